Background: an optimization exercise with open tools, aiming at small area, a short achievable clock period and few clock cycles per item. Do not read the settings as production practice. In this exercise RTL edits were held to simulation tests only and were not proved equivalent to the original. The runs stand in the order in which they began. Some may have run side by side, so a run need not build on the results above it, and the first need not be the original design. The series may have gaps, and a smaller design here may also do less where the tests do not look.

==> design/flow/design.v <==
`timescale 1ns / 1ps
`default_nettype none
package mps_pkg;
  localparam int SAMPLE_BITS = 16;
  localparam int POOLED_W    = SAMPLE_BITS - 1;
  localparam int COL_W       = 8;
  localparam int CHAN_W      = 10;
  localparam int IN_DATA_W   = 16;
  localparam int OUT_DATA_W  = 48;
  localparam int CFG_IDX_W   = 2;
  localparam int CFG_DATA_W  = 11;
  localparam int MEM_DEPTH   = 128;
  localparam int MEM_AW      = 7;
endpackage
`default_nettype wire
`timescale 1ns / 1ps
`default_nettype none
import mps_pkg::*;
module max_pool_stream (
  input  wire logic                           clk,
  input  wire logic                           rst_n,
  input  wire logic                           in_tvalid,
  output logic                                in_tready,
  input  wire logic [mps_pkg::IN_DATA_W-1:0]  in_tdata,
  output logic                                out_tvalid,
  input  wire logic                           out_tready,
  output logic [mps_pkg::OUT_DATA_W-1:0]      out_tdata,
  output logic                                out_tlast,
  input  wire logic                           cfg_wr_en,
  input  wire logic [mps_pkg::CFG_IDX_W-1:0]  cfg_index,
  input  wire logic [mps_pkg::CFG_DATA_W-1:0] cfg_wr_data
);
  logic [2:0] pm1;
  logic [7:0] wm1, hm1;
  logic [9:0] cm1;
  logic       restart;    
  always_ff @(posedge clk) begin
    if (!rst_n) begin
      pm1 <= 3'd1;
      wm1 <= 8'd27;
      hm1 <= 8'd27;
      cm1 <= 10'd0;
    end else if (cfg_wr_en) begin
      case (cfg_index)
        2'd0: pm1 <= (cfg_wr_data[3:0] == 4'd0) ? 3'd0 :
                     (cfg_wr_data[3] ? 3'd7 : cfg_wr_data[2:0] - 3'd1);
        2'd1: wm1 <= (cfg_wr_data[8:0] == 9'd0) ? 8'd0 :
                     (cfg_wr_data[8] ? 8'd255 : cfg_wr_data[7:0] - 8'd1);
        2'd2: hm1 <= (cfg_wr_data[8:0] == 9'd0) ? 8'd0 :
                     (cfg_wr_data[8] ? 8'd255 : cfg_wr_data[7:0] - 8'd1);
        default: cm1 <= (cfg_wr_data[10:0] == 11'd0) ? 10'd0 :
                        (cfg_wr_data[10] ? 10'd1023 : cfg_wr_data[9:0] - 10'd1);
      endcase
    end
  end
  always_ff @(posedge clk) begin
    restart <= !rst_n || cfg_wr_en;
  end
  logic one_win;
  always_ff @(posedge clk) begin
    one_win <= wm1 <= {4'd0, pm1, 1'b0};
  end
  logic                skid_v, s1_v, out_v;
  logic [POOLED_W-1:0] skid_s, s1_s;
  logic                s1_emit, s1_go, s1_free, s1_load, in_fire, adv;
  logic [2:0] cw, rw;           
  logic [7:0] colrem, rowrem;   
  logic [7:0] oc, orow;
  logic [9:0] ch;
  logic       col_ok, row_ok;   
  logic [MEM_AW-1:0] ra;        
  logic cw_end, rw_end, row_end, chan_end, in_win, last_ch;
  always_comb begin
    cw_end   = cw == pm1;
    rw_end   = rw == pm1;
    row_end  = colrem == 8'd0;
    chan_end = rowrem == 8'd0;
    last_ch  = ch == cm1;
    in_win   = col_ok && row_ok;
    s1_emit  = s1_v && in_win && cw_end && rw_end;
    s1_go    = s1_v && (!s1_emit || !out_v || out_tready);
    s1_free  = !s1_v || s1_go;
    in_tready = !skid_v;
    in_fire  = in_tvalid && !skid_v;
    s1_load  = s1_free && (skid_v || in_fire);
    adv      = s1_go;
  end
  always_ff @(posedge clk) begin
    if (!rst_n) begin
      skid_v <= 1'b0;
      s1_v   <= 1'b0;
    end else begin
      skid_v <= skid_v ? !s1_free : (in_fire && !s1_free);
      s1_v   <= s1_load || (s1_v && !s1_go);
    end
  end
  always_ff @(posedge clk) begin
    if (in_fire && !s1_free)
      skid_s <= in_tdata[15] ? '0 : in_tdata[14:0];
    if (s1_load)
      s1_s <= skid_v ? skid_s : (in_tdata[15] ? '0 : in_tdata[14:0]);
  end
  always_ff @(posedge clk) begin
    if (restart) begin
      cw     <= 3'd0;
      rw     <= 3'd0;
      colrem <= wm1;
      rowrem <= hm1;
      oc     <= 8'd0;
      orow   <= 8'd0;
      ch     <= 10'd0;
      col_ok <= wm1 >= {5'd0, pm1};
      row_ok <= hm1 >= {5'd0, pm1};
      ra     <= '0;
    end else if (adv) begin
      if (cw == 3'd0)
        ra <= (colrem > {4'd0, pm1, 1'b0}) ? oc[MEM_AW-1:0] + 1'b1 : '0;
      if (row_end) begin
        ra     <= '0;
        cw     <= 3'd0;
        colrem <= wm1;
        oc     <= 8'd0;
        col_ok <= wm1 >= {5'd0, pm1};
        if (chan_end) begin
          rw     <= 3'd0;
          rowrem <= hm1;
          orow   <= 8'd0;
          row_ok <= hm1 >= {5'd0, pm1};
          ch     <= last_ch ? 10'd0 : ch + 10'd1;
        end else begin
          rowrem <= rowrem - 8'd1;
          if (rw_end) begin
            rw     <= 3'd0;
            orow   <= orow + 8'd1;
            row_ok <= rowrem > {5'd0, pm1};
          end else begin
            rw <= rw + 3'd1;
          end
        end
      end else begin
        colrem <= colrem - 8'd1;
        if (cw_end) begin
          cw     <= 3'd0;
          oc     <= oc + 8'd1;
          col_ok <= colrem > {5'd0, pm1};
        end else begin
          cw <= cw + 3'd1;
        end
      end
    end
  end
  logic [POOLED_W-1:0] mem [MEM_DEPTH];
  logic [POOLED_W-1:0] rd_r, acc, base, acc_nxt;
  logic                wr_v;
  logic [MEM_AW-1:0]   wr_a;
  always_comb begin
    if (cw != 3'd0) base = acc;
    else if (rw == 3'd0) base = '0;
    else if (one_win) base = acc;
    else base = rd_r;
    acc_nxt = (s1_s > base) ? s1_s : base;
  end
  always_ff @(posedge clk) begin
    rd_r <= mem[ra];
    if (wr_v) mem[wr_a] <= acc;
    if (s1_v && in_win) acc <= acc_nxt;
    wr_a <= oc[MEM_AW-1:0];
  end
  always_ff @(posedge clk) begin
    if (!rst_n) wr_v <= 1'b0;
    else wr_v <= s1_v && in_win && cw_end && !rw_end && !one_win;
  end
  logic [POOLED_W-1:0] out_p;
  logic [7:0]          out_c, out_r;
  logic [9:0]          out_ch;
  logic                out_l;
  always_ff @(posedge clk) begin
    if (!rst_n) out_v <= 1'b0;
    else if (s1_emit && (!out_v || out_tready)) out_v <= 1'b1;
    else if (out_tready) out_v <= 1'b0;
  end
  always_ff @(posedge clk) begin
    if (s1_emit && (!out_v || out_tready)) begin
      out_p  <= acc_nxt;
      out_c  <= oc;
      out_r  <= orow;
      out_ch <= ch;
      out_l  <= last_ch && (colrem <= {5'd0, pm1}) && (rowrem <= {5'd0, pm1});
    end
  end
  assign out_tvalid = out_v;
  assign out_tdata  = {7'd0, out_ch, out_r, out_c, out_p};
  assign out_tlast  = out_l;
endmodule
`default_nettype wire
==> design/flow/run.sh <==
#!/bin/bash
# synth_recipe.tcl (not shown) runs the flow's synth.tcl, then flattens the netlist and writes it again
# the make line also repeats each setting of config.mk as NAME=value (left out here)
make -C /OpenROAD-flow-scripts/flow DESIGN_CONFIG=/design/flow/config.mk WORK_HOME=/design/flow/orfs CLKGATE_MAP_FILE= SYNTH_SCRIPT=/design/flow/synth_recipe.tcl finish
==> design/flow/config.mk <==
export PLATFORM = sky130hd
export DESIGN_NAME = max_pool_stream
export DESIGN_NICKNAME = max_pool_stream
export VERILOG_FILES = /design/flow/design.v
export SDC_FILE = /design/flow/constraint.sdc
export NUM_CORES = 4
export LEC_CHECK = 0
export CAP_MARGIN = 20
export CORE_MARGIN = 2
export CORE_UTILIZATION = 40
export SLEW_MARGIN = 20
==> design/flow/constraint.sdc <==
create_clock -name core_clock -period 5.5 [get_ports {clk}]
set_input_delay 1.1000 -clock core_clock [delete_from_list [all_inputs] [get_ports {clk}]]
set_output_delay 1.1000 -clock core_clock [all_outputs]
set_load 0.01 [all_outputs]
==> summary.txt, run 1 <==
Clock Latency Late Sink 0.85 ns; drt pass-1 iters 6; Final GP Congestion between 0.8 and 0.9; critical path class flip-flop to flip-flop; io pins 85; Cell Area, Synth about 84,000 sq um; Fin. Hold Viols 0; count of filler cells inserted in the layout approximately 18,000; GRT Total Usage between 10% and 20%; Layout Skew just under 0.03 ns; starting density of the core 40.1%; final worst-path cycle share 73.5%; CP Data Arrival Time between 4 and 5 ns; Post-Place Worst Slack 1.27 ns; sequential area share after synthesis 74.8%; Max-Cap Viols 0; Final setup viols 0; vias in the first global route around 44,000; Root Driver clkbuf_16; Max Root-Sink Buffers 3; #FFs+latches synth 2,121; Max Fanout on Critical Path 19; Final Core Density 45.5%; row count around 170; Post-Syn Area per Cell between 15 and 20 sq um; post-synth cell types 73; kind of start point of the critical path flip-flop; CTS Buf Count about 210; core area ~210,000 sq um; P&R area growth vs syn 13.5%; drc violations 0; largest net degree at the start of global routing 130; CP max stage delay between 0.5 and 0.6 ns; GR Overflow Total 0; worst-path cell chain inv_1, ha_1, nand2b_1, buf_4, nor2_2, mux2_2, o21ai_0, ha_1, nand4_1, nor3_1, o2111ai_1, a22oi_2, buf_4, mux2i_1; post-CTS sizing 0; Post-Synthesis Cells approximately 5,000; Final ANT Viol Nets 0; Top delay family on crit path simple AND/OR/NAND/NOR gates; postcts setup bufs 0; fraction of layout cells with a size suffix above 1 14.4%; Least-Margin Pin Slew between 1 and 1.5 ns; Die Y roughly 460 microns; initial DRC count between 4,000 and 5,000; clock-pin slew on the worst setup and hold paths ~0.07 ns; die width between 400 and 500 microns; dominant synthesized flop cell edfxtp_1; CTS H-tree lvls 4; Nets 5,364; FFs w/ async S/R, synth 0%; worst min-delay path category flip-flop to flip-flop; RSZ-0062 raised after global routing no; Warnings, synthesis 1; worst path required time slightly above 6 ns; DP HPWL between 100,000 and 150,000 microns; CTS Hold Bufs 0; run status timing/DRC/antenna clean; setup slack, reg-to-reg around 1.5 ns; antenna violations before repair 8; setup_tns 0 ns; port bufs 77; Post-synth EDFFs ~2,000; CTS tree built; worst path bufs/invs 3; average routed wire per standard cell ~25 microns; Num Clock Sinks ~2,100; Max-slew headroom a little over a fifth; final worst setup slack 1.46 ns; crit end category flip-flop; Slowest-stage cell, CP nor2_2; Pins Over Slew Limit 0; Die ar. 213,000 sq um; Avg Vias per Cell between 5 and 6; Routed WL 208,000 microns; via count approximately 45,000; Max Fclk 0.247 GHz; Period minus WS final between 4 and 5 ns; first-pass GRT wire length just over 300,000 microns
[area by class of cell]
cell class	count	area (sq um)	share of cell area, %
clock buffers	275	5530	5.81
clock inverters	104	781	0.821
flip-flops and latches	2121	62700	65.9
multi-input cells	2640	19900	21.0
repair buffers	272	2450	2.58
diodes	3	7.51	0.00789
inverters	45	169	0.178
well taps	2805	3510	3.69
[registers in the layout, summed over array words and instances, names as in the netlist, 7 cells and up]
register,count
out_c,8
acc,15
out_ch,10
wm1,8
rowrem,8
out_p,15
oc,8
out_r,8
ra,7
hm1,8
skid_s,15
mem,1920
rd_r,15
orow,8
s1_s,15
colrem,8
cm1,10
wr_a,7
ch,10
[layout by cell type (no fill, tap or decap), types with 10 or more instances in the layout]
master	count
a21oi_1	183
mux2_2	256
xnor2_1	25
clkbuf_16	210
or4_1	22
clkinv_2	32
nand2b_1	20
dfxtp_1	95
xor2_1	30
a211oi_1	69
nand4_1	20
nand2_1	206
buf_12	16
buf_4	177
a21boi_0	10
nor2_1	212
nor2_2	30
nor2b_1	95
clkbuf_1	62
mux2i_1	675
a21o_1	13
clkdlybuf4s50_1	77
inv_1	44
nand3_1	138
clkinv_1	51
a22oi_1	234
o21ai_0	41
nor3_1	76
edfxtp_1	2025
o22ai_1	116
ha_1	42
[metal layers]
metal  part of all wire [%]  routed length (microns)  global-route usage [%]
met5                 0.0072                       15                       0
met4                    2.3                     4700                    5.04
met3                    6.0                    12500                    3.30
met2                     49                   102000                    32.0
met1                     42                    88200                    26.2
[cells by family after synthesis]
family | Yosys count | share of synthesized area [%]
fa+ha+maj | 43 | 0.639
simple gates | 893 | 5.14
flops | 2121 | 74.8
compound gates | 711 | 5.60
xor+xnor | 55 | 0.575
buf+inv | 314 | 1.73
other cells | 1 | 0.00447
mux | 931 | 11.5
[through the flow]
step                cell area, sq um  hold slack (ns)  cells
finish                         95100            0.451   8265
global route                   95100            0.466   8263
detailed placement             88800            0.439   7882
global placement               88800            0.437   7880
CTS                            95100            0.452   8261
floorplan                      83900            0.373   5075
[Yosys cell counts, types with 3 or more instances]
cell type	number	share of area (%)
edfxtp_1	2025	73
mux2i_1	675	8.1
mux2_2	256	3.4
nor2_1	244	1.1
a22oi_1	234	2.1
nand2_1	206	0.92
a21oi_1	183	1.1
buf_2	143	0.85
nand3_1	138	0.82
o22ai_1	116	0.87
clkbuf_1	99	0.44
dfxtp_1	96	2.3
nor2b_1	95	0.71
nor3_1	85	0.51
a211oi_1	69	0.62
inv_1	44	0.20
ha_1	42	0.63
o21ai_0	41	0.24
xor2_1	30	0.31
xnor2_1	25	0.26
or4_1	22	0.20
nand2b_1	20	0.15
nand4_1	20	0.15
buf_4	14	0.13
a21o_1	13	0.12
a21boi_0	10	0.090
o211ai_1	9	0.081
or3_1	9	0.067
buf_1	8	0.036
nor4_1	8	0.060
and3_1	7	0.052
nand3b_1	7	0.063
o211a_1	7	0.084
a221oi_1	5	0.052
buf_6	5	0.067
a31oi_1	4	0.030
nor2_2	4	0.030
nor3_2	4	0.048
nor3b_1	3	0.027
o22a_1	3	0.031
[path summary, 6_finish.rpt]
check / endpoint / from / cells after the start
max: out_p[3]$_DFFE_PP_ / cw[0]$_SDFFE_PP0P_ / 14
min reg2reg: out_r[7]$_DFFE_PP_ / orow[7]$_SDFFE_PP0P_ / 0
max reg2reg: out_p[3]$_DFFE_PP_ / cw[0]$_SDFFE_PP0P_ / 14
min: out_r[7]$_DFFE_PP_ / orow[7]$_SDFFE_PP0P_ / 0
Testbench counts, summed over its fixed seeds: cycles 177,372, samples 176,956.
Power of run 1 is not shown: the default activity estimate is doubtful for this run.
==> run 2, diff against run 1 <==
--- a/design/flow/design.v
+++ b/design/flow/design.v
@@ -61,7 +61,46 @@
     one_win <= wm1 <= {4'd0, pm1, 1'b0};
   end
-  logic                skid_v, s1_v, out_v;
+  logic       div_go, div_busy, div_busy_n;
+  logic [3:0] div_cnt;
+  logic [3:0] div_r;      
+  logic [7:0] div_q;      
+  logic [4:0] div_t;
+  logic       div_ge;
+  logic [6:0] n;
+  always_ff @(posedge clk) begin
+    div_go <= !rst_n || (cfg_wr_en && !cfg_index[1]);
+  end
+  always_comb begin
+    div_t  = {div_r, div_q[7]};
+    div_ge = div_t >= {1'b0, {1'b0, pm1} + 4'd1};
+    if (div_go) div_busy_n = 1'b1;
+    else if (div_busy && div_cnt == 4'd0) div_busy_n = 1'b0;
+    else div_busy_n = div_busy;
+  end
+  always_ff @(posedge clk) begin
+    div_busy <= div_busy_n;
+    if (div_go) begin
+      div_r   <= '0;
+      div_q   <= wm1 - {5'd0, pm1};
+      div_cnt <= 4'd8;
+    end else if (div_busy && div_cnt != 4'd0) begin
+      div_r   <= div_ge ? 4'(div_t - {1'b0, {1'b0, pm1} + 4'd1}) : div_t[3:0];
+      div_q   <= {div_q[6:0], div_ge};
+      div_cnt <= div_cnt - 4'd1;
+    end
+  end
+  assign n = div_q[6:0];
+  logic p_one, w_fit, h_fit, w_one, h_one, c_one;
+  always_comb begin
+    p_one = pm1 == 3'd0;
+    w_fit = wm1 >= {5'd0, pm1};
+    h_fit = hm1 >= {5'd0, pm1};
+    w_one = wm1 == 8'd0;
+    h_one = hm1 == 8'd0;
+    c_one = cm1 == 10'd0;
+  end
+  logic                skid_v, s1_v, out_v, s1_v_n;
   logic [POOLED_W-1:0] skid_s, s1_s;
-  logic                s1_emit, s1_go, s1_free, s1_load, in_fire, adv;
+  logic                s1_emit, s1_hold, s1_go, s1_free, s1_load, in_fire;
   logic [2:0] cw, rw;           
   logic [7:0] colrem, rowrem;   
@@ -69,29 +108,26 @@
   logic [9:0] ch;
   logic       col_ok, row_ok;   
-  logic [MEM_AW-1:0] ra;        
-  logic cw_end, rw_end, row_end, chan_end, in_win, last_ch;
-  always_comb begin
-    cw_end   = cw == pm1;
-    rw_end   = rw == pm1;
-    row_end  = colrem == 8'd0;
-    chan_end = rowrem == 8'd0;
-    last_ch  = ch == cm1;
-    in_win   = col_ok && row_ok;
-    s1_emit  = s1_v && in_win && cw_end && rw_end;
-    s1_go    = s1_v && (!s1_emit || !out_v || out_tready);
-    s1_free  = !s1_v || s1_go;
+  logic       cw0, cwl, rw0, rwl, row_end, chan_end, last_ch, oc0;
+  logic [2:0] cw_n, rw_n;
+  logic [7:0] colrem_n, rowrem_n, oc_n, orow_n;
+  logic [9:0] ch_n;
+  logic       col_ok_n, row_ok_n;
+  logic       cw0_n, cwl_n, rw0_n, rwl_n, row_end_n, chan_end_n, last_ch_n, oc0_n;
+  logic in_win;
+  always_comb begin
+    in_win    = col_ok && row_ok;
+    s1_emit   = s1_v && in_win && cwl && rwl;
+    s1_hold   = div_busy && in_win && cw0 && !p_one && !(rw0 && oc0);
+    s1_go     = s1_v && !s1_hold && (!s1_emit || !out_v || out_tready);
+    s1_free   = !s1_v || s1_go;
     in_tready = !skid_v;
-    in_fire  = in_tvalid && !skid_v;
-    s1_load  = s1_free && (skid_v || in_fire);
-    adv      = s1_go;
-  end
-  always_ff @(posedge clk) begin
-    if (!rst_n) begin
-      skid_v <= 1'b0;
-      s1_v   <= 1'b0;
-    end else begin
-      skid_v <= skid_v ? !s1_free : (in_fire && !s1_free);
-      s1_v   <= s1_load || (s1_v && !s1_go);
-    end
+    in_fire   = in_tvalid && !skid_v;
+    s1_load   = s1_free && (skid_v || in_fire);
+    s1_v_n    = !(!rst_n || cfg_wr_en) && (s1_load || (s1_v && !s1_go));
+  end
+  always_ff @(posedge clk) begin
+    if (!rst_n || cfg_wr_en) skid_v <= 1'b0;
+    else skid_v <= skid_v ? !s1_free : (in_fire && !s1_free);
+    s1_v <= s1_v_n;
   end
   always_ff @(posedge clk) begin
@@ -101,73 +137,118 @@
       s1_s <= skid_v ? skid_s : (in_tdata[15] ? '0 : in_tdata[14:0]);
   end
-  always_ff @(posedge clk) begin
+  always_comb begin
+    cw_n = cw;  cw0_n = cw0;  cwl_n = cwl;
+    rw_n = rw;  rw0_n = rw0;  rwl_n = rwl;
+    colrem_n = colrem;  row_end_n = row_end;
+    rowrem_n = rowrem;  chan_end_n = chan_end;
+    oc_n = oc;  oc0_n = oc0;  orow_n = orow;
+    ch_n = ch;  last_ch_n = last_ch;
+    col_ok_n = col_ok;  row_ok_n = row_ok;
     if (restart) begin
-      cw     <= 3'd0;
-      rw     <= 3'd0;
-      colrem <= wm1;
-      rowrem <= hm1;
-      oc     <= 8'd0;
-      orow   <= 8'd0;
-      ch     <= 10'd0;
-      col_ok <= wm1 >= {5'd0, pm1};
-      row_ok <= hm1 >= {5'd0, pm1};
-      ra     <= '0;
-    end else if (adv) begin
-      if (cw == 3'd0)
-        ra <= (colrem > {4'd0, pm1, 1'b0}) ? oc[MEM_AW-1:0] + 1'b1 : '0;
+      cw_n = 3'd0;  cw0_n = 1'b1;  cwl_n = p_one;
+      rw_n = 3'd0;  rw0_n = 1'b1;  rwl_n = p_one;
+      colrem_n = wm1;  row_end_n = w_one;
+      rowrem_n = hm1;  chan_end_n = h_one;
+      oc_n = 8'd0;  oc0_n = 1'b1;  orow_n = 8'd0;
+      ch_n = 10'd0;  last_ch_n = c_one;
+      col_ok_n = w_fit;  row_ok_n = h_fit;
+    end else if (s1_go) begin
       if (row_end) begin
-        ra     <= '0;
-        cw     <= 3'd0;
-        colrem <= wm1;
-        oc     <= 8'd0;
-        col_ok <= wm1 >= {5'd0, pm1};
+        cw_n = 3'd0;  cw0_n = 1'b1;  cwl_n = p_one;
+        colrem_n = wm1;  row_end_n = w_one;
+        oc_n = 8'd0;  oc0_n = 1'b1;
+        col_ok_n = w_fit;
         if (chan_end) begin
-          rw     <= 3'd0;
-          rowrem <= hm1;
-          orow   <= 8'd0;
-          row_ok <= hm1 >= {5'd0, pm1};
-          ch     <= last_ch ? 10'd0 : ch + 10'd1;
+          rw_n = 3'd0;  rw0_n = 1'b1;  rwl_n = p_one;
+          rowrem_n = hm1;  chan_end_n = h_one;
+          orow_n = 8'd0;
+          row_ok_n = h_fit;
+          ch_n = last_ch ? 10'd0 : ch + 10'd1;
+          last_ch_n = last_ch ? c_one : (ch + 10'd1 == cm1);
         end else begin
-          rowrem <= rowrem - 8'd1;
-          if (rw_end) begin
-            rw     <= 3'd0;
-            orow   <= orow + 8'd1;
-            row_ok <= rowrem > {5'd0, pm1};
+          rowrem_n = rowrem - 8'd1;
+          chan_end_n = rowrem == 8'd1;
+          if (rwl) begin
+            rw_n = 3'd0;  rw0_n = 1'b1;  rwl_n = p_one;
+            orow_n = orow + 8'd1;
+            row_ok_n = rowrem > {5'd0, pm1};
           end else begin
-            rw <= rw + 3'd1;
+            rw_n = rw + 3'd1;  rw0_n = 1'b0;  rwl_n = rw + 3'd1 == pm1;
           end
         end
       end else begin
-        colrem <= colrem - 8'd1;
-        if (cw_end) begin
-          cw     <= 3'd0;
-          oc     <= oc + 8'd1;
-          col_ok <= colrem > {5'd0, pm1};
+        colrem_n = colrem - 8'd1;
+        row_end_n = colrem == 8'd1;
+        if (cwl) begin
+          cw_n = 3'd0;  cw0_n = 1'b1;  cwl_n = p_one;
+          oc_n = oc + 8'd1;  oc0_n = 1'b0;
+          col_ok_n = colrem > {5'd0, pm1};
         end else begin
-          cw <= cw + 3'd1;
+          cw_n = cw + 3'd1;  cw0_n = 1'b0;  cwl_n = cw + 3'd1 == pm1;
         end
       end
     end
   end
-  logic [POOLED_W-1:0] mem [MEM_DEPTH];
-  logic [POOLED_W-1:0] rd_r, acc, base, acc_nxt;
-  logic                wr_v;
-  logic [MEM_AW-1:0]   wr_a;
-  always_comb begin
-    if (cw != 3'd0) base = acc;
-    else if (rw == 3'd0) base = '0;
-    else if (one_win) base = acc;
-    else base = rd_r;
-    acc_nxt = (s1_s > base) ? s1_s : base;
-  end
-  always_ff @(posedge clk) begin
-    rd_r <= mem[ra];
-    if (wr_v) mem[wr_a] <= acc;
-    if (s1_v && in_win) acc <= acc_nxt;
-    wr_a <= oc[MEM_AW-1:0];
-  end
-  always_ff @(posedge clk) begin
-    if (!rst_n) wr_v <= 1'b0;
-    else wr_v <= s1_v && in_win && cw_end && !rw_end && !one_win;
+  always_ff @(posedge clk) begin
+    cw <= cw_n;  cw0 <= cw0_n;  cwl <= cwl_n;
+    rw <= rw_n;  rw0 <= rw0_n;  rwl <= rwl_n;
+    colrem <= colrem_n;  row_end <= row_end_n;
+    rowrem <= rowrem_n;  chan_end <= chan_end_n;
+    oc <= oc_n;  oc0 <= oc0_n;  orow <= orow_n;
+    ch <= ch_n;  last_ch <= last_ch_n;
+    col_ok <= col_ok_n;  row_ok <= row_ok_n;
+  end
+  logic [POOLED_W-1:0] rd_r, acc, acc_nxt;
+  logic                push, gt_acc, gt_rd, from_acc, from_rd;
+  always_ff @(posedge clk) begin
+    push <= s1_v_n && col_ok_n && row_ok_n && cw0_n &&
+            !(div_busy_n && !p_one && !(rw0_n && oc0_n));
+  end
+  always_comb begin
+    gt_acc   = s1_s > acc;
+    gt_rd    = s1_s > rd_r;
+    from_acc = !cw0 || (!rw0 && one_win);
+    from_rd  = cw0 && !rw0 && !one_win;
+    if (from_acc) acc_nxt = gt_acc ? s1_s : acc;
+    else if (from_rd) acc_nxt = gt_rd ? s1_s : rd_r;
+    else acc_nxt = s1_s;
+  end
+  always_ff @(posedge clk) begin
+    if (s1_v && in_win && !s1_hold) acc <= acc_nxt;
+  end
+  logic [POOLED_W-1:0] seg64 [64];
+  logic [POOLED_W-1:0] seg32 [32];
+  logic [POOLED_W-1:0] seg16 [16];
+  logic [POOLED_W-1:0] seg8  [8];
+  logic [POOLED_W-1:0] seg4  [4];
+  logic [POOLED_W-1:0] seg2  [2];
+  logic [POOLED_W-1:0] seg1;
+  logic [POOLED_W-1:0] x32, x16, x8, x4, x2, x1, tail;
+  always_comb begin
+    x32  = n[6] ? seg64[63] : acc;
+    x16  = n[5] ? seg32[31] : x32;
+    x8   = n[4] ? seg16[15] : x16;
+    x4   = n[3] ? seg8[7]   : x8;
+    x2   = n[2] ? seg4[3]   : x4;
+    x1   = n[1] ? seg2[1]   : x2;
+    tail = n[0] ? seg1      : x1;
+  end
+  always_ff @(posedge clk) begin
+    if (push) begin
+      seg64[0] <= acc;
+      for (int i = 1; i < 64; i++) seg64[i] <= seg64[i-1];
+      seg32[0] <= x32;
+      for (int i = 1; i < 32; i++) seg32[i] <= seg32[i-1];
+      seg16[0] <= x16;
+      for (int i = 1; i < 16; i++) seg16[i] <= seg16[i-1];
+      seg8[0] <= x8;
+      for (int i = 1; i < 8; i++) seg8[i] <= seg8[i-1];
+      seg4[0] <= x4;
+      for (int i = 1; i < 4; i++) seg4[i] <= seg4[i-1];
+      seg2[0] <= x2;
+      seg2[1] <= seg2[0];
+      seg1    <= x1;
+    end
+    rd_r <= tail;
   end
   logic [POOLED_W-1:0] out_p;
--- a/design/flow/config.mk
+++ b/design/flow/config.mk
@@ -9,3 +9,4 @@
 export CORE_MARGIN = 2
 export CORE_UTILIZATION = 40
+export SETUP_SLACK_MARGIN = 3.2
 export SLEW_MARGIN = 20
==> run 2 against run 1 <==
  * Still clean
  * Fmax increased by 41%
  * Final area decreased by 15%
  * Non-clock buffer count decreased by 63
  * Area after synthesis decreased by 17%
  * Largest cell class unchanged
==> summary.txt, run 2 <==
Num Clock Sinks 2,118 (was 2,121); Max Root-Sink Buffers 3 (unchanged); Post-Synthesis Cells 3,090 (was 5,069); max reg flops 960 (was 1,920); Root Driver clkbuf_16 (unchanged); P&R area growth vs syn 16.4% (was 13.5%); FFs w/ async S/R, synth 0% (unchanged); average routed wire per standard cell 18.0 microns (was 25.2 microns); drt pass-1 iters 5 (was 6); reg2reg path depth 7 (was 14); initial DRC count 2,724 (was 4,196); setup_tns 0 ns (unchanged); #FFs+latches synth 2,118 (was 2,121); count leader, synth edfxtp_1 (unchanged); CP Data Arrival Time 3.41 ns (was 4.70 ns); CTS Buf Count 198 (was 208); Least-Margin Pin Slew 1.17 ns (was 1.18 ns); core area 172,000 sq um (was 209,000 sq um); Layout Skew 0.0255 ns (was 0.0296 ns); Final ANT Viol Nets 0 (unchanged); ant diodes 0 (was 3); drc violations 0 (unchanged); post-synth cell types 71 (was 73); worst hold stages 0 (unchanged); Pins Over Slew Limit 0 (unchanged); port bufs 77 (unchanged); starting density of the core 40.3% (was 40.1%); critical path class flip-flop to flip-flop (unchanged); via count 27,900 (was 45,000); Max Fclk 0.349 GHz (was 0.247 GHz); Post-Syn Area per Cell 22.4 sq um (was 16.5 sq um); run status timing/DRC/antenna clean (unchanged); Routed WL 107,000 microns (was 208,000 microns); Max-Cap Viols 0 (unchanged); DP HPWL 58,500 microns (was 122,000 microns); clock-pin slew on the worst setup and hold paths 0.06 ns (was 0.07 ns); Die Y 420 microns (was 462 microns); biggest regs seg64: 960 flops, seg32: 480 flops, seg16: 240 flops; most frequent cells in the layout edfxtp_1 (2,021), clkbuf_16 (200), buf_4 (102) (was edfxtp_1 (2,025), mux2i_1 (675), mux2_2 (256)); RSZ-0062 raised after global routing yes (was no); Die ar. 177,000 sq um (was 213,000 sq um); Max Fanout on Critical Path 8 (was 19); GRT Total Usage 11.8% (was 19.3%); Warnings, synthesis 7 (was 1); Area contributors post-synth edfxtp_1 (88%), dfxtp_1 (2.8%), ha_1 (1.1%) (was edfxtp_1 (73%), mux2i_1 (8.1%), mux2_2 (3.4%)); commonest cells in the synthesized netlist edfxtp_1 (2,021), dfxtp_1 (97), nand2_1 (93) (was edfxtp_1 (2,025), mux2i_1 (675), mux2_2 (256)); kind of start point of the critical path flip-flop (unchanged); Max-slew headroom 22.0% (was 21.0%); largest net degree at the start of global routing 180 (was 130); Yosys top cell area share 87.5% (was 72.5%); CTS H-tree lvls 4 (unchanged); most common cell after layout, fill and taps aside edfxtp_1 (unchanged); dominant synthesized flop cell edfxtp_1 (unchanged); Fin. Hold Viols 0 (unchanged); first-pass GRT wire length 160,000 microns (was 303,000 microns); Cell Area, Synth 69,300 sq um (was 83,800 sq um); Avg Vias per Cell 4.71 (was 5.44); die width 420 microns (was 462 microns); sequential area share after synthesis 90.3% (was 74.8%); GR Overflow Total 0 (unchanged); Nets 3,551 (was 5,364); Reg with most FFs seg64 (was mem); Period minus WS final 2.87 ns (was 4.04 ns); Post-synth EDFFs 2,021 (was 2,025); antenna violations before repair 1 (was 8); final worst-path cycle share 52.2% (was 73.5%); CTS tree built (unchanged); io pins 85 (unchanged); crit end category flip-flop (unchanged); Final GP Congestion 0.804 (was 0.829); worst min-delay path category flip-flop to flip-flop (unchanged); worst path required time 6.04 ns (was 6.16 ns); vias in the first global route 26,800 (was 44,200); Final setup viols 0 (unchanged); fraction of layout cells with a size suffix above 1 17.2% (was 14.4%); row count 152 (was 168); post-synth top area cell edfxtp_1 (unchanged); Clock Latency Late Sink 0.81 ns (was 0.85 ns)
[run 2: critical path, cell delays in order (launching register included)]
cell      delay [ns]
edfxtp_1        0.53
ha_4            0.28
a211o_1         0.26
a21oi_2         0.19
or4b_4          0.50
o21ai_4         0.19
a22oi_2         0.21
a221o_2         0.44
[run 2: cells by family (layout without fill, tap and decap cells)]
group / count (synthesis) / in the layout / share of synthesized area (%)
AND/OR/NAND/NOR: 376 / 376 / 2.80
AO/OA/AOI/OAI: 245 / 247 / 2.43
buffers and inverters: 138 / 660 / 0.893
XOR/XNOR: 65 / 65 / 0.821
flip-flops: 2118 / 2118 / 90.3
other: 1 / 7 / 0.00541
adder cells (fa/ha/maj): 64 / 64 / 1.18
multiplexers: 83 / 83 / 1.54
[run 2: area by class of cell]
| class | count | area [sq um] |
|---|---|---|
| clock buffer | 257 | 5290 |
| clock inverter | 110 | 1110 |
| fill | 14100 | 91200 |
| inverter | 84 | 337 |
| multi-input combinational | 842 | 6500 |
| sequential | 2118 | 62600 |
| tap | 2310 | 2890 |
| timing repair buffer | 209 | 1920 |
[run 2: per-layer routing]
metal  global-route usage [%]  share of wire, %  vias to the layer above
met4                     3.72               2.0                        0
met5                        0                 0                        -
li1                         -                 -                    12900
met1                     17.9                49                    14400
met3                     2.66               4.4                      172
met2                     17.0                44                      530
[run 2: final timing paths]
path                                             start                endpoint  slack, ns
worst min-delay path            seg64[57][9]$_DFFE_PP_  seg64[58][9]$_DFFE_PP_       0.40
worst max register to register      s1_s[12]$_DFFE_PP_      out_p[1]$_DFFE_PP_       2.63
worst min register to register  seg64[57][9]$_DFFE_PP_  seg64[58][9]$_DFFE_PP_       0.40
worst max-delay path                s1_s[12]$_DFFE_PP_      out_p[1]$_DFFE_PP_       2.63
[run 2: through the flow]
step / hold WS, ns / worst slack [ns] / instances / util (%) / area (sq um)
floorplan: 0.400 / -8.32 / 3096 / - / 69400
global placement: 0.400 / 1.89 / 5469 / 42.6 / 73200
detailed placement: 0.405 / 1.84 / 5469 / 42.6 / 73200
CTS: 0.394 / 2.60 / 5898 / 46.7 / 80200
global route: 0.407 / 2.61 / 5930 / 46.9 / 80700
finish: 0.401 / 2.63 / 5930 / 46.9 / 80700
[run 2: what timing repair did]
action                                  in CTS  in global routing
pin swaps                                   29                 36
gates cloned                                 2                  1
gates resized for setup                    270                 56
setup buffers                               60                 31
hold buffers                                 0                  0
endpoints found under the setup margin     962                405
Testbench counts for the RTL of run 2, summed over its fixed seeds: cycles 177,616, samples 176,956.
Power of run 2 is not shown: the default activity estimate is doubtful for this run.
==> run 3, diff against run 2 <==
--- a/design/flow/design.v
+++ b/design/flow/design.v
@@ -82,5 +82,5 @@
     if (div_go) begin
       div_r   <= '0;
-      div_q   <= wm1 - {5'd0, pm1};
+      div_q   <= wm1 - {4'd0, pm1, 1'b0} - 8'd1;
       div_cnt <= 4'd8;
     end else if (div_busy && div_cnt != 4'd0) begin
@@ -130,10 +130,4 @@
     else skid_v <= skid_v ? !s1_free : (in_fire && !s1_free);
     s1_v <= s1_v_n;
-  end
-  always_ff @(posedge clk) begin
-    if (in_fire && !s1_free)
-      skid_s <= in_tdata[15] ? '0 : in_tdata[14:0];
-    if (s1_load)
-      s1_s <= skid_v ? skid_s : (in_tdata[15] ? '0 : in_tdata[14:0]);
   end
   always_comb begin
@@ -199,6 +193,8 @@
     col_ok <= col_ok_n;  row_ok <= row_ok_n;
   end
-  logic [POOLED_W-1:0] rd_r, acc, acc_nxt;
-  logic                push, gt_acc, gt_rd, from_acc, from_rd;
+  logic [POOLED_W-1:0] acc, acc_nxt, x_in;
+  logic [POOLED_W-1:0] x32, x16, x8, x4, x2, x1, x0, tail;
+  logic                push, gt_acc, gt_rd, from_acc, from_rd, upd;
+  logic                c_acc, c_tail, c_s;
   always_ff @(posedge clk) begin
     push <= s1_v_n && col_ok_n && row_ok_n && cw0_n &&
@@ -206,14 +202,31 @@
   end
   always_comb begin
-    gt_acc   = s1_s > acc;
-    gt_rd    = s1_s > rd_r;
     from_acc = !cw0 || (!rw0 && one_win);
     from_rd  = cw0 && !rw0 && !one_win;
+    upd      = s1_v && in_win && !s1_hold;
+    x_in     = skid_v ? skid_s : (in_tdata[15] ? '0 : in_tdata[14:0]);
+    c_acc    = x_in > acc;
+    c_tail   = x_in > tail;
+    c_s      = x_in > s1_s;
+  end
+  always_ff @(posedge clk) begin
+    if (in_fire && !s1_free)
+      skid_s <= in_tdata[15] ? '0 : in_tdata[14:0];
+    if (s1_load) begin
+      s1_s  <= x_in;
+      gt_rd <= c_tail;
+      if (!upd) gt_acc <= c_acc;
+      else if (from_acc) gt_acc <= c_acc && c_s;
+      else if (from_rd) gt_acc <= c_tail && c_s;
+      else gt_acc <= c_s;
+    end
+  end
+  always_comb begin
     if (from_acc) acc_nxt = gt_acc ? s1_s : acc;
-    else if (from_rd) acc_nxt = gt_rd ? s1_s : rd_r;
+    else if (from_rd) acc_nxt = gt_rd ? s1_s : tail;
     else acc_nxt = s1_s;
   end
   always_ff @(posedge clk) begin
-    if (s1_v && in_win && !s1_hold) acc <= acc_nxt;
+    if (upd) acc <= acc_nxt;
   end
   logic [POOLED_W-1:0] seg64 [64];
@@ -224,13 +237,12 @@
   logic [POOLED_W-1:0] seg2  [2];
   logic [POOLED_W-1:0] seg1;
-  logic [POOLED_W-1:0] x32, x16, x8, x4, x2, x1, tail;
-  always_comb begin
-    x32  = n[6] ? seg64[63] : acc;
-    x16  = n[5] ? seg32[31] : x32;
-    x8   = n[4] ? seg16[15] : x16;
-    x4   = n[3] ? seg8[7]   : x8;
-    x2   = n[2] ? seg4[3]   : x4;
-    x1   = n[1] ? seg2[1]   : x2;
-    tail = n[0] ? seg1      : x1;
+  always_comb begin
+    x32 = n[6] ? seg64[63] : acc;
+    x16 = n[5] ? seg32[31] : x32;
+    x8  = n[4] ? seg16[15] : x16;
+    x4  = n[3] ? seg8[7]   : x8;
+    x2  = n[2] ? seg4[3]   : x4;
+    x1  = n[1] ? seg2[1]   : x2;
+    x0  = n[0] ? seg1      : x1;
   end
   always_ff @(posedge clk) begin
@@ -249,6 +261,6 @@
       seg2[1] <= seg2[0];
       seg1    <= x1;
-    end
-    rd_r <= tail;
+      tail    <= x0;
+    end
   end
   logic [POOLED_W-1:0] out_p;
--- a/design/flow/config.mk
+++ b/design/flow/config.mk
@@ -7,6 +7,10 @@
 export LEC_CHECK = 0
 export CAP_MARGIN = 20
+export CORE_ASPECT_RATIO = 0.5
 export CORE_MARGIN = 2
-export CORE_UTILIZATION = 40
+export CORE_UTILIZATION = 65
+export CTS_CLUSTER_DIAMETER = 100
+export CTS_CLUSTER_SIZE = 30
+export PLACE_DENSITY = 0.75
 export SETUP_SLACK_MARGIN = 3.2
 export SLEW_MARGIN = 20
==> run 3 against run 2 <==
  * Via count increased by 0.95%
  * Count of clock-buffer cells in the layout fell by 164
  * Still clean
  * Area after synthesis up 0.75%
  * Critical endpoint is now gt_acc$_DFFE_PP_
==> summary.txt, run 3 <==
run status timing/DRC/antenna clean (unchanged); critical path class input pin to flip-flop (was flip-flop to flip-flop); initial DRC count 3,031 (was 2,724); most frequent cells in the layout edfxtp_1 (2,038), nor2_1 (109), buf_4 (103) (was edfxtp_1 (2,021), clkbuf_16 (200), buf_4 (102)); Final setup viols 0 (unchanged); starting density of the core 66.0% (was 40.3%); last element of the critical path gt_acc$_DFFE_PP_ (was out_p[1]$_DFFE_PP_); Period minus WS final 2.52 ns (was 2.87 ns); Max Fanout on Critical Path 4 (was 8); Slowest-stage cell, CP mux2_4 (was edfxtp_1); CTS tree built (unchanged); Levels on crit path 10 (was 7); Num Clock Sinks 2,120 (was 2,118); setup_tns 0 ns (unchanged); CTS Buf Count 80 (was 198); Post-Synthesis Cells 3,180 (was 3,090); Nets 3,547 (was 3,551); final worst-path cycle share 45.7% (was 52.2%); sequential area share after synthesis 90.0% (was 90.3%); antenna violations before repair 4 (was 1); Die ar. 110,000 sq um (was 177,000 sq um); reg2reg path depth 8 (was 7); Max Root-Sink Buffers 3 (unchanged); GR Overflow Total 0 (unchanged); row count 84 (was 152); crit end category flip-flop (unchanged); Avg Vias per Cell 5.79 (was 4.71); CP max stage delay 0.30 ns (was 0.53 ns); worst min-delay path category flip-flop to flip-flop (unchanged); FFs w/ async S/R, synth 0% (unchanged); Top delay family on crit path compound AO/OA/AOI/OAI gates (unchanged); Die Y 236 microns (was 420 microns); GRT Total Usage 19.8% (was 11.8%); Final GP Congestion 0.808 (was 0.804); most common cell after layout, fill and taps aside edfxtp_1 (unchanged); Max Fclk 0.397 GHz (was 0.349 GHz); die width 468 microns (was 420 microns); drc violations 0 (unchanged); DP HPWL 61,000 microns (was 58,500 microns); Cell Area, Synth 69,900 sq um (was 69,300 sq um); worst-path cell chain dlygate4sd2_1, nor2b_4, mux2_4, buf_4, ha_1, and3_4, a221oi_2, a21boi_1, o21ai_1, a22oi_2 (was ha_4, a211o_1, a21oi_2, or4b_4, o21ai_4, a22oi_2, a221o_2); Post-Syn Area per Cell 22.0 sq um (was 22.4 sq um); Final ANT Viol Nets 0 (unchanged); worst path bufs/invs 2 (was 0); RSZ-0062 raised after global routing yes (unchanged); kind of start point of the critical path input pin (was flip-flop); drt pass-1 iters 6 (was 5); Reg with most FFs seg64 (unchanged); Fin. Hold Viols 0 (unchanged); clock-pin slew on the worst setup and hold paths 0.12 ns (was 0.06 ns); dominant synthesized flop cell edfxtp_1 (unchanged); Critical Path Start in_tdata[4] (was s1_s[12]$_DFFE_PP_); Warnings, synthesis 7 (unchanged); first-pass GRT wire length 163,000 microns (was 160,000 microns); P&R area growth vs syn 9.69% (was 16.4%); setup slack, reg-to-reg 2.99 ns (was 2.63 ns); largest net degree at the start of global routing 209 (was 180); via count 28,200 (was 27,900); design area 76,600 sq um (was 80,700 sq um); Layout Skew 0.0303 ns (was 0.0255 ns); worst path required time 5.95 ns (was 6.04 ns); Routed WL 111,000 microns (was 107,000 microns); port bufs 77 (unchanged); CTS H-tree lvls 3 (was 4); average routed wire per standard cell 22.9 microns (was 18.0 microns); max reg flops 960 (unchanged); Clock Latency Late Sink 0.71 ns (was 0.81 ns); Least-Margin Pin Slew 1.09 ns (was 1.17 ns); Placed Area 72,500 sq um (was 73,200 sq um); core area 106,000 sq um (was 172,000 sq um); Max-Cap Viols 0 (unchanged); Max-slew headroom 27.3% (was 22.0%); Area contributors post-synth edfxtp_1 (88%), dfxtp_1 (2.3%), ha_1 (1.4%) (was edfxtp_1 (88%), dfxtp_1 (2.8%), ha_1 (1.1%)); commonest cells in the synthesized netlist edfxtp_1 (2,038), nor2_1 (115), nand2_1 (105) (was edfxtp_1 (2,021), dfxtp_1 (97), nand2_1 (93)); post-synth top area cell edfxtp_1 (unchanged); Yosys top cell area share 87.6% (was 87.5%); hold slack 0.407 ns (was 0.401 ns); vias in the first global route 26,900 (was 26,800); #FFs+latches synth 2,120 (was 2,118); CP Data Arrival Time 2.97 ns (was 3.41 ns); Root Driver clkbuf_16 (unchanged); FF-to-FF Start div_q[6]$_DFFE_PP_ (was s1_s[12]$_DFFE_PP_); biggest regs seg64: 960 flops, seg32: 480 flops, seg16: 240 flops (unchanged); count leader, synth edfxtp_1 (unchanged); fraction of layout cells with a size suffix above 1 14.4% (was 17.2%); post-synth cell types 70 (was 71); io pins 85 (unchanged); worst flop-to-flop path endpoint tail[1]$_DFFE_PP_ (was out_p[1]$_DFFE_PP_); Pins Over Slew Limit 0 (unchanged); Post-synth EDFFs 2,038 (was 2,021)
run 3: stage by stage:
step,util [%],instances,worst slack (ns)
6_report,72.4,4870,2.98
5_1_grt,72.4,4870,2.92
4_1_cts,71.8,4833,2.93
3_5_place_dp,68.5,4647,1.32
3_3_place_gp,68.5,4647,1.37
2_1_floorplan,-,3186,-8.42
run 3: final cells by class:
cell class	count	area (sq um)
inverter	93	362
fill	5884	29200
timing repair buffer	225	2010
multi-input combinational	912	7450
antenna	1	2.50
clock inverter	7	92.6
sequential	2120	62900
clock buffer	93	2070
tap	1419	1780
run 3: timing repair:
item | in CTS | in global routing
cloned | 0 | 1
pin swaps | 56 | 43
hold buffers | 0 | 0
hold endpoints to repair | 0 | 0
setup buffers | 86 | 32
resized for setup | 399 | 77
endpoints found under the setup margin | 818 | 263
run 3: worst min path at each step:
stage	startpoint	endpoint	slack, ns	cells after the start
after floorplan	seg16[9][0]$_DFFE_PP_	seg16[10][0]$_DFFE_PP_	0.40	0
after global placement	seg64[30][0]$_DFFE_PP_	seg64[31][0]$_DFFE_PP_	0.40	0
after detailed placement	seg16[10][4]$_DFFE_PP_	seg16[11][4]$_DFFE_PP_	0.40	0
after CTS	seg64[17][3]$_DFFE_PP_	seg64[18][3]$_DFFE_PP_	0.42	0
after global routing	seg16[6][9]$_DFFE_PP_	seg16[7][9]$_DFFE_PP_	0.42	0
final	seg16[14][3]$_DFFE_PP_	seg16[15][3]$_DFFE_PP_	0.41	0
run 3: cell families (layout without fill, tap and decap cells):
family                     Yosys count  after routing  synth area share (%)
xor gates and xnor gates            55             55                 0.690
AOI/OAI and AO/OA                  277            277                  2.61
buffers and inverters              154            418                 0.917
and+or+nand+nor                    411            411                  2.86
adders and majority gates           82             82                  1.49
muxes                               80             80                  1.47
DFF                               2120           2120                  90.0
other                                1              8               0.00537
run 3: metal layers:
layer  part of all wire, %  vias to the layer above  global-route usage, %
met5                 0.026                        -                      0
met4                   1.8                        4                   4.15
met3                   4.7                      135                   2.80
met2                    45                      681                   29.2
met1                    48                    14600                   32.4
li1                      -                    12800                      -
Testbench counts for the RTL of run 3, summed over its fixed seeds: cycles 177,616, samples 176,956.
Power of run 3 is not shown: the default activity estimate is doubtful for this run.
==> run 4, diff against run 3 <==
--- a/design/flow/design.v
+++ b/design/flow/design.v
@@ -31,4 +31,22 @@
   input  wire logic [mps_pkg::CFG_DATA_W-1:0] cfg_wr_data
 );
+  function automatic logic gt15(input logic [14:0] a, input logic [14:0] b);
+    logic [15:0] g, e;
+    g = {1'b0, a & ~b};
+    e = {1'b1, ~(a ^ b)};
+    for (int i = 1; i < 16; i += 2) begin
+      g[i] = g[i] | (e[i] & g[i-1]);
+      e[i] = e[i] & e[i-1];
+    end
+    for (int i = 3; i < 16; i += 4) begin
+      g[i] = g[i] | (e[i] & g[i-2]);
+      e[i] = e[i] & e[i-2];
+    end
+    for (int i = 7; i < 16; i += 8) begin
+      g[i] = g[i] | (e[i] & g[i-4]);
+      e[i] = e[i] & e[i-4];
+    end
+    gt15 = g[15] | (e[15] & g[7]);
+  endfunction
   logic [2:0] pm1;
   logic [7:0] wm1, hm1;
@@ -57,8 +75,4 @@
     restart <= !rst_n || cfg_wr_en;
   end
-  logic one_win;
-  always_ff @(posedge clk) begin
-    one_win <= wm1 <= {4'd0, pm1, 1'b0};
-  end
   logic       div_go, div_busy, div_busy_n;
   logic [3:0] div_cnt;
@@ -66,12 +80,16 @@
   logic [7:0] div_q;      
   logic [4:0] div_t;
-  logic       div_ge;
+  logic       div_ge, div_adj;
+  logic [7:0] nwin;
   logic [6:0] n;
+  logic       one_win, two_win;
   always_ff @(posedge clk) begin
     div_go <= !rst_n || (cfg_wr_en && !cfg_index[1]);
   end
   always_comb begin
-    div_t  = {div_r, div_q[7]};
-    div_ge = div_t >= {1'b0, {1'b0, pm1} + 4'd1};
+    div_t   = {div_r, div_q[7]};
+    div_ge  = div_t > {2'd0, pm1};
+    div_adj = div_r == {1'b0, pm1};
+    nwin    = div_q + {7'd0, div_adj};
     if (div_go) div_busy_n = 1'b1;
     else if (div_busy && div_cnt == 4'd0) div_busy_n = 1'b0;
@@ -82,13 +100,17 @@
     if (div_go) begin
       div_r   <= '0;
-      div_q   <= wm1 - {4'd0, pm1, 1'b0} - 8'd1;
+      div_q   <= wm1;
       div_cnt <= 4'd8;
     end else if (div_busy && div_cnt != 4'd0) begin
-      div_r   <= div_ge ? 4'(div_t - {1'b0, {1'b0, pm1} + 4'd1}) : div_t[3:0];
+      div_r   <= div_ge ? 4'(div_t + ~{2'd0, pm1}) : div_t[3:0];
       div_q   <= {div_q[6:0], div_ge};
       div_cnt <= div_cnt - 4'd1;
     end
+    if (div_busy && div_cnt == 4'd0) begin
+      n       <= 7'(nwin - 8'd3);
+      one_win <= nwin <= 8'd1;
+      two_win <= nwin == 8'd2;
+    end
   end
-  assign n = div_q[6:0];
   logic p_one, w_fit, h_fit, w_one, h_one, c_one;
   always_comb begin
@@ -121,5 +143,4 @@
     s1_go     = s1_v && !s1_hold && (!s1_emit || !out_v || out_tready);
     s1_free   = !s1_v || s1_go;
-    in_tready = !skid_v;
     in_fire   = in_tvalid && !skid_v;
     s1_load   = s1_free && (skid_v || in_fire);
@@ -194,7 +215,8 @@
   end
   logic [POOLED_W-1:0] acc, acc_nxt, x_in;
-  logic [POOLED_W-1:0] x32, x16, x8, x4, x2, x1, x0, tail;
+  logic [POOLED_W-1:0] x32, x16, x8, xm, x2, x1, xt, mid, tail;
   logic                push, gt_acc, gt_rd, from_acc, from_rd, upd;
   logic                c_acc, c_tail, c_s;
+  logic                ci_acc, ci_tail, ci_s, ck_acc, ck_tail, ck_s;
   always_ff @(posedge clk) begin
     push <= s1_v_n && col_ok_n && row_ok_n && cw0_n &&
@@ -206,7 +228,13 @@
     upd      = s1_v && in_win && !s1_hold;
     x_in     = skid_v ? skid_s : (in_tdata[15] ? '0 : in_tdata[14:0]);
-    c_acc    = x_in > acc;
-    c_tail   = x_in > tail;
-    c_s      = x_in > s1_s;
+    ci_acc   = !in_tdata[15] && gt15(in_tdata[14:0], acc);
+    ci_tail  = !in_tdata[15] && gt15(in_tdata[14:0], tail);
+    ci_s     = !in_tdata[15] && gt15(in_tdata[14:0], s1_s);
+    ck_acc   = gt15(skid_s, acc);
+    ck_tail  = gt15(skid_s, tail);
+    ck_s     = gt15(skid_s, s1_s);
+    c_acc    = skid_v ? ck_acc  : ci_acc;
+    c_tail   = skid_v ? ck_tail : ci_tail;
+    c_s      = skid_v ? ck_s    : ci_s;
   end
   always_ff @(posedge clk) begin
@@ -241,8 +269,8 @@
     x16 = n[5] ? seg32[31] : x32;
     x8  = n[4] ? seg16[15] : x16;
-    x4  = n[3] ? seg8[7]   : x8;
-    x2  = n[2] ? seg4[3]   : x4;
+    xm  = n[3] ? seg8[7]   : x8;
+    x2  = n[2] ? seg4[3]   : mid;
     x1  = n[1] ? seg2[1]   : x2;
-    x0  = n[0] ? seg1      : x1;
+    xt  = n[0] ? seg1      : x1;
   end
   always_ff @(posedge clk) begin
@@ -256,33 +284,64 @@
       seg8[0] <= x8;
       for (int i = 1; i < 8; i++) seg8[i] <= seg8[i-1];
-      seg4[0] <= x4;
+      mid     <= xm;
+      seg4[0] <= mid;
       for (int i = 1; i < 4; i++) seg4[i] <= seg4[i-1];
       seg2[0] <= x2;
       seg2[1] <= seg2[0];
       seg1    <= x1;
-      tail    <= x0;
+      tail    <= two_win ? acc : xt;
     end
   end
-  logic [POOLED_W-1:0] out_p;
-  logic [7:0]          out_c, out_r;
-  logic [9:0]          out_ch;
-  logic                out_l;
+  logic [POOLED_W-1:0] out_p, od_p;
+  logic [7:0]          out_c, out_r, od_c, od_r;
+  logic [9:0]          out_ch, od_ch;
+  logic                out_l, od_l, out_l_n, out_ld, ov, rdy;
+  always_comb begin
+    out_ld  = s1_emit && (!out_v || out_tready);
+    out_l_n = last_ch && (colrem <= {5'd0, pm1}) && (rowrem <= {5'd0, pm1});
+  end
   always_ff @(posedge clk) begin
     if (!rst_n) out_v <= 1'b0;
-    else if (s1_emit && (!out_v || out_tready)) out_v <= 1'b1;
+    else if (out_ld) out_v <= 1'b1;
     else if (out_tready) out_v <= 1'b0;
   end
   always_ff @(posedge clk) begin
-    if (s1_emit && (!out_v || out_tready)) begin
+    if (!rst_n) ov <= 1'b0;
+    else if (s1_emit && (!ov || out_tready)) ov <= 1'b1;
+    else if (out_tready) ov <= 1'b0;
+  end
+  always_ff @(posedge clk) begin
+    if (!rst_n || cfg_wr_en) rdy <= 1'b1;
+    else if (!rdy) rdy <= s1_free;
+    else rdy <= !(in_tvalid && !s1_free);
+  end
+  always_ff @(posedge clk) begin
+    if (out_ld) begin
       out_p  <= acc_nxt;
       out_c  <= oc;
       out_r  <= orow;
       out_ch <= ch;
-      out_l  <= last_ch && (colrem <= {5'd0, pm1}) && (rowrem <= {5'd0, pm1});
+      out_l  <= out_l_n;
+    end
+  end
+  always_ff @(posedge clk) begin
+    if (!rst_n) begin
+      od_p  <= '0;
+      od_c  <= '0;
+      od_r  <= '0;
+      od_ch <= '0;
+      od_l  <= 1'b0;
+    end else begin
+      od_p  <= out_ld ? acc_nxt : out_p;
+      od_c  <= out_ld ? oc      : out_c;
+      od_r  <= out_ld ? orow    : out_r;
+      od_ch <= out_ld ? ch      : out_ch;
+      od_l  <= out_ld ? out_l_n : out_l;
     end
   end
-  assign out_tvalid = out_v;
-  assign out_tdata  = {7'd0, out_ch, out_r, out_c, out_p};
-  assign out_tlast  = out_l;
+  assign in_tready  = rdy;
+  assign out_tvalid = ov;
+  assign out_tdata  = {7'd0, od_ch, od_r, od_c, od_p};
+  assign out_tlast  = od_l;
 endmodule
 `default_nettype wire
--- a/design/flow/config.mk
+++ b/design/flow/config.mk
@@ -11,6 +11,6 @@
 export CORE_UTILIZATION = 65
 export CTS_CLUSTER_DIAMETER = 100
-export CTS_CLUSTER_SIZE = 30
+export CTS_CLUSTER_SIZE = 24
 export PLACE_DENSITY = 0.75
-export SETUP_SLACK_MARGIN = 3.2
+export SETUP_SLACK_MARGIN = 3.1
 export SLEW_MARGIN = 20
==> run 4 against run 3 <==
  * Non-clock buffer count decreased by 74
  * Largest cell class unchanged
  * Critical path type is now flip-flop to flip-flop
  * Die area grew 3.7%
  * Critical endpoint is now n[6]$_DFFE_PP_
  * Count of clock-buffer cells in the layout increased by 32
  * Highest routed layer is now met4
  * Flip-flop and latch count rose by 67
==> summary.txt, run 4 <==
run status timing/DRC/antenna clean (unchanged); Clock Latency Late Sink 0.75 ns (was 0.71 ns); worst min-delay path category flip-flop to flip-flop (unchanged); antenna violations before repair 10 (was 4); Adder-Cell Fraction of Synth Area 2.05% (was 1.49%); Max-Cap Viols 0 (unchanged); Final setup viols 0 (unchanged); GR Overflow Total 0 (unchanged); largest family of logic cells by synthesized area simple AND/OR/NAND/NOR gates (unchanged); Root Driver clkbuf_16 (unchanged); Post-synth EDFFs 2,020 (was 2,038); core area 110,000 sq um (was 106,000 sq um); fraction of layout cells with a size suffix above 1 13.3% (was 14.4%); vias in the first global route 29,100 (was 26,900); sequential area share after synthesis 88.3% (was 90.0%); CTS H-tree lvls 3 (unchanged); setup_tns 0 ns (unchanged); Post-Synthesis Cells 3,410 (was 3,180); critical path class flip-flop to flip-flop (was input pin to flip-flop); Compound-Gate Fraction of Synth Area 2.41% (was 2.61%); via count 30,000 (was 28,200); post-synth top area cell edfxtp_1 (unchanged); worst-path cell chain xor2_2, nor4_2, ha_2, ha_4, nand3_4, xor2_2, nand2_2, o31a_1, nor3_2, xnor2_1 (was dlygate4sd2_1, nor2b_4, mux2_4, buf_4, ha_1, and3_4, a221oi_2, a21boi_1, o21ai_1, a22oi_2); Top delay family on crit path simple AND/OR/NAND/NOR gates (was compound AO/OA/AOI/OAI gates); Fin. Hold Viols 0 (unchanged); CTS tree built (unchanged); FFs w/ async S/R, synth 0% (unchanged); final worst-path cycle share 46.6% (was 45.7%); DP HPWL 68,800 microns (was 61,000 microns); worst path required time 5.98 ns (was 5.95 ns); largest net degree at the start of global routing 196 (was 209); average routed wire per standard cell 24.6 microns (was 22.9 microns); dpl cells 4,949 (was 4,647); RSZ-0062 raised after global routing yes (unchanged); drt pass-1 iters 5 (was 6); biggest regs seg64: 960 flops, seg32: 480 flops, seg16: 240 flops (unchanged); CP max stage delay 0.38 ns (was 0.30 ns); post-synthesis mux area share 2.45% (was 1.47%); Slowest-stage cell, CP dfxtp_4 (was mux2_4); Die ar. 114,000 sq um (was 110,000 sq um); Max Fclk 0.390 GHz (was 0.397 GHz); Post-Syn Area per Cell 21.3 sq um (was 22.0 sq um); count of filler cells inserted in the layout 6,371 (was 5,884); row count 86 (was 84); Non-Filler Instances 5,116 (was 4,870); Num Clock Sinks 2,187 (was 2,120); Yosys top cell area share 83.7% (was 87.6%); Least-Margin Pin Slew 1.09 ns (about the same); kind of start point of the critical path flip-flop (was input pin); hold slack 0.377 ns (was 0.407 ns); Final GP Congestion 0.847 (was 0.808); Cell Area, Synth 72,500 sq um (was 69,900 sq um); Routed WL 126,000 microns (was 111,000 microns); initial DRC count 3,262 (was 3,031); Die Y 240 microns (was 236 microns); commonest cells in the synthesized netlist edfxtp_1 (2,020), dfxtp_1 (167), mux2_2 (139) (was edfxtp_1 (2,038), nor2_1 (115), nand2_1 (105)); count leader, synth edfxtp_1 (unchanged); post-synth cell types 69 (was 70); CTS Buf Count 101 (was 80); Max-slew headroom 27.0% (was 27.3%); P&R area growth vs syn 8.53% (was 9.69%); GRT Total Usage 21.8% (was 19.8%); dominant synthesized flop cell edfxtp_1 (unchanged); starting density of the core 65.7% (was 66.0%); die width 476 microns (was 468 microns); clock-pin slew on the worst setup and hold paths 0.11 ns (was 0.12 ns); Final ANT Viol Nets 0 (unchanged); port bufs 77 (unchanged); io pins 85 (unchanged); most common cell after layout, fill and taps aside edfxtp_1 (unchanged); Reg with most FFs seg64 (unchanged); xor/xnor cell area share of the yosys netlist 0.846% (was 0.690%); Period minus WS final 2.56 ns (was 2.52 ns); CP Data Arrival Time 3.04 ns (was 2.97 ns); most frequent cells in the layout edfxtp_1 (2,020), mux2_2 (139), dfxtp_1 (132) (was edfxtp_1 (2,038), nor2_1 (109), buf_4 (103)); crit end category flip-flop (unchanged); first-pass GRT wire length 184,000 microns (was 163,000 microns); Area contributors post-synth edfxtp_1 (84%), dfxtp_1 (4.6%), mux2_2 (2.2%) (was edfxtp_1 (88%), dfxtp_1 (2.3%), ha_1 (1.4%)); worst path bufs/invs 0 (was 2); Warnings, synthesis 7 (unchanged); Pins Over Slew Limit 0 (unchanged); most used cell, CP xor2_2; Max Root-Sink Buffers 3 (unchanged); Nets 3,745 (was 3,547); max reg flops 960 (unchanged); Max Fanout on Critical Path 5 (was 4); Layout Skew 0.0614 ns (was 0.0303 ns); #FFs+latches synth 2,187 (was 2,120); ant diodes 0 (was 1); Avg Vias per Cell 5.87 (was 5.79); drc violations 0 (unchanged); simple-gate share of the synthesized area 3.09% (was 2.86%)
-- run 4: kinds of logic after synthesis --
logic type	count (synthesis)
other	1
AO/OA/AOI/OAI	281
AND/OR/NAND/NOR	440
adder cells (fa/ha/maj)	118
flip-flops	2187
multiplexers	160
XOR/XNOR	70
buffers and inverters	153
-- run 4: final cells by class --
cell class,instances,area [sq um],area share (%)
sequential,2187,64100,81.4
multi-input combinational,1077,8290,10.5
clock buffer,125,2660,3.38
tap,1496,1870,2.38
timing repair buffer,151,1370,1.75
inverter,75,303,0.385
clock inverter,5,115,0.146
-- run 4: worst paths after layout --
check	startpoint	endpoint	slack [ns]	cells after the start
min reg2reg	seg4[1][5]$_DFFE_PP_	seg4[2][5]$_DFFE_PP_	0.38	0
min	seg4[1][5]$_DFFE_PP_	seg4[2][5]$_DFFE_PP_	0.38	0
max reg2reg	div_r[2]$_SDFFE_PP0P_	n[6]$_DFFE_PP_	2.94	10
max	div_r[2]$_SDFFE_PP0P_	n[6]$_DFFE_PP_	2.94	10
-- run 4: routing by layer --
layer	routed length [microns]	global-route usage [%]	vias to the layer above
met5	0	0	-
met4	2170	4.37	0
met3	7300	3.00	146
met2	58000	33.4	921
met1	58300	34.4	15500
li1	-	-	13400
-- run 4: per-stage QoR --
stage	worst slack [ns]	utilization [%]	instance area [sq um]
floorplan	-8.52	-	72500
global placement	1.84	68.2	75300
detailed placement	1.81	68.2	75300
CTS	2.87	70.9	78300
global route	2.84	71.3	78700
finish	2.94	71.3	78700
-- run 4: what timing repair did --
action,in CTS,in global routing
setup buffers,15,21
gates cloned,0,1
hold buffers,0,0
resized for setup,284,60
endpoints found under the setup margin,198,371
pin swaps,5,17
Testbench counts for the RTL of run 4, summed over its fixed seeds: cycles 177,616, samples 176,956.
Power of run 4 is not shown: the default activity estimate is doubtful for this run.
==> run 5, diff against run 4 <==
--- a/design/flow/config.mk
+++ b/design/flow/config.mk
@@ -13,4 +13,4 @@
 export CTS_CLUSTER_SIZE = 24
 export PLACE_DENSITY = 0.75
-export SETUP_SLACK_MARGIN = 3.1
+export SETUP_SLACK_MARGIN = 2.9
 export SLEW_MARGIN = 20
==> run 5 against run 4 <==
  * Non-clock buffer count fell by 25
  * Hold slack improved by 0.0017 ns
  * Critical path depth did not move
  * Routed wire length fell by 1.7%
  * Final cell count down 0.49%
  * Final area decreased by 0.38%
  * Setup slack got worse by 0.047 ns
  * Register-to-register slack lost 0.05 ns
  * Highest routed layer unchanged
  * Global-route usage is 0.057 points lower
  * Core utilization is 0.27 points lower
  * Count of clock-buffer cells in the layout stayed put
==> summary.txt, run 5 <==
run status timing/DRC/antenna clean (unchanged); Avg Vias per Cell 5.84 (was 5.87); kind of start point of the critical path flip-flop (unchanged); Max-Cap Viols 0 (unchanged); DP HPWL 68,800 microns (unchanged); Fin. Hold Viols 0 (unchanged); Final ANT Viol Nets 0 (unchanged); worst path required time 5.98 ns (about the same); Clock Latency Late Sink 0.75 ns (about the same); RSZ-0062 raised after global routing yes (unchanged); drc violations 0 (unchanged); largest family of logic cells by synthesized area simple AND/OR/NAND/NOR gates (unchanged); Max Fanout on Critical Path 7 (was 5); Warnings, synthesis 7 (unchanged); CTS tree built (unchanged); P&R area growth vs syn 8.12% (was 8.53%); post-synth cell types 69 (unchanged); Levels on crit path 10 (unchanged); setup_tns 0 ns (unchanged); worst-path cell chain xor2_1, nor4_2, ha_2, ha_4, nand3_2, xor2_2, nand2_2, o31a_1, nor3_2, xnor2_1 (was xor2_2, nor4_2, ha_2, ha_4, nand3_4, xor2_2, nand2_2, o31a_1, nor3_2, xnor2_1); die width 476 microns (unchanged); worst path bufs/invs 0 (unchanged); first-pass GRT wire length 184,000 microns (about the same); most common cell after layout, fill and taps aside edfxtp_1 (unchanged); FFs w/ async S/R, synth 0% (unchanged); biggest regs seg64: 960 flops, seg32: 480 flops, seg16: 240 flops (unchanged); core area 110,000 sq um (unchanged); worst min-delay path category flip-flop to flip-flop (unchanged); Max Root-Sink Buffers 3 (unchanged); last element of the critical path n[6]$_DFFE_PP_ (unchanged); #FFs+latches synth 2,187 (unchanged); Pins Over Slew Limit 0 (unchanged); Period minus WS final 2.61 ns (was 2.56 ns); Post-Synthesis Cells 3,410 (unchanged); Nets 3,719 (was 3,745); Post-Syn Area per Cell 21.3 sq um (unchanged); fraction of layout cells with a size suffix above 1 10.1% (was 13.3%); commonest cells in the synthesized netlist edfxtp_1 (2,020), dfxtp_1 (167), mux2_2 (139) (unchanged); GR Overflow Total 0 (unchanged); setup slack, reg-to-reg 2.89 ns (was 2.94 ns); clock-pin slew on the worst setup and hold paths 0.09 ns (was 0.11 ns); Final setup viols 0 (unchanged); antenna violations before repair 13 (was 10); vias in the first global route 29,000 (was 29,100); Num Clock Sinks 2,187 (unchanged); Yosys top cell area share 83.7% (unchanged); via count 29,700 (was 30,000); CTS Buf Count 101 (unchanged); Slowest-stage cell, CP dfxtp_4 (unchanged); Max-slew headroom 28.8% (was 27.0%); CP Data Arrival Time 3.09 ns (was 3.04 ns); post-synthesis mux area share 2.45% (unchanged); simple-gate share of the synthesized area 3.09% (unchanged); Post-synth EDFFs 2,020 (unchanged); FF-to-FF Start pm1[1]$_SDFFE_PN0P_ (was div_r[2]$_SDFFE_PP0P_); crit end category flip-flop (unchanged); Adder-Cell Fraction of Synth Area 2.05% (unchanged); port bufs 77 (unchanged); sequential area share after synthesis 88.3% (unchanged); Final GP Congestion 0.847 (unchanged); dominant synthesized flop cell edfxtp_1 (unchanged); Routed WL 124,000 microns (was 126,000 microns); Die ar. 114,000 sq um (unchanged); worst flop-to-flop path endpoint n[6]$_DFFE_PP_ (unchanged); CTS H-tree lvls 3 (unchanged); Cell Area, Synth 72,500 sq um (unchanged); Reg with most FFs seg64 (unchanged); max reg flops 960 (unchanged); most frequent cells in the layout edfxtp_1 (2,020), dfxtp_1 (157), mux2_2 (139) (was edfxtp_1 (2,020), mux2_2 (139), dfxtp_1 (132)); io pins 85 (unchanged); Critical Path Start pm1[1]$_SDFFE_PN0P_ (was div_r[2]$_SDFFE_PP0P_); CP max stage delay 0.40 ns (was 0.38 ns); largest net degree at the start of global routing 196 (unchanged); GRT Total Usage 21.7% (was 21.8%); Least-Margin Pin Slew 1.07 ns (was 1.09 ns); Top delay family on crit path simple AND/OR/NAND/NOR gates (unchanged); Area contributors post-synth edfxtp_1 (84%), dfxtp_1 (4.6%), mux2_2 (2.2%) (unchanged); average routed wire per standard cell 24.3 microns (was 24.6 microns); critical path class flip-flop to flip-flop (unchanged); Layout Skew 0.0520 ns (was 0.0614 ns); Max Fclk 0.383 GHz (was 0.390 GHz); reg2reg path depth 10 (unchanged); final worst-path cycle share 47.4% (was 46.6%); Compound-Gate Fraction of Synth Area 2.41% (unchanged); drt pass-1 iters 6 (was 5); starting density of the core 65.7% (unchanged); Die Y 240 microns (unchanged); Root Driver clkbuf_16 (unchanged); row count 86 (unchanged); count leader, synth edfxtp_1 (unchanged); xor/xnor cell area share of the yosys netlist 0.846% (unchanged); initial DRC count 3,267 (was 3,262); post-synth top area cell edfxtp_1 (unchanged)
-- run 5: stage by stage --
stage	std cells	worst slack [ns]	utilization [%]	instance area, sq um	hold slack (ns)
2_1_floorplan	3416	-8.52	-	72500	0.400
3_3_place_gp	4949	1.84	68.2	75300	0.400
3_5_place_dp	4949	1.81	68.2	75300	0.405
4_1_cts	5082	2.70	70.7	78100	0.383
5_1_grt	5090	2.72	71.0	78400	0.391
6_report	5091	2.89	71.0	78400	0.378
-- run 5: final cells by class --
| type | count | area (sq um) |
|---|---|---|
| antenna | 1 | 2.50 |
| inverter | 75 | 293 |
| clock inverter | 5 | 115 |
| fill | 6405 | 32000 |
| multi-input combinational | 1076 | 8120 |
| clock buffer | 125 | 2660 |
| tap | 1496 | 1870 |
| sequential | 2187 | 64000 |
| timing repair buffer | 126 | 1290 |
-- run 5: worst min-delay path by stage --
stage / startpoint / endpoint / slack (ns) / cells past startpoint
after floorplan: seg16[9][0]$_DFFE_PP_ / seg16[10][0]$_DFFE_PP_ / 0.40 / 0
after global placement: seg64[21][0]$_DFFE_PP_ / seg64[22][0]$_DFFE_PP_ / 0.40 / 0
after detailed placement: seg16[9][10]$_DFFE_PP_ / seg16[10][10]$_DFFE_PP_ / 0.40 / 0
after CTS: seg4[1][5]$_DFFE_PP_ / seg4[2][5]$_DFFE_PP_ / 0.38 / 0
after global routing: seg4[1][5]$_DFFE_PP_ / seg4[2][5]$_DFFE_PP_ / 0.39 / 0
final: seg4[1][5]$_DFFE_PP_ / seg4[2][5]$_DFFE_PP_ / 0.38 / 0
-- run 5: repair_timing --
| item | 4_1_cts | 5_1_grt |
|---|---|---|
| hold buffers | 0 | 0 |
| endpoints found under the setup margin | 117 | 38 |
| setup buffers | 3 | 8 |
| pin swaps | 0 | 6 |
| gates resized for setup | 72 | 44 |
| cloned | 0 | 0 |
-- run 5: cells by family after synthesis --
family          after synthesis
other cells                   1
compound gates              281
fa+ha+maj                   118
mux                         160
xor+xnor                     70
buf+inv                     153
flops                      2187
simple gates                440
-- run 5: layer usage --
metal / vias up / part of all wire [%] / wire, microns / global-route usage [%]
li1: 13400 / - / - / -
met1: 15300 / 47 / 57900 / 34.3
met2: 854 / 46 / 56600 / 33.2
met3: 143 / 5.8 / 7110 / 3.14
met4: 0 / 1.7 / 2070 / 4.33
met5: - / 0 / 0 / 0
-- run 5: worst register-to-register path: cells and delay by family (launching register included) --
kind / cells / cell delay, ns
simple gates: 4 / 0.72
xor+xnor: 3 / 0.48
fa+ha+maj: 2 / 0.44
flops: 1 / 0.40
compound gates: 1 / 0.32
Power of run 5 is not shown: the default activity estimate is doubtful for this run.
==> run 6, diff against run 5 <==
--- a/design/flow/design.v
+++ b/design/flow/design.v
@@ -81,5 +81,6 @@
   logic [4:0] div_t;
   logic       div_ge, div_adj;
-  logic [7:0] nwin;
+  logic [7:0] nwin, nwin_r;
+  logic       div_fin;
   logic [6:0] n;
   logic       one_win, two_win;
@@ -92,6 +93,7 @@
     div_adj = div_r == {1'b0, pm1};
     nwin    = div_q + {7'd0, div_adj};
+    div_fin = div_busy && div_cnt == 4'd0;
     if (div_go) div_busy_n = 1'b1;
-    else if (div_busy && div_cnt == 4'd0) div_busy_n = 1'b0;
+    else if (div_fin) div_busy_n = 1'b0;
     else div_busy_n = div_busy;
   end
@@ -101,15 +103,21 @@
       div_r   <= '0;
       div_q   <= wm1;
-      div_cnt <= 4'd8;
-    end else if (div_busy && div_cnt != 4'd0) begin
+      div_cnt <= 4'd9;
+    end else if (div_busy && div_cnt > 4'd1) begin
       div_r   <= div_ge ? 4'(div_t + ~{2'd0, pm1}) : div_t[3:0];
       div_q   <= {div_q[6:0], div_ge};
       div_cnt <= div_cnt - 4'd1;
+    end else if (div_busy && div_cnt == 4'd1) begin
+      div_cnt <= 4'd0;
     end
-    if (div_busy && div_cnt == 4'd0) begin
-      n       <= 7'(nwin - 8'd3);
-      one_win <= nwin <= 8'd1;
-      two_win <= nwin == 8'd2;
+    if (div_busy && div_cnt == 4'd1)
+      nwin_r <= nwin;
+    if (div_fin) begin
+      one_win <= nwin_r <= 8'd1;
+      two_win <= nwin_r == 8'd2;
     end
+    if (div_fin)
+      n <= (nwin_r >= 8'd67) ? {1'b1, 6'(nwin_r[5:0] - 6'd1)}
+                              : {1'b0, 6'(nwin_r[5:0] - 6'd3)};
   end
   logic p_one, w_fit, h_fit, w_one, h_one, c_one;
@@ -258,5 +266,5 @@
     if (upd) acc <= acc_nxt;
   end
-  logic [POOLED_W-1:0] seg64 [64];
+  logic [POOLED_W-1:0] seg62 [62];
   logic [POOLED_W-1:0] seg32 [32];
   logic [POOLED_W-1:0] seg16 [16];
@@ -266,5 +274,5 @@
   logic [POOLED_W-1:0] seg1;
   always_comb begin
-    x32 = n[6] ? seg64[63] : acc;
+    x32 = n[6] ? seg62[61] : acc;
     x16 = n[5] ? seg32[31] : x32;
     x8  = n[4] ? seg16[15] : x16;
@@ -276,6 +284,6 @@
   always_ff @(posedge clk) begin
     if (push) begin
-      seg64[0] <= acc;
-      for (int i = 1; i < 64; i++) seg64[i] <= seg64[i-1];
+      seg62[0] <= acc;
+      for (int i = 1; i < 62; i++) seg62[i] <= seg62[i-1];
       seg32[0] <= x32;
       for (int i = 1; i < 32; i++) seg32[i] <= seg32[i-1];
--- a/design/flow/config.mk
+++ b/design/flow/config.mk
@@ -13,4 +13,4 @@
 export CTS_CLUSTER_SIZE = 24
 export PLACE_DENSITY = 0.75
-export SETUP_SLACK_MARGIN = 2.9
+export SETUP_SLACK_MARGIN = 3.2
 export SLEW_MARGIN = 20
==> run 6 against run 5 <==
  * Still clean on timing, DRC and antenna
  * Synthesized cell count fell by 1.6%
  * Setup slack improved by 0.15 ns
  * Sequential share of layout area fell by 0.47 points
  * Core utilization rose by 0.082 points
  * Non-clock buffer count rose by 28
  * Area after synthesis fell by 0.90%
  * Register-to-register slack improved by 0.15 ns
  * Count of clock-buffer cells in the layout rose by 13
  * Critical path depth did not move
  * Final area fell by 0.37%
  * Flip-flop and latch count fell by 22
  * Critical endpoint is now gt_acc$_DFFE_PP_
  * Largest cell class unchanged
  * Highest routed layer unchanged
==> summary.txt, run 6 <==
dominant synthesized flop cell edfxtp_1 (unchanged); worst path required time 6.01 ns (was 5.98 ns); Root Driver clkbuf_16 (unchanged); fraction of layout cells with a size suffix above 1 13.7% (was 10.1%); Yosys top cell area share 83.5% (was 83.7%); dpl cells 4,901 (was 4,949); count leader, synth edfxtp_1 (unchanged); worst min-delay path category flip-flop to flip-flop (unchanged); Period minus WS final 2.46 ns (was 2.61 ns); Layout Skew 0.0338 ns (was 0.0520 ns); Max Fclk 0.407 GHz (was 0.383 GHz); FFs w/ async S/R, synth 0% (unchanged); P&R area growth vs syn 8.69% (was 8.12%); row count 86 (unchanged); via count 29,300 (was 29,700); crit end category flip-flop (unchanged); RSZ-0062 raised after global routing yes (unchanged); Compound-Gate Fraction of Synth Area 2.53% (was 2.41%); final worst-path cycle share 44.6% (was 47.4%); most frequent cells in the layout edfxtp_1 (1,998), mux2_2 (138), nand2_1 (125), dfxtp_1 (125), ha_1 (111) (was edfxtp_1 (2,020), dfxtp_1 (157), mux2_2 (139)); io pins 85 (unchanged); CP Data Arrival Time 2.96 ns (was 3.09 ns); Die Y 239 microns (was 240 microns); area of the multi-input gates 8170 sq um (was 8120 sq um); first-pass GRT wire length 173,000 microns (was 184,000 microns); Adder-Cell Fraction of Synth Area 2.08% (was 2.05%); post-synthesis mux area share 2.44% (was 2.45%); count of filler cells inserted in the layout 6,269 (was 6,405); Final setup viols 0 (unchanged); worst hold stages 0 (unchanged); Routed WL 117,000 microns (was 124,000 microns); port bufs 77 (unchanged); Num Clock Sinks 2,165 (was 2,187); CTS Buf Count 100 (was 101); average routed wire per standard cell 22.9 microns (was 24.3 microns); sequential area share after synthesis 88.2% (was 88.3%); post-synth cell types 79 (was 69); FF-to-FF Start pm1[0]$_SDFFE_PN1P_ (was pm1[1]$_SDFFE_PN0P_); drt pass-1 iters 6 (unchanged); CTS tree built (unchanged); Post-Synthesis Cells 3,357 (was 3,410); Avg Vias per Cell 5.75 (was 5.84); xor/xnor cell area share of the yosys netlist 0.841% (was 0.846%); DP HPWL 64,500 microns (was 68,800 microns); Max Root-Sink Buffers 3 (unchanged); Final ANT Viol Nets 0 (unchanged); Area contributors post-synth edfxtp_1 (84%), dfxtp_1 (4.7%), mux2_2 (2.2%) (was edfxtp_1 (84%), dfxtp_1 (4.6%), mux2_2 (2.2%)); commonest cells in the synthesized netlist edfxtp_1 (1,998), dfxtp_1 (167), mux2_2 (138) (was edfxtp_1 (2,020), dfxtp_1 (167), mux2_2 (139)); HP Start seg62[28][14]$_DFFE_PP_ (was seg4[1][5]$_DFFE_PP_); GR Overflow Total 0 (unchanged); Final GP Congestion 0.840 (was 0.847); core area 110,000 sq um (about the same); largest family of logic cells by synthesized area simple AND/OR/NAND/NOR gates (unchanged); most common cell after layout, fill and taps aside edfxtp_1 (unchanged); simple-gate share of the synthesized area 3.06% (was 3.09%); register area 63,400 sq um (was 64,000 sq um); critical path class flip-flop to flip-flop (unchanged); worst flop-to-flop path endpoint gt_acc$_DFFE_PP_ (was n[6]$_DFFE_PP_); Fin. Hold Viols 0 (unchanged); Least-Margin Pin Slew 1.05 ns (was 1.07 ns); Warnings, synthesis 7 (unchanged); biggest regs seg62: 930 flops, seg32: 480 flops, seg16: 240 flops (was seg64: 960 flops, seg32: 480 flops, seg16: 240 flops); GRT Total Usage 20.6% (was 21.7%); Max-slew headroom 29.9% (was 28.8%); Pins Over Slew Limit 0 (unchanged); Post-synth EDFFs 1,998 (was 2,020); reg2reg path depth 10 (unchanged); starting density of the core 65.4% (was 65.7%); setup slack, reg-to-reg 3.04 ns (was 2.89 ns); setup_tns 0 ns (unchanged); die width 474 microns (was 476 microns); vias in the first global route 28,100 (was 29,000); max reg flops 930 (was 960); Max-Cap Viols 0 (unchanged); CTS H-tree lvls 3 (unchanged); Nets 3,700 (was 3,719); drc violations 0 (unchanged); Max Fanout on Critical Path 8 (was 7); run status timing/DRC/antenna clean (unchanged); clock-pin slew on the worst setup and hold paths 0.10 ns (was 0.09 ns); Non-Filler Instances 5,088 (was 5,091); #FFs+latches synth 2,165 (was 2,187); post-synth top area cell edfxtp_1 (unchanged); Clock Latency Late Sink 0.75 ns (about the same); Die ar. 113,000 sq um (was 114,000 sq um); WHS Endpoint seg62[29][14]$_DFFE_PP_ (was seg4[2][5]$_DFFE_PP_); initial DRC count 3,121 (was 3,267); Post-Syn Area per Cell 21.4 sq um (was 21.3 sq um); Reg with most FFs seg62 (was seg64); Cell Area, Synth 71,800 sq um (was 72,500 sq um); kind of start point of the critical path flip-flop (unchanged); antenna violations before repair 14 (was 13); Final Core Density 71.1% (was 71.0%); largest net degree at the start of global routing 199 (was 196)
run 6: cell families after synthesis:
kind of cell | count (synthesis)
flip-flops | 2165
AND/OR/NAND/NOR | 423
AO/OA/AOI/OAI | 277
multiplexers | 158
buffers and inverters | 146
adder cells (fa/ha/maj) | 118
XOR/XNOR | 69
other | 1
run 6: stage by stage:
stage	worst slack (ns)	hold slack (ns)	instance area [sq um]
after CTS	2.99	0.404	77800
final	3.04	0.414	78100
after floorplan	-8.32	0.400	71900
after detailed placement	1.51	0.405	74600
after global routing	2.99	0.416	78100
after global placement	1.62	0.400	74600
run 6: metal layers:
layer,wire [microns],vias up,share of wire [%],track usage (%)
met1,54000,15000,46,32.1
met2,53500,847,46,31.3
met5,0,-,0,0
li1,-,13300,-,-
met3,7260,120,6.2,3.94
met4,1830,0,1.6,3.82
run 6: how the worst max path moves through the flow:
| stage | from | end | slack [ns] |
|---|---|---|---|
| after global routing | pm1[0]$_SDFFE_PN1P_ | gt_acc$_DFFE_PP_ | 2.99 |
| after floorplan | push$_DFF_P_ | mid[0]$_DFFE_PP_ | -8.32 |
| after detailed placement | in_tdata[2] | gt_acc$_DFFE_PP_ | 1.51 |
| after CTS | tail[2]$_DFFE_PP_ | gt_acc$_DFFE_PP_ | 2.99 |
| final | pm1[0]$_SDFFE_PN1P_ | gt_acc$_DFFE_PP_ | 3.04 |
| after global placement | in_tdata[2] | gt_acc$_DFFE_PP_ | 1.62 |
run 6: worst max-delay path: stages, from the launching register on:
cell and delay (ns):
dfxtp_1 0.37, buf_8 0.15, nor3_4 0.06, or3_1 0.39
nand4_1 0.23, buf_4 0.18, clkinvlp_4 0.11, a32o_1 0.28
a211oi_2 0.21, o211ai_1 0.11, o221a_2 0.14
run 6: area by class of cell:
| class | count | area share (%) |
|---|---|---|
| Clock buffer | 138 | 3.41 |
| Inverter | 75 | 0.375 |
| Timing Repair Buffer | 154 | 1.97 |
| Tap cell | 1496 | 2.40 |
| Sequential cell | 2165 | 81.2 |
| Clock inverter | 7 | 0.154 |
| Multi-Input combinational cell | 1052 | 10.5 |
| Antenna cell | 1 | 0.00320 |
run 6: repair_timing:
item	in CTS	in global routing
gates resized for setup	324	55
cloned	1	0
pin swaps	20	18
hold buffers	0	0
endpoints found under the setup margin	426	112
setup buffers	20	19
Testbench counts for the RTL of run 6, summed over its fixed seeds: cycles 177,681, samples 176,956.
Power of run 6 is not shown: the default activity estimate is doubtful for this run.
==> run 7, diff against run 6 <==
--- a/design/flow/design.v
+++ b/design/flow/design.v
@@ -52,4 +52,5 @@
   logic [7:0] wm1, hm1;
   logic [9:0] cm1;
+  logic [8:0] wfull;      
   logic       restart;    
   always_ff @(posedge clk) begin
@@ -59,10 +60,15 @@
       hm1 <= 8'd27;
       cm1 <= 10'd0;
+      wfull <= 9'd28;
     end else if (cfg_wr_en) begin
       case (cfg_index)
         2'd0: pm1 <= (cfg_wr_data[3:0] == 4'd0) ? 3'd0 :
                      (cfg_wr_data[3] ? 3'd7 : cfg_wr_data[2:0] - 3'd1);
-        2'd1: wm1 <= (cfg_wr_data[8:0] == 9'd0) ? 8'd0 :
-                     (cfg_wr_data[8] ? 8'd255 : cfg_wr_data[7:0] - 8'd1);
+        2'd1: begin
+          wm1   <= (cfg_wr_data[8:0] == 9'd0) ? 8'd0 :
+                   (cfg_wr_data[8] ? 8'd255 : cfg_wr_data[7:0] - 8'd1);
+          wfull <= (cfg_wr_data[8:0] == 9'd0) ? 9'd1 :
+                   (cfg_wr_data[8] ? 9'd256 : cfg_wr_data[8:0]);
+        end
         2'd2: hm1 <= (cfg_wr_data[8:0] == 9'd0) ? 8'd0 :
                      (cfg_wr_data[8] ? 8'd255 : cfg_wr_data[7:0] - 8'd1);
@@ -78,8 +84,8 @@
   logic [3:0] div_cnt;
   logic [3:0] div_r;      
-  logic [7:0] div_q;      
+  logic [8:0] div_q;      
   logic [4:0] div_t;
-  logic       div_ge, div_adj;
-  logic [7:0] nwin, nwin_r;
+  logic       div_ge;
+  logic [7:0] nwin;
   logic       div_fin;
   logic [6:0] n;
@@ -89,8 +95,7 @@
   end
   always_comb begin
-    div_t   = {div_r, div_q[7]};
+    div_t   = {div_r, div_q[8]};
     div_ge  = div_t > {2'd0, pm1};
-    div_adj = div_r == {1'b0, pm1};
-    nwin    = div_q + {7'd0, div_adj};
+    nwin    = div_q[7:0];
     div_fin = div_busy && div_cnt == 4'd0;
     if (div_go) div_busy_n = 1'b1;
@@ -102,22 +107,17 @@
     if (div_go) begin
       div_r   <= '0;
-      div_q   <= wm1;
+      div_q   <= wfull;
       div_cnt <= 4'd9;
-    end else if (div_busy && div_cnt > 4'd1) begin
+    end else if (div_busy && div_cnt != 4'd0) begin
       div_r   <= div_ge ? 4'(div_t + ~{2'd0, pm1}) : div_t[3:0];
-      div_q   <= {div_q[6:0], div_ge};
+      div_q   <= {div_q[7:0], div_ge};
       div_cnt <= div_cnt - 4'd1;
-    end else if (div_busy && div_cnt == 4'd1) begin
-      div_cnt <= 4'd0;
     end
-    if (div_busy && div_cnt == 4'd1)
-      nwin_r <= nwin;
     if (div_fin) begin
-      one_win <= nwin_r <= 8'd1;
-      two_win <= nwin_r == 8'd2;
+      one_win <= nwin <= 8'd1;
+      two_win <= nwin == 8'd2;
+      n       <= (nwin >= 8'd67) ? {1'b1, 6'(nwin[5:0] - 6'd1)}
+                                 : {1'b0, 6'(nwin[5:0] - 6'd3)};
     end
-    if (div_fin)
-      n <= (nwin_r >= 8'd67) ? {1'b1, 6'(nwin_r[5:0] - 6'd1)}
-                              : {1'b0, 6'(nwin_r[5:0] - 6'd3)};
   end
   logic p_one, w_fit, h_fit, w_one, h_one, c_one;
@@ -133,4 +133,5 @@
   logic [POOLED_W-1:0] skid_s, s1_s;
   logic                s1_emit, s1_hold, s1_go, s1_free, s1_load, in_fire;
+  logic                hold;
   logic [2:0] cw, rw;           
   logic [7:0] colrem, rowrem;   
@@ -148,5 +149,5 @@
     in_win    = col_ok && row_ok;
     s1_emit   = s1_v && in_win && cwl && rwl;
-    s1_hold   = div_busy && in_win && cw0 && !p_one && !(rw0 && oc0);
+    s1_hold   = hold;
     s1_go     = s1_v && !s1_hold && (!s1_emit || !out_v || out_tready);
     s1_free   = !s1_v || s1_go;
@@ -228,4 +229,6 @@
   logic                ci_acc, ci_tail, ci_s, ck_acc, ck_tail, ck_s;
   always_ff @(posedge clk) begin
+    hold <= div_busy_n && col_ok_n && row_ok_n && cw0_n && !p_one &&
+            !(rw0_n && oc0_n);
     push <= s1_v_n && col_ok_n && row_ok_n && cw0_n &&
             !(div_busy_n && !p_one && !(rw0_n && oc0_n));
==> run 7 against run 6 <==
  * Non-clock buffer count decreased by 1
  * Core utilization barely moved
  * Register-to-register slack improved by 0.10 ns
  * Area after synthesis decreased by 0.13%
  * Via count rose by 1.3%
  * Hold slack lost 0.012 ns
  * Clock skew rose by 0.0088 ns
  * Highest routed layer unchanged
==> summary.txt, run 7 <==
post-synthesis mux area share 2.42% (was 2.44%); GR Overflow Total 0 (unchanged); dominant synthesized flop cell edfxtp_1 (unchanged); CTS Hold Bufs 0 (unchanged); average routed wire per standard cell 23.3 microns (was 22.9 microns); final worst-path cycle share 42.8% (was 44.6%); kind of start point of the critical path flip-flop (unchanged); DP HPWL 65,000 microns (was 64,500 microns); worst path required time 6.00 ns (was 6.01 ns); Die ar. 113,000 sq um (about the same); Reg with most FFs seg62 (unchanged); fraction of layout cells with a size suffix above 1 13.8% (was 13.7%); setup_tns 0 ns (unchanged); Final ANT Viol Nets 0 (unchanged); Max Root-Sink Buffers 3 (unchanged); post-synth cell types 68 (was 79); Final setup viols 0 (unchanged); Post-Syn Area per Cell 21.2 sq um (was 21.4 sq um); max reg flops 930 (unchanged); Max-Cap Viols 0 (unchanged); Clock Latency Late Sink 0.73 ns (was 0.75 ns); #FFs+latches synth 2,168 (was 2,165); initial DRC count 3,194 (was 3,121); Final GP Congestion 0.870 (was 0.840); Root Driver clkbuf_16 (unchanged); critical path class flip-flop to flip-flop (unchanged); worst min-delay path category flip-flop to flip-flop (unchanged); P&R area growth vs syn 8.76% (was 8.69%); crit end category flip-flop (unchanged); post-synth top area cell edfxtp_1 (unchanged); Yosys top cell area share 83.3% (was 83.5%); Fin. Hold Viols 0 (unchanged); CTS tree built (unchanged); most common cell after layout, fill and taps aside edfxtp_1 (unchanged); drt pass-1 iters 5 (was 6); xor/xnor cell area share of the yosys netlist 0.732% (was 0.841%); most frequent cells in the layout edfxtp_1 (1,991), nand2_1 (140), mux2_2 (137) (was edfxtp_1 (1,998), mux2_2 (138), nand2_1 (125), dfxtp_1 (125), ha_1 (111)); antenna violations before repair 13 (was 14); RSZ-0062 raised after global routing yes (unchanged); Routed WL 118,000 microns (was 117,000 microns); Warnings, synthesis 7 (unchanged); Post-Synthesis Cells 3,382 (was 3,357); CTS H-tree lvls 3 (unchanged); Cell Area, Synth 71,700 sq um (was 71,800 sq um); die width 474 microns (about the same); Avg Vias per Cell 5.87 (was 5.75); largest family of logic cells by synthesized area simple AND/OR/NAND/NOR gates (unchanged); Area contributors post-synth edfxtp_1 (83%), dfxtp_1 (4.9%), mux2_2 (2.2%) (was edfxtp_1 (84%), dfxtp_1 (4.7%), mux2_2 (2.2%)); io pins 85 (unchanged); port bufs 77 (unchanged); biggest regs seg62: 930 flops, seg32: 480 flops, seg16: 240 flops (unchanged); largest net degree at the start of global routing 215 (was 199); Adder-Cell Fraction of Synth Area 2.03% (was 2.08%); Nets 3,718 (was 3,700); Period minus WS final 2.35 ns (was 2.46 ns); core area 110,000 sq um (about the same); CTS Buf Count 100 (unchanged); row count 86 (unchanged); drc violations 0 (unchanged); clock-pin slew on the worst setup and hold paths 0.10 ns (about the same); sequential area share after synthesis 88.3% (was 88.2%); first-pass GRT wire length 174,000 microns (was 173,000 microns); Max Fanout on Critical Path 3 (was 8); starting density of the core 65.4% (about the same); count of filler cells inserted in the layout 6,336 (was 6,269); Pins Over Slew Limit 0 (unchanged); commonest cells in the synthesized netlist edfxtp_1 (1,991), dfxtp_1 (177), nand2_1 (140) (was edfxtp_1 (1,998), dfxtp_1 (167), mux2_2 (138)); Least-Margin Pin Slew 1.17 ns (was 1.05 ns); via count 29,700 (was 29,300); simple-gate share of the synthesized area 3.18% (was 3.06%); FFs w/ async S/R, synth 0% (unchanged); GRT Total Usage 20.9% (was 20.6%); Max Fclk 0.425 GHz (was 0.407 GHz); vias in the first global route 28,500 (was 28,100); Max-slew headroom 21.8% (was 29.9%); CP Data Arrival Time 2.85 ns (was 2.96 ns); Die Y 239 microns (about the same); count leader, synth edfxtp_1 (unchanged); Post-synth EDFFs 1,991 (was 1,998); run status timing/DRC/antenna clean (unchanged); Compound-Gate Fraction of Synth Area 2.52% (was 2.53%); Layout Skew 0.0426 ns (was 0.0338 ns); Num Clock Sinks 2,168 (was 2,165)
-- run 7: final timing paths --
| path | start | to | slack, ns | cells after the start |
|---|---|---|---|---|
| worst min-delay path | seg62[16][1]$_DFFE_PP_ | seg62[17][1]$_DFFE_PP_ | 0.40 | 0 |
| worst min register to register | seg62[16][1]$_DFFE_PP_ | seg62[17][1]$_DFFE_PP_ | 0.40 | 0 |
| worst max register to register | skid_s[9]$_DFFE_PP_ | gt_acc$_DFFE_PP_ | 3.15 | 8 |
| worst max-delay path | skid_s[9]$_DFFE_PP_ | gt_acc$_DFFE_PP_ | 3.15 | 8 |
-- run 7: logic make-up (layout without fill, tap and decap cells) --
logic type,count (synthesis),after routing
simple gates,448,450
buf+inv,147,356
other cells,1,10
mux,156,156
fa+ha+maj,115,115
flops,2168,2168
compound gates,287,287
xor+xnor,60,60
-- run 7: critical path, stage by stage, from the launching register on --
cell and delay, ns:
edfxtp_1 0.52, ha_4 0.27, a21o_1 0.18, a21o_1 0.18, a2111oi_2 0.31, o311ai_1 0.13, a21oi_1 0.23, nor3_1 0.10
a31o_1 0.21
-- run 7: area by class of cell --
class / instances / area [sq um] / share of cell area (%)
clock inverters: 5 / 80.1 / 0.103
inverters: 71 / 274 / 0.351
well taps: 1452 / 1820 / 2.33
diodes: 3 / 7.51 / 0.00962
flip-flops and latches: 2168 / 63400 / 81.3
repair buffers: 153 / 1580 / 2.02
multi-input cells: 1075 / 8240 / 10.6
clock buffers: 127 / 2630 / 3.36
-- run 7: per-layer routing --
layer / track usage (%) / share of wire, % / vias up
met2: 30.8 / 45 / 931
met3: 2.95 / 6.3 / 148
li1: - / - / 13300
met4: 5.10 / 1.9 / 0
met5: 0 / 0 / -
met1: 33.5 / 47 / 15200
-- run 7: timing repair --
item                       CTS  global route
gates cloned                 2             1
setup buffers               28            15
gates resized for setup    340            51
setup endpoints to repair  461           154
pin swaps                   24            14
-- run 7: per-stage QoR --
stage	util [%]	std cells	instance area, sq um	setup WS (ns)	hold slack (ns)
finish	71.1	5054	78000	3.15	0.402
floorplan	-	3388	71800	-8.32	0.400
CTS	70.8	5035	77700	3.11	0.404
detailed placement	67.8	4873	74400	1.71	0.405
global route	71.1	5054	78000	3.04	0.413
global placement	67.8	4872	74400	1.74	0.400
Testbench counts for the RTL of run 7, summed over its fixed seeds: cycles 177,681, samples 176,956.
Power of run 7 is not shown: the default activity estimate is doubtful for this run.
==> run 8, diff against run 7 <==
--- a/design/flow/design.v
+++ b/design/flow/design.v
@@ -106,7 +106,11 @@
     div_busy <= div_busy_n;
     if (div_go) begin
-      div_r   <= '0;
-      div_q   <= wfull;
-      div_cnt <= 4'd9;
+      div_r <= '0;
+      case (pm1)
+        3'd1:    begin div_q <= {1'b0, wfull[8:1]};   div_cnt <= 4'd0; end
+        3'd3:    begin div_q <= {2'b0, wfull[8:2]};   div_cnt <= 4'd0; end
+        3'd7:    begin div_q <= {3'b0, wfull[8:3]};   div_cnt <= 4'd0; end
+        default: begin div_q <= wfull;                div_cnt <= 4'd9; end
+      endcase
     end else if (div_busy && div_cnt != 4'd0) begin
       div_r   <= div_ge ? 4'(div_t + ~{2'd0, pm1}) : div_t[3:0];
==> run 8 against run 7 <==
  * Fmax decreased by 3.3%
  * Global-route usage increased by 1.3 points
  * Setup slack got worse by 0.080 ns
  * Still clean on timing, DRC and antenna
  * Non-clock buffer count increased by 20
  * First-iteration DRC count increased by 1.7%
  * Final cell count increased by 1.9%
  * Via count increased by 2.2%
  * Critical path type is now input pin to flip-flop
==> summary.txt, run 8 <==
run status timing/DRC/antenna clean (unchanged); Max Fclk 0.411 GHz (was 0.425 GHz); via count 30,300 (was 29,700); Top delay family on crit path compound AO/OA/AOI/OAI gates (unchanged); GR Util met2 33.5% (was 30.8%); Period minus WS final 2.43 ns (was 2.35 ns); largest family of logic cells by synthesized area simple AND/OR/NAND/NOR gates (unchanged); CP max stage delay 0.40 ns (was 0.52 ns); Num Clock Sinks 2,168 (unchanged); GR Overflow Total 0 (unchanged); Pins Over Slew Limit 0 (unchanged); dominant synthesized flop cell edfxtp_1 (unchanged); io pins 85 (unchanged); die width 474 microns (about the same); GR Util met3 3.40% (was 2.95%); Final setup viols 0 (unchanged); drt pass-1 iters 6 (was 5); Root Driver clkbuf_16 (unchanged); starting density of the core 65.5% (was 65.4%); crit end category flip-flop (unchanged); FFs w/ async S/R, synth 0% (unchanged); Reg with most FFs seg62 (unchanged); sequential area share after synthesis 88.1% (was 88.3%); row count 86 (unchanged); Die Y 239 microns (about the same); port bufs 77 (unchanged); final worst setup slack 3.07 ns (was 3.15 ns); count leader, synth edfxtp_1 (unchanged); Max Fanout on Critical Path 4 (was 3); Die ar. 113,000 sq um (about the same); Clock Latency Late Sink 0.75 ns (was 0.73 ns); Avg Vias per Cell 5.89 (was 5.87); antenna violations before repair 5 (was 13); worst min-delay path category flip-flop to flip-flop (unchanged); RSZ-0062 raised after global routing yes (unchanged); core area 110,000 sq um (about the same); Non-Filler Instances 5,152 (was 5,054); worst path required time 5.96 ns (was 6.00 ns); Area contributors post-synth edfxtp_1 (83%), dfxtp_1 (4.8%), mux2_2 (2.2%) (was edfxtp_1 (83%), dfxtp_1 (4.9%), mux2_2 (2.2%)); Max Root-Sink Buffers 3 (unchanged); most frequent cells in the layout edfxtp_1 (1,995), mux2_2 (139), dfxtp_1 (126) (was edfxtp_1 (1,991), nand2_1 (140), mux2_2 (137)); Routed WL 126,000 microns (was 118,000 microns); Post-Synthesis Cells 3,410 (was 3,382); average routed wire per standard cell 24.4 microns (was 23.3 microns); worst-path cell chain clkdlybuf4s15_1, ha_1, nand2_2, a21oi_2, a211o_1, a2111o_1, a2111oi_4, a311oi_1 (was ha_4, a21o_1, a21o_1, a2111oi_2, o311ai_1, a21oi_1, nor3_1, a31o_1); Nets 3,764 (was 3,718); CTS Buf Count 100 (unchanged); Fin. Hold Viols 0 (unchanged); Adder-Cell Fraction of Synth Area 2.02% (was 2.03%); Final ANT Viol Nets 0 (unchanged); Warnings, synthesis 7 (unchanged); CP Data Arrival Time 2.89 ns (was 2.85 ns); post-synth cell types 77 (was 68); xor/xnor cell area share of the yosys netlist 0.706% (was 0.732%); GRT Total Usage 22.2% (was 20.9%); CTS H-tree lvls 3 (unchanged); met1 usage 34.9% (was 33.5%); design area 78,500 sq um (was 78,000 sq um); Levels on crit path 8 (unchanged); worst path bufs/invs 1 (was 0); post-synth top area cell edfxtp_1 (unchanged); CTS tree built (unchanged); Max-Cap Viols 0 (unchanged); worst hold stages 0 (unchanged); Compound-Gate Fraction of Synth Area 2.71% (was 2.52%); final worst-path cycle share 44.3% (was 42.8%); Final GP Congestion 0.851 (was 0.870); Yosys top cell area share 83.3% (about the same); most common cell after layout, fill and taps aside edfxtp_1 (unchanged); #FFs+latches synth 2,168 (unchanged); first-pass GRT wire length 185,000 microns (was 174,000 microns); CTS Hold Bufs 0 (unchanged); largest net degree at the start of global routing 206 (was 215); simple-gate share of the synthesized area 3.10% (was 3.18%); Cell Area, Synth 71,900 sq um (was 71,700 sq um); Placed Area 74,800 sq um (was 74,400 sq um); Least-Margin Pin Slew 1.14 ns (was 1.17 ns); commonest cells in the synthesized netlist edfxtp_1 (1,995), dfxtp_1 (173), mux2_2 (139) (was edfxtp_1 (1,991), dfxtp_1 (177), nand2_1 (140)); dpl cells 4,954 (was 4,873); Post-Syn Area per Cell 21.1 sq um (was 21.2 sq um); fraction of layout cells with a size suffix above 1 14.3% (was 13.8%); Post-synth EDFFs 1,995 (was 1,991); biggest regs seg62: 930 flops, seg32: 480 flops, seg16: 240 flops (unchanged); Layout Skew 0.0510 ns (was 0.0426 ns); vias in the first global route 29,000 (was 28,500); max reg flops 930 (unchanged); P&R area growth vs syn 9.13% (was 8.76%); setup_tns 0 ns (unchanged); reg2reg path depth 8 (unchanged); kind of start point of the critical path input pin (was flip-flop); Post-Place Worst Slack 1.48 ns (was 1.71 ns); critical path class input pin to flip-flop (was flip-flop to flip-flop); initial DRC count 3,247 (was 3,194); Max-slew headroom 23.7% (was 21.8%); drc violations 0 (unchanged); clock-pin slew on the worst setup and hold paths 0.10 ns (about the same); GRT busiest layer met1 (unchanged); post-synthesis mux area share 2.45% (was 2.42%); Slowest-stage cell, CP a2111o_1 (was edfxtp_1); DP HPWL 68,100 microns (was 65,000 microns)
## run 8: cell count changes in the layout (fill, tap and decap cells not counted), moves of 8 or more
cell           previous run  this run
dlygate4sd2_1            11         1
nand2_1                 140       117
a21boi_0                 20         1
a211oi_1                  5        17
buf_4                    52        71
inv_1                    57        65
a21oi_1                  57        85
nand3_1                  30        39
o21ai_0                 102        91
## run 8: cell type report
cell class              instances  area, sq um
diodes                          2         5.00
clock buffers                 135         2680
clock inverters                 6          104
fillers                      6236        31400
inverters                      82          339
multi-input cells            1090         8240
flip-flops and latches       2168        63400
well taps                    1496         1870
repair buffers                173         1810
## run 8: cell families (layout without fill, tap and decap cells)
group / count (synthesis) / after routing
flops: 2168 / 2168
simple gates: 442 / 442
compound gates: 309 / 309
mux: 159 / 159
buf+inv: 158 / 396
fa+ha+maj: 115 / 115
xor+xnor: 58 / 58
other cells: 1 / 9
## run 8: what timing repair did
item                                    in CTS  in global routing
gates resized for setup                    351                 62
endpoints found under the setup margin     938                269
setup buffers                               20                 33
gates cloned                                 0                  1
pin swaps                                   15                 12
## run 8: stage by stage
| stage | hold WS [ns] | utilization [%] |
|---|---|---|
| after floorplan | 0.400 | - |
| after detailed placement | 0.405 | 68.1 |
| final | 0.395 | 71.4 |
| after global placement | 0.400 | 68.1 |
| after global routing | 0.397 | 71.4 |
| after CTS | 0.386 | 71.0 |
## run 8: worst reg2reg max path: cells and delay by family (launching register included)
kind | cells | cell delay [ns]
AO/OA/AOI/OAI | 5 | 1.11
flip-flops | 1 | 0.49
adder cells (fa/ha/maj) | 1 | 0.28
buffers and inverters | 1 | 0.21
AND/OR/NAND/NOR | 1 | 0.06
## run 8: routing by layer
| layer | wire length (microns) | part of all wire, % |
|---|---|---|
| met5 | 0 | 0 |
| met4 | 2350 | 1.9 |
| met3 | 7830 | 6.2 |
| met2 | 57500 | 46 |
| met1 | 58000 | 46 |
## run 8: worst paths after layout
| check | startpoint | end | slack [ns] |
|---|---|---|---|
| min reg2reg | seg8[4][9]$_DFFE_PP_ | seg8[5][9]$_DFFE_PP_ | 0.40 |
| max reg2reg | acc[4]$_DFFE_PP_ | gt_acc$_DFFE_PP_ | 3.07 |
| max | in_tdata[3] | gt_acc$_DFFE_PP_ | 3.07 |
| min | seg8[4][9]$_DFFE_PP_ | seg8[5][9]$_DFFE_PP_ | 0.40 |
Testbench counts for the RTL of run 8, summed over its fixed seeds: cycles 177,457, samples 176,956.
Power of run 8 is not shown: the default activity estimate is doubtful for this run.
==> run 9, diff against run 8 <==
--- a/design/flow/design.v
+++ b/design/flow/design.v
@@ -230,4 +230,5 @@
   logic [POOLED_W-1:0] x32, x16, x8, xm, x2, x1, xt, mid, tail;
   logic                push, gt_acc, gt_rd, from_acc, from_rd, upd;
+  logic                k_acc, k_s, k_upd, k_fa, k_fr;
   logic                c_acc, c_tail, c_s;
   logic                ci_acc, ci_tail, ci_s, ck_acc, ck_tail, ck_s;
@@ -259,11 +260,18 @@
       s1_s  <= x_in;
       gt_rd <= c_tail;
-      if (!upd) gt_acc <= c_acc;
-      else if (from_acc) gt_acc <= c_acc && c_s;
-      else if (from_rd) gt_acc <= c_tail && c_s;
-      else gt_acc <= c_s;
+      k_acc <= c_acc;
+      k_s   <= c_s;
+      k_upd <= upd;
+      k_fa  <= from_acc;
+      k_fr  <= from_rd;
     end
   end
   always_comb begin
+    if (!k_upd) gt_acc = k_acc;
+    else if (k_fa) gt_acc = k_acc && k_s;
+    else if (k_fr) gt_acc = gt_rd && k_s;
+    else gt_acc = k_s;
+  end
+  always_comb begin
     if (from_acc) acc_nxt = gt_acc ? s1_s : acc;
     else if (from_rd) acc_nxt = gt_rd ? s1_s : tail;
==> run 9 against run 8 <==
  * Via count grew 1.6%
  * Final area grew 0.27%
  * Fmax grew 3.9%
  * Final cell count grew 1.5%
  * Register-to-register slack gained 0.15 ns
  * Die area grew 0.54%
  * Critical path depth shrank 7
  * Setup slack gained 0.091 ns
  * Hold slack gained 0.0071 ns
  * Count of clock-buffer cells in the layout shrank 10
  * Core utilization is essentially flat
  * Critical endpoint is now out_tlast
==> summary.txt, run 9 <==
Critical Path Start od_l$_SDFF_PN0_ (was in_tdata[3]); Final GP Congestion 0.832 (was 0.851); largest net degree at the start of global routing 200 (was 206); CTS H-tree lvls 3 (unchanged); post-synth top area cell edfxtp_1 (unchanged); Pins Over Slew Limit 0 (unchanged); CTS Buf Count 100 (unchanged); GR Overflow Total 0 (unchanged); DP HPWL 67,900 microns (was 68,100 microns); first-pass GRT wire length 187,000 microns (was 185,000 microns); CTS tree built (unchanged); setup_tns 0 ns (unchanged); CP Data Arrival Time 1.24 ns (was 2.89 ns); Die Y 240 microns (was 239 microns); Yosys top cell area share 83.0% (was 83.3%); Area contributors post-synth edfxtp_1 (83%), dfxtp_1 (4.8%), ha_1 (1.9%) (was edfxtp_1 (83%), dfxtp_1 (4.8%), mux2_2 (2.2%)); Top delay family on crit path flip-flops (was compound AO/OA/AOI/OAI gates); #FFs+latches synth 2,172 (was 2,168); HP Start seg62[11][13]$_DFFE_PP_ (was seg8[4][9]$_DFFE_PP_); post-synth cell types 71 (was 77); worst path bufs/invs 1 (unchanged); Max Root-Sink Buffers 3 (unchanged); Cell Area, Synth 72,300 sq um (was 71,900 sq um); Max-Cap Viols 0 (unchanged); run status timing/DRC/antenna clean (unchanged); Clock Latency Late Sink 0.76 ns (was 0.75 ns); antenna violations before repair 8 (was 5); final worst-path cycle share 42.6% (was 44.3%); drt pass-1 iters 7 (was 6); FF-to-FF Start n[6]$_DFFE_PP_ (was acc[4]$_DFFE_PP_); RSZ-0062 raised after global routing yes (unchanged); Max Fclk 0.427 GHz (was 0.411 GHz); GRT Total Usage 22.3% (was 22.2%); crit end category output pin (was flip-flop); Slowest-stage cell, CP dfxtp_4 (was a2111o_1); CP max stage delay 0.38 ns (was 0.40 ns); via count 30,800 (was 30,300); Nets 3,852 (was 3,764); vias in the first global route 29,900 (was 29,000); most common cell after layout, fill and taps aside edfxtp_1 (unchanged); hold slack 0.402 ns (was 0.395 ns); Period minus WS final 2.34 ns (was 2.43 ns); sequential area share after synthesis 87.8% (was 88.1%); row count 86 (unchanged); Reg with most FFs seg62 (unchanged); Warnings, synthesis 7 (unchanged); port bufs 77 (unchanged); average routed wire per standard cell 24.2 microns (was 24.4 microns); Layout Skew 0.0459 ns (was 0.0510 ns); dominant synthesized flop cell edfxtp_1 (unchanged); worst-path cell chain buf_6 (was clkdlybuf4s15_1, ha_1, nand2_2, a21oi_2, a211o_1, a2111o_1, a2111oi_4, a311oi_1); starting density of the core 65.6% (was 65.5%); max reg flops 930 (unchanged); FFs w/ async S/R, synth 0% (unchanged); Final setup viols 0 (unchanged); most frequent cells in the layout edfxtp_1 (1,999), nand2_1 (219), dfxtp_1 (125) (was edfxtp_1 (1,995), mux2_2 (139), dfxtp_1 (126)); Post-Synthesis Cells 3,524 (was 3,410); kind of start point of the critical path flip-flop (was input pin); count of filler cells inserted in the layout 6,325 (was 6,236); core area 110,000 sq um (about the same); count leader, synth edfxtp_1 (unchanged); Max-slew headroom 20.7% (was 23.7%); biggest regs seg62: 930 flops, seg32: 480 flops, seg16: 240 flops (unchanged); Max Fanout on Critical Path 1 (was 4); drc violations 0 (unchanged); Num Clock Sinks 2,172 (was 2,168); io pins 85 (unchanged); clock-pin slew on the worst setup and hold paths 0.09 ns (was 0.10 ns); Post-synth EDFFs 1,999 (was 1,995); P&R area growth vs syn 8.83% (was 9.13%); critical path class flip-flop to output pin (was input pin to flip-flop); worst path required time 4.40 ns (was 5.96 ns); Avg Vias per Cell 5.89 (about the same); initial DRC count 3,637 (was 3,247); commonest cells in the synthesized netlist edfxtp_1 (1,999), nand2_1 (219), dfxtp_1 (173) (was edfxtp_1 (1,995), dfxtp_1 (173), mux2_2 (139)); Die ar. 114,000 sq um (was 113,000 sq um); Final ANT Viol Nets 0 (unchanged); Least-Margin Pin Slew 1.19 ns (was 1.14 ns); worst min-delay path category flip-flop to flip-flop (unchanged); Fin. Hold Viols 0 (unchanged); die width 476 microns (was 474 microns); Root Driver clkbuf_16 (unchanged); fraction of layout cells with a size suffix above 1 12.5% (was 14.3%); Post-Syn Area per Cell 20.5 sq um (was 21.1 sq um); Routed WL 127,000 microns (was 126,000 microns)
-- run 9: cell families (layout without fill, tap and decap cells) --
family | after synthesis | in the layout | synth area share (%)
fa+ha+maj | 114 | 114 | 1.99
buf+inv | 165 | 365 | 0.926
simple gates | 552 | 555 | 3.72
xor+xnor | 56 | 56 | 0.678
other cells | 1 | 9 | 0.00519
mux | 123 | 123 | 1.87
flops | 2172 | 2172 | 87.8
compound gates | 341 | 341 | 3.01
-- run 9: final cells by class --
| cell class | instances | area, sq um | area share (%) |
|---|---|---|---|
| Tap cell | 1496 | 1870 | 2.38 |
| Antenna cell | 2 | 5.00 | 0.00636 |
| Sequential cell | 2172 | 63600 | 80.8 |
| Clock inverter | 6 | 119 | 0.151 |
| Timing Repair Buffer | 156 | 1610 | 2.04 |
| Clock buffer | 125 | 2620 | 3.33 |
| Inverter | 78 | 320 | 0.407 |
| Multi-Input combinational cell | 1196 | 8580 | 10.9 |
-- run 9: worst paths after layout --
check        cells past startpoint                 endpoint  slack (ns)
max reg2reg                      6        mid[14]$_DFFE_PP_        3.22
min reg2reg                      0  seg62[12][13]$_DFFE_PP_        0.40
min                              0  seg62[12][13]$_DFFE_PP_        0.40
max                              1                out_tlast        3.16
-- run 9: stage by stage --
step / cell area, sq um / setup slack (ns) / cells / util (%)
4_1_cts: 78300 / 3.10 / 5205 / 71.1
3_5_place_dp: 75100 / 1.90 / 5053 / 68.1
5_1_grt: 78700 / 3.11 / 5229 / 71.4
2_1_floorplan: 72300 / -8.32 / 3530 / -
6_report: 78700 / 3.16 / 5231 / 71.4
3_3_place_gp: 75100 / 1.94 / 5053 / 68.1
-- run 9: layer usage --
| layer | global-route usage (%) | vias to the layer above | part of all wire, % |
|---|---|---|---|
| met5 | 0 | - | 0 |
| met4 | 4.94 | 0 | 2.0 |
| met3 | 3.23 | 163 | 6.3 |
| met2 | 33.9 | 1035 | 46 |
| met1 | 35.0 | 15800 | 46 |
| li1 | - | 13800 | - |
-- run 9: what timing repair did --
| action | in CTS | in global routing |
|---|---|---|
| resized for setup | 365 | 60 |
| cloned | 1 | 2 |
| pin swaps | 5 | 10 |
| hold buffers | 0 | 0 |
| setup endpoints to repair | 662 | 96 |
| setup buffers | 20 | 22 |
Testbench counts for the RTL of run 9, summed over its fixed seeds: cycles 177,457, samples 176,956.
Power of run 9 is not shown: the default activity estimate is doubtful for this run.
==> run 10, diff against run 9 <==
--- a/design/flow/config.mk
+++ b/design/flow/config.mk
@@ -13,4 +13,4 @@
 export CTS_CLUSTER_SIZE = 24
 export PLACE_DENSITY = 0.75
-export SETUP_SLACK_MARGIN = 3.2
+export SETUP_SLACK_MARGIN = 3.35
 export SLEW_MARGIN = 20
==> run 10 against run 9 <==
  * Critical path depth stayed put
  * Critical path type unchanged
  * Final cell count is 0.76% higher
  * Still clean
  * Register-to-register slack better by 0.08 ns
  * Critical endpoint unchanged
  * Hold slack better by 0.00065 ns
==> summary.txt, run 10 <==
Final setup viols 0 (unchanged); Nets 3,890 (was 3,852); FFs w/ async S/R, synth 0% (unchanged); GR Util met3 3.46% (was 3.23%); max reg flops 930 (unchanged); Max-slew headroom 20.9% (was 20.7%); Period minus WS final 2.35 ns (was 2.34 ns); Die Y 240 microns (unchanged); Num Clock Sinks 2,172 (unchanged); Levels on crit path 1 (unchanged); worst flop-to-flop path endpoint k_acc$_DFFE_PP_ (was mid[14]$_DFFE_PP_); io pins 85 (unchanged); initial DRC count 3,567 (was 3,637); Post-Syn Area per Cell 20.5 sq um (unchanged); Yosys top cell area share 83.0% (unchanged); CTS H-tree lvls 3 (unchanged); most common cell after layout, fill and taps aside edfxtp_1 (unchanged); GRT busiest layer met1 (unchanged); Final GP Congestion 0.832 (unchanged); kind of start point of the critical path flip-flop (unchanged); starting density of the core 65.6% (unchanged); setup slack, reg-to-reg 3.30 ns (was 3.22 ns); worst path required time 4.40 ns (about the same); reg2reg path depth 6 (unchanged); Max Fclk 0.426 GHz (was 0.427 GHz); Routed WL 128,000 microns (was 127,000 microns); die width 476 microns (unchanged); GR Util met2 34.2% (was 33.9%); largest net degree at the start of global routing 200 (unchanged); Slowest-stage cell, CP dfxtp_4 (unchanged); worst path bufs/invs 1 (unchanged); sequential area share after synthesis 87.8% (unchanged); Critical Path Start od_l$_SDFF_PN0_ (unchanged); Max Fanout on Critical Path 1 (unchanged); crit end category output pin (unchanged); dominant synthesized flop cell edfxtp_1 (unchanged); commonest cells in the synthesized netlist edfxtp_1 (1,999), nand2_1 (219), dfxtp_1 (173) (unchanged); Avg Vias per Cell 5.89 (about the same); Top delay family on crit path flip-flops (unchanged); CP Data Arrival Time 1.25 ns (was 1.24 ns); post-synth cell types 71 (unchanged); Die ar. 114,000 sq um (unchanged); worst min-delay path category flip-flop to flip-flop (unchanged); Warnings, synthesis 7 (unchanged); drt pass-1 iters 6 (was 7); Cell Area, Synth 72,300 sq um (unchanged); P&R area growth vs syn 9.61% (was 8.83%); post-synth top area cell edfxtp_1 (unchanged); DP HPWL 67,900 microns (unchanged); Root Driver clkbuf_16 (unchanged); RSZ-0062 raised after global routing yes (unchanged); Pins Over Slew Limit 0 (unchanged); clock-pin slew on the worst setup and hold paths 0.09 ns (about the same); critical path class flip-flop to output pin (unchanged); final worst-path cycle share 42.6% (about the same); most frequent cells in the layout edfxtp_1 (1,999), nand2_1 (215), dfxtp_1 (124) (was edfxtp_1 (1,999), nand2_1 (219), dfxtp_1 (125)); Layout Skew 0.0419 ns (was 0.0459 ns); drc violations 0 (unchanged); Reg with most FFs seg62 (unchanged); CTS Hold Bufs 0 (unchanged); Post-synth EDFFs 1,999 (unchanged); biggest regs seg62: 930 flops, seg32: 480 flops, seg16: 240 flops (unchanged); last element of the critical path out_tlast (unchanged); GR Overflow Total 0 (unchanged); setup_tns 0 ns (unchanged); vias in the first global route 30,200 (was 29,900); Fin. Hold Viols 0 (unchanged); via count 31,100 (was 30,800); run status timing/DRC/antenna clean (unchanged); CTS Buf Count 100 (unchanged); CP max stage delay 0.39 ns (was 0.38 ns); antenna violations before repair 9 (was 8); first-pass GRT wire length 188,000 microns (was 187,000 microns); fraction of layout cells with a size suffix above 1 14.3% (was 12.5%); average routed wire per standard cell 24.3 microns (was 24.2 microns); met1 usage 34.9% (was 35.0%); Final ANT Viol Nets 0 (unchanged); Clock Latency Late Sink 0.75 ns (was 0.76 ns); GRT Total Usage 22.4% (was 22.3%); worst-path cell chain buf_6 (unchanged); row count 86 (unchanged); Post-Synthesis Cells 3,524 (unchanged); Least-Margin Pin Slew 1.19 ns (about the same); core area 110,000 sq um (unchanged); port bufs 77 (unchanged); Area contributors post-synth edfxtp_1 (83%), dfxtp_1 (4.8%), ha_1 (1.9%) (unchanged); count leader, synth edfxtp_1 (unchanged); Max-Cap Viols 0 (unchanged); CTS tree built (unchanged); #FFs+latches synth 2,172 (unchanged); FF-to-FF Start skid_s[5]$_DFFE_PP_ (was n[6]$_DFFE_PP_); Max Root-Sink Buffers 3 (unchanged)
## run 10: cell counts after synthesis
Identical to the previous run, type by type.
## run 10: cells by family (layout without fill, tap and decap cells)
family | count (synthesis) | count (layout) | share of synthesized area (%)
AO/OA/AOI/OAI | 341 | 341 | 3.01
adder cells (fa/ha/maj) | 114 | 114 | 1.99
other | 1 | 11 | 0.00519
flip-flops | 2172 | 2172 | 87.8
buffers and inverters | 165 | 403 | 0.926
multiplexers | 123 | 123 | 1.87
XOR/XNOR | 56 | 56 | 0.678
AND/OR/NAND/NOR | 552 | 555 | 3.72
## run 10: metrics by stage
stage / hold WS, ns / setup slack, ns / std cells / area (sq um) / util [%]
detailed placement: 0.405 / 1.90 / 5053 / 75100 / 68.1
floorplan: 0.400 / -8.32 / 3530 / 72300 / -
finish: 0.403 / 3.15 / 5271 / 79300 / 71.9
global route: 0.406 / 3.11 / 5267 / 79300 / 71.9
CTS: 0.403 / 3.10 / 5229 / 78600 / 71.3
global placement: 0.400 / 1.94 / 5053 / 75100 / 68.1
## run 10: area by class of cell
type                    instances  area, sq um
multi-input cells            1196         8810
flip-flops and latches       2172        63600
fillers                      6291        30900
clock buffers                 125         2620
repair buffers                193         1920
inverters                      78          320
repair inverters                1         6.26
well taps                    1496         1870
diodes                          4         10.0
clock inverters                 6          119
## run 10: timing repair
| item | 4_1_cts | 5_1_grt |
|---|---|---|
| resized for setup | 425 | 82 |
| pin swaps | 18 | 31 |
| hold endpoints to repair | 0 | 0 |
| cloned | 4 | 1 |
| setup endpoints to repair | 1563 | 505 |
| setup buffers | 41 | 37 |
## run 10: worst min path at each step
| stage | start | depth (start not counted) | slack (ns) | end |
|---|---|---|---|---|
| 2_1_floorplan | seg16[9][0]$_DFFE_PP_ | 0 | 0.40 | seg16[10][0]$_DFFE_PP_ |
| 3_3_place_gp | seg62[45][11]$_DFFE_PP_ | 0 | 0.40 | seg62[46][11]$_DFFE_PP_ |
| 3_5_place_dp | seg16[11][6]$_DFFE_PP_ | 0 | 0.40 | seg16[12][6]$_DFFE_PP_ |
| 4_1_cts | seg4[1][13]$_DFFE_PP_ | 0 | 0.40 | seg4[2][13]$_DFFE_PP_ |
| 5_1_grt | seg4[1][13]$_DFFE_PP_ | 0 | 0.41 | seg4[2][13]$_DFFE_PP_ |
| 6_report | seg62[11][13]$_DFFE_PP_ | 0 | 0.40 | seg62[12][13]$_DFFE_PP_ |
## run 10: layer usage
layer	up-vias	wire length [microns]
li1	13900	-
met3	161	8280
met2	1078	58800
met5	-	0
met4	0	2500
met1	15900	58700
Power of run 10 is not shown: the default activity estimate is doubtful for this run.
==> run 11, diff against run 10 <==
--- a/design/flow/config.mk
+++ b/design/flow/config.mk
@@ -13,4 +13,5 @@
 export CTS_CLUSTER_SIZE = 24
 export PLACE_DENSITY = 0.75
-export SETUP_SLACK_MARGIN = 3.35
+export SETUP_SLACK_MARGIN = 3.2
 export SLEW_MARGIN = 20
+export TNS_END_PERCENT = 10
==> run 11 against run 10 <==
  * Routed wire length decreased by 2.0%
  * Critical path depth stayed put
  * Global-route usage shrank 0.27 points
  * Final area shrank 0.93%
  * Non-clock buffer count decreased by 50
  * Hold slack better by 0.00089 ns
  * Still clean on timing, DRC and antenna
  * Die area is the same
  * First-iteration DRC count decreased by 0.93%
  * Final cell count is 1.0% lower
  * Register-to-register slack worse by 0.20 ns
  * Count of clock-buffer cells in the layout stayed put
==> summary.txt, run 11 <==
run status timing/DRC/antenna clean (unchanged); critical path class flip-flop to output pin (unchanged); most frequent cells in the layout edfxtp_1 (1,999), nand2_1 (219), dfxtp_1 (131) (was edfxtp_1 (1,999), nand2_1 (215), dfxtp_1 (124)); antenna violations before repair 7 (was 9); initial DRC count 3,534 (was 3,567); #FFs+latches synth 2,172 (unchanged); setup slack, reg-to-reg 3.10 ns (was 3.30 ns); setup_tns 0 ns (unchanged); port bufs 77 (unchanged); Post-Syn Area per Cell 20.5 sq um (unchanged); simple-gate share of the synthesized area 3.72% (unchanged); clock-pin slew on the worst setup and hold paths 0.09 ns (about the same); Reg with most FFs seg62 (unchanged); CTS Buf Count 100 (unchanged); Max Root-Sink Buffers 3 (unchanged); CTS Hold Bufs 0 (unchanged); final worst setup slack 3.08 ns (was 3.15 ns); CTS H-tree lvls 3 (unchanged); first-pass GRT wire length 186,000 microns (was 188,000 microns); worst hold stages 0 (unchanged); area of the multi-input gates 8500 sq um (was 8810 sq um); post-synth cell types 71 (unchanged); Final GP Congestion 0.832 (unchanged); design area 78,500 sq um (was 79,300 sq um); Die Y 240 microns (unchanged); via count 30,600 (was 31,100); post-synth top area cell edfxtp_1 (unchanged); worst path required time 4.40 ns (about the same); RSZ-0062 raised after global routing yes (unchanged); Yosys top cell area share 83.0% (unchanged); commonest cells in the synthesized netlist edfxtp_1 (1,999), nand2_1 (219), dfxtp_1 (173) (unchanged); dominant synthesized flop cell edfxtp_1 (unchanged); count of filler cells inserted in the layout 6,344 (was 6,291); sequential area share after synthesis 87.8% (unchanged); biggest regs seg62: 930 flops, seg32: 480 flops, seg16: 240 flops (unchanged); GRT Total Usage 22.1% (was 22.4%); Root Driver clkbuf_16 (unchanged); Nets 3,839 (was 3,890); Clock Latency Late Sink 0.75 ns (about the same); P&R area growth vs syn 8.59% (was 9.61%); GR Overflow Total 0 (unchanged); vias in the first global route 29,900 (was 30,200); average routed wire per standard cell 24.1 microns (was 24.3 microns); Post-Synthesis Cells 3,524 (unchanged); most common cell after layout, fill and taps aside edfxtp_1 (unchanged); drc violations 0 (unchanged); register area 63,600 sq um (about the same); Max-slew headroom 19.5% (was 20.9%); worst flop-to-flop path endpoint od_p[10]$_SDFF_PN0_ (was k_acc$_DFFE_PP_); Max Fclk 0.413 GHz (was 0.426 GHz); count leader, synth edfxtp_1 (unchanged); xor/xnor cell area share of the yosys netlist 0.678% (unchanged); Fin. Hold Viols 0 (unchanged); Cell Area, Synth 72,300 sq um (unchanged); Avg Vias per Cell 5.87 (was 5.89); Warnings, synthesis 7 (unchanged); Final ANT Viol Nets 0 (unchanged); Critical Path Start od_ch[4]$_SDFF_PN0_ (was od_l$_SDFF_PN0_); CP Data Arrival Time 1.32 ns (was 1.25 ns); starting density of the core 65.6% (unchanged); largest net degree at the start of global routing 200 (unchanged); worst-path cell chain dlygate4sd2_1 (was buf_6); Max-Cap Viols 0 (unchanged); Die ar. 114,000 sq um (unchanged); row count 86 (unchanged); CP max stage delay 0.31 ns (was 0.39 ns); die width 476 microns (unchanged); reg2reg path depth 6 (unchanged); drt pass-1 iters 5 (was 6); final worst-path cycle share 44.1% (was 42.6%); CTS tree built (unchanged); Top delay family on crit path flip-flops (unchanged); Pins Over Slew Limit 0 (unchanged); core area 110,000 sq um (unchanged); max reg flops 930 (unchanged); Adder-Cell Fraction of Synth Area 1.99% (unchanged); Period minus WS final 2.42 ns (was 2.35 ns); largest family of logic cells by synthesized area simple AND/OR/NAND/NOR gates (unchanged); Final Core Density 71.3% (was 71.9%); FFs w/ async S/R, synth 0% (unchanged); Final setup viols 0 (unchanged); Layout Skew 0.0355 ns (was 0.0419 ns); Routed WL 126,000 microns (was 128,000 microns); worst path bufs/invs 1 (unchanged); post-synthesis mux area share 1.87% (unchanged); Post-Place Worst Slack 1.90 ns (unchanged); Post-synth EDFFs 1,999 (unchanged); fraction of layout cells with a size suffix above 1 11.5% (was 14.3%); worst min-delay path category flip-flop to flip-flop (unchanged); Area contributors post-synth edfxtp_1 (83%), dfxtp_1 (4.8%), ha_1 (1.9%) (unchanged); Least-Margin Pin Slew 1.21 ns (was 1.19 ns); last element of the critical path out_tdata[35] (was out_tlast); Num Clock Sinks 2,172 (unchanged); Placed Area 75,100 sq um (unchanged); io pins 85 (unchanged); DP HPWL 67,900 microns (unchanged); FF-to-FF Start gt_rd$_DFFE_PP_ (was skid_s[5]$_DFFE_PP_); crit end category output pin (unchanged); Levels on crit path 1 (unchanged); Max Fanout on Critical Path 1 (unchanged); Slowest-stage cell, CP dfxtp_1 (was dfxtp_4); Compound-Gate Fraction of Synth Area 3.01% (unchanged); kind of start point of the critical path flip-flop (unchanged)
[run 11: cell counts after synthesis]
Identical to the previous run, type by type.
[run 11: worst min path at each step]
stage	start	end	slack, ns
2_1_floorplan	seg16[9][0]$_DFFE_PP_	seg16[10][0]$_DFFE_PP_	0.40
3_3_place_gp	seg62[45][11]$_DFFE_PP_	seg62[46][11]$_DFFE_PP_	0.40
3_5_place_dp	seg16[11][6]$_DFFE_PP_	seg16[12][6]$_DFFE_PP_	0.40
4_1_cts	seg4[1][13]$_DFFE_PP_	seg4[2][13]$_DFFE_PP_	0.40
5_1_grt	seg4[1][13]$_DFFE_PP_	seg4[2][13]$_DFFE_PP_	0.41
6_report	seg62[11][13]$_DFFE_PP_	seg62[12][13]$_DFFE_PP_	0.40
[run 11: final cells by class]
cell class / count / share of cell area [%]
inverter: 78 / 0.405
sequential: 2172 / 80.9
multi-input combinational: 1196 / 10.8
timing repair buffer: 143 / 1.95
clock inverter: 6 / 0.151
clock buffer: 125 / 3.33
tap: 1496 / 2.38
antenna: 1 / 0.00319
[run 11: timing repair]
action | 4_1_cts | 5_1_grt
pin swaps | 3 | 7
resized for setup | 301 | 75
gates cloned | 0 | 3
setup endpoints to repair | 662 | 1243
setup buffers | 16 | 13
[run 11: routing by layer]
layer  part of all wire, %  vias up  wire length [microns]  track usage, %
met4                   2.0        0                   2490            5.01
met3                   6.2      166                   7750            3.20
met2                    46      997                  57600            33.6
li1                      -    13800                      -               -
met5                     0        -                      0               0
met1                    46    15700                  57900            34.8
[run 11: cell families (layout without fill, tap and decap cells)]
logic type	after synthesis	count (layout)
AO/OA/AOI/OAI	341	341
flip-flops	2172	2172
multiplexers	123	123
buffers and inverters	165	352
AND/OR/NAND/NOR	552	555
adder cells (fa/ha/maj)	114	114
XOR/XNOR	56	56
other	1	8
[run 11: stage by stage]
stage               hold slack, ns  cells
floorplan                    0.400   3530
global placement             0.400   5053
detailed placement           0.405   5053
CTS                          0.403   5200
global route                 0.406   5216
finish                       0.404   5217
Power of run 11 is not shown: the default activity estimate is doubtful for this run.
==> run 12, diff against run 11 <==
--- a/design/flow/config.mk
+++ b/design/flow/config.mk
@@ -13,5 +13,4 @@
 export CTS_CLUSTER_SIZE = 24
 export PLACE_DENSITY = 0.75
-export SETUP_SLACK_MARGIN = 3.2
+export SETUP_SLACK_MARGIN = 3.0
 export SLEW_MARGIN = 20
-export TNS_END_PERCENT = 10
==> run 12 against run 11 <==
  * Sequential share of layout area up 0.41 points
  * Final area down 0.56%
  * Count of clock-buffer cells in the layout stayed put
  * Fmax fell by 1.5%
  * Routed wire length fell by 0.76%
  * Synthesized cell count unchanged
  * Hold slack worse by 0.0060 ns
  * Final cell count down 0.27%
  * Clock skew is 0.0066 ns higher
  * Flip-flop and latch count did not move
  * First-iteration DRC count grew 1.6%
  * Critical path depth up 5
  * Critical path type is now input pin to flip-flop
  * Critical endpoint is now hm1[3]$_SDFFE_PN1P_
  * Highest routed layer unchanged
==> summary.txt, run 12 <==
run status timing/DRC/antenna clean (unchanged); biggest regs seg62: 930 flops, seg32: 480 flops, seg16: 240 flops (unchanged); RSZ-0062 raised after global routing yes (unchanged); commonest cells in the synthesized netlist edfxtp_1 (1,999), nand2_1 (219), dfxtp_1 (173) (unchanged); io pins 85 (unchanged); Max Fclk 0.406 GHz (was 0.413 GHz); Nets 3,824 (was 3,839); DP HPWL 67,900 microns (unchanged); Fin. Hold Viols 0 (unchanged); CTS tree built (unchanged); most frequent cells in the layout edfxtp_1 (1,999), nand2_1 (219), dfxtp_1 (160) (was edfxtp_1 (1,999), nand2_1 (219), dfxtp_1 (131)); critical path class input pin to flip-flop (was flip-flop to output pin); crit end category flip-flop (was output pin); Area contributors post-synth edfxtp_1 (83%), dfxtp_1 (4.8%), ha_1 (1.9%) (unchanged); Post-Syn Area per Cell 20.5 sq um (unchanged); Post-synth EDFFs 1,999 (unchanged); Least-Margin Pin Slew 1.16 ns (was 1.21 ns); Pins Over Slew Limit 0 (unchanged); via count 30,600 (about the same); Yosys top cell area share 83.0% (unchanged); die width 476 microns (unchanged); Cell Area, Synth 72,300 sq um (unchanged); worst min-delay path category flip-flop to flip-flop (unchanged); Avg Vias per Cell 5.89 (was 5.87); GR Util met3 3.20% (unchanged); average routed wire per standard cell 24.0 microns (was 24.1 microns); WHS Endpoint seg62[12][13]$_DFFE_PP_ (unchanged); Final ANT Viol Nets 0 (unchanged); FFs w/ async S/R, synth 0% (unchanged); sequential area share after synthesis 87.8% (unchanged); Max Fanout on Critical Path 6 (was 1); setup_tns 0 ns (unchanged); Final GP Congestion 0.832 (unchanged); Warnings, synthesis 7 (unchanged); first-pass GRT wire length 186,000 microns (about the same); drc violations 0 (unchanged); max reg flops 930 (unchanged); Max-Cap Viols 0 (unchanged); Layout Skew 0.0420 ns (was 0.0355 ns); GRT busiest layer met1 (unchanged); GRT Total Usage 22.0% (was 22.1%); post-synth cell types 71 (unchanged); starting density of the core 65.6% (unchanged); CTS Hold Bufs 0 (unchanged); Reg with most FFs seg62 (unchanged); #FFs+latches synth 2,172 (unchanged); Routed WL 125,000 microns (was 126,000 microns); Post-Synthesis Cells 3,524 (unchanged); drt pass-1 iters 5 (unchanged); kind of start point of the critical path input pin (was flip-flop); final worst-path cycle share 44.7% (was 44.1%); met1 usage 34.7% (was 34.8%); reg2reg path depth 6 (unchanged); count leader, synth edfxtp_1 (unchanged); worst flop-to-flop path endpoint k_acc$_DFFE_PP_ (was od_p[10]$_SDFF_PN0_); fraction of layout cells with a size suffix above 1 9.47% (was 11.5%); antenna violations before repair 6 (was 7); P&R area growth vs syn 7.98% (was 8.59%); Clock Latency Late Sink 0.75 ns (about the same); setup slack, reg-to-reg 3.09 ns (was 3.10 ns); row count 86 (unchanged); clock-pin slew on the worst setup and hold paths 0.10 ns (was 0.09 ns); vias in the first global route 29,800 (was 29,900); initial DRC count 3,590 (was 3,534); GR Overflow Total 0 (unchanged); Max Root-Sink Buffers 3 (unchanged); CTS H-tree lvls 3 (unchanged); worst hold stages 0 (unchanged); post-synth top area cell edfxtp_1 (unchanged); CTS Buf Count 100 (unchanged); port bufs 77 (unchanged); Max-slew headroom 22.8% (was 19.5%); core area 110,000 sq um (unchanged); Num Clock Sinks 2,172 (unchanged); Period minus WS final 2.46 ns (was 2.42 ns); most common cell after layout, fill and taps aside edfxtp_1 (unchanged); CP Data Arrival Time 3.05 ns (was 1.32 ns); dominant synthesized flop cell edfxtp_1 (unchanged); Final setup viols 0 (unchanged); GR Util met2 33.4% (was 33.6%); HP Start seg62[11][13]$_DFFE_PP_ (unchanged); Root Driver clkbuf_16 (unchanged); Die Y 240 microns (unchanged); Die ar. 114,000 sq um (unchanged); FF-to-FF Start acc[6]$_DFFE_PP_ (was gt_rd$_DFFE_PP_); worst path required time 6.09 ns (was 4.40 ns); largest net degree at the start of global routing 200 (unchanged)
## run 12: per-stage QoR
stage	setup slack, ns	utilization [%]	hold WS, ns	cell area [sq um]	instances
after floorplan	-8.32	-	0.400	72300	3530
after global placement	1.94	68.1	0.400	75100	5053
after detailed placement	1.90	68.1	0.405	75100	5053
after CTS	3.00	70.7	0.403	77900	5192
after global routing	2.98	70.9	0.406	78100	5201
final	3.04	70.9	0.398	78100	5203
## run 12: kinds of logic after synthesis
| logic type | Yosys count | synth area share (%) |
|---|---|---|
| other | 1 | 0.00519 |
| multiplexers | 123 | 1.87 |
| XOR/XNOR | 56 | 0.678 |
| AO/OA/AOI/OAI | 341 | 3.01 |
| buffers and inverters | 165 | 0.926 |
| AND/OR/NAND/NOR | 552 | 3.72 |
| adder cells (fa/ha/maj) | 114 | 1.99 |
| flip-flops | 2172 | 87.8 |
## run 12: how the worst max path moves through the flow
stage / start / endpoint / slack [ns] / cells after the start
2_1_floorplan: push$_DFF_P_ / mid[0]$_DFFE_PP_ / -8.32 / 0
3_3_place_gp: out_tready / push$_DFF_P_ / 1.94 / 8
3_5_place_dp: out_tready / od_c[2]$_SDFF_PN0_ / 1.90 / 5
4_1_cts: od_r[5]$_SDFF_PN0_ / out_tdata[28] / 3.00 / 1
5_1_grt: pm1[2]$_SDFFE_PN0P_ / push$_DFF_P_ / 2.98 / 8
6_report: cfg_wr_data[4] / hm1[3]$_SDFFE_PN1P_ / 3.04 / 6
## run 12: critical path: stages
cell	delay, ns
clkdlybuf4s50_1	0.50
or3_4	0.46
or4_4	0.49
buf_4	0.17
a21oi_1	0.22
o211ai_1	0.13
## run 12: area by class of cell
class                   instances  area, sq um
fillers                      6384        32100
clock buffers                 125         2620
repair buffers                130         1260
multi-input cells            1194         8370
flip-flops and latches       2172        63500
diodes                          2         5.00
inverters                      78          313
clock inverters                 6          119
well taps                    1496         1870
## run 12: per-layer routing
layer / vias up / wire length [microns]
li1: 13700 / -
met1: 15800 / 58100
met2: 1004 / 56900
met3: 146 / 7400
met4: 0 / 2460
met5: - / 0
## run 12: what timing repair did
| item | CTS | global route |
|---|---|---|
| endpoints found under the setup margin | 192 | 236 |
| resized for setup | 153 | 47 |
| pin swaps | 1 | 1 |
| setup buffers | 8 | 8 |
| cloned | 0 | 1 |
Power of run 12 is not shown: the default activity estimate is doubtful for this run.
==> run 13, diff against run 12 <==
--- a/design/flow/config.mk
+++ b/design/flow/config.mk
@@ -9,8 +9,8 @@
 export CORE_ASPECT_RATIO = 0.5
 export CORE_MARGIN = 2
-export CORE_UTILIZATION = 65
+export CORE_UTILIZATION = 68
 export CTS_CLUSTER_DIAMETER = 100
 export CTS_CLUSTER_SIZE = 24
-export PLACE_DENSITY = 0.75
-export SETUP_SLACK_MARGIN = 3.0
+export PLACE_DENSITY = 0.77
+export SETUP_SLACK_MARGIN = 3.2
 export SLEW_MARGIN = 20
==> run 13 against run 12 <==
  * Area after synthesis is the same
  * Clock skew rose by 0.0066 ns
  * Highest routed layer is now met5
  * First-iteration DRC count increased by 3.4%
  * Global-route usage rose by 1.5 points
  * Core utilization increased by 3.9 points
  * Final cell count is 0.88% lower
  * Synthesized cell count unchanged
  * Die area down 4.4%
==> summary.txt, run 13 <==
CTS tree built (unchanged); Die ar. 109,000 sq um (was 114,000 sq um); Final setup viols 0 (unchanged); FFs w/ async S/R, synth 0% (unchanged); Fin. Hold Viols 0 (unchanged); max reg flops 930 (unchanged); Max Root-Sink Buffers 3 (unchanged); fraction of layout cells with a size suffix above 1 12.6% (was 9.47%); Clock Latency Late Sink 0.75 ns (about the same); Routed WL 128,000 microns (was 125,000 microns); Max-slew headroom 25.6% (was 22.8%); Slowest-stage cell, CP edfxtp_1 (was clkdlybuf4s50_1); drt pass-1 iters 6 (was 5); via count 31,100 (was 30,600); die width 465 microns (was 476 microns); Final GP Congestion 0.830 (was 0.832); Num Clock Sinks 2,172 (unchanged); setup_tns 0 ns (unchanged); Yosys top cell area share 83.0% (unchanged); largest net degree at the start of global routing 204 (was 200); most used cell, CP a21o_1; DP HPWL 68,900 microns (was 67,900 microns); CP Data Arrival Time 2.86 ns (was 3.05 ns); ant diodes 0 (was 2); Reg with most FFs seg62 (unchanged); Post-Synthesis Cells 3,524 (unchanged); Period minus WS final 2.35 ns (was 2.46 ns); average routed wire per standard cell 24.8 microns (was 24.0 microns); Warnings, synthesis 7 (unchanged); Final ANT Viol Nets 0 (unchanged); #FFs+latches synth 2,172 (unchanged); most common cell after layout, fill and taps aside edfxtp_1 (unchanged); Pins Over Slew Limit 0 (unchanged); vias in the first global route 29,900 (was 29,800); worst path required time 6.01 ns (was 6.09 ns); GR Overflow Total 0 (unchanged); worst-path cell chain buf_4, ha_4, a21o_1, a21o_1, a2111oi_1, o21ai_1, a32o_1 (was clkdlybuf4s50_1, or3_4, or4_4, buf_4, a21oi_1, o211ai_1); GRT Total Usage 23.5% (was 22.0%); Nets 3,857 (was 3,824); kind of start point of the critical path flip-flop (was input pin); Max Fclk 0.426 GHz (was 0.406 GHz); CTS Buf Count 100 (unchanged); Post-synth EDFFs 1,999 (unchanged); clock-pin slew on the worst setup and hold paths 0.10 ns (about the same); io pins 85 (unchanged); first-pass GRT wire length 189,000 microns (was 186,000 microns); Root Driver clkbuf_16 (unchanged); Max-Cap Viols 0 (unchanged); critical path class flip-flop to flip-flop (was input pin to flip-flop); drc violations 0 (unchanged); most frequent cells in the layout edfxtp_1 (1,999), nand2_1 (219), dfxtp_1 (124) (was edfxtp_1 (1,999), nand2_1 (219), dfxtp_1 (160)); row count 84 (was 86); post-synth cell types 71 (unchanged); antenna violations before repair 10 (was 6); post-synth top area cell edfxtp_1 (unchanged); commonest cells in the synthesized netlist edfxtp_1 (1,999), nand2_1 (219), dfxtp_1 (173) (unchanged); crit end category flip-flop (unchanged); port bufs 77 (unchanged); Area contributors post-synth edfxtp_1 (83%), dfxtp_1 (4.8%), ha_1 (1.9%) (unchanged); initial DRC count 3,711 (was 3,590); Post-Syn Area per Cell 20.5 sq um (unchanged); Max Fanout on Critical Path 3 (was 6); run status timing/DRC/antenna clean (unchanged); count of filler cells inserted in the layout 5,621 (was 6,384); Die Y 235 microns (was 240 microns); CP max stage delay 0.54 ns (was 0.50 ns); dominant synthesized flop cell edfxtp_1 (unchanged); sequential area share after synthesis 87.8% (unchanged); Cell Area, Synth 72,300 sq um (unchanged); worst min-delay path category flip-flop to flip-flop (unchanged); count leader, synth edfxtp_1 (unchanged); RSZ-0062 raised after global routing yes (unchanged); CTS H-tree lvls 3 (unchanged); core area 105,000 sq um (was 110,000 sq um); starting density of the core 68.7% (was 65.6%); final worst-path cycle share 42.7% (was 44.7%); P&R area growth vs syn 8.76% (was 7.98%); Least-Margin Pin Slew 1.12 ns (was 1.16 ns); Layout Skew 0.0486 ns (was 0.0420 ns); Avg Vias per Cell 6.03 (was 5.89); biggest regs seg62: 930 flops, seg32: 480 flops, seg16: 240 flops (unchanged)
## run 13: cell counts after synthesis
Identical to the previous run, type by type.
## run 13: through the flow
step                hold WS [ns]  area, sq um  setup slack (ns)  std cells  util [%]
CTS                        0.367        78200              3.10       5127      74.3
floorplan                  0.400        72300             -8.32       3530         -
detailed placement         0.405        74900              1.88       4969      71.2
finish                     0.382        78600              3.15       5157      74.8
global placement           0.400        74900              1.95       4969      71.2
global route               0.380        78600              3.06       5157      74.8
## run 13: cell families after synthesis
logic type,Yosys count,synth area share [%]
AOI/OAI and AO/OA,341,3.01
xor gates and xnor gates,56,0.678
adders and majority gates,114,1.99
buffers and inverters,165,0.926
DFF,2172,87.8
muxes,123,1.87
other,1,0.00519
and+or+nand+nor,552,3.72
## run 13: critical path: cells and delay by family, from the launching register on
kind | cells | cell delay, ns
fa+ha+maj | 1 | 0.21
compound gates | 5 | 1.14
buf+inv | 1 | 0.22
flops | 1 | 0.54
## run 13: final timing paths
path,from,endpoint,slack [ns],cells after the start
worst min register to register,seg4[1][12]$_DFFE_PP_,seg4[2][12]$_DFFE_PP_,0.38,0
worst min-delay path,seg4[1][12]$_DFFE_PP_,seg4[2][12]$_DFFE_PP_,0.38,0
worst max-delay path,skid_s[9]$_DFFE_PP_,k_s$_DFFE_PP_,3.15,7
worst max register to register,skid_s[9]$_DFFE_PP_,k_s$_DFFE_PP_,3.15,7
## run 13: what timing repair did
item                       in CTS  in global routing
gates resized for setup       354                 60
pin swaps                       2                 11
setup endpoints to repair     524                 97
setup buffers                  27                 29
hold buffers                    0                  0
gates cloned                    0                  1
## run 13: per-layer routing
layer  share of wire (%)  vias up  global-route usage [%]
met4                 2.1        4                    5.47
met2                  47     1113                    36.7
li1                    -    13800                       -
met5               0.021        -                       0
met1                  44    16000                    36.2
met3                 6.8      175                    3.48
## run 13: final cells by class
| cell class | instances | area, sq um | area share [%] |
|---|---|---|---|
| inverter | 78 | 312 | 0.396 |
| timing repair inverter | 1 | 6.26 | 0.00795 |
| tap | 1419 | 1780 | 2.26 |
| timing repair buffer | 163 | 1620 | 2.06 |
| sequential | 2172 | 63600 | 80.8 |
| clock inverter | 6 | 118 | 0.150 |
| clock buffer | 125 | 2620 | 3.33 |
| multi-input combinational | 1193 | 8620 | 11.0 |
Power of run 13 is not shown: the default activity estimate is doubtful for this run.
==> run 14, diff against run 13 <==
--- a/design/flow/config.mk
+++ b/design/flow/config.mk
@@ -7,10 +7,10 @@
 export LEC_CHECK = 0
 export CAP_MARGIN = 20
-export CORE_ASPECT_RATIO = 0.5
+export CORE_ASPECT_RATIO = 0.65
 export CORE_MARGIN = 2
-export CORE_UTILIZATION = 68
+export CORE_UTILIZATION = 65
 export CTS_CLUSTER_DIAMETER = 100
 export CTS_CLUSTER_SIZE = 24
-export PLACE_DENSITY = 0.77
+export PLACE_DENSITY = 0.75
 export SETUP_SLACK_MARGIN = 3.2
 export SLEW_MARGIN = 20
==> run 14 against run 13 <==
  * Still clean
  * Final cell count rose by 0.91%
  * Routed wire length fell by 11%
  * Flip-flop and latch count did not move
  * Critical path type is now input pin to flip-flop
  * Largest cell class unchanged
==> summary.txt, run 14 <==
critical path class input pin to flip-flop (was flip-flop to flip-flop); run status timing/DRC/antenna clean (unchanged); Post-Place Worst Slack 2.00 ns (was 1.88 ns); Root Driver clkbuf_16 (unchanged); Routed WL 114,000 microns (was 128,000 microns); starting density of the core 65.7% (was 68.7%); Area contributors post-synth edfxtp_1 (83%), dfxtp_1 (4.8%), ha_1 (1.9%) (unchanged); average routed wire per standard cell 21.9 microns (was 24.8 microns); via count 30,000 (was 31,100); final worst-path cycle share 42.1% (was 42.7%); Num Clock Sinks 2,172 (unchanged); clock-pin slew on the worst setup and hold paths 0.09 ns (was 0.10 ns); Final GP Congestion 0.887 (was 0.830); post-synth top area cell edfxtp_1 (unchanged); Nets 3,855 (was 3,857); GR Overflow Total 0 (unchanged); initial DRC count 3,177 (was 3,711); Max-slew headroom 30.9% (was 25.6%); Post-Synthesis Cells 3,524 (unchanged); post-synthesis mux area share 1.87% (unchanged); Least-Margin Pin Slew 1.04 ns (was 1.12 ns); Max Root-Sink Buffers 3 (unchanged); simple-gate share of the synthesized area 3.72% (unchanged); Top delay family on crit path simple AND/OR/NAND/NOR gates (was compound AO/OA/AOI/OAI gates); drc violations 0 (unchanged); Post-Syn Area per Cell 20.5 sq um (unchanged); biggest regs seg62: 930 flops, seg32: 480 flops, seg16: 240 flops (unchanged); io pins 85 (unchanged); Max Fanout on Critical Path 11 (was 3); port bufs 77 (unchanged); drt pass-1 iters 5 (was 6); Max Fclk 0.432 GHz (was 0.426 GHz); Max-Cap Viols 0 (unchanged); Slowest-stage cell, CP or4b_4 (was edfxtp_1); FFs w/ async S/R, synth 0% (unchanged); die width 418 microns (was 465 microns); worst min-delay path category flip-flop to flip-flop (unchanged); core area 110,000 sq um (was 105,000 sq um); fraction of layout cells with a size suffix above 1 12.3% (was 12.6%); Avg Vias per Cell 5.76 (was 6.03); Die ar. 114,000 sq um (was 109,000 sq um); CTS H-tree lvls 3 (unchanged); Final ANT Viol Nets 0 (unchanged); most frequent cells in the layout edfxtp_1 (1,999), nand2_1 (219), dfxtp_1 (134) (was edfxtp_1 (1,999), nand2_1 (219), dfxtp_1 (124)); setup_tns 0 ns (unchanged); P&R area growth vs syn 8.99% (was 8.76%); GRT Total Usage 19.8% (was 23.5%); Adder-Cell Fraction of Synth Area 1.99% (unchanged); RSZ-0062 raised after global routing yes (unchanged); CTS Hold Bufs 0 (unchanged); CP max stage delay 0.55 ns (was 0.54 ns); largest family of logic cells by synthesized area simple AND/OR/NAND/NOR gates (unchanged); Layout Skew 0.0302 ns (was 0.0486 ns); Die Y 273 microns (was 235 microns); first-pass GRT wire length 169,000 microns (was 189,000 microns); CP Data Arrival Time 2.98 ns (was 2.86 ns); Clock Latency Late Sink 0.75 ns (about the same); most common cell after layout, fill and taps aside edfxtp_1 (unchanged); final worst setup slack 3.19 ns (was 3.15 ns); vias in the first global route 28,200 (was 29,900); max reg flops 930 (unchanged); Final setup viols 0 (unchanged); DP HPWL 63,900 microns (was 68,900 microns); count leader, synth edfxtp_1 (unchanged); CTS Buf Count 100 (unchanged); largest net degree at the start of global routing 191 (was 204); worst path bufs/invs 2 (was 1); crit end category flip-flop (unchanged); worst-path cell chain dlygate4sd2_1, and2b_2, a21oi_4, nor2_4, inv_8, or4b_4, a221oi_4, and3_1 (was buf_4, ha_4, a21o_1, a21o_1, a2111oi_1, o21ai_1, a32o_1); #FFs+latches synth 2,172 (unchanged); register area 63,500 sq um (was 63,600 sq um); Yosys top cell area share 83.0% (unchanged); row count 98 (was 84); worst path required time 6.17 ns (was 6.01 ns); Compound-Gate Fraction of Synth Area 3.01% (unchanged); antenna violations before repair 17 (was 10); Post-synth EDFFs 1,999 (unchanged); kind of start point of the critical path input pin (was flip-flop); Period minus WS final 2.31 ns (was 2.35 ns); sequential area share after synthesis 87.8% (unchanged); post-synth cell types 71 (unchanged); count of filler cells inserted in the layout 6,426 (was 5,621); commonest cells in the synthesized netlist edfxtp_1 (1,999), nand2_1 (219), dfxtp_1 (173) (unchanged); Pins Over Slew Limit 0 (unchanged); Reg with most FFs seg62 (unchanged); CTS tree built (unchanged); Fin. Hold Viols 0 (unchanged); Cell Area, Synth 72,300 sq um (unchanged); dominant synthesized flop cell edfxtp_1 (unchanged); Warnings, synthesis 7 (unchanged); area of the multi-input gates 8720 sq um (was 8620 sq um); xor/xnor cell area share of the yosys netlist 0.678% (unchanged)
run 14: cell count changes in the layout (fill, tap and decap cells not counted), moves of 6 or more:
cell	change
buf_4	-11
o21ai_0	-7
clkbuf_1	+14
dfxtp_1	+10
buf_6	-11
o311ai_1	-7
dlymetal6s2s_1	+6
buf_2	+8
run 14: worst paths after layout:
path | endpoint | from | cells after the start | slack [ns]
max | push$_DFF_P_ | out_tready | 8 | 3.19
min | seg62[6][13]$_DFFE_PP_ | seg62[5][13]$_DFFE_PP_ | 0 | 0.40
max reg2reg | k_acc$_DFFE_PP_ | acc[14]$_DFFE_PP_ | 6 | 3.25
min reg2reg | seg62[6][13]$_DFFE_PP_ | seg62[5][13]$_DFFE_PP_ | 0 | 0.40
run 14: area by class of cell:
type,instances,area share (%)
well taps,1450,2.30
diodes,2,0.00635
clock inverters,8,0.146
repair inverters,1,0.00794
clock buffers,139,3.39
inverters,78,0.395
repair buffers,157,2.05
multi-input cells,1197,11.1
flip-flops and latches,2172,80.6
run 14: what timing repair did:
action,in CTS,in global routing
setup endpoints to repair,578,133
setup buffers,17,27
cloned,4,1
gates resized for setup,317,76
pin swaps,7,14
hold endpoints to repair,0,0
run 14: layer usage:
metal / wire, microns / part of all wire (%) / GRT usage, %
met1: 55100 / 48 / 32.3
met2: 50100 / 44 / 28.7
met3: 5960 / 5.2 / 3.02
met4: 2620 / 2.3 / 4.89
met5: 0 / 0 / 0
run 14: worst reg2reg max path: stages (launching register included):
cell and delay [ns]:
edfxtp_1 0.61, inv_1 0.17, ha_1 0.31, nor2b_1 0.18, a2111oi_4 0.34, o21ai_1 0.15, a32o_1 0.26
run 14: logic make-up after synthesis:
logic type                 count (synthesis)
DFF                                     2172
and+or+nand+nor                          552
AOI/OAI and AO/OA                        341
buffers and inverters                    165
muxes                                    123
adders and majority gates                114
xor gates and xnor gates                  56
other                                      1
run 14: through the flow:
| step | hold slack [ns] | instances | cell area [sq um] | util [%] |
|---|---|---|---|---|
| after floorplan | 0.400 | 3530 | 72300 | - |
| after global placement | 0.400 | 5005 | 75000 | 68.1 |
| after detailed placement | 0.405 | 5005 | 75000 | 68.1 |
| after CTS | 0.409 | 5173 | 78300 | 71.1 |
| after global routing | 0.422 | 5203 | 78800 | 71.6 |
| final | 0.404 | 5204 | 78800 | 71.6 |
Power of run 14 is not shown: the default activity estimate is doubtful for this run.

-- afterwards: timing with drivers on the ports --
Ports are ideal in the flow. The routed layouts listed here were re-timed in OpenROAD. Step 1, drivers: a clkbuf_16 drives clk and a buf_2 each remaining input, both assumed. Step 2 adds t to the input delays and takes it off the output delays; t is the mean of the earliest and latest rising clock arrival at the registers after step 1. Input paths then give back, and output paths get back, about the clock's delay inside the block. Slacks: no drivers / after step 1 / after step 2; pairs: no drivers / after step 1.
| run | shift t [ns] | slack for setup (ns) | worst setup path after step 2 | worst register clock-pin slew, ns | worst data-port slew with drivers (ns) |
|---|---|---|---|---|---|
| run 1 | 0.925 | 1.456 / 1.456 / 1.456 | register to register | 0.07 / 0.07 | 0.04 |
| run 2 | 0.876 | 2.631 / 2.631 / 2.293 | input to register | 0.07 / 0.07 | 0.07 |
| run 3 | 0.777 | 2.984 / 2.910 / 2.251 | input to register | 0.12 / 0.12 | 0.12 |
| run 4 | 0.808 | 2.939 / 2.939 / 2.324 | input to register | 0.11 / 0.11 | 0.13 |
| run 5 | 0.805 | 2.892 / 2.892 / 2.194 | input to register | 0.11 / 0.11 | 0.13 |
| run 6 | 0.805 | 3.045 / 3.045 / 2.318 | input to register | 0.11 / 0.11 | 0.11 |
| run 7 | 0.786 | 3.146 / 3.102 / 2.371 | input to register | 0.11 / 0.11 | 0.11 |
| run 8 | 0.808 | 3.066 / 3.064 / 2.309 | input to register | 0.12 / 0.12 | 0.07 |
| run 9 | 0.816 | 3.157 / 3.074 / 2.439 | input to register | 0.10 / 0.10 | 0.14 |
| run 10 | 0.813 | 3.154 / 3.073 / 2.509 | input to register | 0.10 / 0.10 | 0.14 |
| run 11 | 0.810 | 3.077 / 2.996 / 2.369 | input to register | 0.10 / 0.10 | 0.12 |
| run 12 | 0.811 | 3.040 / 2.973 / 2.223 | input to register | 0.10 / 0.10 | 0.13 |
| run 13 | 0.805 | 3.151 / 3.080 / 2.370 | input to register | 0.11 / 0.11 | 0.14 |
| run 14 | 0.814 | 3.186 / 3.116 / 2.346 | input to register | 0.10 / 0.10 | 0.14 |
After both steps every run listed still meets setup and hold. For run 14, which loses most, drivers alone change the setup slack by -0.070 ns; drivers and shift together by -0.840 ns.
